From an optimization exercise on the open Yosys and OpenROAD flow, aimed at small area; shortcuts taken in it are not production practice.
Where RTL was checked, it was by simulation tests only, not by an equivalence proof against the original.
Runs are listed by start time; runs that overlapped did not see each other's results, and the first one shown may already differ from the original design.
The series may have gaps, and a smaller design here may also do less where the tests do not look.
Only the layout flow was run in runs 2 to 4 and 14; the RTL was not checked for function there.
Power is estimated from default activity; no workload was simulated.

`flow/config.mk`:
```
export PLATFORM = sky130hd
export DESIGN_NAME = debug_interpreter
export DESIGN_NICKNAME = debug_interpreter
export VERILOG_FILES = /design/flow/design.v
export SDC_FILE = /design/flow/constraint.sdc
export NUM_CORES = 4
export LEC_CHECK = 0
export CAP_MARGIN = 20
export CORE_MARGIN = 2
export CORE_UTILIZATION = 40
export SLEW_MARGIN = 20
```
`flow/constraint.sdc`:
```
create_clock -name core_clock -period 5.0 [get_ports {clk}]
set_input_delay 1.0000 -clock core_clock [delete_from_list [all_inputs] [get_ports {clk}]]
set_output_delay 1.0000 -clock core_clock [all_outputs]
set_load 0.01 [all_outputs]
```
`flow/design.v`:
```
`default_nettype none
package interp_cmd_pkg;
    typedef enum logic [8-1:0] {
        OP_ADD_ACC      = 8'h41,  
        OP_SET_END      = 8'h44,  
        OP_WRITE_CLK    = 8'h43,  
        OP_READ_ACC_POS = 8'h47,  
        OP_READ_MEM     = 8'h4C,  
        OP_RESET_CORE   = 8'h52,  
        OP_STOP_CLK     = 8'h53,  
        OP_SET_TIMEOUT  = 8'h54,  
        OP_LOAD_UPPER   = 8'h55,  
        OP_WRITE_MEM    = 8'h57,  
        OP_GET_ACC      = 8'h61,  
        OP_LOAD_LOWER   = 8'h6C,  
        OP_PING         = 8'h70,  
        OP_RESUME_CLK   = 8'h72,  
        OP_UNTIL        = 8'h75   
    } opcode_t;
    typedef logic [24-1:0] arg_t;
    typedef enum logic [1:0] {
        ACC_NONE,
        ACC_LOAD_UPPER,
        ACC_LOAD_LOWER,
        ACC_ADD
    } acc_op_t;
    typedef enum logic [2:0] {
        CORE_NONE,
        CORE_WRITE_CLK,
        CORE_STOP_CLK,
        CORE_RESUME_CLK,
        CORE_RESET,
        CORE_SET_TIMEOUT,
        CORE_SET_END,
        CORE_UNTIL
    } core_cmd_t;
endpackage
`default_nettype wire
`default_nettype none
package interp_bus_pkg;
    typedef logic [31:0] word_t;
    typedef logic [31:0] addr_t;
    typedef logic [63:0] acc_t;
    typedef logic [31:0] cycles_t;
endpackage
`default_nettype wire
`default_nettype none
module acc_unit (
    input  wire                         clk,
    input  wire                         reset,
    input  wire interp_cmd_pkg::acc_op_t acc_op,
    input  wire interp_cmd_pkg::arg_t   arg,
    output interp_bus_pkg::acc_t        acc_value
);
    interp_bus_pkg::acc_t arg_sext;
    assign arg_sext = {{(64 - 24){arg[24-1]}}, arg};
    always_ff @(posedge clk) begin
        if (reset) begin
            acc_value <= '0;
        end else begin
            case (acc_op)
                interp_cmd_pkg::ACC_LOAD_UPPER:
                    acc_value <= {32'h0, arg, acc_value[7:0]};  
                interp_cmd_pkg::ACC_LOAD_LOWER:
                    acc_value <= {acc_value[63:8], arg[7:0]};
                interp_cmd_pkg::ACC_ADD:
                    acc_value <= acc_value + arg_sext;
                default: ;
            endcase
        end
    end
endmodule
`default_nettype wire
`default_nettype none
module core_ctrl (
    input  wire                           clk,
    input  wire                           reset,
    input  wire interp_cmd_pkg::core_cmd_t core_cmd,
    input  wire interp_cmd_pkg::arg_t     arg,
    input  wire                           finish_execution,
    output logic                          core_clk_enable,
    output logic                          core_reset,
    output logic                          write_pulse,
    output logic                          reset_bus,
    output logic                          memory_mux_selector,
    output interp_bus_pkg::cycles_t       num_of_cycles_to_pulse,
    output interp_bus_pkg::addr_t         end_position,
    output logic                          core_done,
    output interp_bus_pkg::word_t         report_word
);
    typedef enum logic [1:0] {C_IDLE, C_RESET, C_ENABLE, C_WAIT} state_t;
    state_t                  state;
    logic [7:0]              reset_count;
    interp_bus_pkg::cycles_t timeout;
    interp_bus_pkg::cycles_t wait_count;
    assign report_word = {wait_count[30:0], timeout >= wait_count};
    always_ff @(posedge clk) begin
        write_pulse <= 1'b0;
        core_reset  <= 1'b0;
        reset_bus   <= 1'b0;
        core_done   <= 1'b0;
        if (reset) begin
            state                  <= C_IDLE;
            reset_count            <= '0;
            timeout                <= '0;
            wait_count             <= '0;
            end_position           <= '0;
            num_of_cycles_to_pulse <= '0;
            core_clk_enable        <= 1'b0;
            memory_mux_selector    <= 1'b0;
            reset_bus              <= 1'b1;
        end else begin
            case (state)
                C_IDLE: begin
                    case (core_cmd)
                        interp_cmd_pkg::CORE_WRITE_CLK: begin
                            core_clk_enable        <= 1'b1;
                            num_of_cycles_to_pulse <= interp_bus_pkg::cycles_t'(arg);
                            write_pulse            <= 1'b1;
                        end
                        interp_cmd_pkg::CORE_STOP_CLK:    core_clk_enable <= 1'b0;
                        interp_cmd_pkg::CORE_RESUME_CLK:  core_clk_enable <= 1'b1;
                        interp_cmd_pkg::CORE_SET_TIMEOUT: timeout <= interp_bus_pkg::cycles_t'(arg);
                        interp_cmd_pkg::CORE_SET_END:
                            end_position <= interp_bus_pkg::addr_t'({arg, 2'b00});
                        interp_cmd_pkg::CORE_RESET, interp_cmd_pkg::CORE_UNTIL: begin
                            if (core_cmd == interp_cmd_pkg::CORE_UNTIL) begin
                                memory_mux_selector <= 1'b1;  
                                reset_bus           <= 1'b1;
                                wait_count          <= '0;
                            end
                            core_reset             <= 1'b1;
                            core_clk_enable        <= 1'b1;
                            num_of_cycles_to_pulse <= interp_bus_pkg::cycles_t'(8'd20);
                            write_pulse            <= 1'b1;
                            reset_count            <= '0;
                            state                  <= C_RESET;
                        end
                        default: ;
                    endcase
                end
                C_RESET: begin
                    core_reset  <= 1'b1;
                    reset_count <= reset_count + 8'd1;
                    if (reset_count == 8'd20) begin
                        core_clk_enable <= 1'b0;
                        if (memory_mux_selector) begin
                            state <= C_ENABLE;
                        end else begin
                            core_done <= 1'b1;
                            state     <= C_IDLE;
                        end
                    end
                end
                C_ENABLE: begin
                    core_clk_enable        <= 1'b1;
                    num_of_cycles_to_pulse <= timeout;
                    write_pulse            <= 1'b1;
                    state                  <= C_WAIT;
                end
                C_WAIT: begin
                    if (finish_execution || wait_count == timeout) begin
                        core_clk_enable     <= 1'b0;
                        memory_mux_selector <= 1'b0;
                        reset_bus           <= 1'b1;
                        core_done           <= 1'b1;
                        state               <= C_IDLE;
                    end else begin
                        wait_count <= wait_count + 32'd1;
                    end
                end
                default: state <= C_IDLE;
            endcase
        end
    end
endmodule
`default_nettype wire
`default_nettype none
module mem_access (
    input  wire                        clk,
    input  wire                        reset,
    input  wire                        mem_write_req,
    input  wire                        mem_read_req,
    input  wire                        mem_use_acc,
    input  wire interp_cmd_pkg::arg_t  arg,
    input  wire interp_bus_pkg::word_t data_word,
    input  wire interp_bus_pkg::acc_t  acc_value,
    input  wire interp_bus_pkg::word_t read_data,
    output logic                       memory_read,
    output logic                       memory_write,
    output interp_bus_pkg::addr_t      address,
    output interp_bus_pkg::word_t      write_data,
    output interp_bus_pkg::word_t      mem_data,
    output logic                       mem_data_valid
);
    interp_bus_pkg::addr_t base;
    logic                  read_dly;  
    assign base = mem_use_acc ? acc_value[31:0] : '0;
    always_ff @(posedge clk) begin
        if (reset) begin
            memory_read    <= 1'b0;
            memory_write   <= 1'b0;
            read_dly       <= 1'b0;
            mem_data_valid <= 1'b0;
        end else begin
            memory_read    <= mem_read_req;
            memory_write   <= mem_write_req;
            read_dly       <= memory_read;
            mem_data_valid <= read_dly;
        end
    end
    always_ff @(posedge clk) begin
        if (mem_read_req || mem_write_req)
            address <= base + interp_bus_pkg::addr_t'({arg, 2'b00});  
        if (mem_write_req)
            write_data <= data_word;
        if (read_dly)
            mem_data <= read_data;
    end
endmodule
`default_nettype wire
`default_nettype none
module reply_sender (
    input  wire                        clk,
    input  wire                        reset,
    input  wire                        send_req,
    input  wire interp_bus_pkg::word_t send_word,
    input  wire                        uart_write_response,
    output logic                       uart_write,
    output interp_bus_pkg::word_t      uart_write_data,
    output logic                       send_done
);
    logic pending;  
    always_ff @(posedge clk) begin
        uart_write <= 1'b0;
        send_done  <= 1'b0;
        if (reset) begin
            pending <= 1'b0;
        end else if (send_req && !pending) begin
            uart_write_data <= send_word;
            uart_write      <= 1'b1;
            pending         <= 1'b1;
        end else if (pending && uart_write_response) begin
            pending   <= 1'b0;
            send_done <= 1'b1;
        end
    end
endmodule
`default_nettype wire
`default_nettype none
module cmd_sequencer (
    input  wire                         clk,
    input  wire                         reset,
    input  wire                         uart_rx_empty,
    input  wire                         uart_read_response,
    input  wire interp_bus_pkg::word_t  uart_read_data,
    output logic                        uart_read,
    output interp_cmd_pkg::opcode_t     opcode,
    output interp_cmd_pkg::arg_t        arg,
    output interp_bus_pkg::word_t       data_word,
    output interp_cmd_pkg::acc_op_t     acc_op,
    output logic                        mem_write_req,
    output logic                        mem_read_req,
    output logic                        mem_use_acc,
    input  wire                         mem_data_valid,
    output interp_cmd_pkg::core_cmd_t   core_cmd,
    input  wire                         core_done,
    input  wire interp_bus_pkg::word_t  report_word,
    output logic                        send_req,
    output interp_bus_pkg::word_t       send_word,
    input  wire                         send_done,
    input  wire interp_bus_pkg::acc_t   acc_value,
    input  wire interp_bus_pkg::word_t  mem_data
);
    typedef enum logic [2:0] {
        S_IDLE,
        S_FETCH,
        S_DECODE,
        S_DATA_WAIT,
        S_FETCH_DATA,
        S_MEM_WAIT,
        S_CORE_WAIT,
        S_SEND_WAIT
    } state_t;
    state_t                state;
    interp_bus_pkg::word_t cmd_word;
    logic                  report_next;  
    assign opcode    = interp_cmd_pkg::opcode_t'(cmd_word[7:0]);
    assign arg       = cmd_word[31:8];
    assign uart_read = (state == S_FETCH) || (state == S_FETCH_DATA);
    always_ff @(posedge clk) begin
        acc_op        <= interp_cmd_pkg::ACC_NONE;
        core_cmd      <= interp_cmd_pkg::CORE_NONE;
        mem_write_req <= 1'b0;
        mem_read_req  <= 1'b0;
        send_req      <= 1'b0;
        if (reset) begin
            state       <= S_IDLE;
            report_next <= 1'b0;
            mem_use_acc <= 1'b0;
        end else begin
            case (state)
                S_IDLE: begin
                    if (!uart_rx_empty)
                        state <= S_FETCH;
                end
                S_FETCH: begin
                    if (uart_read_response) begin
                        cmd_word <= uart_read_data;
                        state    <= S_DECODE;
                    end
                end
                S_DECODE: begin
                    state <= S_IDLE;  
                    case (opcode)
                        interp_cmd_pkg::OP_PING: begin
                            send_word <= 32'h7700006A;
                            send_req  <= 1'b1;
                            state     <= S_SEND_WAIT;
                        end
                        interp_cmd_pkg::OP_GET_ACC: begin
                            send_word <= acc_value[31:0];
                            send_req  <= 1'b1;
                            state     <= S_SEND_WAIT;
                        end
                        interp_cmd_pkg::OP_LOAD_UPPER: acc_op <= interp_cmd_pkg::ACC_LOAD_UPPER;
                        interp_cmd_pkg::OP_LOAD_LOWER: acc_op <= interp_cmd_pkg::ACC_LOAD_LOWER;
                        interp_cmd_pkg::OP_ADD_ACC:    acc_op <= interp_cmd_pkg::ACC_ADD;
                        interp_cmd_pkg::OP_WRITE_MEM:  state  <= S_DATA_WAIT;
                        interp_cmd_pkg::OP_READ_MEM: begin
                            mem_read_req <= 1'b1;
                            mem_use_acc  <= 1'b0;
                            state        <= S_MEM_WAIT;
                        end
                        interp_cmd_pkg::OP_READ_ACC_POS: begin
                            mem_read_req <= 1'b1;
                            mem_use_acc  <= 1'b1;
                            state        <= S_MEM_WAIT;
                        end
                        interp_cmd_pkg::OP_WRITE_CLK:   core_cmd <= interp_cmd_pkg::CORE_WRITE_CLK;
                        interp_cmd_pkg::OP_STOP_CLK:    core_cmd <= interp_cmd_pkg::CORE_STOP_CLK;
                        interp_cmd_pkg::OP_RESUME_CLK:  core_cmd <= interp_cmd_pkg::CORE_RESUME_CLK;
                        interp_cmd_pkg::OP_SET_TIMEOUT: core_cmd <= interp_cmd_pkg::CORE_SET_TIMEOUT;
                        interp_cmd_pkg::OP_SET_END:     core_cmd <= interp_cmd_pkg::CORE_SET_END;
                        interp_cmd_pkg::OP_RESET_CORE: begin
                            core_cmd <= interp_cmd_pkg::CORE_RESET;
                            state    <= S_CORE_WAIT;
                        end
                        interp_cmd_pkg::OP_UNTIL: begin
                            core_cmd <= interp_cmd_pkg::CORE_UNTIL;
                            state    <= S_CORE_WAIT;
                        end
                        default: state <= S_IDLE;  
                    endcase
                end
                S_DATA_WAIT: begin
                    if (!uart_rx_empty)
                        state <= S_FETCH_DATA;
                end
                S_FETCH_DATA: begin
                    if (uart_read_response) begin
                        data_word     <= uart_read_data;
                        mem_write_req <= 1'b1;
                        mem_use_acc   <= 1'b0;
                        state         <= S_IDLE;
                    end
                end
                S_MEM_WAIT: begin
                    if (mem_data_valid) begin
                        send_word <= mem_data;
                        send_req  <= 1'b1;
                        state     <= S_SEND_WAIT;
                    end
                end
                S_CORE_WAIT: begin
                    if (core_done) begin
                        if (opcode == interp_cmd_pkg::OP_UNTIL) begin
                            send_word   <= 32'h6C75636B;
                            send_req    <= 1'b1;
                            report_next <= 1'b1;
                            state       <= S_SEND_WAIT;
                        end else begin
                            state <= S_IDLE;
                        end
                    end
                end
                S_SEND_WAIT: begin
                    if (send_done) begin
                        if (report_next) begin
                            send_word   <= report_word;
                            send_req    <= 1'b1;
                            report_next <= 1'b0;
                        end else begin
                            state <= S_IDLE;
                        end
                    end
                end
                default: state <= S_IDLE;
            endcase
        end
    end
endmodule
`default_nettype wire
`default_nettype none
module debug_interpreter (
    input  wire                          clk,
    input  wire                          reset,
    input  wire                          uart_rx_empty,
    input  wire                          uart_read_response,
    input  wire interp_bus_pkg::word_t   uart_read_data,
    output logic                         uart_read,
    input  wire                          uart_write_response,
    output logic                         uart_write,
    output interp_bus_pkg::word_t        uart_write_data,
    input  wire                          finish_execution,
    output logic                         core_clk_enable,
    output logic                         core_reset,
    output logic                         write_pulse,
    output interp_bus_pkg::cycles_t      num_of_cycles_to_pulse,
    output logic                         reset_bus,
    output logic                         memory_mux_selector,
    output interp_bus_pkg::addr_t        end_position,
    output logic                         memory_read,
    output logic                         memory_write,
    output interp_bus_pkg::addr_t        address,
    output interp_bus_pkg::word_t        write_data,
    input  wire interp_bus_pkg::word_t   read_data
);
    interp_cmd_pkg::arg_t      arg;
    interp_bus_pkg::word_t     data_word;
    interp_cmd_pkg::acc_op_t   acc_op;
    interp_bus_pkg::acc_t      acc_value;
    logic                      mem_write_req;
    logic                      mem_read_req;
    logic                      mem_use_acc;
    logic                      mem_data_valid;
    interp_bus_pkg::word_t     mem_data;
    interp_cmd_pkg::core_cmd_t core_cmd;
    logic                      core_done;
    interp_bus_pkg::word_t     report_word;
    logic                      send_req;
    interp_bus_pkg::word_t     send_word;
    logic                      send_done;
    cmd_sequencer seq_i (
        .clk(clk), .reset(reset),
        .uart_rx_empty(uart_rx_empty),
        .uart_read_response(uart_read_response),
        .uart_read_data(uart_read_data),
        .uart_read(uart_read),
        .opcode(),
        .arg(arg),
        .data_word(data_word),
        .acc_op(acc_op),
        .mem_write_req(mem_write_req),
        .mem_read_req(mem_read_req),
        .mem_use_acc(mem_use_acc),
        .mem_data_valid(mem_data_valid),
        .core_cmd(core_cmd),
        .core_done(core_done),
        .report_word(report_word),
        .send_req(send_req),
        .send_word(send_word),
        .send_done(send_done),
        .acc_value(acc_value),
        .mem_data(mem_data)
    );
    acc_unit acc_i (
        .clk(clk), .reset(reset),
        .acc_op(acc_op),
        .arg(arg),
        .acc_value(acc_value)
    );
    core_ctrl core_i (
        .clk(clk), .reset(reset),
        .core_cmd(core_cmd),
        .arg(arg),
        .finish_execution(finish_execution),
        .core_clk_enable(core_clk_enable),
        .core_reset(core_reset),
        .write_pulse(write_pulse),
        .reset_bus(reset_bus),
        .memory_mux_selector(memory_mux_selector),
        .num_of_cycles_to_pulse(num_of_cycles_to_pulse),
        .end_position(end_position),
        .core_done(core_done),
        .report_word(report_word)
    );
    mem_access mem_i (
        .clk(clk), .reset(reset),
        .mem_write_req(mem_write_req),
        .mem_read_req(mem_read_req),
        .mem_use_acc(mem_use_acc),
        .arg(arg),
        .data_word(data_word),
        .acc_value(acc_value),
        .read_data(read_data),
        .memory_read(memory_read),
        .memory_write(memory_write),
        .address(address),
        .write_data(write_data),
        .mem_data(mem_data),
        .mem_data_valid(mem_data_valid)
    );
    reply_sender reply_i (
        .clk(clk), .reset(reset),
        .send_req(send_req),
        .send_word(send_word),
        .uart_write_response(uart_write_response),
        .uart_write(uart_write),
        .uart_write_data(uart_write_data),
        .send_done(send_done)
    );
endmodule
`default_nettype wire
```
`flow/run.sh`:
```
#!/bin/bash
# synth_recipe.tcl (not shown) runs the flow's synth.tcl, then flattens the netlist and writes it again
# the make line also repeats each setting of config.mk as NAME=value (left out here)
make -C /OpenROAD-flow-scripts/flow DESIGN_CONFIG=/design/flow/config.mk WORK_HOME=/design/flow/orfs CLKGATE_MAP_FILE= SYNTH_SCRIPT=/design/flow/synth_recipe.tcl finish
```
==> results of run 1 <==
## placed cells by master (no fill, tap or decap), types with 7 or more instances in the layout
master / n
sky130_fd_sc_hd__edfxtp_1: 224
sky130_fd_sc_hd__clkdlybuf4s50_1: 221
sky130_fd_sc_hd__nand2_1: 209
sky130_fd_sc_hd__a21oi_1: 170
sky130_fd_sc_hd__dfxtp_1: 169
sky130_fd_sc_hd__nor2_1: 158
sky130_fd_sc_hd__ha_1: 87
sky130_fd_sc_hd__o21ai_0: 63
sky130_fd_sc_hd__mux2i_1: 55
sky130_fd_sc_hd__xnor2_1: 54
sky130_fd_sc_hd__inv_1: 52
sky130_fd_sc_hd__a211oi_1: 51
sky130_fd_sc_hd__clkbuf_16: 45
sky130_fd_sc_hd__a21o_1: 41
sky130_fd_sc_hd__and2_1: 32
sky130_fd_sc_hd__nand3_1: 29
sky130_fd_sc_hd__xor2_1: 26
sky130_fd_sc_hd__a22oi_1: 26
sky130_fd_sc_hd__nand2b_1: 20
sky130_fd_sc_hd__nor3_1: 20
sky130_fd_sc_hd__nor2b_1: 20
sky130_fd_sc_hd__and3_1: 19
sky130_fd_sc_hd__a31oi_1: 17
sky130_fd_sc_hd__conb_1: 16
sky130_fd_sc_hd__buf_4: 16
sky130_fd_sc_hd__nand4_1: 15
sky130_fd_sc_hd__or3_1: 13
sky130_fd_sc_hd__o21bai_1: 11
sky130_fd_sc_hd__clkinv_1: 9
sky130_fd_sc_hd__or2_2: 8
sky130_fd_sc_hd__o211ai_1: 8
sky130_fd_sc_hd__a211o_1: 7
sky130_fd_sc_hd__nor4_1: 7
sky130_fd_sc_hd__o21a_1: 7
sky130_fd_sc_hd__clkbuf_1: 7
sky130_fd_sc_hd__clkinv_2: 7
## critical path: stages, from the launching register on
cell and delay [ps]:
sky130_fd_sc_hd__dfxtp_1 760, sky130_fd_sc_hd__and2_1 250, sky130_fd_sc_hd__ha_1 290, sky130_fd_sc_hd__a21o_1 220, sky130_fd_sc_hd__a21oi_1 220, sky130_fd_sc_hd__o21ai_0 190
sky130_fd_sc_hd__o41ai_2 550, sky130_fd_sc_hd__o21ai_1 260, sky130_fd_sc_hd__a211oi_1 520, sky130_fd_sc_hd__or3_1 180, sky130_fd_sc_hd__a21oi_1 70
## routing by layer
layer,vias up,global-route usage
li1,6953,-
met1,6940,0.327
met2,469,0.345
met3,79,0.0467
met4,2,0.0563
met5,-,0
## registers in the layout (all words and copies together), names as in the netlist, 2 cells and up, named ones only
name,count
seq_i.data_word,32
seq_i.cmd_word,32
seq_i.send_word,32
seq_i.state,3
seq_i.core_cmd,3
core_i.timeout,24
seq_i.acc_op,2
mem_i.write_data,32
acc_i.acc_value,32
core_i.reset_count,8
core_i.num_of_cycles_to_pulse,24
reply_i.uart_write_data,32
core_i.wait_count,32
core_i.end_position,24
mem_i.address,32
mem_i.mem_data,32
## power groups by stage
stage	combinational, µW	sequential, µW	clock, µW
after CTS	667	3630	3330
after detailed placement	663	3700	0
after global placement	659	3700	0
final	678	3630	3260
after global routing	741	3640	3470
after floorplan	439	3640	0
## cells by family (layout without fill, tap and decap cells)
group           Yosys count  in the layout  share of synthesized area
compound gates          454            454                      0.154
flops                   396            396                      0.541
other cells               1             16                   0.000199
xor+xnor                 80             80                     0.0373
fa+ha+maj                89             89                     0.0600
simple gates            580            580                      0.144
buf+inv                 152            375                     0.0336
mux                      57             57                     0.0305
## final cells by class
type,count,area (µm²),share of cell area
tap,607,759,0.0328
timing repair buffer,241,2420,0.105
sequential,396,10200,0.440
clock inverter,24,255,0.0110
clock buffer,57,1210,0.0524
inverter,53,199,0.00860
multi-input combinational,1276,8110,0.351
## through the flow
step	hold WS [ps]	total power (µW)	cells
floorplan	400	4080	1824
global placement	402	4360	2570
detailed placement	405	4360	2570
CTS	414	7630	2651
global route	421	7850	2654
finish	414	7570	2654
## worst max path at each step
stage / to / slack, ps / cells past startpoint
after global routing: mem_i.address[27]$_DFFE_PP_ / 990 / 10
after floorplan: seq_i.send_word[0]$_DFFE_PP_ / 840 / 5
after global placement: mem_i.address[27]$_DFFE_PP_ / 1470 / 11
after detailed placement: mem_i.address[27]$_DFFE_PP_ / 1290 / 10
final: mem_i.address[29]$_DFFE_PP_ / 1240 / 10
after CTS: mem_i.address[27]$_DFFE_PP_ / 1270 / 10
==> results list, run 1 <==
- The run finished with no timing, DRC or antenna violations.
- After detailed routing, the met2 layer carries about 25,000 µm of wire.
* Critical path data arrival time: slightly above 4000 ps
* Die area: 48,800 µm²
* Post-route core utilization: 0.498
- TritonCTS built the clock tree.
- IO Count: 239
* Post-route fraction of the period consumed by the critical path: 0.752
- Most frequently used cell type in the post-synthesis netlist: sky130_fd_sc_hd__edfxtp_1
- Leakage power of the design: roughly 0.0084 µW
- The layout has ~4,300 filler cells.
* Reg clk slew, reported paths: 60 ps
- Critical hold path startpoint: seq_i.send_word[9]$_DFFE_PP_
* Final-report max-slew violation count: 0
- After detailed routing, the average wire length per cell comes to between 20 and 25 µm.
- Static timing analysis puts the maximum clock frequency at around 270 MHz.
- The share of total power dissipated in combinational logic is 0.090.
* Cells taking the most area after synthesis: sky130_fd_sc_hd__edfxtp_1, sky130_fd_sc_hd__dfxtp_1, sky130_fd_sc_hd__ha_1
* Number of cells on the worst hold path: 0
- Effective utilization at floorplan: 0.405
- DRC violations left: 0
- Proportion of power drawn by flip-flops and latches: 0.480
- Peak supply drop: roughly 0.25 mV
- Global route overflow: 0
- Post-synthesis sequential element count: between 300 and 400
- After synthesis, the most frequently instantiated cells are sky130_fd_sc_hd__edfxtp_1, sky130_fd_sc_hd__nand2_1, sky130_fd_sc_hd__dfxtp_1, sky130_fd_sc_hd__a21oi_1, sky130_fd_sc_hd__nor2_1.
- Once detailed placement completed, the half-perimeter wirelength came to approximately 41,000 µm.
- The floorplan has 79 rows.
- CTS root buf: sky130_fd_sc_hd__clkbuf_16
- Length of routed met3 wiring: 3780 µm
- Slew headroom: 0.306
- Power per unit of standard cell area: ~330 nW/µm²
- Detail Route Antenna Nets: 0
* Clock insertion delay at the later pin of the skew report: 580 ps
* Number of clock sinks seen by CTS: a little under 400
* Total of cells resized after clock tree synthesis: 0
* Total negative setup slack: 0 ps
- The worst path in the final design needs a cycle of 3760 ps, including I/O delays and setup.
* Count of buffers from port buffering: between 200 and 250
- Mean cell area of the mapped netlist: between 10 and 15 µm²
- Internal portion of total power: approximately 5700 µW
- The worst setup path is of the register to register kind.
* Final weighted congestion in routability-driven placement: ~0.9
- Largest fanout of any net on the critical path: 18
* Final worst clock skew: about 20 ps
- Least-Margin Pin Slew: 1040 ps
- Crit. End Element: register
- Critical path launch point type: register
- The floorplan step set the die height to 221 µm.
* Area of the core: around 46,000 µm²
* Via count normalized by instance count: roughly 5.4
* Max-Cap Viols: 0
- Largest area contributor in the netlist: sky130_fd_sc_hd__edfxtp_1
- Counting flops with a built-in enable in the synthesized netlist gives 224.
- Clock tree synthesis inserted a total of 44 buffers.
* Width of the chip: approximately 220 µm
- Via count of the first global-routing pass: 13,700
- At the end of the flow, the number of nets in the layout was 2,171.
- Of the total power, the share spent switching nets is 0.244.
* Seq/Total Area, Yosys: 0.541
* Length in cells of the worst reg-to-reg path: 10
- Top-area cell type share of the netlist area: 0.358
* Clock tree buffer depth: 3
- Final Hold Violating Endpoints: 0
* Clock group share of total power: 0.431
* Highest signal layer in the routed design: met5
- The path with the worst hold slack has its endpoint at reply_i.uart_write_data[9]$_DFFE_PP_.
- In this run the cell area of the synthesized design comes to between 15,000 and 20,000 µm².
* Register-to-register setup slack: about 1200 ps
- Entering global routing, the biggest net connects 144 pins.
- Wires add up to between 50,000 and 60,000 µm.
- Counting every instance in the synthesized netlist gives 1,809.
* Met1 Wirelength: roughly 26,000 µm
- Top_reg_cell synth: sky130_fd_sc_hd__edfxtp_1
* Area delta synth->final: 23.0%
* Worst slack at placement: ~1300 ps
- For this run, the number of Yosys warnings is 5.
- Across all setup checks in the final design, the least slack found is about 1200 ps.
* Post-Layout Inst Area: between 20,000 and 25,000 µm²
* Routed via count: around 14,000
- Count of TritonRoute iterations in the first routing pass: 7
- First-iteration detailed-routing DRC count: 1,303
- Wire length of the first global-routing pass: ~85,000 µm
- Instance area after placement: between 20,000 and 25,000 µm²
- Final-report setup violation count: 0
- Worst Hold Class: register to register
- The initial antenna violation count was 1.
- The worst register-to-register path begins at seq_i.mem_use_acc$_SDFFE_PP0P_.
- End of the worst register-to-register path: mem_i.address[29]$_DFFE_PP_
* Cts-stage hold buffer count: 0
- For this run, the total global-route usage over all layers was measured as 0.226.
- Start point of the critical path: seq_i.mem_use_acc$_SDFFE_PP0P_
- CTS built an H-tree with a depth of 2.
- In this run the post-CTS setup repair buffer count came out at 0.
* Post-synth ARST share: 0
- For the worst setup path, the data required time is approximately 5300 ps.
* RSZ-0062 raised after global routing: false
- Net switching component of the power: 1850 µW
- 0 antenna diodes ended up in the layout.
- Count of cell types in the netlist: 71
- Of the cells placed in the final design, the portion with a size suffix greater than 1 is 0.0572.
==> inputs of run 2 (changes only) <==
==> flow/design.v (replaced) <==
`default_nettype none
package interp_cmd_pkg;
    typedef enum logic [8-1:0] {
        OP_ADD_ACC      = 8'h41,  
        OP_SET_END      = 8'h44,  
        OP_WRITE_CLK    = 8'h43,  
        OP_READ_ACC_POS = 8'h47,  
        OP_READ_MEM     = 8'h4C,  
        OP_RESET_CORE   = 8'h52,  
        OP_STOP_CLK     = 8'h53,  
        OP_SET_TIMEOUT  = 8'h54,  
        OP_LOAD_UPPER   = 8'h55,  
        OP_WRITE_MEM    = 8'h57,  
        OP_GET_ACC      = 8'h61,  
        OP_LOAD_LOWER   = 8'h6C,  
        OP_PING         = 8'h70,  
        OP_RESUME_CLK   = 8'h72,  
        OP_UNTIL        = 8'h75   
    } opcode_t;
    typedef logic [24-1:0] arg_t;
    typedef enum logic [1:0] {
        ACC_NONE,
        ACC_LOAD_UPPER,
        ACC_LOAD_LOWER,
        ACC_ADD
    } acc_op_t;
    typedef enum logic [2:0] {
        CORE_NONE,
        CORE_WRITE_CLK,
        CORE_STOP_CLK,
        CORE_RESUME_CLK,
        CORE_RESET,
        CORE_SET_TIMEOUT,
        CORE_SET_END,
        CORE_UNTIL
    } core_cmd_t;
endpackage
`default_nettype wire
`default_nettype none
package interp_bus_pkg;
    typedef logic [31:0] word_t;
    typedef logic [31:0] addr_t;
    typedef logic [63:0] acc_t;
    typedef logic [31:0] cycles_t;
endpackage
`default_nettype wire
`default_nettype none
module debug_interpreter (
    input  wire          clk,
    input  wire          reset,
    input  wire          uart_rx_empty,
    input  wire          uart_read_response,
    input  wire [31:0]   uart_read_data,
    output logic         uart_read,
    input  wire          uart_write_response,
    output logic         uart_write,
    output logic [31:0]  uart_write_data,
    input  wire          finish_execution,
    output logic         core_clk_enable,
    output logic         core_reset,
    output logic         write_pulse,
    output logic [31:0]  num_of_cycles_to_pulse,
    output logic         reset_bus,
    output logic         memory_mux_selector,
    output logic [31:0]  end_position,
    output logic         memory_read,
    output logic         memory_write,
    output logic [31:0]  address,
    output logic [31:0]  write_data,
    input  wire  [31:0]  read_data
);
    localparam logic [4:0]
        S_IDLE   = 5'd0,
        S_FETCH  = 5'd1,
        S_DECODE = 5'd2,
        S_POST   = 5'd3,    
        S_DWAIT  = 5'd4,
        S_FDATA  = 5'd5,
        S_W1     = 5'd6,    
        S_MEM1   = 5'd7,
        S_MEM2   = 5'd8,    
        S_MEM3   = 5'd9,    
        S_MEM4   = 5'd10,
        S_TX0    = 5'd11,
        S_TX1    = 5'd12,   
        S_TXW    = 5'd13,
        S_TXD    = 5'd14,
        S_CSTART = 5'd15,
        S_RST    = 5'd16,
        S_RDONE  = 5'd17,
        S_EN     = 5'd18,
        S_RUN    = 5'd19,
        S_UDONE  = 5'd20;
    logic [4:0]  st;
    logic [31:0] cw;
    logic [31:0] wc;
    logic [31:0] acc;
    logic [23:0] timeout;
    logic [23:0] endp;
    logic        rep;       
    logic        wp;
    logic        mw;
    logic        rb;
    logic        clk_en;
    logic        msel;
    wire [7:0]  op  = cw[7:0];
    wire [23:0] arg = cw[31:8];
    wire op_p = op == 8'h70;
    wire op_a = op == 8'h61;
    wire op_U = op == 8'h55;
    wire op_l = op == 8'h6C;
    wire op_A = op == 8'h41;
    wire op_W = op == 8'h57;
    wire op_L = op == 8'h4C;
    wire op_G = op == 8'h47;
    wire op_C = op == 8'h43;
    wire op_S = op == 8'h53;
    wire op_r = op == 8'h72;
    wire op_T = op == 8'h54;
    wire op_D = op == 8'h44;
    wire op_R = op == 8'h52;
    wire op_u = op == 8'h75;
    wire [31:0] arg_sext = {{8{arg[23]}}, arg};
    wire [31:0] arg_addr = {6'b0, arg, 2'b00};
    wire        run_end  = finish_execution || (wc[24:1] == timeout);
    wire [23:0] wc_inc   = wc[24:1] + 24'd1;
    always_ff @(posedge clk) begin
        wp <= 1'b0;
        mw <= 1'b0;
        rb <= 1'b0;
        if (reset) begin
            st      <= S_IDLE;
            rep     <= 1'b0;
            acc     <= '0;
            timeout <= '0;
            endp    <= '0;
            clk_en  <= 1'b0;
            msel    <= 1'b0;
            rb      <= 1'b1;
        end else begin
            case (st)
                S_IDLE:  if (!uart_rx_empty) st <= S_FETCH;
                S_FETCH: if (uart_read_response) begin
                    cw <= uart_read_data;
                    st <= S_DECODE;
                end
                S_DECODE: begin
                    st <= S_IDLE;
                    if (op_p) st <= S_TX0;
                    if (op_a) begin
                        wc <= acc;
                        st <= S_TX0;
                    end
                    if (op_U) acc[31:8] <= arg;
                    if (op_l) acc[7:0] <= arg[7:0];
                    if (op_A) acc <= acc + arg_sext;
                    if (op_W) begin
                        wc <= arg_addr;
                        st <= S_DWAIT;
                    end
                    if (op_L) begin
                        wc <= arg_addr;
                        st <= S_MEM1;
                    end
                    if (op_G) begin
                        wc <= acc + arg_addr;
                        st <= S_MEM1;
                    end
                    if (op_C || op_S || op_r || op_D) st <= S_POST;
                    if (op_T) timeout <= arg;
                    if (op_R || op_u) st <= S_CSTART;
                end
                S_POST, S_W1: begin
                    st <= uart_rx_empty ? S_IDLE : S_FETCH;
                    if (st == S_W1) mw <= 1'b1;
                    else begin
                        if (op_C) begin
                            clk_en <= 1'b1;
                            wp     <= 1'b1;
                        end
                        if (op_S) clk_en <= 1'b0;
                        if (op_r) clk_en <= 1'b1;
                        if (op_D) endp <= arg;
                    end
                end
                S_DWAIT: if (!uart_rx_empty) st <= S_FDATA;
                S_FDATA: if (uart_read_response) begin
                    cw <= uart_read_data;
                    st <= S_W1;
                end
                S_MEM1: st <= S_MEM2;
                S_MEM2: st <= S_MEM3;
                S_MEM3: begin
                    wc <= read_data;
                    st <= S_MEM4;
                end
                S_MEM4: st <= S_TX0;
                S_TX0:  st <= S_TX1;
                S_TX1, S_TXW: st <= uart_write_response ? S_TXD : S_TXW;
                S_TXD: begin
                    rep <= 1'b0;
                    st  <= rep ? S_TX0 : S_IDLE;
                end
                S_CSTART: begin
                    wc     <= 32'd1;
                    msel   <= op_u;
                    rb     <= op_u;
                    clk_en <= 1'b1;
                    wp     <= 1'b1;
                    st     <= S_RST;
                end
                S_RST: begin
                    wc[24:1] <= wc_inc;
                    if (wc[5:1] == 5'd20) begin
                        clk_en <= 1'b0;
                        st     <= msel ? S_EN : S_RDONE;
                    end
                end
                S_RDONE: st <= S_IDLE;
                S_EN: begin
                    wc     <= 32'd1;
                    clk_en <= 1'b1;
                    wp     <= 1'b1;
                    st     <= S_RUN;
                end
                S_RUN: begin
                    if (run_end) begin
                        clk_en <= 1'b0;
                        msel   <= 1'b0;
                        rb     <= 1'b1;
                        st     <= S_UDONE;
                    end else begin
                        wc[24:1] <= wc_inc;
                    end
                end
                S_UDONE: begin
                    rep <= 1'b1;
                    st  <= S_TX0;
                end
                default: st <= S_IDLE;
            endcase
        end
    end
    assign uart_read           = (st == S_FETCH) || (st == S_FDATA);
    assign uart_write          = (st == S_TX1);
    assign uart_write_data     = op_p ? 32'h7700006A : rep ? 32'h6C75636B : wc;
    assign core_clk_enable     = clk_en;
    assign core_reset          = (st == S_RST) || (st == S_RDONE) || (st == S_EN);
    assign write_pulse         = wp;
    assign num_of_cycles_to_pulse = (st == S_RST) ? {24'd0, 8'd20}
                                  : (st == S_RUN) ? {8'd0, timeout}
                                  : {8'd0, arg};
    assign reset_bus           = rb;
    assign memory_mux_selector = msel;
    assign end_position        = {6'd0, endp, 2'b00};
    assign memory_read         = (st == S_MEM2);
    assign memory_write        = mw;
    assign address             = wc;
    assign write_data          = cw;
endmodule
`default_nettype wire
==> run 2 against run 1 <==
Sequential share of layout area down 17 points. Worst setup slack worse by 260 ps. Synthesized cell count down 24%. Register-to-register slack better by 210 ps. Critical endpoint is now uart_write_data[17]. Still clean. Core utilization up 2.2 points. Non-clock buffer count up 3. Count of clock-buffer cells in the layout down 40.
==> results list, run 2 <==
- Cells taking the most area after synthesis: sky130_fd_sc_hd__edfxtp_1, sky130_fd_sc_hd__dfxtp_1, sky130_fd_sc_hd__nand2_1
- The via count of the first global-routing pass is 10,000.
- Net count, final: 1,687
- Category of the critical setup timing path: register to output port
* Crit Reg-Reg Startpoint: st[4]$_SDFFE_PP0P_
- Measured against its own limit, the worst slew margin works out to 0.329.
- The most critical setup path has its startpoint at cw[7]$_DFFE_PP_.
- Worst Hold Class: register to register
* Result of the run: no timing/DRC/antenna violations
* Clock insertion delay at the later pin of the skew report: around 440 ps
- Die area: between 20,000 and 30,000 µm²
- Post-route fraction of the period consumed by the critical path: 0.804
- Met3 usage in global routing: 0.0476
* Most frequently used cell type in the post-synthesis netlist: sky130_fd_sc_hd__nand2_1
* Diodes inserted: 0
- Die H: 170 µm
* RSZ-0062 raised after global routing: false
- The critical path goes through nand2b_1 > nor2_1 > and3_1 > nor2_1 > and2_1 > clkdlybuf4s50_1.
- Before antenna repair, the detailed router went through 5 iterations.
- Data on the critical path arrives at its endpoint at just over 3000 ps.
- Number of antenna violations at the first check in global routing: 0
* Leakage power of the design: 0.00530 µW
* Xor/xnor share of the synthesized area: 0.0758
- After clock tree synthesis, the clock-pin slew on the worst setup and hold paths is 70 ps.
- In this run the most used layer during global routing was met1.
- Cts-stage hold buffer count: 0
- After synthesis, the largest family of logic cells by area is compound AO/OA/AOI/OAI gates.
- Synth warn: 1
- The largest total area in the synthesized netlist belongs to sky130_fd_sc_hd__edfxtp_1.
* Number of clock sinks seen by CTS: about 160
- Total of cells resized after clock tree synthesis: 0
- Port buffering added 222 buffers.
- Seq/Total Area, Yosys: 0.341
- The area growth from synthesis to layout is 27.6%.
* Detailed-route wire length: about 42,000 µm
- Mux share of post-synthesis cell area: 0.00365
- Commonest non-fill, non-tap cell in the layout: sky130_fd_sc_hd__nand2_1
- Pin placement for this block handled approximately 240 I/O pins.
* Final worst clock skew: roughly 19 ps
* Critical hold path startpoint: endp[10]$_SDFFE_PP0P_
* Maximum number of pins on one net before global-route repair: 79
- Via count normalized by instance count: ~5.8
- Library cell appearing most often on the critical path: sky130_fd_sc_hd__nor2_1
- Total negative setup slack: 0 ps
- For the pin with the worst max-slew slack, the measured transition is ~1000 ps.
* Final min period: 4020 ps
- Final-report setup violation count: 0
* Number of placement rows: 60
- Met2 routing resource usage after global routing: 0.418
- TritonCTS built the clock tree.
- Synthesis inferred 155 register bits.
- Fraction of the mapped netlist area in simple logic gates: 0.223
- Synth Instances: between 1,000 and 1,500
* Post-synth ARST share: 0
* Largest registers: acc x32, cw x32, wc x32
- After clock tree synthesis, the setup repair step added 0 buffers.
- At the worst endpoint, the required time is roughly 4000 ps.
- The worst setup path is captured at an output port.
- Of the cells placed in the final design, the portion with a size suffix greater than 1 is 0.0528.
- The HPWL after detailed placement is between 30,000 and 40,000 µm.
- For met1 alone, demand over resource in global routing was 0.433.
- In this run the worst path has a maximum fanout of 20.
- The routed layout has 11,100 vias.
* Most numerous cell types in the synthesized netlist: sky130_fd_sc_hd__nand2_1, sky130_fd_sc_hd__a21oi_1, sky130_fd_sc_hd__nor2_1, sky130_fd_sc_hd__dfxtp_1, sky130_fd_sc_hd__clkbuf_1
- The synthesized netlist occupies a cell area of between 10,000 and 15,000 µm².
- Maximum clock frequency: between 200 and 250 MHz
- In this run the deepest clock path goes through 2 buffers.
- The largest single stage delay on the critical path is between 600 and 700 ps.
- Buffers inserted during clock tree synthesis total 17.
* Critical path launch point type: register
- Synthesis instantiated 77 different standard cells from the library.
* Area of the core: 27,000 µm²
- Wire length of the first global-routing pass: ~62,000 µm
- Total GRT Usage: 0.287
- The kind of cell with the highest combined delay along the critical path is simple AND/OR/NAND/NOR gates.
- The H-tree generated during clock tree synthesis spans 4 levels.
- Global route overflow: 0
- In the synthesized netlist the dominant register cell turns out to be sky130_fd_sc_hd__dfxtp_1.
- Width of the chip: ~170 µm
- The share of the synthesized area in compound gates (AO/OA/AOI/OAI) was 0.238.
- Top-area cell type share of the netlist area: 0.175
- Mean cell area of the mapped netlist: about 8 µm²
- Final-report max-slew violation count: 0
- Average detailed-routed wire length per instance: about 22 µm
- Routability-driven placement finished with a final weighted congestion of between 0.9 and 1.
- Number of flops mapped to enable cells by yosys: 64
* Count of buffer and inverter cells on the critical path: 1
- Of the total synthesized cell area, the portion taken by full adders, half adders and majority gates is 0.0675.
- Slowest stage cell, crit path: sky130_fd_sc_hd__and3_1
* DRC violations left: 0
* Max-Cap Viols: 0
- Total power for the finished layout comes to around 3000 µW.
- CTS root buf: sky130_fd_sc_hd__clkbuf_16
- Detail Route Antenna Nets: 0
- The worst-case IR drop observed on VDD is 0.193 mV.
- For this configuration, the core starts out at a cell density of 0.407.
- Highest-count cells in the layout ignoring fill and taps: sky130_fd_sc_hd__nand2_1, sky130_fd_sc_hd__clkdlybuf4s50_1, sky130_fd_sc_hd__a21oi_1, sky130_fd_sc_hd__nor2_1, sky130_fd_sc_hd__dfxtp_1
- First-iteration detailed-routing DRC count: 1,174
* Power per unit of standard cell area: ~220 nW/µm²
* Final Hold Violating Endpoints: 0
[run 2: cell type report]
class                      instances  area (µm²)
clock buffer                      17         425
clock inverter                    15         179
fill                            2600       12900
inverter                          22        82.6
multi-input combinational       1119        6760
sequential                       155        3740
tap                              341         427
timing repair buffer             244        2380
[run 2: metrics by stage]
| stage | std cells | setup WS [ps] | area, µm² | util | hold slack, ps |
|---|---|---|---|---|---|
| 5_1_grt | 1913 | 735 | 14000 | 0.520 | 482 |
| 3_5_place_dp | 1881 | 1450 | 13400 | 0.497 | 447 |
| 4_1_cts | 1913 | 986 | 14000 | 0.520 | 457 |
| 2_1_floorplan | 1396 | 842 | 11000 | - | 457 |
| 3_3_place_gp | 1880 | 1230 | 13400 | 0.497 | 442 |
| 6_report | 1913 | 978 | 14000 | 0.520 | 458 |
[run 2: worst register-to-register path, cell delays in order, from the launching register on]
cell                       delay (ps)
sky130_fd_sc_hd__dfxtp_1          720
sky130_fd_sc_hd__nand2b_1         340
sky130_fd_sc_hd__nor2_1           130
sky130_fd_sc_hd__o21ai_1          530
sky130_fd_sc_hd__o21ai_0          390
sky130_fd_sc_hd__nor2_2           710
sky130_fd_sc_hd__nand2_1          320
sky130_fd_sc_hd__o21ai_0          250
[run 2: cell families (layout without fill, tap and decap cells)]
logic type / count (synthesis) / after routing
flops: 155 / 155
xor+xnor: 95 / 95
compound gates: 409 / 409
fa+ha+maj: 58 / 58
mux: 4 / 4
buf+inv: 122 / 298
simple gates: 537 / 537
other cells: 1 / 16
[run 2: power by group]
part	switching, µW	internal (µW)
combinational	161	156
sequential	62.8	1340
clock	643	674
[run 2: routing by layer]
layer / vias to the layer above / part of all wire
met4: 0 / 0.020
li1: 5333 / -
met1: 5185 / 0.47
met5: - / 0
met3: 41 / 0.082
met2: 522 / 0.42
[run 2: path summary, 6_finish.rpt]
check | slack, ps | depth (start not counted) | end
worst max register to register | 1450 | 7 | wc[22]$_DFFE_PP_
worst min-delay path | 460 | 2 | endp[10]$_SDFFE_PP0P_
worst max-delay path | 980 | 6 | uart_write_data[17]
worst min register to register | 460 | 2 | endp[10]$_SDFFE_PP0P_
==> inputs of run 3 (changes only) <==
--- a/flow/design.v
+++ b/flow/design.v
@@ -121,8 +121,35 @@
     wire op_R = op == 8'h52;
     wire op_u = op == 8'h75;
-    wire [31:0] arg_sext = {{8{arg[23]}}, arg};
-    wire [31:0] arg_addr = {6'b0, arg, 2'b00};
-    wire        run_end  = finish_execution || (wc[24:1] == timeout);
-    wire [23:0] wc_inc   = wc[24:1] + 24'd1;
+    wire in_dec  = !reset && st == S_DECODE;
+    wire in_post = !reset && st == S_POST;
+    wire in_cnt  = !reset && (st == S_RST || st == S_RUN);
+    wire in_clr  = !reset && (st == S_CSTART || st == S_EN);
+    wire in_rd   = !reset && st == S_MEM3;
+    wire a_hi   = in_dec && (op_A || op_l || op_a || op_G);
+    wire a_lo   = in_dec && (op_A || op_U || op_a || op_G);
+    wire b_slo  = (in_dec && (op_A || op_l || op_T)) || (in_post && op_D);
+    wire b_shi  = (in_dec && (op_A || op_T)) || (in_post && op_D);
+    wire b_addr = in_dec && (op_L || op_G || op_W);
+    wire b_up   = in_dec && op_U;
+    wire a_wc   = !reset && !(in_dec && (op_U || op_l || op_A || op_T || op_a || op_L || op_G || op_W))
+                  && !(in_post && op_D) && !in_clr && !in_rd;
+    wire [31:0] a_op = ({32{a_wc}} & wc)
+                     | ({{24{a_hi}}, {8{a_lo}}} & acc);
+    wire [31:0] b_op = ({{24{b_shi}}, {8{b_slo}}} & {{8{arg[23]}}, arg})
+                     | ({32{b_addr}} & {6'b0, arg, 2'b00})
+                     | ({32{b_up}} & {arg, 8'b0})
+                     | ({32{in_rd}} & read_data)
+                     | {30'b0, in_cnt && !(st == S_RUN && run_end), in_clr};
+    wire [31:0] sum = a_op + b_op;
+    wire run_end = finish_execution || (wc[24:1] == timeout);
+    wire ld_acc  = reset || (in_dec && (op_U || op_l || op_A));
+    wire ld_tmo  = reset || (in_dec && op_T);
+    wire ld_end  = reset || (in_post && op_D);
+    always_ff @(posedge clk) begin
+        if (ld_acc) acc     <= sum;
+        if (ld_tmo) timeout <= sum[23:0];
+        if (ld_end) endp    <= sum[23:0];
+        wc <= sum;
+    end
     always_ff @(posedge clk) begin
         wp <= 1'b0;
@@ -132,7 +159,4 @@
             st      <= S_IDLE;
             rep     <= 1'b0;
-            acc     <= '0;
-            timeout <= '0;
-            endp    <= '0;
             clk_en  <= 1'b0;
             msel    <= 1'b0;
@@ -147,26 +171,8 @@
                 S_DECODE: begin
                     st <= S_IDLE;
-                    if (op_p) st <= S_TX0;
-                    if (op_a) begin
-                        wc <= acc;
-                        st <= S_TX0;
-                    end
-                    if (op_U) acc[31:8] <= arg;
-                    if (op_l) acc[7:0] <= arg[7:0];
-                    if (op_A) acc <= acc + arg_sext;
-                    if (op_W) begin
-                        wc <= arg_addr;
-                        st <= S_DWAIT;
-                    end
-                    if (op_L) begin
-                        wc <= arg_addr;
-                        st <= S_MEM1;
-                    end
-                    if (op_G) begin
-                        wc <= acc + arg_addr;
-                        st <= S_MEM1;
-                    end
+                    if (op_p || op_a) st <= S_TX0;
+                    if (op_W) st <= S_DWAIT;
+                    if (op_L || op_G) st <= S_MEM1;
                     if (op_C || op_S || op_r || op_D) st <= S_POST;
-                    if (op_T) timeout <= arg;
                     if (op_R || op_u) st <= S_CSTART;
                 end
@@ -181,5 +187,4 @@
                         if (op_S) clk_en <= 1'b0;
                         if (op_r) clk_en <= 1'b1;
-                        if (op_D) endp <= arg;
                     end
                 end
@@ -191,8 +196,5 @@
                 S_MEM1: st <= S_MEM2;
                 S_MEM2: st <= S_MEM3;
-                S_MEM3: begin
-                    wc <= read_data;
-                    st <= S_MEM4;
-                end
+                S_MEM3: st <= S_MEM4;
                 S_MEM4: st <= S_TX0;
                 S_TX0:  st <= S_TX1;
@@ -203,5 +205,4 @@
                 end
                 S_CSTART: begin
-                    wc     <= 32'd1;
                     msel   <= op_u;
                     rb     <= op_u;
@@ -211,5 +212,4 @@
                 end
                 S_RST: begin
-                    wc[24:1] <= wc_inc;
                     if (wc[5:1] == 5'd20) begin
                         clk_en <= 1'b0;
@@ -219,5 +219,4 @@
                 S_RDONE: st <= S_IDLE;
                 S_EN: begin
-                    wc     <= 32'd1;
                     clk_en <= 1'b1;
                     wp     <= 1'b1;
@@ -230,6 +229,4 @@
                         rb     <= 1'b1;
                         st     <= S_UDONE;
-                    end else begin
-                        wc[24:1] <= wc_inc;
                     end
                 end
==> run 3 against run 2 <==
Sequential share of layout area increased by 6.7 points. Final area decreased by 9.7%. Final cell count decreased by 25%. Highest routed layer unchanged. Die area decreased by 19%. First-iteration DRC count decreased by 45%. Critical path depth increased by 10. Area after synthesis decreased by 19%. Critical path type is now primary input to register. Core utilization increased by 6.1 points. Synthesized cell count decreased by 38%. Via count decreased by 26%. Clock skew increased by 3.8 ps.
==> results list, run 3 <==
* Crit Reg-Reg Startpoint: st[0]$_SDFFE_PP0P_
- Netlist Area Pre-Place: approximately 8800 µm²
- At the placement stage, the worst setup path has a slack of -105 ps.
- Counting distinct cell types in the post-synthesis netlist gives 74.
- CP Data Required Time: ~5200 ps
* First-iteration detailed-routing DRC count: about 650
- For this design the ratio of total power to cell area is 247 nW/µm².
* Top_reg_cell synth: sky130_fd_sc_hd__edfxtp_1
* Total of cells resized after clock tree synthesis: 0
- Setup violations remaining at the end of the flow were counted as 0.
- The run finished with no timing, DRC or antenna violations.
- STA puts the critical path data arrival time at 4910 ps.
- Wire length of the first global-routing pass: between 50,000 and 60,000 µm
* Least-Margin Pin Slew: 926 ps
- Largest fanout of any net on the critical path: 10
- The core region is between 20,000 and 25,000 µm².
* Number of clock buffers inserted by TritonCTS: 17
* Slew headroom: 0.383
- Category of the critical setup timing path: primary input to register
- Synth warn: 1
* Post-synthesis sequential element count: between 150 and 200
- Number of cells on the worst hold path: 2
- The via count of the first global-routing pass was a little over 8,000.
- Deepest level of the CTS H-tree: 4
- Internal portion of total power: about 2300 µW
- The first detailed-routing pass ran for 5 iterations.
- For hold timing, the worst endpoint is clk_en$_SDFFE_PP0P_.
- Average detailed-routed wire length per instance: 23.2 µm
* Number of setup buffers added after CTS: 0
- Net count, final: between 1,000 and 1,500
- In the finished design, the share of the clock period the worst path needs comes to 0.946.
- RSZ-0062 raised after global routing: false
- Leakage power of the design: roughly 0.0051 µW
* Crit. End Element: register
- Cells taking the most area after synthesis: sky130_fd_sc_hd__edfxtp_1, sky130_fd_sc_hd__dfxtp_1, sky130_fd_sc_hd__a22o_1
* Net switching component of the power: 837 µW
- After detailed routing, the number of vias per cell comes to 5.68.
- The total overflow left after global routing is 0.
* Setup ws final: 272 ps
* Mean cell area of the mapped netlist: ~10 µm²
- Fill count: 1,942
- For this run, the total global-route usage over all layers was measured as 0.287.
- Most numerous cell types in the synthesized netlist: sky130_fd_sc_hd__edfxtp_1, sky130_fd_sc_hd__nand2_1, sky130_fd_sc_hd__a21oi_1, sky130_fd_sc_hd__a22o_1
- Max-cap violations in this run came to 0.
* Post-Layout Inst Area: 12,600 µm²
- Diodes inserted: 0
- Number of flops mapped to enable cells by yosys: around 110
- Including well taps, the total number of placed cells is around 1,400.
- Cts-stage hold buffer count: 0
- Maximum clock frequency: 212 MHz
- Clock tree synthesis found a total of roughly 160 sinks.
- After floorplanning, the core was divided into 54 placement rows.
- Final weighted congestion in routability-driven placement: 0.980
* Reg clk slew, reported paths: 70 ps
- STA classifies the critical path startpoint as a primary input.
- On the final layout, the worst clock skew is between 20 and 25 ps.
* Routed via count: about 8,200
- The library cell used most frequently in the layout, excluding fill and tap cells, is sky130_fd_sc_hd__clkdlybuf4s50_1.
* Proportion of layout cells with a drive suffix above 1: 0.134
- The routed design has about 34,000 µm of wire.
* Largest registers: acc x32, cw x32, wc x32
* Highest-count cells in the layout ignoring fill and taps: sky130_fd_sc_hd__clkdlybuf4s50_1, sky130_fd_sc_hd__edfxtp_1, sky130_fd_sc_hd__buf_4, sky130_fd_sc_hd__nand2_1, sky130_fd_sc_hd__a21oi_1
- The count of nets left with antenna violations once routing finished came out at 0.
* Hold WS: around 510 ps
* Final Hold Violating Endpoints: 0
* Seq/Total Area, Yosys: 0.478
- The initial antenna violation count was 0.
* End of the worst register-to-register path: acc[24]$_DFFE_PP_
- Part of the power in combinational logic: 0.084
* Clock tree buffer depth: 2
- The most common cell in the synthesized netlist is sky130_fd_sc_hd__edfxtp_1.
* DRC violations left: 0
- Detailed placement HPWL: 25,100 µm
- The floorplan step defined a die boundary enclosing 23,300 µm².
- Maximum number of pins on one net before global-route repair: 33
* Clock group share of total power: 0.449
- Of the post-synthesis cell area, the dominant cell type holds 0.380.
* Worst Hold Class: register to register
* CTS tree: done
- The area growth from synthesis to layout is 43.0%.
- The clock period could shrink to 4730 ps.
- Synth Instances: roughly 860
* Clock insertion delay at the later pin of the skew report: 450 ps
* Register-to-register setup slack: 360 ps
- CTS root buf: sky130_fd_sc_hd__clkbuf_16
* IO Count: between 200 and 250
- After synthesis, the share of flip-flops with an asynchronous set or reset is 0.
- Effective utilization at floorplan: 0.406
- For this run, the share of the core covered by cells in the final layout is 0.581.
- From bottom edge to top edge, the die measures 153 µm.
* Count of buffers from port buffering: around 220
* Instance area after placement: approximately 12,000 µm²
- Width of the chip: 153 µm
- Peak supply drop: about 0.19 mV
* Critical hold path startpoint: clk_en$_SDFFE_PP0P_
- Proportion of power drawn by flip-flops and latches: 0.467
* Switching fraction of total power: 0.268
- The number of pins with negative max-slew slack in the final report was 0.
- Layout Cells excl Fill: ~1,400
- The worst register-to-register path has a depth of 16.
- Of all cell types, the one taking the most synthesized area is sky130_fd_sc_hd__edfxtp_1.
[run 3: changes by cell type in the layout (fill, tap and decap cells not counted), moves of 17 or more]
cell                       delta
sky130_fd_sc_hd__nand2_1    -151
sky130_fd_sc_hd__a21oi_1     -90
sky130_fd_sc_hd__buf_4       +74
sky130_fd_sc_hd__nor2_1      -73
sky130_fd_sc_hd__o21ai_0     -49
sky130_fd_sc_hd__dfxtp_1     -48
sky130_fd_sc_hd__edfxtp_1    +48
sky130_fd_sc_hd__a22o_1      +40
sky130_fd_sc_hd__xor2_1      -28
sky130_fd_sc_hd__ha_1        -25
sky130_fd_sc_hd__a221o_1     +20
sky130_fd_sc_hd__a221oi_1    -18
sky130_fd_sc_hd__nand3_1     -17
[run 3: layout make-up]
type | count | area, µm² | area share
Tap cell | 280 | 350 | 0.0277
Clock buffer | 17 | 425 | 0.0337
Inverter | 22 | 82.6 | 0.00653
Sequential cell | 155 | 4220 | 0.334
Multi-Input combinational cell | 630 | 4290 | 0.340
Clock inverter | 15 | 223 | 0.0176
Timing Repair Buffer | 323 | 3040 | 0.241
[run 3: cell families (layout without fill, tap and decap cells)]
group           after synthesis  in the layout  share of synthesized area
compound gates              269            269                      0.223
flops                       155            155                      0.478
mux                           2              2                    0.00241
xor+xnor                     55             55                     0.0560
buf+inv                      89            377                     0.0463
simple gates                256            256                      0.148
fa+ha+maj                    32             32                     0.0461
other cells                   1             16                   0.000424
[run 3: worst max-delay path by stage]
| stage | from | endpoint | slack [ps] | depth (start not counted) |
|---|---|---|---|---|
| floorplan | reset | acc[24]$_DFFE_PP_ | 140 | 17 |
| global placement | reset | acc[24]$_DFFE_PP_ | -60 | 16 |
| detailed placement | reset | acc[31]$_DFFE_PP_ | -110 | 16 |
| CTS | reset | acc[24]$_DFFE_PP_ | 350 | 16 |
| global route | reset | acc[29]$_DFFE_PP_ | 10 | 15 |
| finish | reset | acc[24]$_DFFE_PP_ | 270 | 16 |
[run 3: power groups by stage]
stage	logic (µW)	registers [µW]	clock network, µW
2_1_floorplan	112	1470	0
3_3_place_gp	262	1490	0
3_5_place_dp	262	1480	0
4_1_cts	264	1460	1430
5_1_grt	282	1460	1480
6_report	263	1460	1400
[run 3: per-layer routing]
layer,vias up,GRT usage,share of wire
li1,3814,-,-
met1,3980,0.387,0.44
met2,355,0.474,0.48
met3,40,0.0563,0.061
met4,0,0.0767,0.018
met5,-,0,0
[run 3: critical path, cell delays in order]
cell                              delay (ps)
sky130_fd_sc_hd__clkdlybuf4s50_1         490
sky130_fd_sc_hd__nor3_1                   80
sky130_fd_sc_hd__and2_1                  210
sky130_fd_sc_hd__a31o_2                  260
sky130_fd_sc_hd__nor4_4                  400
sky130_fd_sc_hd__buf_12                  180
sky130_fd_sc_hd__a22o_1                  140
sky130_fd_sc_hd__ha_1                    240
sky130_fd_sc_hd__a21o_1                  180
sky130_fd_sc_hd__a21o_1                  200
sky130_fd_sc_hd__or4_1                   420
sky130_fd_sc_hd__o41ai_2                 370
sky130_fd_sc_hd__a211oi_1                160
sky130_fd_sc_hd__buf_4                   180
sky130_fd_sc_hd__a311oi_2                280
sky130_fd_sc_hd__xnor2_1                 110
[run 3: per-stage QoR]
step	setup TNS, ps	power [µW]
finish	0	3120
global route	0	3220
CTS	0	3140
detailed placement	-325	1750
global placement	-159	1750
floorplan	0	1580
==> inputs of run 4 (changes only) <==
--- a/flow/config.mk
+++ b/flow/config.mk
@@ -9,3 +9,4 @@
 export CORE_MARGIN = 2
 export CORE_UTILIZATION = 40
+export GPL_TIMING_DRIVEN = 0
 export SLEW_MARGIN = 20
==> run 4 against run 3 <==
Still clean on timing, DRC and antenna. Die area is the same. Fmax shrank 2.9%. Worst setup slack got worse by 140 ps. Power shrank 0.40%. Worst hold slack better by 29 ps. Critical path depth did not move. Synthesized cell count did not move. Critical endpoint is now acc[30]$_DFFE_PP_. Largest power group unchanged. Highest routed layer unchanged.
==> results list, run 4 <==
- Instance area after placement: 11,500 µm²
* Detail Route Antenna Nets: 0
* Peak supply drop: between 0.15 and 0.2 mV
* Detailed placement HPWL: 26,000 µm
* CTS root buf: sky130_fd_sc_hd__clkbuf_16
- Most frequently used cell type in the post-synthesis netlist: sky130_fd_sc_hd__edfxtp_1
* Count of buffers from port buffering: 221
- For the final database, setup skew stands at 11.0 ps.
- In the synthesized netlist, the number of instances is about 860.
- In this run the worst path has a maximum fanout of 11.
* Post-synth ARST share: 0
* Clock tree buffer depth: 2
- Setup violations remaining at the end of the flow were counted as 0.
- Category of the critical setup timing path: primary input to register
- Maximum clock frequency: 205 MHz
- For this run, the register share of the synthesized area comes to 0.478.
* Via count normalized by instance count: between 5 and 6
- For this block, the via count after detailed routing is 8,203.
- Total negative setup slack: 0 ps
- Largest delay share family, worst path: compound AO/OA/AOI/OAI gates
* Number of flops mapped to enable cells by yosys: roughly 110
* Critical path data arrival time: around 5100 ps
* Clock insertion delay at the later pin of the skew report: approximately 440 ps
* Cts-stage hold buffer count: 0
- On the final layout, the worst hold slack is approximately 540 ps.
* Top-area cell type share of the netlist area: 0.380
* Count of TritonRoute iterations in the first routing pass: 6
* IO Count: 239
* Effective utilization at floorplan: 0.406
- Commonest non-fill, non-tap cell in the layout: sky130_fd_sc_hd__clkdlybuf4s50_1
- Crit. End Element: register
- The initial antenna violation count came to 1.
- The die is 153 µm tall.
* First-iteration detailed-routing DRC count: 869
* Cells taking the most area after synthesis: sky130_fd_sc_hd__edfxtp_1, sky130_fd_sc_hd__dfxtp_1, sky130_fd_sc_hd__a22o_1
* Highest-count cells in the layout ignoring fill and taps: sky130_fd_sc_hd__clkdlybuf4s50_1, sky130_fd_sc_hd__edfxtp_1, sky130_fd_sc_hd__nand2_1, sky130_fd_sc_hd__a21oi_1, sky130_fd_sc_hd__a22o_1
* Area delta synth->final: 39.7%
- Number of clock buffers inserted by TritonCTS: 17
* Global route overflow: 0
- Post-route fraction of the period consumed by the critical path: 0.974
* RSZ-0062 raised after global routing: true
* Library cell appearing most often on the critical path: sky130_fd_sc_hd__a21oi_1
* Post-Layout Inst Area: around 12,000 µm²
- Synth warn: 1
* Number of placement rows: 54
- Summing every instance area after synthesis gives a little under 9000 µm².
* Final weighted congestion in routability-driven placement: between 0.9 and 1
* Top_reg_cell synth: sky130_fd_sc_hd__edfxtp_1
- At the pin with the least slew margin, the transition time is ~1000 ps.
- The tool flagged a number of max-cap violations equal to 0.
* Reg clk slew, reported paths: ~70 ps
- Mean cell area of the mapped netlist: 10.3 µm²
* Largest area contributor in the netlist: sky130_fd_sc_hd__edfxtp_1
- Cell breakdown of the critical path: clkbuf_4 > nor3_2 > and2_2 > a31o_4 > nor4_4 > buf_4 > buf_2 > a22o_1 > ha_1 > a21o_1 > a21oi_1 > nor2_1 > or3_4 > a2111o_1 > a21oi_1 > and4b_1
* Power per unit of standard cell area: roughly 250 nW/µm²
- Slew headroom: 0.326
- Total GRT Usage: 0.294
- Result of the run: no timing/DRC/antenna violations
- Area of the core: approximately 22,000 µm²
- Ranked by instance count, the synthesized netlist is headed by sky130_fd_sc_hd__edfxtp_1, sky130_fd_sc_hd__nand2_1, sky130_fd_sc_hd__a21oi_1, sky130_fd_sc_hd__a22o_1.
* Count of cell types in the netlist: 74
* Final min period: ~4900 ps
* DRC violations left: 0
* Post-synthesis sequential element count: approximately 160
* Leakage power of the design: 0.00490 µW
- The critical path contains buffers and inverters numbering 3 combined.
- Post-route core utilization: 0.568
* Slowest stage cell, crit path: sky130_fd_sc_hd__a2111o_1
- After detailed routing, the average wire length per cell comes to between 20 and 25 µm.
- Via count of the first global-routing pass: 7,986
- Die area: 23,300 µm²
- Worst Hold Class: register to register
- Width of the chip: roughly 150 µm
- At the worst endpoint, the required time is a little over 5000 ps.
* CTS tree: done
- Detailed-route wire length: between 30,000 and 40,000 µm
* Deepest level of the CTS H-tree: 4
* Final-report max-slew violation count: 0
- The net count of the finished layout is about 1,200.
* Worst stage delay on the critical path: 500 ps
* Proportion of layout cells with a drive suffix above 1: 0.107
- In the final layout, the registers with the most flip-flops are acc x32, cw x32, wc x32.
* Final Hold Violating Endpoints: 0
- Maximum number of pins on one net before global-route repair: 33
- Wire length of the first global-routing pass: slightly above 50,000 µm
- The worst setup path is launched from a primary input.
* Number of clock sinks seen by CTS: between 150 and 200
-- run 4: cell count changes in the layout (fill, tap and decap cells not counted), moves of 3 or more --
cell	change
sky130_fd_sc_hd__buf_2	+10
sky130_fd_sc_hd__buf_12	-3
sky130_fd_sc_hd__inv_6	+3
sky130_fd_sc_hd__clkbuf_1	+25
sky130_fd_sc_hd__clkinv_8	-4
sky130_fd_sc_hd__buf_4	-71
sky130_fd_sc_hd__clkbuf_2	+9
-- run 4: layout make-up --
cell class | count | area [µm²]
multi-input combinational | 631 | 4430
fill | 1926 | 9400
clock inverter | 15 | 195
clock buffer | 17 | 425
sequential | 155 | 4220
inverter | 22 | 82.6
buffer | 64 | 335
tap | 280 | 350
antenna | 1 | 2.50
timing repair buffer | 230 | 2300
-- run 4: worst paths after layout --
| kind | from | to | slack [ps] | depth (start not counted) |
|---|---|---|---|---|
| worst max-delay path | reset | acc[30]$_DFFE_PP_ | 130 | 16 |
| worst min register to register | clk_en$_SDFFE_PP0P_ | clk_en$_SDFFE_PP0P_ | 540 | 2 |
| worst min-delay path | clk_en$_SDFFE_PP0P_ | clk_en$_SDFFE_PP0P_ | 540 | 2 |
| worst max register to register | cw[5]$_DFFE_PP_ | acc[31]$_DFFE_PP_ | 160 | 16 |
-- run 4: worst register-to-register path, stage by stage, from the launching register on --
cell	delay (ps)
sky130_fd_sc_hd__edfxtp_1	410
sky130_fd_sc_hd__clkbuf_1	240
sky130_fd_sc_hd__nand2b_1	210
sky130_fd_sc_hd__or4_1	480
sky130_fd_sc_hd__a21oi_1	290
sky130_fd_sc_hd__nor4_4	80
sky130_fd_sc_hd__buf_4	180
sky130_fd_sc_hd__buf_2	220
sky130_fd_sc_hd__a22o_1	300
sky130_fd_sc_hd__ha_1	430
sky130_fd_sc_hd__nand3_1	110
sky130_fd_sc_hd__nor3_1	390
sky130_fd_sc_hd__nand3_1	250
sky130_fd_sc_hd__a21oi_1	280
sky130_fd_sc_hd__nor2_1	120
sky130_fd_sc_hd__o21ai_1	180
sky130_fd_sc_hd__xnor3_1	430
-- run 4: metrics by stage --
stage / instances / worst slack (ps) / total power, µW
after floorplan: 874 / 138 / 1580
after global placement: 1375 / -1540 / 1750
after detailed placement: 1377 / -1530 / 1760
after CTS: 1411 / 5.53 / 3120
after global routing: 1415 / -54.6 / 3210
final: 1415 / 130 / 3110
-- run 4: routing by layer --
layer | vias to the layer above | global-route usage | part of all wire
met3 | 39 | 0.0594 | 0.074
met5 | - | 0 | 0
li1 | 3777 | - | -
met4 | 0 | 0.0648 | 0.015
met2 | 384 | 0.491 | 0.48
met1 | 4003 | 0.398 | 0.43
-- run 4: cells by family (layout without fill, tap and decap cells) --
family	after synthesis	in the layout	share of synthesized area
adders and majority gates	32	32	0.0461
muxes	2	2	0.00241
xor gates and xnor gates	55	55	0.0560
and+or+nand+nor	256	256	0.148
other	1	17	0.000424
DFF	155	155	0.478
buffers and inverters	89	348	0.0463
AOI/OAI and AO/OA	269	270	0.223
-- run 4: timing repair --
item | in CTS | in global routing
setup buffers | 1 | 6
hold endpoints to repair | 0 | 0
pin swaps | 1 | 4
cloned | 1 | 0
setup endpoints to repair | 87 | 47
gates resized for setup | 19 | 27
-- run 4: power breakdown --
group | internal (µW) | switching [µW] | leakage (µW)
registers | 1410 | 33.9 | 0.00146
clock network | 726 | 640 | 0.000304
logic | 146 | 148 | 0.00313
total | 2290 | 822 | 0.00490
==> inputs of run 5 (changes only) <==
--- a/flow/design.v
+++ b/flow/design.v
@@ -104,4 +104,5 @@
     logic        clk_en;
     logic        msel;
+    logic        rst_q;     
     wire [7:0]  op  = cw[7:0];
     wire [23:0] arg = cw[31:8];
@@ -121,9 +122,9 @@
     wire op_R = op == 8'h52;
     wire op_u = op == 8'h75;
-    wire in_dec  = !reset && st == S_DECODE;
-    wire in_post = !reset && st == S_POST;
-    wire in_cnt  = !reset && (st == S_RST || st == S_RUN);
-    wire in_clr  = !reset && (st == S_CSTART || st == S_EN);
-    wire in_rd   = !reset && st == S_MEM3;
+    wire in_dec  = st == S_DECODE;
+    wire in_post = st == S_POST;
+    wire in_cnt  = st == S_RST || st == S_RUN;
+    wire in_clr  = st == S_CSTART || st == S_EN;
+    wire in_rd   = st == S_MEM3;
     wire a_hi   = in_dec && (op_A || op_l || op_a || op_G);
     wire a_lo   = in_dec && (op_A || op_U || op_a || op_G);
@@ -132,5 +133,5 @@
     wire b_addr = in_dec && (op_L || op_G || op_W);
     wire b_up   = in_dec && op_U;
-    wire a_wc   = !reset && !(in_dec && (op_U || op_l || op_A || op_T || op_a || op_L || op_G || op_W))
+    wire a_wc   = !rst_q && !(in_dec && (op_U || op_l || op_A || op_T || op_a || op_L || op_G || op_W))
                   && !(in_post && op_D) && !in_clr && !in_rd;
     wire [31:0] a_op = ({32{a_wc}} & wc)
@@ -143,11 +144,12 @@
     wire [31:0] sum = a_op + b_op;
     wire run_end = finish_execution || (wc[24:1] == timeout);
-    wire ld_acc  = reset || (in_dec && (op_U || op_l || op_A));
-    wire ld_tmo  = reset || (in_dec && op_T);
+    wire ld_acc  = rst_q || (in_dec && (op_U || op_l || op_A));
+    wire ld_tmo  = rst_q || (in_dec && op_T);
     wire ld_end  = reset || (in_post && op_D);
     always_ff @(posedge clk) begin
         if (ld_acc) acc     <= sum;
         if (ld_tmo) timeout <= sum[23:0];
-        if (ld_end) endp    <= sum[23:0];
+        if (ld_end) endp    <= reset ? 24'd0 : sum[23:0];
+        rst_q <= reset;
         wc <= sum;
     end
--- a/flow/config.mk
+++ b/flow/config.mk
@@ -9,4 +9,4 @@
 export CORE_MARGIN = 2
 export CORE_UTILIZATION = 40
-export GPL_TIMING_DRIVEN = 0
+export CTS_BUF_LIST = sky130_fd_sc_hd__clkbuf_8
 export SLEW_MARGIN = 20
==> run 5 against run 4 <==
Area after synthesis is 1.0% higher. Worst hold slack got worse by 28 ps. Count of clock-buffer cells in the layout up 1. Largest power group unchanged. Highest routed layer is now met5.
==> results list, run 5 <==
- Result of the run: no timing/DRC/antenna violations
- Via count of the first global-routing pass: 7,902
- The share of synthesized area in the top cell type comes to 0.377.
- Of all flip-flops after synthesis, the portion carrying an async set or reset was 0.
* Post-Layout Inst Area: ~12,000 µm²
- Leaving out fill and tap cells, the most frequent cells in the layout are sky130_fd_sc_hd__clkdlybuf4s50_1, sky130_fd_sc_hd__nand2_1, sky130_fd_sc_hd__edfxtp_1, sky130_fd_sc_hd__a21oi_1.
* Largest area contributor in the netlist: sky130_fd_sc_hd__edfxtp_1
* Synth Instances: slightly above 900
- Counting flops with a built-in enable in the synthesized netlist gives about 110.
* Length in cells of the worst reg-to-reg path: 15
- Setup violations remaining at the end of the flow were counted as 0.
- Dividing the detail-routed via count by the number of cells gives roughly 5.6.
* Final-report max-slew violation count: 0
- Across the run, the number of max-cap violations was 0.
- Total power for the finished layout comes to 2760 µW.
- Mean cell area of the mapped netlist: 9.86 µm²
- Clock insertion delay at the later pin of the skew report: around 490 ps
* Power per unit of standard cell area: approximately 230 nW/µm²
- Clock-pin slew was measured on the worst setup and hold paths at 100 ps.
* Worst Hold Class: register to register
- The worst setup path is captured at a register.
- Along the worst path, the maximum fanout reaches 12.
- Entering global routing, the biggest net connects 39 pins.
- At the pin with the least slew margin, the transition time is ~900 ps.
* Leakage power of the design: about 0.0046 µW
- At the worst endpoint, the arrival time is 5000 ps.
* Cts-stage hold buffer count: 0
* Number of placement rows: 54
- Total negative setup slack: 0 ps
- Detailed-route wire length: 32,800 µm
- Summing all placed instances gives a cell area of about 12,000 µm².
* CTS root buf: sky130_fd_sc_hd__clkbuf_8
* Diodes inserted: 0
- In this run, the number of DRC markers left after iteration 0 of detailed routing was between 600 and 700.
* Final Hold Violating Endpoints: 0
- The die covers between 20,000 and 25,000 µm².
- Count of TritonRoute iterations in the first routing pass: 5
- Top_reg_cell synth: sky130_fd_sc_hd__edfxtp_1
- In the finished design, the share of the clock period the worst path needs comes to 0.932.
- The tightest hold path in the finished design has a slack of about 510 ps.
- Detail Route Antenna Nets: 0
- Wire length of the first global-routing pass: about 48,000 µm
- Detailed placement HPWL: about 24,000 µm
* Routed via count: slightly above 8,000
- The clock drives ~160 sinks.
- The critical path is of the register to register type.
- Post-synthesis sequential element count: 156
- DRC violations left: 0
- Register-to-register setup slack: 340 ps
- TritonCTS built the clock tree.
- Final weighted congestion in routability-driven placement: 0.926
- Area of the core: between 20,000 and 25,000 µm²
- Number of cells on the worst hold path: 2
* Average detailed-routed wire length per instance: approximately 23 µm
* Most numerous cell types in the synthesized netlist: sky130_fd_sc_hd__nand2_1, sky130_fd_sc_hd__edfxtp_1, sky130_fd_sc_hd__a21oi_1, sky130_fd_sc_hd__dfxtp_1, sky130_fd_sc_hd__xnor2_1
* Proportion of layout cells with a drive suffix above 1: 0.0875
- Maximum clock frequency: roughly 210 MHz
- Area delta synth->final: 34.4%
- Total GRT Usage: 0.274
* Net count, final: approximately 1,200
- For this run, the register share of the synthesized area comes to 0.475.
- Cells taking the most area after synthesis: sky130_fd_sc_hd__edfxtp_1, sky130_fd_sc_hd__dfxtp_1, sky130_fd_sc_hd__nand2_1
- In this run the tool buffered the top-level ports with ~220 buffer cells.
- Setup repair after global routing left no endpoint under its margin.
* Number of antenna violations at the first check in global routing: 1
* Count of cell types in the netlist: 80
* Die H: between 150 and 200 µm
- STA puts the critical path data required time at roughly 5300 ps.
- The filler cells instantiated in the layout total approximately 2,000.
* Netlist Area Pre-Place: just under 9000 µm²
- For this run, the share of the core covered by cells in the final layout is 0.549.
- VDD sags by at most ~0.12 mV.
- For this configuration, the core starts out at a cell density of 0.408.
* Deepest level of the CTS H-tree: 4
* Critical path launch point type: register
* Global route overflow: 0
* Commonest non-fill, non-tap cell in the layout: sky130_fd_sc_hd__clkdlybuf4s50_1
- On the final layout, the worst clock skew is approximately 27 ps.
- Clock tree buffer depth: 2
- Final min period: 4660 ps
- Synth warn: 1
- The die is about 150 µm wide.
- Yosys instantiated no cell more often than sky130_fd_sc_hd__nand2_1.
- Slew headroom: 0.404
* Number of clock buffers inserted by TritonCTS: 17
- Largest registers: acc x32, cw x32, wc x32
- IO Count: about 240
run 5: final cells by class:
cell class / instances / area (µm²) / share of cell area
multi-input cells: 688 / 4430 / 0.369
well taps: 280 / 350 / 0.0292
clock buffers: 18 / 248 / 0.0206
clock inverters: 14 / 140 / 0.0117
inverters: 12 / 45.0 / 0.00375
flip-flops and latches: 156 / 4240 / 0.353
repair buffers: 266 / 2550 / 0.213
run 5: power breakdown:
group	internal (µW)	total, µW	leakage (µW)	switching (µW)
Sequential	1430	1480	0.00147	44.6
Combinational	160	318	0.00297	158
Clock	387	971	0.000199	584
Total	1980	2760	0.00464	787
run 5: final timing paths:
path | start | end
max | cw[0]$_DFFE_PP_ | acc[24]$_DFFE_PP_
min | clk_en$_SDFFE_PP0P_ | clk_en$_SDFFE_PP0P_
max reg2reg | cw[0]$_DFFE_PP_ | acc[24]$_DFFE_PP_
min reg2reg | clk_en$_SDFFE_PP0P_ | clk_en$_SDFFE_PP0P_
run 5: kinds of logic after synthesis:
logic type | after synthesis | share of synthesized area
AND/OR/NAND/NOR | 347 | 0.196
multiplexers | 3 | 0.00350
flip-flops | 156 | 0.475
buffers and inverters | 77 | 0.0405
other | 1 | 0.000420
adder cells (fa/ha/maj) | 32 | 0.0457
XOR/XNOR | 49 | 0.0480
AO/OA/AOI/OAI | 241 | 0.191
run 5: stage by stage:
step | worst slack [ps] | cells
final | 342 | 1434
after global routing | 20.8 | 1434
after CTS | 284 | 1429
after detailed placement | 327 | 1397
after global placement | 431 | 1397
after floorplan | 577 | 921
run 5: critical path, cell delays in order, from the launching register on:
cell,delay [ps]
sky130_fd_sc_hd__edfxtp_1,560
sky130_fd_sc_hd__or2_2,380
sky130_fd_sc_hd__o31a_1,270
sky130_fd_sc_hd__nor3_1,250
sky130_fd_sc_hd__nor4b_1,100
sky130_fd_sc_hd__and2_1,210
sky130_fd_sc_hd__a22o_1,250
sky130_fd_sc_hd__ha_1,230
sky130_fd_sc_hd__fa_1,430
sky130_fd_sc_hd__a21o_1,200
sky130_fd_sc_hd__a221oi_2,400
sky130_fd_sc_hd__nor3_2,130
sky130_fd_sc_hd__o32ai_2,390
sky130_fd_sc_hd__a21oi_2,130
sky130_fd_sc_hd__or4b_1,480
sky130_fd_sc_hd__nand3_1,110
run 5: repair_timing:
action,CTS,global route
setup endpoints to repair,0,2
resized for setup,0,1
setup buffers,0,5
run 5: layer usage:
metal	GRT usage	vias to the layer above	wire length (µm)
met5	0	-	13
met4	0.0965	2	994
met3	0.0595	58	2190
met2	0.453	335	15500
met1	0.356	3905	14000
li1	-	3797	-
==> inputs of run 6 (changes only) <==
--- a/flow/config.mk
+++ b/flow/config.mk
@@ -9,4 +9,5 @@
 export CORE_MARGIN = 2
 export CORE_UTILIZATION = 40
-export CTS_BUF_LIST = sky130_fd_sc_hd__clkbuf_8
+export CTS_BUF_LIST = sky130_fd_sc_hd__clkbuf_4 sky130_fd_sc_hd__clkbuf_8
+export CTS_CLUSTER_SIZE = 10
 export SLEW_MARGIN = 20
==> run 6 against run 5 <==
Core utilization unchanged. Clock skew unchanged. Final area unchanged. Count of clock-buffer cells in the layout unchanged. Critical endpoint unchanged. Largest power group unchanged. First-iteration DRC count unchanged. Still clean.
==> results list, run 6 <==
* Commonest non-fill, non-tap cell in the layout: sky130_fd_sc_hd__clkdlybuf4s50_1
- In the final timing run, aggregate negative setup slack is 0 ps.
* Clock insertion delay at the later pin of the skew report: 490 ps
- Crit. End Element: register
* CTS tree: done
- Between clock sinks in the finished design, the worst skew comes to 26.9 ps.
- Routability-driven placement finished with a final weighted congestion of between 0.9 and 1.
- Largest registers: acc x32, cw x32, wc x32
* Wire length of the first global-routing pass: 48,400 µm
* Synth Instances: slightly above 900
- Power comes to 2760 µW.
* Critical path launch point type: register
* Count of cell types in the netlist: 80
* Clock tree buffer depth: 2
- From left edge to right edge, the die measures between 150 and 200 µm.
- IO Count: ~240
* Number of antenna violations at the first check in global routing: 1
- RSZ-0062 raised after global routing: false
- Slew headroom: 0.404
- Maximum number of pins on one net before global-route repair: 39
- Count of buffers from port buffering: 222
* Deepest level of the CTS H-tree: 4
* Die area: around 24,000 µm²
- Among all flip-flop cells after synthesis, the most frequent one is sky130_fd_sc_hd__edfxtp_1.
- Register-to-register setup slack: roughly 340 ps
- CTS root buf: sky130_fd_sc_hd__clkbuf_8
- Global route overflow: 0
- Length in cells of the worst reg-to-reg path: 15
- Netlist Area Pre-Place: just under 9000 µm²
- Number of clock sinks seen by CTS: about 160
- Average detailed-routed wire length per instance: ~23 µm
- The number of pins with negative max-slew slack in the final report came to 0.
* Area delta synth->final: 34.4%
* Via count normalized by instance count: between 5 and 6
* Post-synth ARST share: 0
- For the pin with the worst max-slew slack, the measured transition is around 890 ps.
* Critical path data arrival time: ~5000 ps
- The repair_antennas step left the layout with diodes totalling 0.
- Fill count: between 2,000 and 2,500
- The worst hold path was traced through 2 stages.
* Power per unit of standard cell area: around 230 nW/µm²
- Most numerous cell types in the synthesized netlist: sky130_fd_sc_hd__nand2_1, sky130_fd_sc_hd__edfxtp_1, sky130_fd_sc_hd__a21oi_1, sky130_fd_sc_hd__dfxtp_1, sky130_fd_sc_hd__xnor2_1
- By instance count, the leading cell after synthesis is sky130_fd_sc_hd__nand2_1.
* Count of TritonRoute iterations in the first routing pass: 5
- Seq/Total Area, Yosys: 0.475
- The via count of the first global-routing pass was 7,902.
- Largest area contributor in the netlist: sky130_fd_sc_hd__edfxtp_1
- Highest-count cells in the layout ignoring fill and taps: sky130_fd_sc_hd__clkdlybuf4s50_1, sky130_fd_sc_hd__nand2_1, sky130_fd_sc_hd__edfxtp_1, sky130_fd_sc_hd__a21oi_1
* Synth warn: 1
- Largest fanout of any net on the critical path: 12
* Post-route fraction of the period consumed by the critical path: 0.932
- In the post-route analysis, the smallest setup slack over all paths is about 340 ps.
- Number of flops mapped to enable cells by yosys: 112
- Net count, final: 1,243
- Proportion of layout cells with a drive suffix above 1: 0.0875
- First-iteration detailed-routing DRC count: 628
- Based on the critical path, the design can be clocked at up to roughly 210 MHz.
- The number of hold violations in the final report came to 0.
- Post-synthesis sequential element count: 156
- DRC violations left: 0
- After layout, the minimum clock period comes to 4660 ps.
- Peak supply drop: ~0.12 mV
- Detailed-route wire length: between 30,000 and 40,000 µm
* Detailed placement HPWL: approximately 24,000 µm
- In this run the vertical extent of the chip is between 150 and 200 µm.
- STA puts the critical path data required time at about 5300 ps.
* Worst Hold Class: register to register
* Detail Route Antenna Nets: 0
- Result of the run: no timing/DRC/antenna violations
- For this design, the CTS-stage hold fixing added 0 buffers.
- Category of the critical setup timing path: register to register
- Of the post-synthesis cell area, the dominant cell type holds 0.377.
- The number of clock buffers added by TritonCTS is 17.
- Cells taking the most area after synthesis: sky130_fd_sc_hd__edfxtp_1, sky130_fd_sc_hd__dfxtp_1, sky130_fd_sc_hd__nand2_1
* Routed via count: a little over 8,000
- Number of placement rows: 54
- For this design the static power due to leakage is roughly 0.0046 µW.
- Across every metal layer, demand over resource in global routing totals 0.274.
- Final-report setup violation count: 0
- At the placement stage, the worst setup path has a slack of between 300 and 400 ps.
- Max-Cap Viols: 0
- Effective utilization at floorplan: 0.408
- Mean cell area of the mapped netlist: around 10 µm²
- In this run the standard cell core region covers ~22,000 µm².
* Reg clk slew, reported paths: around 100 ps
==> run 6: cell counts after synthesis <==
No cell type changed its count.
==> run 6: critical path, stage by stage (launching register included) <==
cell and delay [ps]:
sky130_fd_sc_hd__edfxtp_1 560, sky130_fd_sc_hd__or2_2 380, sky130_fd_sc_hd__o31a_1 270, sky130_fd_sc_hd__nor3_1 250, sky130_fd_sc_hd__nor4b_1 100, sky130_fd_sc_hd__and2_1 210
sky130_fd_sc_hd__a22o_1 250, sky130_fd_sc_hd__ha_1 230, sky130_fd_sc_hd__fa_1 430, sky130_fd_sc_hd__a21o_1 200, sky130_fd_sc_hd__a221oi_2 400, sky130_fd_sc_hd__nor3_2 130
sky130_fd_sc_hd__o32ai_2 390, sky130_fd_sc_hd__a21oi_2 130, sky130_fd_sc_hd__or4b_1 480, sky130_fd_sc_hd__nand3_1 110
==> run 6: final timing paths <==
path	from	end
setup / recovery	cw[0]$_DFFE_PP_	acc[24]$_DFFE_PP_
hold / removal	clk_en$_SDFFE_PP0P_	clk_en$_SDFFE_PP0P_
setup reg to reg	cw[0]$_DFFE_PP_	acc[24]$_DFFE_PP_
hold reg to reg	clk_en$_SDFFE_PP0P_	clk_en$_SDFFE_PP0P_
==> run 6: logic make-up after synthesis <==
logic type      count (synthesis)  share of synthesized area
compound gates                241                      0.191
flops                         156                      0.475
mux                             3                    0.00350
other cells                     1                   0.000420
fa+ha+maj                      32                     0.0457
buf+inv                        77                     0.0405
simple gates                  347                      0.196
xor+xnor                       49                     0.0480
==> run 6: per-stage QoR <==
| stage | util | hold WS (ps) | instance area [µm²] | std cells |
|---|---|---|---|---|
| after CTS | 0.547 | 511 | 12000 | 1429 |
| final | 0.549 | 510 | 12000 | 1434 |
| after global routing | 0.549 | 534 | 12000 | 1434 |
| after detailed placement | 0.529 | 497 | 11600 | 1397 |
| after global placement | 0.529 | 487 | 11600 | 1397 |
| after floorplan | - | 518 | 8990 | 921 |
==> run 6: timing repair <==
item	CTS	global route
setup endpoints to repair	0	2
gates resized for setup	0	1
setup buffers	0	5
==> run 6: final cells by class <==
| cell class | count | area (µm²) | area share |
|---|---|---|---|
| Timing Repair Buffer | 266 | 2550 | 0.213 |
| Clock inverter | 14 | 140 | 0.0117 |
| Tap cell | 280 | 350 | 0.0292 |
| Sequential cell | 156 | 4240 | 0.353 |
| Clock buffer | 18 | 248 | 0.0206 |
| Inverter | 12 | 45.0 | 0.00375 |
| Multi-Input combinational cell | 688 | 4430 | 0.369 |
==> run 6: layer usage <==
layer / part of all wire / vias to the layer above / GRT usage
li1: - / 3797 / -
met1: 0.43 / 3905 / 0.356
met2: 0.47 / 335 / 0.453
met3: 0.067 / 58 / 0.0595
met4: 0.030 / 2 / 0.0965
met5: 0.00040 / - / 0
==> run 6: power by group <==
group | total, µW | internal, µW | leakage [µW] | switching [µW]
registers | 1480 | 1430 | 0.00147 | 44.6
logic | 318 | 160 | 0.00297 | 158
clock network | 971 | 387 | 0.000199 | 584
==> inputs of run 7 (changes only) <==
--- a/flow/config.mk
+++ b/flow/config.mk
@@ -8,6 +8,6 @@
 export CAP_MARGIN = 20
 export CORE_MARGIN = 2
-export CORE_UTILIZATION = 40
-export CTS_BUF_LIST = sky130_fd_sc_hd__clkbuf_4 sky130_fd_sc_hd__clkbuf_8
-export CTS_CLUSTER_SIZE = 10
+export CORE_UTILIZATION = 55
+export CTS_BUF_LIST = sky130_fd_sc_hd__clkbuf_8
+export GPL_TIMING_DRIVEN = 0
 export SLEW_MARGIN = 20
==> run 7 against run 6 <==
Critical path depth grew 3. Power grew 0.28%. Die area fell by 27%. Wire length fell by 1.6%. Core utilization increased by 22 points. Worst hold slack improved by 11 ps. First-iteration DRC count increased by 74%. Global-route usage increased by 9.2 points. Critical path type unchanged.
==> results list, run 7 <==
* Slew headroom: 0.174
* Largest delay share family, worst path: simple AND/OR/NAND/NOR gates
* Result of the run: no timing/DRC/antenna violations
* IO Count: around 240
- End point of the most critical hold path: clk_en$_SDFFE_PP0P_
- Final worst clock skew: roughly 15 ps
- From bottom edge to top edge, the die measures roughly 130 µm.
- Hold repair after CTS inserted 0 buffers.
- On the worst path, the slowest cell contributes a delay of around 500 ps.
* Fill count: 1,153
- CTS built an H-tree with a depth of 4.
- The critical path is of the register to register type.
- In this run the most critical hold path is launched from clk_en$_SDFFE_PP0P_.
* Largest registers: acc x32, cw x32, wc x32
* Clock insertion delay at the later pin of the skew report: roughly 470 ps
* Worst Hold Class: register to register
- In the post-synthesis netlist, the cell with the most instances is sky130_fd_sc_hd__nand2_1.
* Total negative setup slack: 0 ps
- The tool flagged a number of max-cap violations equal to 0.
* Highest-count cells in the layout ignoring fill and taps: sky130_fd_sc_hd__clkdlybuf4s50_1, sky130_fd_sc_hd__nand2_1, sky130_fd_sc_hd__edfxtp_1, sky130_fd_sc_hd__a21oi_1, sky130_fd_sc_hd__dfxtp_1
* RSZ-0062 raised after global routing: false
* Count of TritonRoute iterations in the first routing pass: 5
- Count of buffer and inverter cells on the critical path: 3
* Post-synth ARST share: 0
- Synth Instances: between 900 and 1,000
- CP Data Required Time: between 5000 and 6000 ps
* Final min period: a little under 5000 ps
- In this run the worst path has a maximum fanout of 10.
- Setup violations remaining at the end of the flow were counted as 0.
* End of the worst register-to-register path: endp[22]$_SDFFCE_PP0P_
- Crit Reg-Reg Startpoint: cw[7]$_DFFE_PP_
- First-iteration detailed-routing DRC count: ~1,100
* Detailed-route wire length: 32,200 µm
* Detailed placement HPWL: between 20,000 and 25,000 µm
* Number of flops mapped to enable cells by yosys: ~110
- Counting cells, the worst reg-to-reg path comes to 18.
- Total GRT Usage: 0.367
- In the final layout, the share of cells above drive strength 1 is 0.0984.
- Detailed routing inserted a total of between 8,000 and 9,000 vias.
* Post-route fraction of the period consumed by the critical path: 0.962
- In this run the core area contains 46 standard-cell rows.
- CTS tree: done
* Mean cell area of the mapped netlist: 9.86 µm²
- Via count normalized by instance count: approximately 6.2
* Power per unit of standard cell area: 227 nW/µm²
* Instance area after placement: roughly 12,000 µm²
- DRC violations left: 0
- The floorplan step defined a die boundary enclosing approximately 17,000 µm².
- After synthesis, the netlist uses 80 different library cells.
- Synth warn: 1
- Maximum clock frequency: 208 MHz
* Final-report max-slew violation count: 0
- Routability-driven placement finished with a final weighted congestion of 0.969.
* Average detailed-routed wire length per instance: around 23 µm
- Final Hold Violating Endpoints: 0
- The via count of the first global-routing pass came to 8,379.
- Top-area cell type share of the netlist area: 0.377
- The finished cells cover approximately 12,000 µm².
- Crit. End Element: register
- Wire length of the first global-routing pass: between 40,000 and 50,000 µm
- Across the VDD grid, the largest voltage drop is around 0.19 mV.
- In this run the cell area of the synthesized design comes to roughly 9000 µm².
* Number of cells on the worst hold path: 2
- Count of buffers from port buffering: around 220
- Relative to the synthesized area, the layout overhead comes to 36.6%.
* Maximum number of pins on one net before global-route repair: 25
* Largest area contributor in the netlist: sky130_fd_sc_hd__edfxtp_1
- Cell breakdown of the critical path: and4bb_2 > and4_1 > clkbuf_4 > nor2_1 > nor4b_2 > and2_2 > buf_6 > a22o_1 > ha_1 > fa_1 > a21o_1 > a221oi_4 > nor3_2 > o32ai_2 > buf_4 > a21bo_2 > a21oi_1 > nor2b_1
- Critical path data arrival time: 5010 ps
- Global route overflow: 0
- In the final layout, flip-flops and latches occupy roughly 4200 µm².
- Critical path launch point type: register
* Register-to-register setup slack: roughly 190 ps
* Commonest non-fill, non-tap cell in the layout: sky130_fd_sc_hd__clkdlybuf4s50_1
* Post-synthesis sequential element count: 156
- In this run, CTS created clock tree buffers numbering 17.
- In the final layout, the multi-input gates occupy 4520 µm².
- For this run, the post-layout net count is about 1,300.
* Number of clock sinks seen by CTS: 156
- Detail Route Antenna Nets: 0
- For this run, the leading register cell type out of synthesis is sky130_fd_sc_hd__edfxtp_1.
- Number of antenna violations at the first check in global routing: 0
- At the pin with the least slew margin, the transition time is between 1000 and 1500 ps.
- Leakage power of the design: 0.00472 µW
- No sink is reached through more buffers than the 2 on the longest clock path.
* CTS root buf: sky130_fd_sc_hd__clkbuf_8
- Cells taking the most area after synthesis: sky130_fd_sc_hd__edfxtp_1, sky130_fd_sc_hd__dfxtp_1, sky130_fd_sc_hd__nand2_1
* Most numerous cell types in the synthesized netlist: sky130_fd_sc_hd__nand2_1, sky130_fd_sc_hd__edfxtp_1, sky130_fd_sc_hd__a21oi_1, sky130_fd_sc_hd__dfxtp_1, sky130_fd_sc_hd__xnor2_1
* Effective utilization at floorplan: 0.562
- The share of the Yosys chip area taken by registers is 0.475.
- Slowest stage cell, crit path: sky130_fd_sc_hd__edfxtp_1
- Clock-pin slew was measured on the worst setup and hold paths at about 100 ps.
- Width of the chip: 131 µm
* Diodes inserted: 0
- The region available for standard cell placement spans ~16,000 µm².
-- run 7: cell count changes in the layout (fill, tap and decap cells not counted), sizes merged --
cell | previous run | this run
buf | 44 | 39
bufinv | 0 | 1
clkbuf | 18 | 57
clkinv | 2 | 8
clkinvlp | 1 | 0
inv | 23 | 18
-- run 7: metrics by stage --
| step | power (µW) | hold WS, ps | util | setup WS, ps | std cells |
|---|---|---|---|---|---|
| floorplan | 1630 | 518 | - | 577 | 921 |
| global placement | 1820 | 489 | 0.723 | -1250 | 1359 |
| detailed placement | 1830 | 505 | 0.729 | -577 | 1363 |
| CTS | 2770 | 519 | 0.760 | 4.31 | 1401 |
| global route | 2840 | 530 | 0.768 | 30.5 | 1405 |
| finish | 2770 | 521 | 0.768 | 189 | 1405 |
-- run 7: cell type report --
cell class	instances	share of cell area
timing repair buffer	238	0.196
clock buffer	17	0.0192
multi-input combinational	688	0.371
buffer	63	0.0273
clock inverter	15	0.0130
sequential	156	0.348
inverter	12	0.00369
tap	216	0.0222
-- run 7: how the worst max path moves through the flow --
stage | start | endpoint | cells after the start | slack [ps]
5_1_grt | st[1]$_SDFFE_PP0P_ | acc[24]$_DFFE_PP_ | 17 | 30
2_1_floorplan | cw[4]$_DFFE_PP_ | acc[24]$_DFFE_PP_ | 17 | 580
3_3_place_gp | cw[4]$_DFFE_PP_ | acc[11]$_DFFE_PP_ | 3 | -1250
3_5_place_dp | cw[4]$_DFFE_PP_ | acc[30]$_DFFE_PP_ | 17 | -580
6_report | cw[7]$_DFFE_PP_ | endp[22]$_SDFFCE_PP0P_ | 18 | 190
4_1_cts | cw[4]$_DFFE_PP_ | acc[31]$_DFFE_PP_ | 17 | 4
-- run 7: worst reg2reg max path: stages, from the launching register on --
cell                       delay, ps
sky130_fd_sc_hd__edfxtp_1        490
sky130_fd_sc_hd__and4bb_2        390
sky130_fd_sc_hd__and4_1          190
sky130_fd_sc_hd__clkbuf_4        190
sky130_fd_sc_hd__nor2_1           90
sky130_fd_sc_hd__nor4b_2         170
sky130_fd_sc_hd__and2_2          250
sky130_fd_sc_hd__buf_6           180
sky130_fd_sc_hd__a22o_1          250
sky130_fd_sc_hd__ha_1            240
sky130_fd_sc_hd__fa_1            440
sky130_fd_sc_hd__a21o_1          210
sky130_fd_sc_hd__a221oi_4        340
sky130_fd_sc_hd__nor3_2          140
sky130_fd_sc_hd__o32ai_2         350
sky130_fd_sc_hd__buf_4           190
sky130_fd_sc_hd__a21bo_2         120
sky130_fd_sc_hd__a21oi_1         130
sky130_fd_sc_hd__nor2b_1         180
-- run 7: cells by family (layout without fill, tap and decap cells) --
family,after synthesis,count (layout),synth area share
simple gates,347,347,0.196
compound gates,241,241,0.191
flops,156,156,0.475
buf+inv,77,345,0.0405
xor+xnor,49,49,0.0480
fa+ha+maj,32,32,0.0457
mux,3,3,0.00350
other cells,1,16,0.000420
-- run 7: power breakdown --
part | internal (µW) | switching [µW] | total [µW]
Sequential | 1430 | 41.3 | 1470
Clock | 413 | 543 | 956
Combinational | 174 | 172 | 345
Total | 2020 | 756 | 2770
-- run 7: per-layer routing --
layer,track usage,share of wire,up-vias
li1,-,-,3878
met2,0.609,0.48,573
met5,0,0,-
met4,0.143,0.034,0
met3,0.0737,0.10,89
met1,0.473,0.39,4187
-- run 7: timing repair --
item,CTS,global route
pin swaps,3,4
cloned,0,0
setup buffers,6,6
endpoints found under the setup margin,52,39
resized for setup,10,22
==> inputs of run 8 (changes only) <==
--- a/flow/design.v
+++ b/flow/design.v
@@ -105,4 +105,5 @@
     logic        msel;
     logic        rst_q;     
+    logic        x_A, x_U, x_l, x_T, x_a, x_G, x_LW;
     wire [7:0]  op  = cw[7:0];
     wire [23:0] arg = cw[31:8];
@@ -127,12 +128,20 @@
     wire in_clr  = st == S_CSTART || st == S_EN;
     wire in_rd   = st == S_MEM3;
-    wire a_hi   = in_dec && (op_A || op_l || op_a || op_G);
-    wire a_lo   = in_dec && (op_A || op_U || op_a || op_G);
-    wire b_slo  = (in_dec && (op_A || op_l || op_T)) || (in_post && op_D);
-    wire b_shi  = (in_dec && (op_A || op_T)) || (in_post && op_D);
-    wire b_addr = in_dec && (op_L || op_G || op_W);
-    wire b_up   = in_dec && op_U;
-    wire a_wc   = !rst_q && !(in_dec && (op_U || op_l || op_A || op_T || op_a || op_L || op_G || op_W))
-                  && !(in_post && op_D) && !in_clr && !in_rd;
+    always_ff @(posedge clk) begin
+        x_A  <= !reset && in_dec && op_A;
+        x_U  <= !reset && in_dec && op_U;
+        x_l  <= !reset && in_dec && op_l;
+        x_T  <= !reset && in_dec && op_T;
+        x_a  <= !reset && in_dec && op_a;
+        x_G  <= !reset && in_dec && op_G;
+        x_LW <= !reset && in_dec && (op_L || op_W);
+    end
+    wire a_hi   = x_A || x_l || x_a || x_G;
+    wire a_lo   = x_A || x_U || x_a || x_G;
+    wire b_slo  = x_A || x_l || x_T;
+    wire b_shi  = x_A || x_T;
+    wire b_addr = x_G || x_LW;
+    wire b_up   = x_U;
+    wire a_wc   = !rst_q && !(x_A || x_U || x_l || x_T || x_a || x_G || x_LW) && !in_clr && !in_rd;
     wire [31:0] a_op = ({32{a_wc}} & wc)
                      | ({{24{a_hi}}, {8{a_lo}}} & acc);
@@ -144,11 +153,11 @@
     wire [31:0] sum = a_op + b_op;
     wire run_end = finish_execution || (wc[24:1] == timeout);
-    wire ld_acc  = rst_q || (in_dec && (op_U || op_l || op_A));
-    wire ld_tmo  = rst_q || (in_dec && op_T);
+    wire ld_acc  = rst_q || x_U || x_l || x_A;
+    wire ld_tmo  = rst_q || x_T;
     wire ld_end  = reset || (in_post && op_D);
     always_ff @(posedge clk) begin
         if (ld_acc) acc     <= sum;
         if (ld_tmo) timeout <= sum[23:0];
-        if (ld_end) endp    <= reset ? 24'd0 : sum[23:0];
+        if (ld_end) endp    <= reset ? 24'd0 : arg;
         rst_q <= reset;
         wc <= sum;
==> flow/flow/run.sh (new file) <==
#!/bin/bash
# Own flow: the standard layout (standard.sh, unchanged synthesis) with two
# placement/CTS options set through the environment:
#  - port buffers: every input and output port still gets its own buffer, but the
#    smallest one (buf_1) instead of the default clkdlybuf4s50_1;
#  - clock tree: clkbuf_8 buffers and no dummy loads.
# Each tool's output goes to ORFS's own logs under orfs/logs; make's output to standard.log.
set -euo pipefail
export BUFFER_PORTS_ARGS="-buffer_cell sky130_fd_sc_hd__buf_1"
export CTS_ARGS="-sink_clustering_enable -repair_clock_nets -dont_use_dummy_load -buf_list sky130_fd_sc_hd__clkbuf_8"
bash standard.sh > standard.log 2>&1
==> flow/standard.sh (new file) <==
#!/bin/bash
# synth_recipe.tcl (not shown) runs the flow's synth.tcl, then flattens the netlist and writes it again
# the make line also repeats each setting of config.mk as NAME=value (left out here)
make -C /OpenROAD-flow-scripts/flow DESIGN_CONFIG=/design/flow/config.mk WORK_HOME=/design/flow/orfs CLKGATE_MAP_FILE= SYNTH_SCRIPT=/design/flow/synth_recipe.tcl "${@:-finish}"
--- a/flow/config.mk
+++ b/flow/config.mk
@@ -8,6 +8,5 @@
 export CAP_MARGIN = 20
 export CORE_MARGIN = 2
-export CORE_UTILIZATION = 55
-export CTS_BUF_LIST = sky130_fd_sc_hd__clkbuf_8
+export CORE_UTILIZATION = 40
 export GPL_TIMING_DRIVEN = 0
 export SLEW_MARGIN = 20
removed: flow/run.sh
==> run 8 against run 7 <==
Die area grew 36%. Highest routed layer unchanged. Fmax rose by 2.9%. Core utilization fell by 29 points. Critical path type unchanged. Still clean. Count of clock-buffer cells in the layout stayed put. Final area decreased by 14%. Power decreased by 9.7%. Largest cell class is now flip-flops and latches. Wire length down 3.2%.
==> results list, run 8 <==
- Commonest non-fill, non-tap cell in the layout: sky130_fd_sc_hd__buf_1
- Net count, final: approximately 1,200
- For this run, the number of Yosys warnings is 1.
- Die H: 153 µm
* Final Hold Violating Endpoints: 0
- In this run the number of cells on the critical path is 15.
- Across the VDD grid, the largest voltage drop is between 0.1 and 0.15 mV.
- The root buffer cell chosen for the clock tree is sky130_fd_sc_hd__clkbuf_8.
* DRC violations left: 0
- Yosys instantiated no cell more often than sky130_fd_sc_hd__nand2_1.
- Diodes inserted: 0
* Worst stage delay on the critical path: a little under 500 ps
- Layout Cells excl Fill: 1,420
- The first routing iteration left 690 violations.
* Effective utilization at floorplan: 0.408
* Power per unit of standard cell area: 239 nW/µm²
- In the layout the commonest cells are sky130_fd_sc_hd__buf_1, sky130_fd_sc_hd__nand2_1, sky130_fd_sc_hd__edfxtp_1, sky130_fd_sc_hd__a21oi_1, sky130_fd_sc_hd__dfxtp_1.
* Detail Route Antenna Nets: 0
* Critical path data arrival time: around 4900 ps
- Detailed placement finished with a half-perimeter wire length of approximately 24,000 µm.
- Dividing the detail-routed wire length by the instance count gives ~22 µm.
- Among all flip-flop cells after synthesis, the most frequent one is sky130_fd_sc_hd__edfxtp_1.
* Final weighted congestion in routability-driven placement: slightly above 0.9
- Count of buffer and inverter cells on the critical path: 1
- TritonCTS created 17 clock buffers.
* Seq/Total Area, Yosys: 0.491
* Mean cell area of the mapped netlist: between 10 and 15 µm²
* Number of flops mapped to enable cells by yosys: about 110
* Number of placement rows: 54
* Post-synthesis sequential element count: ~160
* Width of the chip: roughly 150 µm
- The area growth from synthesis to layout is 17.3%.
- The number of pins with negative max-slew slack in the final report was 0.
* CTS tree: done
* Via count of the first global-routing pass: about 7,600
- For the worst setup path, the data required time is between 5000 and 6000 ps.
* Cts-stage hold buffer count: 0
- Deepest level of the CTS H-tree: 4
- Of the cells placed in the final design, the portion with a size suffix greater than 1 is 0.0535.
- The first global-routing pass estimated approximately 45,000 µm of wire.
- Clock insertion delay at the later pin of the skew report: about 460 ps
- Leakage power of the design: ~0.0042 µW
* Largest delay share family, worst path: compound AO/OA/AOI/OAI gates
- Maximum clock frequency: 214 MHz
- Number of cells on the worst hold path: 2
- Clock tree buffer depth: 2
- Summing every instance area after synthesis gives 8930 µm².
* Largest fanout of any net on the critical path: 10
* Max-Cap Viols: 0
- After synthesis, the cell types taking the most area are sky130_fd_sc_hd__edfxtp_1, sky130_fd_sc_hd__dfxtp_1, sky130_fd_sc_hd__nand2_1.
- Hold WS: roughly 580 ps
- Maximum number of pins on one net before global-route repair: 31
- Crit. End Element: register
- Final worst clock skew: between 20 and 30 ps
- Count of TritonRoute iterations in the first routing pass: 9
- Fill count: about 2,200
- Post-route fraction of the period consumed by the critical path: 0.935
- Least-Margin Pin Slew: approximately 840 ps
- The die covers between 20,000 and 25,000 µm².
- The signal on the critical path passes through nand2b_1 > o22ai_1 > and2_1 > nor4_4 > clkbuf_2 > a22o_1 > ha_1 > a21o_1 > a21o_1 > a221o_1 > nor4_4 > o21ai_2 > a221oi_2 > o31ai_1 > xor2_1.
* Via count normalized by instance count: roughly 5.7
- Top-area cell type share of the netlist area: 0.377
- The largest registers in the layout are acc x32, cw x32, wc x32.
* IO Count: between 200 and 250
* Number of setup buffers added after CTS: 0
- DP Cell Count: 1,403
- In this run the tool buffered the top-level ports with 222 buffer cells.
- By startpoint and endpoint, the worst setup path is classified as register to register.
* Detailed-route wire length: 31,200 µm
- Global route overflow: 0
- The tree built by TritonCTS fans out to about 160 sinks.
* Length in cells of the worst reg-to-reg path: 15
* Number of antenna violations at the first check in global routing: 0
* Largest area contributor in the netlist: sky130_fd_sc_hd__edfxtp_1
* Routed via count: roughly 8,100
- Counting instances in the post-synthesis netlist gives the leading cell types as sky130_fd_sc_hd__nand2_1, sky130_fd_sc_hd__edfxtp_1, sky130_fd_sc_hd__a21oi_1, sky130_fd_sc_hd__clkbuf_1, sky130_fd_sc_hd__dfxtp_1.
- For this run, asynchronously set or reset flops after synthesis account for 0.
* Count of cell types in the netlist: 75
- Worst slack at placement: -124 ps
- Total GRT Usage: 0.257
* Worst Hold Class: register to register
* Area of the core: approximately 22,000 µm²
* Total of cells resized after clock tree synthesis: 3
* Setup ws final: about 320 ps
* Final-report setup violation count: 0
- Measured against its own limit, the worst slew margin works out to 0.435.
- After clock tree synthesis, the clock-pin slew on the worst setup and hold paths is 70 ps.
* RSZ-0062 raised after global routing: false
* Slowest stage cell, crit path: sky130_fd_sc_hd__dfxtp_1
- Final min period: about 4700 ps
* Critical path launch point type: register
* Result of the run: no timing/DRC/antenna violations
- Synthesis produced approximately 880 cells.
[run 8: cell types whose count changed after synthesis, moves of 8 or more]
| cell | before | now |
|---|---|---|
| sky130_fd_sc_hd__nor4_1 | 4 | 12 |
| sky130_fd_sc_hd__a22oi_1 | 31 | 3 |
| sky130_fd_sc_hd__inv_1 | 12 | 20 |
| sky130_fd_sc_hd__nand3_1 | 37 | 18 |
| sky130_fd_sc_hd__nand2_1 | 136 | 128 |
| sky130_fd_sc_hd__buf_2 | 10 | 0 |
| sky130_fd_sc_hd__clkbuf_1 | 39 | 53 |
| sky130_fd_sc_hd__xor2_1 | 7 | 18 |
| sky130_fd_sc_hd__a222oi_1 | 0 | 21 |
[run 8: kinds of logic (layout without fill, tap and decap cells)]
kind of cell,after synthesis,count (layout),synth area share
xor+xnor,53,53,0.0520
buf+inv,91,332,0.0450
simple gates,308,308,0.171
flops,163,163,0.491
other cells,1,16,0.000420
compound gates,234,234,0.193
mux,2,2,0.00238
fa+ha+maj,32,32,0.0457
[run 8: area by class of cell]
class | instances | area, µm² | share of cell area
plain buffers | 71 | 334 | 0.0319
flip-flops and latches | 163 | 4380 | 0.418
clock buffers | 17 | 234 | 0.0223
multi-input cells | 645 | 4220 | 0.403
repair buffers | 224 | 881 | 0.0841
inverters | 20 | 75.1 | 0.00717
well taps | 280 | 350 | 0.0334
[run 8: path summary, 6_finish.rpt]
path                 startpoint                 to  slack (ps)
min           msel$_SDFFE_PP0P_  msel$_SDFFE_PP0P_         580
min reg2reg   msel$_SDFFE_PP0P_  msel$_SDFFE_PP0P_         580
max reg2reg  st[4]$_SDFFE_PP0P_  acc[30]$_DFFE_PP_         320
max          st[4]$_SDFFE_PP0P_  acc[30]$_DFFE_PP_         320
[run 8: routing by layer]
layer	vias up	share of wire	GRT usage
li1	3772	-	-
met1	3853	0.43	0.339
met2	392	0.47	0.419
met3	64	0.067	0.0417
met4	0	0.038	0.113
met5	-	0	0
[run 8: tightest hold or removal path, delay by kind of cell, from the launching register on]
kind | cells | cell delay [ps]
compound gates | 1 | 70
flops | 1 | 380
simple gates | 1 | 80
[run 8: power by group]
part,switching [µW],internal (µW)
logic,162,85.6
clock network,424,300
registers,42.0,1490
total,628,1880
[run 8: metrics by stage]
stage	instance area (µm²)	total power [µW]	TNS, ps	util
after floorplan	8980	1690	0	-
after global placement	10200	1800	-408	0.465
after detailed placement	10200	1810	-274	0.467
after CTS	10500	2520	0	0.478
after global routing	10500	2580	0	0.479
final	10500	2500	0	0.479
==> inputs of run 9 (changes only) <==
--- a/flow/design.v
+++ b/flow/design.v
@@ -105,5 +105,4 @@
     logic        msel;
     logic        rst_q;     
-    logic        x_A, x_U, x_l, x_T, x_a, x_G, x_LW;
     wire [7:0]  op  = cw[7:0];
     wire [23:0] arg = cw[31:8];
@@ -128,20 +127,12 @@
     wire in_clr  = st == S_CSTART || st == S_EN;
     wire in_rd   = st == S_MEM3;
-    always_ff @(posedge clk) begin
-        x_A  <= !reset && in_dec && op_A;
-        x_U  <= !reset && in_dec && op_U;
-        x_l  <= !reset && in_dec && op_l;
-        x_T  <= !reset && in_dec && op_T;
-        x_a  <= !reset && in_dec && op_a;
-        x_G  <= !reset && in_dec && op_G;
-        x_LW <= !reset && in_dec && (op_L || op_W);
-    end
-    wire a_hi   = x_A || x_l || x_a || x_G;
-    wire a_lo   = x_A || x_U || x_a || x_G;
-    wire b_slo  = x_A || x_l || x_T;
-    wire b_shi  = x_A || x_T;
-    wire b_addr = x_G || x_LW;
-    wire b_up   = x_U;
-    wire a_wc   = !rst_q && !(x_A || x_U || x_l || x_T || x_a || x_G || x_LW) && !in_clr && !in_rd;
+    wire a_hi   = in_dec && (op_A || op_l || op_a || op_G);
+    wire a_lo   = in_dec && (op_A || op_U || op_a || op_G);
+    wire b_slo  = (in_dec && (op_A || op_l || op_T)) || (in_post && op_D);
+    wire b_shi  = (in_dec && (op_A || op_T)) || (in_post && op_D);
+    wire b_addr = in_dec && (op_L || op_G || op_W);
+    wire b_up   = in_dec && op_U;
+    wire a_wc   = !rst_q && !(in_dec && (op_U || op_l || op_A || op_T || op_a || op_L || op_G || op_W))
+                  && !(in_post && op_D) && !in_clr && !in_rd;
     wire [31:0] a_op = ({32{a_wc}} & wc)
                      | ({{24{a_hi}}, {8{a_lo}}} & acc);
@@ -153,11 +144,11 @@
     wire [31:0] sum = a_op + b_op;
     wire run_end = finish_execution || (wc[24:1] == timeout);
-    wire ld_acc  = rst_q || x_U || x_l || x_A;
-    wire ld_tmo  = rst_q || x_T;
+    wire ld_acc  = rst_q || (in_dec && (op_U || op_l || op_A));
+    wire ld_tmo  = rst_q || (in_dec && op_T);
     wire ld_end  = reset || (in_post && op_D);
     always_ff @(posedge clk) begin
         if (ld_acc) acc     <= sum;
         if (ld_tmo) timeout <= sum[23:0];
-        if (ld_end) endp    <= reset ? 24'd0 : arg;
+        if (ld_end) endp    <= reset ? 24'd0 : sum[23:0];
         rst_q <= reset;
         wc <= sum;
==> run 9 against run 8 <==
Worst setup slack worse by 180 ps. Global-route usage is 1.3 points higher. Via count is 3.7% higher. Synthesized cell count is 2.5% higher. Sequential share of layout area is 2.4 points lower. Clock power is 1% higher. Fmax is 3.7% lower. Wire length is 4.5% higher. Final cell count is 3.0% higher. Non-clock buffer count is 13 higher. Largest cell class is now multi-input gates. Largest power group unchanged.
==> results list, run 9 <==
- The flow ran to the end and the layout has no timing, DRC or antenna violations.
* Leakage power of the design: roughly 0.0041 µW
* Peak supply drop: 0.122 mV
- Compared with the post-synthesis result, the final layout area differs by 20.5%.
- Maximum number of pins on one net before global-route repair: 25
- Between clock sinks in the finished design, the worst skew comes to ~38 ps.
* Final min period: between 4000 and 5000 ps
- Area taken by flip-flops and latches: 4240 µm²
* Die area: 23,500 µm²
- First-iteration detailed-routing DRC count: between 600 and 700
* Via count normalized by instance count: roughly 5.7
- Final Hold Violating Endpoints: 0
* Final weighted congestion in routability-driven placement: 0.963
- Max-Cap Viols: 0
* Least-Margin Pin Slew: 1070 ps
- The die is about 150 µm wide.
- Measured against its own limit, the worst slew margin works out to 0.282.
- The share of synthesized area in the top cell type comes to 0.377.
- Wire length of the first global-routing pass: ~48,000 µm
- Top_reg_cell synth: sky130_fd_sc_hd__edfxtp_1
* Routed via count: 8,376
- Clock tree buffer depth: 2
* Number of placement rows: 54
- The cell sitting at the root of the clock tree is a sky130_fd_sc_hd__clkbuf_8.
* Total negative setup slack: 0 ps
* Cts-stage hold buffer count: 0
- Crit. End Element: register
- Deepest level of the CTS H-tree: 4
- Total power for the finished layout comes to 2470 µW.
* Synth warn: 1
* Detail Route Antenna Nets: 0
- STA puts the critical path data arrival time at between 5000 and 6000 ps.
- After global routing the overflow that remains totals 0.
- Netlist Area Pre-Place: roughly 9000 µm²
* Via count of the first global-routing pass: 7,815
- Leaving out fill and tap cells, the most frequent cell in the layout is sky130_fd_sc_hd__buf_1.
* Count of buffers from port buffering: approximately 220
- Worst slack at placement: -429 ps
- Leaving out fill and tap cells, the most frequent cells in the layout are sky130_fd_sc_hd__buf_1, sky130_fd_sc_hd__nand2_1, sky130_fd_sc_hd__edfxtp_1, sky130_fd_sc_hd__a21oi_1, sky130_fd_sc_hd__dfxtp_1.
- After legalization and detailed placement, the total HPWL measured about 25,000 µm.
- Clock-pin slew was measured on the worst setup and hold paths at about 90 ps.
- Total GRT Usage: 0.270
* Final-report max-slew violation count: 0
- In this run, distinct cell masters in the synthesized netlist total 80.
- Data on the critical path is required at its endpoint by slightly above 5000 ps.
- Final-report setup violation count: 0
- Most frequently used cell type in the post-synthesis netlist: sky130_fd_sc_hd__nand2_1
- Yosys attributes the largest share of cell area to sky130_fd_sc_hd__edfxtp_1, sky130_fd_sc_hd__dfxtp_1, sky130_fd_sc_hd__nand2_1.
- Most numerous cell types in the synthesized netlist: sky130_fd_sc_hd__nand2_1, sky130_fd_sc_hd__edfxtp_1, sky130_fd_sc_hd__a21oi_1, sky130_fd_sc_hd__dfxtp_1, sky130_fd_sc_hd__xnor2_1
- After technology mapping, the gate count stands at 906.
- Count of TritonRoute iterations in the first routing pass: 7
- For this design the ratio of total power to cell area is between 200 and 250 nW/µm².
- ~240 I/O pins were placed.
* Worst Hold Class: register to register
* DP Cell Count: about 1,400
* Layout Cells excl Fill: approximately 1,500
* Die H: around 150 µm
- Across all setup checks in the final design, the least slack found is between 100 and 150 ps.
* Proportion of layout cells with a drive suffix above 1: 0.0914
* Average detailed-routed wire length per instance: approximately 22 µm
- Of all nets on the critical path, the largest fanout is 10.
- In the routed design, unresolved DRC markers number 0.
- Yosys mapped a number of flops with a built-in enable equal to between 100 and 150.
- For this configuration, the core starts out at a cell density of 0.408.
- Post-synth ARST share: 0
* Category of the critical setup timing path: register to register
* CTS tree: done
- Clock latency on the worst-skew pair, taken at its later pin, is ~460 ps.
* Fill count: between 2,000 and 2,500
- Mean cell area of the mapped netlist: about 10 µm²
- STA classifies the critical path startpoint as a register.
* Post-synthesis sequential element count: around 160
- Number of clock buffers inserted by TritonCTS: 17
* Area of the core: 21,900 µm²
* Number of clock sinks seen by CTS: ~160
- Net count, final: between 1,000 and 1,500
* Number of antenna violations at the first check in global routing: 1
- Seq/Total Area, Yosys: 0.475
* Maximum clock frequency: just over 200 MHz
* Largest registers: acc x32, cw x32, wc x32
- Largest area contributor in the netlist: sky130_fd_sc_hd__edfxtp_1
- The final layout contains routed wiring with a total length of approximately 33,000 µm.
- Of the available clock period, the critical path in the final layout requires 0.972.
- Multi-input gate area: between 4000 and 5000 µm²
==> run 9: cell types whose count changed after synthesis, sizes merged, moves of 8 or more <==
cell / delta
nor4: -10
nand3: +19
nand2: +8
inv: -8
a222oi: -21
clkbuf: -14
xor2: -11
a22oi: +28
buf: +8
==> run 9: critical path, stage by stage (launching register included) <==
cell and delay (ps):
sky130_fd_sc_hd__edfxtp_1 450, sky130_fd_sc_hd__buf_4 170, sky130_fd_sc_hd__or2_2 320, sky130_fd_sc_hd__o31a_1 280, sky130_fd_sc_hd__nor3_2 220, sky130_fd_sc_hd__nor4b_2 80
sky130_fd_sc_hd__and2_1 160, sky130_fd_sc_hd__clkbuf_1 130, sky130_fd_sc_hd__buf_4 210, sky130_fd_sc_hd__a22o_1 260, sky130_fd_sc_hd__ha_1 410, sky130_fd_sc_hd__and3_1 270
sky130_fd_sc_hd__a21boi_2 280, sky130_fd_sc_hd__a211oi_4 90, sky130_fd_sc_hd__buf_4 190, sky130_fd_sc_hd__o32a_1 410, sky130_fd_sc_hd__a311oi_2 370, sky130_fd_sc_hd__xor2_2 150
sky130_fd_sc_hd__nor2b_1 160
==> run 9: report_power, final <==
part	leakage [µW]	switching, µW	internal [µW]
clock network	0.000122	433	301
registers	0.00147	43.0	1430
logic	0.00251	168	96.9
total	0.00410	644	1830
==> run 9: kinds of logic after synthesis <==
kind of cell               after synthesis  synth area share
AOI/OAI and AO/OA                      241             0.191
muxes                                    3           0.00350
buffers and inverters                   77            0.0405
adders and majority gates               32            0.0457
DFF                                    156             0.475
and+or+nand+nor                        347             0.196
xor gates and xnor gates                49            0.0480
other                                    1          0.000420
==> run 9: area by class of cell <==
type | instances | area share
timing repair buffer | 244 | 0.0972
multi-input combinational | 688 | 0.420
sequential | 156 | 0.394
antenna | 1 | 0.000232
buffer | 64 | 0.0303
inverter | 12 | 0.00418
clock buffer | 17 | 0.0217
tap | 280 | 0.0325
==> run 9: what timing repair did <==
item | in CTS | in global routing
setup buffers | 6 | 12
endpoints found under the setup margin | 35 | 39
gates resized for setup | 10 | 20
pin swaps | 1 | 5
==> run 9: worst paths after layout <==
| kind | start | endpoint | slack [ps] | depth (start not counted) |
|---|---|---|---|---|
| worst max register to register | cw[0]$_DFFE_PP_ | endp[21]$_SDFFCE_PP0P_ | 140 | 18 |
| worst min register to register | clk_en$_SDFFE_PP0P_ | clk_en$_SDFFE_PP0P_ | 510 | 2 |
| worst min-delay path | clk_en$_SDFFE_PP0P_ | clk_en$_SDFFE_PP0P_ | 510 | 2 |
| worst max-delay path | cw[0]$_DFFE_PP_ | endp[21]$_SDFFCE_PP0P_ | 140 | 18 |
==> run 9: routing by layer <==
metal | vias up | global-route usage | part of all wire
met4 | 0 | 0.110 | 0.036
li1 | 3873 | - | -
met3 | 59 | 0.0610 | 0.091
met1 | 3982 | 0.365 | 0.42
met2 | 462 | 0.422 | 0.45
met5 | - | 0 | 0
==> run 9: through the flow <==
stage	hold WS [ps]	utilization	cell area [µm²]
3_3_place_gp	500	0.465	10200
6_report	506	0.492	10800
4_1_cts	508	0.485	10600
3_5_place_dp	498	0.469	10300
2_1_floorplan	518	-	8990
5_1_grt	530	0.492	10800
==> inputs of run 10 (changes only) <==
--- a/flow/design.v
+++ b/flow/design.v
@@ -105,4 +105,5 @@
     logic        msel;
     logic        rst_q;     
+    logic        x_A, x_U, x_l, x_T, x_a, x_G, x_LW;
     wire [7:0]  op  = cw[7:0];
     wire [23:0] arg = cw[31:8];
@@ -127,12 +128,20 @@
     wire in_clr  = st == S_CSTART || st == S_EN;
     wire in_rd   = st == S_MEM3;
-    wire a_hi   = in_dec && (op_A || op_l || op_a || op_G);
-    wire a_lo   = in_dec && (op_A || op_U || op_a || op_G);
-    wire b_slo  = (in_dec && (op_A || op_l || op_T)) || (in_post && op_D);
-    wire b_shi  = (in_dec && (op_A || op_T)) || (in_post && op_D);
-    wire b_addr = in_dec && (op_L || op_G || op_W);
-    wire b_up   = in_dec && op_U;
-    wire a_wc   = !rst_q && !(in_dec && (op_U || op_l || op_A || op_T || op_a || op_L || op_G || op_W))
-                  && !(in_post && op_D) && !in_clr && !in_rd;
+    always_ff @(posedge clk) begin
+        x_A  <= !reset && in_dec && op_A;
+        x_U  <= !reset && in_dec && op_U;
+        x_l  <= !reset && in_dec && op_l;
+        x_T  <= !reset && in_dec && op_T;
+        x_a  <= !reset && in_dec && op_a;
+        x_G  <= !reset && in_dec && op_G;
+        x_LW <= !reset && in_dec && (op_L || op_W);
+    end
+    wire a_hi   = x_A || x_l || x_a || x_G;
+    wire a_lo   = x_A || x_U || x_a || x_G;
+    wire b_slo  = x_A || x_l || x_T;
+    wire b_shi  = x_A || x_T;
+    wire b_addr = x_G || x_LW;
+    wire b_up   = x_U;
+    wire a_wc   = !rst_q && !(x_A || x_U || x_l || x_T || x_a || x_G || x_LW) && !in_clr && !in_rd;
     wire [31:0] a_op = ({32{a_wc}} & wc)
                      | ({{24{a_hi}}, {8{a_lo}}} & acc);
@@ -144,11 +153,11 @@
     wire [31:0] sum = a_op + b_op;
     wire run_end = finish_execution || (wc[24:1] == timeout);
-    wire ld_acc  = rst_q || (in_dec && (op_U || op_l || op_A));
-    wire ld_tmo  = rst_q || (in_dec && op_T);
+    wire ld_acc  = rst_q || x_U || x_l || x_A;
+    wire ld_tmo  = rst_q || x_T;
     wire ld_end  = reset || (in_post && op_D);
     always_ff @(posedge clk) begin
         if (ld_acc) acc     <= sum;
         if (ld_tmo) timeout <= sum[23:0];
-        if (ld_end) endp    <= reset ? 24'd0 : sum[23:0];
+        if (ld_end) endp    <= reset ? 24'd0 : arg;
         rst_q <= reset;
         wc <= sum;
==> flow/flow/run.sh (replaced) <==
#!/bin/bash
# Own flow: the standard layout (standard.sh, unchanged synthesis) with a few
# ORFS options set through the environment:
#  - port buffers: every input and output port still gets its own buffer, but the
#    smallest one (buf_1) instead of the default clkdlybuf4s50_1;
#  - the buffers ABC inserted during synthesis are removed at floorplan (placement is
#    not timing driven, so nothing else removes them); repair then adds what timing needs;
#  - clock tree: clkbuf_8 buffers and no dummy loads.
# ORFS writes each tool's full log under orfs/logs; make's own output goes to standard.log.
set -euo pipefail
export BUFFER_PORTS_ARGS="-buffer_cell sky130_fd_sc_hd__buf_1"
export REMOVE_ABC_BUFFERS=1
export CTS_ARGS="-sink_clustering_enable -repair_clock_nets -dont_use_dummy_load -buf_list sky130_fd_sc_hd__clkbuf_8"
bash standard.sh > standard.log 2>&1
==> run 10 against run 9 <==
Still clean. Area after synthesis about the same. Via count down 7.6%. Register-to-register slack better by 260 ps. Global-route usage shrank 2.5 points. Power grew 0.60%. Flip-flop and latch count increased by 7. Worst setup slack improved by 260 ps. Final cell count fell by 7.0%. Clock power fell by 1%.
==> results list, run 10 <==
- Clock insertion delay at the later pin of the skew report: roughly 460 ps
* End of the worst register-to-register path: acc[31]$_DFFE_PP_
* Routed via count: 7,743
- Worst Hold Class: register to register
- Max-Cap Viols: 0
- The commonest cells after synthesis are sky130_fd_sc_hd__nand2_1, sky130_fd_sc_hd__edfxtp_1, sky130_fd_sc_hd__a21oi_1, sky130_fd_sc_hd__clkbuf_1, sky130_fd_sc_hd__dfxtp_1.
- Final Hold Violating Endpoints: 0
* Mean cell area of the mapped netlist: slightly above 10 µm²
- After floorplanning, the core was sized to cover ~22,000 µm².
* DRC violations left: 0
- The first global-routing pass estimated 43,900 µm of wire.
- Crit. End Element: register
- The die is 153 µm tall.
- Via count normalized by instance count: between 5 and 6
* Critical path launch point type: register
- Count of buffers from port buffering: around 220
- Result of the run: no timing/DRC/antenna violations
- Once placement finished, the instance area stood at around 10,000 µm².
* Maximum clock frequency: around 220 MHz
* Netlist Area Pre-Place: slightly below 9000 µm²
- Post-route fraction of the period consumed by the critical path: 0.919
- Final-report max-slew violation count: 0
- Routability-driven placement finished with a final weighted congestion of around 0.9.
* Post-layout power: about 2500 µW
* RSZ-0062 raised after global routing: false
- Headroom to the max-slew limit came out at 0.273.
- The number of clock buffers added by TritonCTS is 17.
- Proportion of power drawn by flip-flops and latches: 0.623
* CP Data Required Time: ~5200 ps
- The worst hold path begins at msel$_SDFFE_PP0P_.
* Final worst clock skew: roughly 31 ps
- Setup violations remaining at the end of the flow were counted as 0.
- Dividing total power by cell area gives a power density of 242 nW/µm².
* Clock group share of total power: 0.292
- After detailed routing, the average wire length per cell comes to roughly 21 µm.
- Leakage power of the design: ~0.004 µW
- The repair_antennas step left the layout with diodes totalling 0.
- Walking the worst path, the cells encountered are nor2_1 > nand2_1 > o22ai_1 > and2_1 > nor4_4 > buf_4 > buf_4 > a22o_1 > ha_1 > o21ai_0 > nor3_1 > o211ai_2 > o21ai_1 > o211ai_2 > a211oi_2 > o21ai_0 > xnor2_1.
- The number of different library cells used by synthesis comes to between 70 and 80.
* Crit Reg-Reg Startpoint: st[2]$_SDFFE_PP0P_
- Net count, final: around 1,200
- Deepest level of the CTS H-tree: 4
- The via count of the first global-routing pass is about 7,300.
- Critical path data arrival time: between 4000 and 5000 ps
* Proportion of layout cells with a drive suffix above 1: 0.0565
* Count of TritonRoute iterations in the first routing pass: 7
* Slowest stage cell, crit path: sky130_fd_sc_hd__dfxtp_1
- Top-area cell type share of the netlist area: 0.377
- Net switching component of the power: just over 600 µW
- Post-Layout Inst Area: 10,300 µm²
- TritonCTS built the clock tree.
- After technology mapping, the gate count stands at approximately 880.
* Part of the power in combinational logic: 0.085
* Category of the critical setup timing path: register to register
* Total GRT Usage: 0.246
- Total negative setup slack: 0 ps
- Layout Cells excl Fill: between 1,000 and 1,500
- The initial utilization of the core area, before any placement, comes to 0.408.
* IO Count: 239
- Seq/Total Area, Yosys: 0.491
- Clock tree synthesis selected as its root buffer the cell sky130_fd_sc_hd__clkbuf_8.
* Number of clock sinks seen by CTS: between 150 and 200
- After global routing the overflow that remains totals 0.
* Commonest non-fill, non-tap cell in the layout: sky130_fd_sc_hd__buf_1
- Largest fanout of any net on the critical path: 11
- Least-Margin Pin Slew: around 1100 ps
- Entering global routing, the biggest net connects 40 pins.
* Most frequently used cell type in the post-synthesis netlist: sky130_fd_sc_hd__nand2_1
- Synth warn: 1
- Largest registers: acc x32, cw x32, wc x32
- Summed over all layers, the routed wires come to around 29,000 µm.
* Width of the chip: around 150 µm
- Largest area contributor in the netlist: sky130_fd_sc_hd__edfxtp_1
* DP Cell Count: 1,340
* Post-synth ARST share: 0
- Top_reg_cell synth: sky130_fd_sc_hd__edfxtp_1
* Number of cells on the worst hold path: 2
- Number of flops mapped to enable cells by yosys: about 110
- Clock-pin slew was measured on the worst setup and hold paths at 90 ps.
* End point of the most critical hold path: msel$_SDFFE_PP0P_
* Die area: 23,500 µm²
- Highest-count cells in the layout ignoring fill and taps: sky130_fd_sc_hd__buf_1, sky130_fd_sc_hd__nand2_1, sky130_fd_sc_hd__edfxtp_1, sky130_fd_sc_hd__a21oi_1, sky130_fd_sc_hd__dfxtp_1
- Cells taking the most area after synthesis: sky130_fd_sc_hd__edfxtp_1, sky130_fd_sc_hd__dfxtp_1, sky130_fd_sc_hd__nand2_1
* Switching fraction of total power: 0.249
- Area delta synth->final: 15.0%
* Detailed placement HPWL: 21,400 µm
* Peak supply drop: just under 0.1 mV
- Hold WS: 543 ps
* Detail Route Antenna Nets: 0
- Worst stage delay on the critical path: 440 ps
* Final min period: between 4000 and 5000 ps
- The clock passes through at most 2 buffers.
- Number of placement rows: 54
- Internal power comes to around 1900 µW.
* Register-to-register setup slack: 410 ps
- Length in cells of the worst reg-to-reg path: 17
* Post-synthesis sequential element count: ~160
* First-iteration detailed-routing DRC count: 610
- Number of antenna violations at the first check in global routing: 1
## run 10: cell types whose count changed after synthesis, sizes merged, moves of 10 or more
| cell | before | now |
|---|---|---|
| a222oi | 0 | 21 |
| xor2 | 7 | 18 |
| clkbuf | 39 | 53 |
| a22oi | 31 | 3 |
| nand3 | 37 | 18 |
| nor4 | 4 | 14 |
## run 10: kinds of logic (layout without fill, tap and decap cells)
group | after synthesis | count (layout) | synth area share
buffers and inverters | 91 | 272 | 0.0450
AND/OR/NAND/NOR | 308 | 308 | 0.171
flip-flops | 163 | 163 | 0.491
other | 1 | 16 | 0.000420
multiplexers | 2 | 2 | 0.00238
adder cells (fa/ha/maj) | 32 | 32 | 0.0457
XOR/XNOR | 53 | 53 | 0.0520
AO/OA/AOI/OAI | 234 | 234 | 0.193
## run 10: power by group through the flow
stage | clock network [µW] | logic (µW) | registers [µW]
2_1_floorplan | 0 | 103 | 1570
3_3_place_gp | 0 | 197 | 1580
3_5_place_dp | 0 | 207 | 1580
4_1_cts | 747 | 211 | 1550
5_1_grt | 785 | 232 | 1560
6_report | 726 | 211 | 1550
## run 10: worst max-delay path by stage
| stage | start | to | cells after the start |
|---|---|---|---|
| finish | st[2]$_SDFFE_PP0P_ | acc[31]$_DFFE_PP_ | 17 |
| CTS | x_G$_DFF_P_ | acc[30]$_DFFE_PP_ | 15 |
| global placement | st[0]$_SDFFE_PP0P_ | acc[30]$_DFFE_PP_ | 14 |
| detailed placement | st[3]$_SDFFE_PP0P_ | acc[30]$_DFFE_PP_ | 16 |
| global route | st[4]$_SDFFE_PP0P_ | acc[25]$_DFFE_PP_ | 15 |
| floorplan | st[0]$_SDFFE_PP0P_ | acc[30]$_DFFE_PP_ | 14 |
## run 10: area by class of cell
type | count | area, µm²
Tap cell | 280 | 350
Clock buffer | 17 | 234
Fill cell | 2113 | 11600
Timing Repair Buffer | 235 | 983
Multi-Input combinational cell | 645 | 4240
Inverter | 20 | 75.1
Sequential cell | 163 | 4390
## run 10: through the flow
stage	util	setup WS (ps)
floorplan	-	-987
global placement	0.450	-4020
detailed placement	0.457	-51.2
CTS	0.469	183
global route	0.469	1.00
finish	0.469	406
## run 10: timing repair
item,in CTS,in global routing
hold buffers,0,0
pin swaps,1,0
setup buffers,3,0
resized for setup,0,5
setup endpoints to repair,7,14
## run 10: critical path: cells and delay by family, from the launching register on
kind / cells / cell delay [ps]
AO/OA/AOI/OAI: 8 / 1950
XOR/XNOR: 1 / 190
adder cells (fa/ha/maj): 1 / 340
buffers and inverters: 2 / 310
flip-flops: 1 / 440
AND/OR/NAND/NOR: 5 / 1120
## run 10: layer usage
metal	global-route usage	routed length (µm)
met4	0.0721	546
met1	0.332	12600
met3	0.0437	1960
met5	0	0
met2	0.405	14000
==> inputs of run 11 (changes only) <==
--- a/flow/flow/run.sh
+++ b/flow/flow/run.sh
@@ -6,9 +6,9 @@
 #  - the buffers ABC inserted during synthesis are removed at floorplan (placement is
 #    not timing driven, so nothing else removes them); repair then adds what timing needs;
-#  - clock tree: clkbuf_8 buffers and no dummy loads.
+#  - clock tree: clkbuf_8 root, clkbuf_4/8 leaves in clusters at most 40 um across, no dummy loads.
 # ORFS writes each tool's full log under orfs/logs; make's own output goes to standard.log.
 set -euo pipefail
 export BUFFER_PORTS_ARGS="-buffer_cell sky130_fd_sc_hd__buf_1"
 export REMOVE_ABC_BUFFERS=1
-export CTS_ARGS="-sink_clustering_enable -repair_clock_nets -dont_use_dummy_load -buf_list sky130_fd_sc_hd__clkbuf_8"
+export CTS_ARGS="-sink_clustering_enable -repair_clock_nets -dont_use_dummy_load -root_buf sky130_fd_sc_hd__clkbuf_8 -buf_list \"sky130_fd_sc_hd__clkbuf_4 sky130_fd_sc_hd__clkbuf_8\" -sink_clustering_max_diameter 40"
 bash standard.sh > standard.log 2>&1
==> run 11 against run 10 <==
Still clean. Critical path depth unchanged. Area after synthesis unchanged. Flip-flop and latch count unchanged. Worst setup slack unchanged. Clock skew unchanged. Clock power about the same. Sequential share of layout area unchanged. Largest cell class unchanged.
==> results list, run 11 <==
- Entering global routing, the biggest net connects 40 pins.
- The tightest min-delay check is of the register to register type.
- In the global route stage, overall resource usage came out at 0.246.
- CTS tree: done
- The number of pins with negative max-slew slack in the final report came to 0.
* Clock insertion delay at the later pin of the skew report: between 400 and 500 ps
* Total negative setup slack: 0 ps
- The slowest stage of the critical path belongs to the cell sky130_fd_sc_hd__dfxtp_1.
- Detailed placement HPWL: between 20,000 and 25,000 µm
* Synth Instances: between 800 and 900
- Fill count: approximately 2,100
- Final weighted congestion in routability-driven placement: roughly 0.9
- The worst register-to-register path ends at acc[31]$_DFFE_PP_.
- Slew headroom: 0.273
* Detail Route Antenna Nets: 0
* Number of cells on the worst hold path: 2
- Largest registers: acc x32, cw x32, wc x32
- The number of placed instances, taps included, is approximately 1,300.
* IO Count: about 240
- The critical path crosses 17 cells after its start point.
- Length in cells of the worst reg-to-reg path: 17
- The region available for standard cell placement spans between 20,000 and 25,000 µm².
- The number of hold buffers added after CTS was 0.
- The clock net in this run drives a total of ~160 sinks.
- Register-to-register setup slack: ~400 ps
- For this run, the detailed router's first-pass iteration total came to 7.
* Area delta synth->final: 15.0%
- Result of the run: no timing/DRC/antenna violations
- Number of flops mapped to enable cells by yosys: 112
* Effective utilization at floorplan: 0.408
- Critical path data arrival time: about 4800 ps
- Count of cell types in the netlist: 75
* Number of clock buffers inserted by TritonCTS: 17
* Mean cell area of the mapped netlist: 10.1 µm²
- Post-route fraction of the period consumed by the critical path: 0.919
* Netlist Area Pre-Place: 8930 µm²
- First-iteration detailed-routing DRC count: slightly above 600
- The finished layout holds 1,360 standard cells, fillers aside.
- At the worst endpoint, the required time is about 5200 ps.
* Final min period: 4590 ps
* Hold WS: 543 ps
* Cells taking the most area after synthesis: sky130_fd_sc_hd__edfxtp_1, sky130_fd_sc_hd__dfxtp_1, sky130_fd_sc_hd__nand2_1
- Crit Reg-Reg Startpoint: st[2]$_SDFFE_PP0P_
- Least-Margin Pin Slew: 1090 ps
- Leakage power of the design: roughly 0.0041 µW
* Critical path launch point type: register
* Commonest non-fill, non-tap cell in the layout: sky130_fd_sc_hd__buf_1
- Deepest level of the CTS H-tree: 4
- Net count, final: between 1,000 and 1,500
- In the synthesized netlist the dominant register cell turns out to be sky130_fd_sc_hd__edfxtp_1.
- Once layout is complete, the utilization of the core stands at 0.469.
- Count of buffers from port buffering: ~220
* Max-Cap Viols: 0
* Highest-count cells in the layout ignoring fill and taps: sky130_fd_sc_hd__buf_1, sky130_fd_sc_hd__nand2_1, sky130_fd_sc_hd__edfxtp_1, sky130_fd_sc_hd__a21oi_1, sky130_fd_sc_hd__dfxtp_1
- End point of the most critical hold path: msel$_SDFFE_PP0P_
- Post-synth ARST share: 0
- IR analysis of the VDD net gives a maximum drop of 0.0993 mV.
* Critical hold path startpoint: msel$_SDFFE_PP0P_
- Final worst clock skew: 31.1 ps
- Setup ws final: between 400 and 500 ps
- CTS root buf: sky130_fd_sc_hd__clkbuf_8
* Category of the critical setup timing path: register to register
- In the final layout, flip-flops and latches occupy roughly 4400 µm².
- Cell breakdown of the critical path: nor2_1 > nand2_1 > o22ai_1 > and2_1 > nor4_4 > buf_4 > buf_4 > a22o_1 > ha_1 > o21ai_0 > nor3_1 > o211ai_2 > o21ai_1 > o211ai_2 > a211oi_2 > o21ai_0 > xnor2_1
- Worst stage delay on the critical path: around 440 ps
- In this design, the largest share of critical-path delay is due to compound AO/OA/AOI/OAI gates.
- Average detailed-routed wire length per instance: approximately 21 µm
* Most frequently used cell type in the post-synthesis netlist: sky130_fd_sc_hd__nand2_1
* Width of the chip: around 150 µm
- Dividing the detail-routed via count by the number of cells gives 5.69.
- Setup repair after global routing left no endpoint under its margin.
- Final Hold Violating Endpoints: 0
- The initial antenna violation count is 1.
- Along the worst path, the maximum fanout reaches 11.
- Final-report setup violation count: 0
* Most numerous cell types in the synthesized netlist: sky130_fd_sc_hd__nand2_1, sky130_fd_sc_hd__edfxtp_1, sky130_fd_sc_hd__a21oi_1, sky130_fd_sc_hd__clkbuf_1, sky130_fd_sc_hd__dfxtp_1
- The share of synthesized area in the top cell type comes to 0.377.
- For this run, the number of Yosys warnings is 1.
* Post-synthesis sequential element count: between 150 and 200
- Die H: 153 µm
* Clock tree buffer depth: 2
- Reg clk slew, reported paths: 90 ps
- Worst slack at placement: -51.2 ps
- Multi-input gate area: roughly 4200 µm²
* Routed via count: between 7,000 and 8,000
* Diodes inserted: 0
- Via count of the first global-routing pass: roughly 7,300
- The total overflow left after global routing is 0.
- The final layout contains routed wiring with a total length of ~29,000 µm.
* Number of placement rows: 54
- Die area: between 20,000 and 25,000 µm²
- The biggest area contributor in the post-synthesis netlist is sky130_fd_sc_hd__edfxtp_1.
- Wire length of the first global-routing pass: 43,900 µm
- Power per unit of standard cell area: 242 nW/µm²
- Seq/Total Area, Yosys: 0.491
- The worst setup path is captured at a register.
- Proportion of layout cells with a drive suffix above 1: 0.0565
- The critical path contains buffers and inverters numbering 2 combined.
- In the routed design, unresolved DRC markers number 0.
- Maximum clock frequency: roughly 220 MHz
## run 11: cell counts after synthesis
No cell type changed its count.
## run 11: worst max-delay path by stage
stage,endpoint,from
2_1_floorplan,acc[30]$_DFFE_PP_,st[0]$_SDFFE_PP0P_
3_3_place_gp,acc[30]$_DFFE_PP_,st[0]$_SDFFE_PP0P_
3_5_place_dp,acc[30]$_DFFE_PP_,st[3]$_SDFFE_PP0P_
4_1_cts,acc[30]$_DFFE_PP_,x_G$_DFF_P_
5_1_grt,acc[25]$_DFFE_PP_,st[4]$_SDFFE_PP0P_
6_report,acc[31]$_DFFE_PP_,st[2]$_SDFFE_PP0P_
## run 11: kinds of logic after synthesis
kind of cell               after synthesis  synth area share
AOI/OAI and AO/OA                      234             0.193
xor gates and xnor gates                53            0.0520
adders and majority gates               32            0.0457
buffers and inverters                   91            0.0450
DFF                                    163             0.491
muxes                                    2           0.00238
other                                    1          0.000420
and+or+nand+nor                        308             0.171
## run 11: cell type report
class,count,area share
inverter,20,0.00731
sequential,163,0.427
multi-input combinational,645,0.413
clock buffer,17,0.0228
tap,280,0.0341
timing repair buffer,235,0.0958
## run 11: what timing repair did
item	4_1_cts	5_1_grt
endpoints found under the setup margin	7	14
setup buffers	3	0
resized for setup	0	5
pin swaps	1	0
## run 11: per-stage QoR
stage	power [µW]	cell area (µm²)
global route	2570	10300
finish	2490	10300
CTS	2510	10300
detailed placement	1790	10000
global placement	1780	9840
floorplan	1670	8660
## run 11: routing by layer
| layer | routed length [µm] | share of wire | GRT usage |
|---|---|---|---|
| met4 | 546 | 0.019 | 0.0721 |
| met1 | 12600 | 0.43 | 0.332 |
| met3 | 1960 | 0.067 | 0.0437 |
| met5 | 0 | 0 | 0 |
| met2 | 14000 | 0.48 | 0.405 |
## run 11: report_power, final
part | switching [µW] | internal [µW] | total, µW
Combinational | 133 | 78.1 | 211
Clock | 425 | 300 | 726
Sequential | 59.7 | 1490 | 1550
Total | 618 | 1870 | 2490
## run 11: worst reg2reg max path, delay by kind of cell, from the launching register on
kind / cells / cell delay, ps
and+or+nand+nor: 5 / 1120
xor gates and xnor gates: 1 / 190
adders and majority gates: 1 / 340
AOI/OAI and AO/OA: 8 / 1950
DFF: 1 / 440
buffers and inverters: 2 / 310
==> inputs of run 12 (changes only) <==
==> flow/flow/run.sh (replaced) <==
#!/bin/bash
# Own flow: the standard layout (standard.sh, unchanged synthesis) with a few
# ORFS options set through the environment:
#  - port buffers: every input and output port still gets its own buffer, but the
#    smallest one (buf_1) instead of the default clkdlybuf4s50_1;
#  - the buffers ABC inserted during synthesis are removed at floorplan (placement is
#    not timing driven, so nothing else removes them); repair then adds what timing needs;
#  - clock tree: clkbuf_8 buffers and no dummy loads.
# ORFS writes each tool's full log under orfs/logs; make's own output goes to standard.log.
set -euo pipefail
export BUFFER_PORTS_ARGS="-buffer_cell sky130_fd_sc_hd__buf_1"
export REMOVE_ABC_BUFFERS=1
export CTS_ARGS="-sink_clustering_enable -repair_clock_nets -dont_use_dummy_load -buf_list sky130_fd_sc_hd__clkbuf_8"
bash standard.sh > standard.log 2>&1
--- a/flow/config.mk
+++ b/flow/config.mk
@@ -8,5 +8,5 @@
 export CAP_MARGIN = 20
 export CORE_MARGIN = 2
-export CORE_UTILIZATION = 40
+export CORE_UTILIZATION = 55
 export GPL_TIMING_DRIVEN = 0
 export SLEW_MARGIN = 20
==> run 12 against run 11 <==
Highest routed layer unchanged. Final cell count down 4.7%. Worst setup slack worse by 58 ps. Clock skew down 8.1 ps. First-iteration DRC count up 43%. Sequential power about the same. Still clean on timing, DRC and antenna. Fmax down 1.2%. Via count up 2.5%.
==> results list, run 12 <==
- Result of the run: no timing/DRC/antenna violations
- Number of antenna violations at the first check in global routing: 0
* Count of TritonRoute iterations in the first routing pass: 8
- After detailed routing, the average wire length per cell comes to 21.5 µm.
- The cell area that synthesis handed to floorplanning was a little under 9000 µm².
- The die is about 130 µm wide.
- Proportion of layout cells with a drive suffix above 1: 0.0583
- After routing, the total negative slack on setup checks comes to 0 ps.
- Die H: 131 µm
- Cell breakdown of the critical path: or2_4 > or4_1 > nor4_4 > buf_4 > buf_8 > a22o_1 > ha_1 > a211oi_1 > o21ai_0 > o211ai_2 > o21ai_1 > o211ai_2 > and2_1 > o21ai_1 > o311ai_1
* Final min period: approximately 4700 ps
- The number of hold violations in the final report is 0.
- The most used flip-flop cell after synthesis is sky130_fd_sc_hd__edfxtp_1.
* Number of clock sinks seen by CTS: approximately 160
- Least-Margin Pin Slew: 1100 ps
* Diodes inserted: 0
- The total area inside the core boundary comes to approximately 16,000 µm².
- Clock-pin slew was measured on the worst setup and hold paths at ~80 ps.
* Crit. End Element: register
* Count of buffer and inverter cells on the critical path: 2
* Total GRT Usage: 0.320
- For this run, the slowest stage of the critical path takes around 500 ps.
* Deepest level of the CTS H-tree: 4
- After the last flow step, the layout net total stands at 1,184.
- The tightest hold path in the finished design has a slack of roughly 560 ps.
- Counting every instance in the synthesized netlist gives around 880.
- For the worst-skew pair, the clock arrives at the later sink with an insertion delay of around 460 ps.
- Mean cell area of the mapped netlist: ~10 µm²
- Highest-count cells in the layout ignoring fill and taps: sky130_fd_sc_hd__buf_1, sky130_fd_sc_hd__nand2_1, sky130_fd_sc_hd__edfxtp_1, sky130_fd_sc_hd__a21oi_1, sky130_fd_sc_hd__dfxtp_1
* Largest registers: acc x32, cw x32, wc x32
* Top-area cell type share of the netlist area: 0.377
- For the worst setup path, the data arrival time is approximately 4900 ps.
- Peak supply drop: between 0.15 and 0.2 mV
* Effective utilization at floorplan: 0.562
- Detail Route Antenna Nets: 0
* Count of cell types in the netlist: 75
- Clock tree buffer depth: 2
- In this run, the number of DRC markers left after iteration 0 of detailed routing was 871.
- Via count normalized by instance count: just over 6
- In this run the worst path has a maximum fanout of 25.
- Grouping stages by cell kind, the critical path spends the most delay in compound AO/OA/AOI/OAI gates.
* Power per unit of standard cell area: roughly 240 nW/µm²
* Cells taking the most area after synthesis: sky130_fd_sc_hd__edfxtp_1, sky130_fd_sc_hd__dfxtp_1, sky130_fd_sc_hd__nand2_1
- DRC violations left: 0
- Area delta synth->final: 14.4%
- At the placement stage, the worst setup path has a slack of between 100 and 150 ps.
* Leakage power of the design: about 0.0041 µW
- Post-layout power: ~2500 µW
- Routed via count: between 7,000 and 8,000
- The slowest stage of the critical path belongs to the cell sky130_fd_sc_hd__or4_1.
- TritonCTS built the clock tree.
- Of the available clock period, the critical path in the final layout requires 0.930.
* Final worst clock skew: 23.0 ps
- Routability-driven placement finished with a final weighted congestion of 0.916.
- In this run the tool buffered the top-level ports with ~220 buffer cells.
- In this run, synthesis produced a sequential element count of ~160.
- RSZ-0062 raised after global routing: false
- Setup ws final: between 300 and 400 ps
- The library cell used most frequently in the layout, excluding fill and tap cells, is sky130_fd_sc_hd__buf_1.
- In the synthesized netlist the async set-or-reset flop fraction comes to 0.
- The die covers around 17,000 µm².
- Maximum number of pins on one net before global-route repair: 39
- The synthesized design contains approximately 110 enable-type register cells.
- Detailed-route wire length: between 20,000 and 30,000 µm
- For this run, the number of Yosys warnings is 1.
* Max-Cap Viols: 0
- Summing all placed instances gives a cell area of 9970 µm².
- Critical path launch point type: register
- The via count of the first global-routing pass is roughly 7,400.
- STA puts the critical path data required time at between 5000 and 6000 ps.
- The worst pin sits at a relative slew slack of 0.263.
- The number of clock buffers added by TritonCTS is 17.
* Post-Layout Inst Area: 10,200 µm²
* Category of the critical setup timing path: register to register
- Seq/Total Area, Yosys: 0.491
- Sorting the synthesized cells by how often they occur yields sky130_fd_sc_hd__nand2_1, sky130_fd_sc_hd__edfxtp_1, sky130_fd_sc_hd__a21oi_1, sky130_fd_sc_hd__clkbuf_1, sky130_fd_sc_hd__dfxtp_1.
* Fill count: about 1,400
- Worst Hold Class: register to register
- Largest area contributor in the netlist: sky130_fd_sc_hd__edfxtp_1
* Detailed placement HPWL: a little under 20,000 µm
* Final-report max-slew violation count: 0
- CTS root buf: sky130_fd_sc_hd__clkbuf_8
- Final-report setup violation count: 0
- Wire length of the first global-routing pass: roughly 42,000 µm
- Number of placement rows: 46
* IO Count: 239
* Global route overflow: 0
- Among all cell types in the netlist, the one instantiated most often is sky130_fd_sc_hd__nand2_1.
- Timing would allow up to 215 MHz.
## run 12: what timing repair did
action,4_1_cts,5_1_grt
hold buffers,0,0
endpoints found under the hold margin,0,0
setup buffers,0,1
resized for setup,0,6
endpoints found under the setup margin,0,17
## run 12: final timing paths
check	start	to	slack (ps)	depth (start not counted)
setup reg to reg	x_G$_DFF_P_	acc[25]$_DFFE_PP_	350	15
hold reg to reg	msel$_SDFFE_PP0P_	msel$_SDFFE_PP0P_	560	2
setup / recovery	x_G$_DFF_P_	acc[25]$_DFFE_PP_	350	15
hold / removal	msel$_SDFFE_PP0P_	msel$_SDFFE_PP0P_	560	2
## run 12: final cells by class
cell class | count | area (µm²) | share of cell area
sequential | 163 | 4390 | 0.430
multi-input combinational | 645 | 4240 | 0.415
tap | 216 | 270 | 0.0265
clock buffer | 17 | 234 | 0.0229
timing repair buffer | 235 | 1010 | 0.0986
inverter | 20 | 75.1 | 0.00735
## run 12: cells by family after synthesis
| group | synth area share |
|---|---|
| compound gates | 0.193 |
| mux | 0.00238 |
| xor+xnor | 0.0520 |
| buf+inv | 0.0450 |
| other cells | 0.000420 |
| simple gates | 0.171 |
| fa+ha+maj | 0.0457 |
| flops | 0.491 |
## run 12: per-stage QoR
| stage | util | std cells |
|---|---|---|
| floorplan | - | 828 |
| global placement | 0.615 | 1266 |
| detailed placement | 0.627 | 1278 |
| CTS | 0.642 | 1295 |
| global route | 0.643 | 1296 |
| finish | 0.643 | 1296 |
## run 12: worst reg2reg max path, cell delays in order, from the launching register on
cell and delay [ps]:
sky130_fd_sc_hd__dfxtp_1 330, sky130_fd_sc_hd__or2_4 370, sky130_fd_sc_hd__or4_1 500, sky130_fd_sc_hd__nor4_4 370, sky130_fd_sc_hd__buf_4 280, sky130_fd_sc_hd__buf_8 180, sky130_fd_sc_hd__a22o_1 160, sky130_fd_sc_hd__ha_1 290
sky130_fd_sc_hd__a211oi_1 340, sky130_fd_sc_hd__o21ai_0 170, sky130_fd_sc_hd__o211ai_2 240, sky130_fd_sc_hd__o21ai_1 190, sky130_fd_sc_hd__o211ai_2 320, sky130_fd_sc_hd__and2_1 200, sky130_fd_sc_hd__o21ai_1 120, sky130_fd_sc_hd__o311ai_1 370
## run 12: where the power goes
group / internal, µW / switching (µW) / total, µW
Sequential: 1490 / 56.7 / 1550
Combinational: 80.0 / 137 / 217
Clock: 300 / 419 / 719
Total: 1870 / 612 / 2480
## run 12: per-layer routing
| layer | up-vias | track usage | wire length, µm |
|---|---|---|---|
| met2 | 493 | 0.499 | 12600 |
| met4 | 0 | 0.114 | 749 |
| met3 | 52 | 0.0637 | 2810 |
| met5 | - | 0 | 0 |
| met1 | 3759 | 0.445 | 11700 |
| li1 | 3636 | - | - |
==> inputs of run 13 (changes only) <==
--- a/flow/design.v
+++ b/flow/design.v
@@ -105,5 +105,4 @@
     logic        msel;
     logic        rst_q;     
-    logic        x_A, x_U, x_l, x_T, x_a, x_G, x_LW;
     wire [7:0]  op  = cw[7:0];
     wire [23:0] arg = cw[31:8];
@@ -128,20 +127,12 @@
     wire in_clr  = st == S_CSTART || st == S_EN;
     wire in_rd   = st == S_MEM3;
-    always_ff @(posedge clk) begin
-        x_A  <= !reset && in_dec && op_A;
-        x_U  <= !reset && in_dec && op_U;
-        x_l  <= !reset && in_dec && op_l;
-        x_T  <= !reset && in_dec && op_T;
-        x_a  <= !reset && in_dec && op_a;
-        x_G  <= !reset && in_dec && op_G;
-        x_LW <= !reset && in_dec && (op_L || op_W);
-    end
-    wire a_hi   = x_A || x_l || x_a || x_G;
-    wire a_lo   = x_A || x_U || x_a || x_G;
-    wire b_slo  = x_A || x_l || x_T;
-    wire b_shi  = x_A || x_T;
-    wire b_addr = x_G || x_LW;
-    wire b_up   = x_U;
-    wire a_wc   = !rst_q && !(x_A || x_U || x_l || x_T || x_a || x_G || x_LW) && !in_clr && !in_rd;
+    wire a_hi   = in_dec && (op_A || op_l || op_a || op_G);
+    wire a_lo   = in_dec && (op_A || op_U || op_a || op_G);
+    wire b_slo  = (in_dec && (op_A || op_l || op_T)) || (in_post && op_D);
+    wire b_shi  = (in_dec && (op_A || op_T)) || (in_post && op_D);
+    wire b_addr = in_dec && (op_L || op_G || op_W);
+    wire b_up   = in_dec && op_U;
+    wire a_wc   = !rst_q && !(in_dec && (op_U || op_l || op_A || op_T || op_a || op_L || op_G || op_W))
+                  && !(in_post && op_D) && !in_clr && !in_rd;
     wire [31:0] a_op = ({32{a_wc}} & wc)
                      | ({{24{a_hi}}, {8{a_lo}}} & acc);
@@ -153,11 +144,11 @@
     wire [31:0] sum = a_op + b_op;
     wire run_end = finish_execution || (wc[24:1] == timeout);
-    wire ld_acc  = rst_q || x_U || x_l || x_A;
-    wire ld_tmo  = rst_q || x_T;
+    wire ld_acc  = rst_q || (in_dec && (op_U || op_l || op_A));
+    wire ld_tmo  = rst_q || (in_dec && op_T);
     wire ld_end  = reset || (in_post && op_D);
     always_ff @(posedge clk) begin
         if (ld_acc) acc     <= sum;
         if (ld_tmo) timeout <= sum[23:0];
-        if (ld_end) endp    <= reset ? 24'd0 : arg;
+        if (ld_end) endp    <= reset ? 24'd0 : sum[23:0];
         rst_q <= reset;
         wc <= sum;
--- a/flow/config.mk
+++ b/flow/config.mk
@@ -8,5 +8,5 @@
 export CAP_MARGIN = 20
 export CORE_MARGIN = 2
-export CORE_UTILIZATION = 55
+export CORE_UTILIZATION = 40
 export GPL_TIMING_DRIVEN = 0
 export SLEW_MARGIN = 20
==> run 13 against run 12 <==
Combinational power rose by 12%. Power down 1.2%. Clock power up 0.8%. Core utilization down 15 points. First-iteration DRC count fell by 11%. Clock skew is 16 ps higher. Critical endpoint is now acc[24]$_DFFE_PP_. Highest routed layer unchanged.
==> results list, run 13 <==
- Most frequently used cell type in the post-synthesis netlist: sky130_fd_sc_hd__nand2_1
* Post-layout power: ~2500 µW
- Result of the run: no timing/DRC/antenna violations
* Final-report max-slew violation count: 0
- The worst-case IR drop observed on VDD is about 0.13 mV.
- Worst Hold Class: register to register
- For this run, the register share of the synthesized area comes to 0.475.
* First-iteration detailed-routing DRC count: a little under 800
* Die area: between 20,000 and 25,000 µm²
- Of the total synthesized cell area, the portion taken by XOR and XNOR cells is 0.0480.
- Synth warn: 1
* Proportion of layout cells with a drive suffix above 1: 0.0908
- Clock-pin slew was measured on the worst setup and hold paths at around 80 ps.
- For this design the top-level I/O count stands at 239.
* Die H: ~150 µm
- Critical path launch point type: register
- Width of the chip: 153 µm
- Post-synthesis share of cell area spent on full adders, half adders and majority gates: 0.0457
* Via count normalized by instance count: between 5 and 6
- The mapped netlist covers between 8000 and 9000 µm².
* Post-synthesis sequential element count: ~160
- Top Usage Layer GRT: met2
- Category of the critical setup timing path: register to register
- The placed instances occupy a cell area of roughly 10,000 µm².
* Count of TritonRoute iterations in the first routing pass: 6
- The synthesized design contains 112 enable-type register cells.
* CTS tree: done
- Clock latency on the worst-skew pair, taken at its later pin, is between 400 and 500 ps.
- Effective utilization at floorplan: 0.408
* Number of clock buffers inserted by TritonCTS: 17
* Maximum number of pins on one net before global-route repair: 29
* Combinational family with the most area after synthesis: simple AND/OR/NAND/NOR gates
- DRC violations left: 0
- Of all nets on the critical path, the largest fanout is 19.
- In the final design database the tool counted about 1,200 nets.
- Leakage power of the design: 0.00404 µW
- Power per unit of standard cell area: 229 nW/µm²
- Cts-stage hold buffer count: 0
- The library cell used most frequently in the layout, excluding fill and tap cells, is sky130_fd_sc_hd__buf_1.
- Across the whole layout, storage elements account for about 4300 µm².
- Area delta synth->final: 19.7%
- Once detailed placement completed, the half-perimeter wirelength came to approximately 23,000 µm.
- Summing all multi-input logic gate instances after layout gives ~4600 µm².
- Slew headroom: 0.271
- Dividing the final minimum period by the clock period gives 0.963.
- Met1 Track Usage GR: 0.355
* Crit. End Element: register
- At the worst endpoint, the required time is between 5000 and 6000 ps.
- Final-report setup violation count: 0
* Count of cell types in the netlist: 80
- Routability-driven placement finished with a final weighted congestion of around 0.91.
- Met2 routing resource usage after global routing: 0.406
- Number of clock sinks seen by CTS: ~160
* Fill count: 2,084
- With fillers left out, the area of the finished cells amounts to between 10,000 and 15,000 µm².
- For met3 alone, demand over resource in global routing was 0.0476.
- Detailed-route wire length: approximately 31,000 µm
- For the pin with the worst max-slew slack, the measured transition is 1090 ps.
- In the layout the commonest cells are sky130_fd_sc_hd__buf_1, sky130_fd_sc_hd__nand2_1, sky130_fd_sc_hd__edfxtp_1, sky130_fd_sc_hd__a21oi_1, sky130_fd_sc_hd__xnor2_1.
* Clock tree buffer depth: 2
- Detail Route Antenna Nets: 0
- CTS root buf: sky130_fd_sc_hd__clkbuf_8
- Measured against the total synthesized area, the mux share comes to 0.00350.
- Mean cell area of the mapped netlist: between 9 and 10 µm²
- The first global-routing pass estimated 46,500 µm of wire.
* Fraction of the mapped netlist area in simple logic gates: 0.196
* Top-area cell type share of the netlist area: 0.377
- Average detailed-routed wire length per instance: 22.0 µm
- In this run the core area contains between 50 and 60 standard-cell rows.
- For this run, the top clock speed supported by timing is between 200 and 250 MHz.
* Total GRT Usage: 0.259
- Synth Instances: 906
- The detailed router placed slightly above 8,000 vias in this run.
- Top_reg_cell synth: sky130_fd_sc_hd__edfxtp_1
- The largest total area in the synthesized netlist belongs to sky130_fd_sc_hd__edfxtp_1.
- Data arrives at the worst endpoint at a little over 5000 ps.
- Count of buffers from port buffering: roughly 220
- Area of the core: 21,900 µm²
* Cells taking the most area after synthesis: sky130_fd_sc_hd__edfxtp_1, sky130_fd_sc_hd__dfxtp_1, sky130_fd_sc_hd__nand2_1
- Global route overflow: 0
- Number of antenna violations at the first check in global routing: 1
* Post-synth ARST share: 0
- By count the netlist is led by sky130_fd_sc_hd__nand2_1, sky130_fd_sc_hd__edfxtp_1, sky130_fd_sc_hd__a21oi_1, sky130_fd_sc_hd__dfxtp_1, sky130_fd_sc_hd__xnor2_1.
- Final worst clock skew: just under 40 ps
- Final min period: between 4000 and 5000 ps
- Diodes inserted: 0
* Final Hold Violating Endpoints: 0
- The H-tree was split into 4 levels.
- Via count of the first global-routing pass: between 7,000 and 8,000
- Compound-Gate Fraction of Synth Area: 0.191
- Largest registers: acc x32, cw x32, wc x32
- Max-Cap Viols: 0
## run 13: cell types whose count changed in the layout (fill, tap and decap cells not counted), moves of 8 or more
| cell | delta |
|---|---|
| sky130_fd_sc_hd__buf_4 | +20 |
| sky130_fd_sc_hd__inv_1 | -8 |
| sky130_fd_sc_hd__nand3_1 | +18 |
| sky130_fd_sc_hd__dfxtp_1 | -8 |
| sky130_fd_sc_hd__nor4_1 | -9 |
| sky130_fd_sc_hd__xor2_1 | -12 |
| sky130_fd_sc_hd__a222oi_1 | -21 |
| sky130_fd_sc_hd__nand2_1 | +8 |
| sky130_fd_sc_hd__a22oi_1 | +28 |
## run 13: layer usage
| metal | vias to the layer above | part of all wire |
|---|---|---|
| met5 | - | 0 |
| met4 | 0 | 0.037 |
| met2 | 407 | 0.45 |
| met1 | 3901 | 0.44 |
| met3 | 73 | 0.073 |
| li1 | 3784 | - |
## run 13: repair_timing
action	4_1_cts	5_1_grt
gates cloned	1	0
setup buffers	15	7
setup endpoints to repair	81	16
gates resized for setup	16	9
pin swaps	1	4
## run 13: cell families after synthesis
group	after synthesis
XOR/XNOR	49
other	1
AND/OR/NAND/NOR	347
adder cells (fa/ha/maj)	32
flip-flops	156
multiplexers	3
buffers and inverters	77
AO/OA/AOI/OAI	241
## run 13: cell type report
cell class / count / area share
Tap cell: 280 / 0.0328
Sequential cell: 156 / 0.398
Inverter: 12 / 0.00421
Multi-Input combinational cell: 689 / 0.427
Timing Repair Buffer: 260 / 0.116
Clock buffer: 17 / 0.0219
## run 13: path summary, 6_finish.rpt
kind,to,start,depth (start not counted),slack (ps)
setup / recovery,acc[24]$_DFFE_PP_,st[4]$_SDFFE_PP0P_,15,180
hold / removal,clk_en$_SDFFE_PP0P_,clk_en$_SDFFE_PP0P_,2,510
setup reg to reg,acc[24]$_DFFE_PP_,st[4]$_SDFFE_PP0P_,15,180
hold reg to reg,clk_en$_SDFFE_PP0P_,clk_en$_SDFFE_PP0P_,2,510
## run 13: critical path, stage by stage (launching register included)
cell                       delay (ps)
sky130_fd_sc_hd__dfxtp_2          560
sky130_fd_sc_hd__nor2_2           170
sky130_fd_sc_hd__nand2_1          290
sky130_fd_sc_hd__o21ai_4          170
sky130_fd_sc_hd__buf_8            180
sky130_fd_sc_hd__or2_2            380
sky130_fd_sc_hd__a221o_1          390
sky130_fd_sc_hd__ha_1             220
sky130_fd_sc_hd__fa_1             440
sky130_fd_sc_hd__a21o_1           220
sky130_fd_sc_hd__a221oi_4         360
sky130_fd_sc_hd__nor3_2           160
sky130_fd_sc_hd__o32ai_4          350
sky130_fd_sc_hd__a21oi_2          140
sky130_fd_sc_hd__or4b_1           490
sky130_fd_sc_hd__nand3_1          120
## run 13: power by group
group / internal (µW) / total, µW / switching, µW
logic: 91.3 / 244 / 153
clock network: 301 / 725 / 424
registers: 1430 / 1480 / 52.8
## run 13: metrics by stage
stage,TNS [ps],util,hold slack (ps),cells,setup WS (ps)
final,0,0.489,514,1414,183
after global routing,-39.1,0.489,562,1414,-24.9
after CTS,0,0.484,518,1407,70.9
after detailed placement,-41650,0.465,507,1374,-1000
after global placement,-340440,0.450,502,1358,-3490
after floorplan,-40360,-,513,856,-981
==> inputs of run 14 (changes only) <==
--- a/flow/design.v
+++ b/flow/design.v
@@ -105,4 +105,5 @@
     logic        msel;
     logic        rst_q;     
+    logic        x_A, x_U, x_l, x_T, x_a, x_G, x_LW;
     wire [7:0]  op  = cw[7:0];
     wire [23:0] arg = cw[31:8];
@@ -124,15 +125,24 @@
     wire in_dec  = st == S_DECODE;
     wire in_post = st == S_POST;
-    wire in_cnt  = st == S_RST || st == S_RUN;
-    wire in_clr  = st == S_CSTART || st == S_EN;
-    wire in_rd   = st == S_MEM3;
-    wire a_hi   = in_dec && (op_A || op_l || op_a || op_G);
-    wire a_lo   = in_dec && (op_A || op_U || op_a || op_G);
-    wire b_slo  = (in_dec && (op_A || op_l || op_T)) || (in_post && op_D);
-    wire b_shi  = (in_dec && (op_A || op_T)) || (in_post && op_D);
-    wire b_addr = in_dec && (op_L || op_G || op_W);
-    wire b_up   = in_dec && op_U;
-    wire a_wc   = !rst_q && !(in_dec && (op_U || op_l || op_A || op_T || op_a || op_L || op_G || op_W))
-                  && !(in_post && op_D) && !in_clr && !in_rd;
+    logic q_rst, q_run, q_clr, q_rd;
+    wire in_cnt  = q_rst || q_run;    
+    wire in_clr  = q_clr;             
+    wire in_rd   = q_rd;              
+    always_ff @(posedge clk) begin
+        x_A  <= !reset && in_dec && op_A;
+        x_U  <= !reset && in_dec && op_U;
+        x_l  <= !reset && in_dec && op_l;
+        x_T  <= !reset && in_dec && op_T;
+        x_a  <= !reset && in_dec && op_a;
+        x_G  <= !reset && in_dec && op_G;
+        x_LW <= !reset && in_dec && (op_L || op_W);
+    end
+    wire a_hi   = x_A || x_l || x_a || x_G;
+    wire a_lo   = x_A || x_U || x_a || x_G;
+    wire b_slo  = x_A || x_l || x_T;
+    wire b_shi  = x_A || x_T;
+    wire b_addr = x_G || x_LW;
+    wire b_up   = x_U;
+    wire a_wc   = !rst_q && !(x_A || x_U || x_l || x_T || x_a || x_G || x_LW) && !in_clr && !in_rd;
     wire [31:0] a_op = ({32{a_wc}} & wc)
                      | ({{24{a_hi}}, {8{a_lo}}} & acc);
@@ -141,14 +151,20 @@
                      | ({32{b_up}} & {arg, 8'b0})
                      | ({32{in_rd}} & read_data)
-                     | {30'b0, in_cnt && !(st == S_RUN && run_end), in_clr};
+                     | {30'b0, in_cnt && !(q_run && run_end), in_clr};
     wire [31:0] sum = a_op + b_op;
     wire run_end = finish_execution || (wc[24:1] == timeout);
-    wire ld_acc  = rst_q || (in_dec && (op_U || op_l || op_A));
-    wire ld_tmo  = rst_q || (in_dec && op_T);
+    always_ff @(posedge clk) begin
+        q_rst <= !reset && (st == S_CSTART || (st == S_RST && wc[5:1] != 5'd20));
+        q_run <= !reset && (st == S_EN || (st == S_RUN && !run_end));
+        q_clr <= !reset && ((st == S_DECODE && (op_R || op_u)) || (st == S_RST && wc[5:1] == 5'd20 && msel));
+        q_rd  <= !reset && st == S_MEM2;
+    end
+    wire ld_acc  = rst_q || x_U || x_l || x_A;
+    wire ld_tmo  = rst_q || x_T;
     wire ld_end  = reset || (in_post && op_D);
     always_ff @(posedge clk) begin
         if (ld_acc) acc     <= sum;
         if (ld_tmo) timeout <= sum[23:0];
-        if (ld_end) endp    <= reset ? 24'd0 : sum[23:0];
+        if (ld_end) endp    <= reset ? 24'd0 : arg;
         rst_q <= reset;
         wc <= sum;
==> run 14 against run 13 <==
Flip-flop and latch count rose by 11. Combinational power fell by about 20%. Worst hold slack improved by 2.3 ps. Final cell count fell by 4.0%. Sequential power rose by 7%. Clock power rose by 4.7%. Fmax rose by 5.7%. Still clean. Area after synthesis rose by 0.95%.
==> results list, run 14 <==
* Top Usage Layer GRT: met2
- Largest area contributor in the netlist: sky130_fd_sc_hd__edfxtp_1
- Once the clock tree was built, the setup fixing pass inserted 0 buffers.
- Setup repair after global routing left no endpoint under its margin.
- TritonCTS built the clock tree.
- After detailed routing, the number of remaining DRC violations is 0.
- Power spread over the standard cell area amounts to 244 nW/µm².
- Of the available clock period, the critical path in the final layout requires 0.911.
- Hold is met by just over 500 ps.
* Worst slack at placement: 370 ps
* Clock group share of total power: 0.300
* Synth warn: 1
- For this run, the slowest stage of the critical path takes approximately 460 ps.
- The initial antenna violation count came to 0.
* Post-Layout Inst Area: a little over 10,000 µm²
- The number of different library cells used by synthesis comes to 64.
- Across the routed clock network, the largest skew measured is 33.1 ps.
- Final-report setup violation count: 0
- Seq/Total Area, Yosys: 0.495
* Met3 usage in global routing: 0.0392
* Synth Instances: 885
* Clock tree buffer depth: 2
* Cts-stage hold buffer count: 0
- Maximum clock frequency: 220 MHz
- First-iteration detailed-routing DRC count: approximately 700
- Die area: roughly 24,000 µm²
* Detail Route Antenna Nets: 0
- Including well taps, the total number of placed cells is 1,340.
* CTS root buf: sky130_fd_sc_hd__clkbuf_8
* CP Data Required Time: between 5000 and 6000 ps
- Total GRT Usage: 0.247
- The H-tree was split into 4 levels.
- Top-area cell type share of the netlist area: 0.373
- Proportion of power drawn by flip-flops and latches: 0.624
- Post-route core utilization: 0.472
- The library cells used most frequently in the layout, excluding fill and tap cells, are sky130_fd_sc_hd__buf_1, sky130_fd_sc_hd__nand2_1, sky130_fd_sc_hd__edfxtp_1, sky130_fd_sc_hd__a21oi_1, sky130_fd_sc_hd__dfxtp_1.
- Once layout is complete, the cells apart from fillers number around 1,400.
- A synthesized cell averages 10.2 µm².
- Entering global routing, the biggest net connects 34 pins.
- After the last flow step, the layout net total stands at 1,181.
- In the final layout, the registers with the most flip-flops are acc x32, cw x32, wc x32.
- Detailed-route wire length: a little under 30,000 µm
- Among all flip-flop cells after synthesis, the most frequent one is sky130_fd_sc_hd__edfxtp_1.
- IO Count: between 200 and 250
- The startpoint identified for the worst register-to-register timing path is timeout[18]$_DFFE_PP_.
* Via count of the first global-routing pass: 7,424
- Detailed placement HPWL: 21,600 µm
- In this run the cell area measured after placement is ~10,000 µm².
- The worst hold path begins at clk_en$_SDFFE_PP0P_.
- The first detailed-routing pass ran for 8 iterations.
- Post-synth ARST share: 0
- Critical path data arrival time: 4740 ps
- Largest delay share family, worst path: compound AO/OA/AOI/OAI gates
* Max-Cap Viols: 0
- Clock insertion delay at the later pin of the skew report: 480 ps
- Most frequently used cell type in the post-synthesis netlist: sky130_fd_sc_hd__nand2_1
- Least-Margin Pin Slew: between 900 and 1000 ps
- Of the total power, combinational logic draws 0.076.
- Routed via count: ~7,800
- Dividing the detail-routed wire length by the instance count gives ~22 µm.
- Via count normalized by instance count: ~5.7
- Together, buffers and inverters on the worst path number 0.
- Met2 routing resource usage after global routing: 0.392
* Reg clk slew, reported paths: roughly 90 ps
- The worst setup path is launched from a register.
* Number of placement rows: 54
* Final weighted congestion in routability-driven placement: about 0.87
- Met1 Track Usage GR: 0.343
- Most numerous cell types in the synthesized netlist: sky130_fd_sc_hd__nand2_1, sky130_fd_sc_hd__edfxtp_1, sky130_fd_sc_hd__a21oi_1, sky130_fd_sc_hd__dfxtp_1, sky130_fd_sc_hd__clkbuf_1
- The core region is 22,000 µm².
- Yosys attributes the largest share of cell area to sky130_fd_sc_hd__edfxtp_1, sky130_fd_sc_hd__dfxtp_1, sky130_fd_sc_hd__nand2_1.
* Wire length of the first global-routing pass: ~44,000 µm
- Counting every sink on the clock net gives between 150 and 200.
* Internal portion of total power: 1890 µW
* Netlist Area Pre-Place: 9020 µm²
- Die H: 154 µm
- Relative to the synthesized area, the layout overhead comes to 14.9%.
- Global route overflow: 0
- Start point of the critical path: timeout[18]$_DFFE_PP_
- Leaving out fill and tap cells, the most frequent cell in the layout is sky130_fd_sc_hd__buf_1.
- The worst path in the final design needs a cycle of 4560 ps, including I/O delays and setup.
- In this run, synthesis produced a sequential element count of approximately 170.
* Slowest stage cell, crit path: sky130_fd_sc_hd__a221oi_2
- In this run the tool buffered the top-level ports with roughly 220 buffer cells.
- Cell breakdown of the critical path: xnor2_1 > nand4_1 > nor4_1 > a31oi_1 > mux2i_1 > nand2_1 > fa_1 > a21o_1 > a221oi_2 > a211o_1 > a21oi_1 > o21a_1 > a211o_1 > a21oi_1 > xnor2_1
- Result of the run: no timing/DRC/antenna violations
- Buffers inserted during clock tree synthesis total 17.
* Width of the chip: about 150 µm
* Setup ws final: about 440 ps
* Net switching component of the power: between 600 and 700 µW
- Fill count: roughly 2,100
* Slew headroom: 0.349
- Category of the critical setup timing path: register to register
* Effective utilization at floorplan: 0.411
* Worst Hold Class: register to register
- Number of flops mapped to enable cells by yosys: between 100 and 150
* Leakage power of the design: between 0.004 and 0.005 µW
* Final Hold Violating Endpoints: 0
- Of the cells placed in the final design, the portion with a size suffix greater than 1 is 0.0455.
* Switching fraction of total power: 0.253
- Diodes inserted: 0
- Largest fanout of any net on the critical path: 6
- Crit. End Element: register
* Peak supply drop: roughly 0.12 mV
- The number of pins with negative max-slew slack in the final report is 0.
==> run 14: area by class of cell <==
type	instances	area, µm²	area share
multi-input combinational	647	4260	0.411
clock buffer	17	234	0.0226
tap	280	350	0.0338
sequential	167	4470	0.431
inverter	15	56.3	0.00543
timing repair buffer	231	990	0.0955
==> run 14: path summary, 6_finish.rpt <==
kind | to | slack (ps) | depth (start not counted)
setup / recovery | acc[26]$_DFFE_PP_ | 440 | 15
hold reg to reg | clk_en$_SDFFE_PP0P_ | 520 | 1
setup reg to reg | acc[26]$_DFFE_PP_ | 440 | 15
hold / removal | clk_en$_SDFFE_PP0P_ | 520 | 1
==> run 14: power by group through the flow <==
stage                     logic [µW]  registers, µW  clock network [µW]
after global routing             212           1580                 816
after floorplan                 88.2           1600                   0
after CTS                        194           1580                 772
after global placement           181           1610                   0
after detailed placement         193           1610                   0
final                            194           1580                 759
==> run 14: kinds of logic (layout without fill, tap and decap cells) <==
kind of cell	count (synthesis)	count (layout)	share of synthesized area
adders and majority gates	32	32	0.0452
AOI/OAI and AO/OA	229	229	0.185
and+or+nand+nor	314	314	0.176
buffers and inverters	86	263	0.0425
DFF	167	167	0.495
other	1	16	0.000416
xor gates and xnor gates	54	54	0.0533
muxes	2	2	0.00222
==> run 14: through the flow <==
stage	power, µW	TNS (ps)
global route	2610	0
global placement	1790	-95640
detailed placement	1800	0
floorplan	1680	-1.47
finish	2530	0
CTS	2540	0
==> run 14: timing repair <==
item / in CTS / in global routing
resized for setup: 0 / 1
endpoints found under the setup margin: 0 / 1
endpoints found under the hold margin: 0 / 0
==> run 14: layer usage <==
metal / up-vias / share of wire
met5: - / 0
met4: 0 / 0.026
met3: 40 / 0.076
met2: 384 / 0.46
met1: 3733 / 0.44
li1: 3635 / -
==> inputs of run 15 (changes only) <==
--- a/flow/design.v
+++ b/flow/design.v
@@ -125,8 +125,7 @@
     wire in_dec  = st == S_DECODE;
     wire in_post = st == S_POST;
-    logic q_rst, q_run, q_clr, q_rd;
-    wire in_cnt  = q_rst || q_run;    
-    wire in_clr  = q_clr;             
-    wire in_rd   = q_rd;              
+    wire in_cnt  = st == S_RST || st == S_RUN;
+    wire in_clr  = st == S_CSTART || st == S_EN;
+    wire in_rd   = st == S_MEM3;
     always_ff @(posedge clk) begin
         x_A  <= !reset && in_dec && op_A;
@@ -151,13 +150,7 @@
                      | ({32{b_up}} & {arg, 8'b0})
                      | ({32{in_rd}} & read_data)
-                     | {30'b0, in_cnt && !(q_run && run_end), in_clr};
+                     | {30'b0, in_cnt && !(st == S_RUN && run_end), in_clr};
     wire [31:0] sum = a_op + b_op;
     wire run_end = finish_execution || (wc[24:1] == timeout);
-    always_ff @(posedge clk) begin
-        q_rst <= !reset && (st == S_CSTART || (st == S_RST && wc[5:1] != 5'd20));
-        q_run <= !reset && (st == S_EN || (st == S_RUN && !run_end));
-        q_clr <= !reset && ((st == S_DECODE && (op_R || op_u)) || (st == S_RST && wc[5:1] == 5'd20 && msel));
-        q_rd  <= !reset && st == S_MEM2;
-    end
     wire ld_acc  = rst_q || x_U || x_l || x_A;
     wire ld_tmo  = rst_q || x_T;
--- a/flow/config.mk
+++ b/flow/config.mk
@@ -9,4 +9,4 @@
 export CORE_MARGIN = 2
 export CORE_UTILIZATION = 40
-export GPL_TIMING_DRIVEN = 0
+export GPL_TIMING_DRIVEN = 1
 export SLEW_MARGIN = 20
==> run 15 against run 14 <==
Wire length rose by 3.6%. Fmax grew 4.3%. Global-route usage increased by 0.95 points. Worst setup slack improved by 190 ps. Synthesized cell count decreased by 0.11%. Largest power group unchanged. Register-to-register slack better by 190 ps. Die area fell by 0.96%. Power decreased by 1.4%. First-iteration DRC count grew 0.58%. Still clean on timing, DRC and antenna. Via count rose by 1.6%.
==> results list, run 15 <==
- Derived from the worst setup path, the maximum achievable clock frequency is about 230 MHz.
- DP Cell Count: 1,345
- In this run the tool buffered the top-level ports with about 220 buffer cells.
- IO Count: around 240
* Largest registers: acc x32, cw x32, wc x32
- Netlist Area Pre-Place: 8930 µm²
* Total negative setup slack: 0 ps
- The library cells used most frequently in the layout, excluding fill and tap cells, are sky130_fd_sc_hd__buf_1, sky130_fd_sc_hd__nand2_1, sky130_fd_sc_hd__edfxtp_1, sky130_fd_sc_hd__a21oi_1, sky130_fd_sc_hd__dfxtp_1.
* Number of placement rows: 54
* Die area: about 24,000 µm²
- Mean cell area of the mapped netlist: just over 10 µm²
- Result of the run: no timing/DRC/antenna violations
- Sorting the synthesized cells by area gives the leading types as sky130_fd_sc_hd__edfxtp_1, sky130_fd_sc_hd__dfxtp_1, sky130_fd_sc_hd__nand2_1.
* Cell breakdown of the critical path: nor2_1 > nand2_1 > o22ai_1 > and2_1 > nor4_4 > buf_12 > a22o_1 > ha_1 > fa_1 > a21o_1 > nand4_1 > a21oi_1 > nor2_1 > o21ai_1 > a21o_1 > a21oi_1 > xnor2_1
- The min-delay analysis places its worst path in the category register to register.
* Area of the core: 21,900 µm²
- Total GRT Usage: 0.256
* Most numerous cell types in the synthesized netlist: sky130_fd_sc_hd__nand2_1, sky130_fd_sc_hd__edfxtp_1, sky130_fd_sc_hd__a21oi_1, sky130_fd_sc_hd__clkbuf_1, sky130_fd_sc_hd__dfxtp_1
- After clock tree synthesis, the clock-pin slew on the worst setup and hold paths is around 80 ps.
* Count of cell types in the netlist: 75
- Final min period: 4370 ps
* First-iteration detailed-routing DRC count: approximately 700
* Via count of the first global-routing pass: ~7,500
* Final-report setup violation count: 0
- End point of the most critical hold path: msel$_SDFFE_PP0P_
- In this run the worst path has a maximum fanout of 32.
* Detailed-route wire length: 30,800 µm
* Critical path data arrival time: about 4600 ps
- Net count, final: between 1,000 and 1,500
* Hold WS: ~550 ps
* Number of logic stages on the critical path including buffering: 17
- For the worst setup path, the data required time is approximately 5200 ps.
- Measured on the finished design, the core utilization comes to 0.467.
- Number of clock buffers inserted by TritonCTS: 17
- Count of buffer and inverter cells on the critical path: 1
- Die H: roughly 150 µm
- Number of clock sinks seen by CTS: ~160
- Synth warn: 1
- In the routed layout, each cell is associated on average with a via count of a little under 6.
* Post-synthesis sequential element count: around 160
* DRC violations left: 0
- Summed over all cells, the static leakage comes to between 0.004 and 0.005 µW.
- Layout Cells excl Fill: 1,362
* Post-layout power: approximately 2500 µW
- After detailed routing, the average wire length per cell comes to roughly 23 µm.
* Seq/Total Area, Yosys: 0.491
* Width of the chip: approximately 150 µm
- Synth Instances: about 880
- Deepest level of the CTS H-tree: 4
- Cts-stage hold buffer count: 0
- At the end of routability-driven placement, the weighted congestion stood at roughly 0.99.
* Final worst clock skew: roughly 30 ps
- Global route overflow: 0
- Count of TritonRoute iterations in the first routing pass: 8
- In the synthesized netlist the async set-or-reset flop fraction comes to 0.
- Detailed placement HPWL: about 22,000 µm
- The worst hold path was traced through 2 stages.
- CTS placed an instance of sky130_fd_sc_hd__clkbuf_8 at the clock tree root.
* Effective utilization at floorplan: 0.408
- Yosys mapped a number of flops with a built-in enable equal to 112.
* Critical path launch point type: register
- Measured against its own limit, the worst slew margin works out to 0.385.
- Measured in cells, the most critical reg-to-reg path has a length of 17.
* End of the worst register-to-register path: acc[16]$_DFFE_PP_
- The library cell used most frequently in the layout, excluding fill and tap cells, is sky130_fd_sc_hd__buf_1.
- The largest total area in the synthesized netlist belongs to sky130_fd_sc_hd__edfxtp_1.
* Top-area cell type share of the netlist area: 0.377
- Crit Reg-Reg Startpoint: st[2]$_SDFFE_PP0P_
- Least-Margin Pin Slew: between 900 and 1000 ps
* Post-route fraction of the period consumed by the critical path: 0.873
* Largest delay share family, worst path: compound AO/OA/AOI/OAI gates
* Peak supply drop: 0.142 mV
- STA classifies the critical path endpoint as a register.
- Max-Cap Viols: 0
* Diodes inserted: 0
- Entering global routing, the biggest net connects 40 pins.
* Area delta synth->final: 14.6%
- In this run the power density over the cells is 244 nW/µm².
- The first global-routing pass estimated ~46,000 µm of wire.
- Once detail routing completed, the nets flagged for antenna violations numbered 0.
- Most frequently used cell type in the post-synthesis netlist: sky130_fd_sc_hd__nand2_1
* Total of cells resized after clock tree synthesis: 0
* Clock insertion delay at the later pin of the skew report: roughly 460 ps
- Setup repair after global routing left no endpoint under its margin.
- Top_reg_cell synth: sky130_fd_sc_hd__edfxtp_1
- The most critical setup path has its startpoint at st[2]$_SDFFE_PP0P_.
* Critical hold path startpoint: msel$_SDFFE_PP0P_
- Routed via count: approximately 8,000
- Number of antenna violations at the first check in global routing: 1
- The slowest stage of the critical path is the sky130_fd_sc_hd__dfxtp_1 cell.
- The number of pins with negative max-slew slack in the final report is 0.
- Of the cells placed in the final design, the portion with a size suffix greater than 1 is 0.0518.
* Final Hold Violating Endpoints: 0
- CTS tree: done
- In this design, the stage delay of the slowest critical-path cell is between 500 and 600 ps.
- Fill count: 2,154
- After clock tree synthesis, the setup repair step added 0 buffers.
- For flop-to-flop paths, the worst setup slack is 630 ps.
* Clock tree buffer depth: 2
- Category of the critical setup timing path: register to register
## run 15: changes by cell type in the layout (fill, tap and decap cells not counted), moves of 4 or more
| cell | before | now |
|---|---|---|
| sky130_fd_sc_hd__buf_4 | 2 | 14 |
| sky130_fd_sc_hd__nand2_1 | 120 | 128 |
| sky130_fd_sc_hd__and3_1 | 9 | 2 |
| sky130_fd_sc_hd__a211oi_1 | 0 | 5 |
| sky130_fd_sc_hd__inv_1 | 15 | 20 |
| sky130_fd_sc_hd__nor4_1 | 7 | 12 |
| sky130_fd_sc_hd__o211ai_1 | 9 | 4 |
| sky130_fd_sc_hd__nor3_1 | 14 | 10 |
| sky130_fd_sc_hd__o21a_1 | 18 | 14 |
| sky130_fd_sc_hd__o21ai_1 | 0 | 4 |
## run 15: cells by family (layout without fill, tap and decap cells)
group	Yosys count	after routing	share of synthesized area
buffers and inverters	91	274	0.0450
XOR/XNOR	53	53	0.0520
AND/OR/NAND/NOR	308	308	0.171
adder cells (fa/ha/maj)	32	32	0.0457
AO/OA/AOI/OAI	234	234	0.193
multiplexers	2	2	0.00238
flip-flops	163	163	0.491
other	1	16	0.000420
## run 15: worst max path at each step
stage / endpoint
detailed placement: acc[30]$_DFFE_PP_
floorplan: acc[30]$_DFFE_PP_
CTS: acc[16]$_DFFE_PP_
global placement: timeout[16]$_DFFE_PP_
global route: acc[25]$_DFFE_PP_
finish: acc[16]$_DFFE_PP_
## run 15: layout make-up
class	count	area, µm²	area share
clock buffer	17	234	0.0229
timing repair buffer	237	960	0.0938
sequential	163	4380	0.429
inverter	20	75.1	0.00734
multi-input combinational	645	4230	0.413
tap	280	350	0.0343
## run 15: routing by layer
| metal | wire length, µm | global-route usage |
|---|---|---|
| met1 | 13400 | 0.344 |
| met2 | 14100 | 0.404 |
| met3 | 1950 | 0.0405 |
| met4 | 1350 | 0.128 |
| met5 | 0 | 0 |
## run 15: metrics by stage
| stage | worst slack [ps] | cell area (µm²) |
|---|---|---|
| 2_1_floorplan | -987 | 8660 |
| 3_3_place_gp | 760 | 9990 |
| 3_5_place_dp | 697 | 9990 |
| 4_1_cts | 654 | 10200 |
| 5_1_grt | 311 | 10200 |
| 6_report | 634 | 10200 |
## run 15: where the power goes
group | internal, µW | leakage (µW) | total, µW | switching, µW
clock | 300 | 0.000122 | 731 | 431
combinational | 74.5 | 0.00246 | 227 | 152
sequential | 1490 | 0.00152 | 1540 | 46.0
## run 15: worst reg2reg max path, cell delays in order (launching register included)
cell,delay (ps)
sky130_fd_sc_hd__dfxtp_1,560
sky130_fd_sc_hd__nor2_1,160
sky130_fd_sc_hd__nand2_1,180
sky130_fd_sc_hd__o22ai_1,120
sky130_fd_sc_hd__and2_1,210
sky130_fd_sc_hd__nor4_4,330
sky130_fd_sc_hd__buf_12,250
sky130_fd_sc_hd__a22o_1,180
sky130_fd_sc_hd__ha_1,230
sky130_fd_sc_hd__fa_1,240
sky130_fd_sc_hd__a21o_1,150
sky130_fd_sc_hd__nand4_1,130
sky130_fd_sc_hd__a21oi_1,360
sky130_fd_sc_hd__nor2_1,120
sky130_fd_sc_hd__o21ai_1,300
sky130_fd_sc_hd__a21o_1,170
sky130_fd_sc_hd__a21oi_1,70
sky130_fd_sc_hd__xnor2_1,380
==> inputs of run 16 (changes only) <==
==> flow/run.sh (new file) <==
#!/bin/bash
# synth_recipe.tcl (not shown) runs the flow's synth.tcl, then flattens the netlist and writes it again
# the make line also repeats each setting of config.mk as NAME=value (left out here)
make -C /OpenROAD-flow-scripts/flow DESIGN_CONFIG=/design/flow/config.mk WORK_HOME=/design/flow/orfs CLKGATE_MAP_FILE= SYNTH_SCRIPT=/design/flow/synth_recipe.tcl finish
--- a/flow/config.mk
+++ b/flow/config.mk
@@ -9,4 +9,4 @@
 export CORE_MARGIN = 2
 export CORE_UTILIZATION = 40
-export GPL_TIMING_DRIVEN = 1
+export CTS_BUF_LIST = sky130_fd_sc_hd__clkbuf_8
 export SLEW_MARGIN = 20
removed: flow/flow/run.sh
removed: flow/standard.sh
==> run 16 against run 15 <==
Still clean. First-iteration DRC count fell by 6.2%. Worst setup slack got worse by 160 ps. Sequential share of layout area fell by 5.6 points. Clock power rose by 31%. Area after synthesis did not move. Combinational power rose by 35%. Fmax fell by 3.6%. Final area rose by 15%. Wire length rose by 1.4%. Critical path type unchanged.
==> results list, run 16 <==
- The worst setup path is captured at a register.
* CTS root buf: sky130_fd_sc_hd__clkbuf_8
* DRC violations left: 0
- After clock tree synthesis, the setup repair step added 0 buffers.
- Synth warn: 1
* Largest registers: acc x32, cw x32, wc x32
- Worst stage delay on the critical path: around 480 ps
- The number of hold violations in the final report was 0.
* Critical path data arrival time: about 4700 ps
- Proportion of layout cells with a drive suffix above 1: 0.0637
- Cell breakdown of the critical path: nor2_1 > nand2_1 > o22ai_1 > and2_1 > nor4_4 > buf_12 > a22o_1 > ha_1 > fa_1 > a21o_1 > nand4_1 > a21oi_1 > buf_4 > nor4_4 > o21ai_2 > a221oi_2 > o31ai_1 > xor2_1
- Clock tree buffer depth: 2
- For this design, the slowest cell found on the critical path is sky130_fd_sc_hd__dfxtp_1.
* Mean cell area of the mapped netlist: between 10 and 15 µm²
- Detailed-route wire length: ~31,000 µm
- After synthesis, the cell types taking the most area are sky130_fd_sc_hd__edfxtp_1, sky130_fd_sc_hd__dfxtp_1, sky130_fd_sc_hd__nand2_1.
* Cts-stage hold buffer count: 0
- The synthesized netlist contains 75 unique library cells.
- Worst Hold Class: register to register
- For this run, global-route usage on met1 was measured as 0.359.
- Most numerous cell types in the synthesized netlist: sky130_fd_sc_hd__nand2_1, sky130_fd_sc_hd__edfxtp_1, sky130_fd_sc_hd__a21oi_1, sky130_fd_sc_hd__clkbuf_1, sky130_fd_sc_hd__dfxtp_1
* Category of the critical setup timing path: register to register
- Library cell appearing most often on the critical path: sky130_fd_sc_hd__nor4_4
- In this run the most used layer during global routing was met2.
- At the end of routability-driven placement, the weighted congestion stood at between 0.9 and 1.
* Maximum number of pins on one net before global-route repair: 33
- Routed via count: between 7,000 and 8,000
- Count of TritonRoute iterations in the first routing pass: 6
- The library cell used most frequently in the layout, excluding fill and tap cells, is sky130_fd_sc_hd__clkdlybuf4s50_1.
* Final-report setup violation count: 0
* Power per unit of standard cell area: 238 nW/µm²
- For the pin with the worst max-slew slack, the measured transition is ~910 ps.
- The clock net in this run drives a total of 163 sinks.
- Max-Cap Viols: 0
* Area delta synth->final: 32.0%
* IO Count: around 240
- Clock-pin slew was measured on the worst setup and hold paths at roughly 90 ps.
- The most critical setup path has its startpoint at st[3]$_SDFFE_PP0P_.
* Most frequently used cell type in the post-synthesis netlist: sky130_fd_sc_hd__nand2_1
- The die is around 150 µm wide.
- Clock insertion delay at the later pin of the skew report: around 460 ps
- In the finished design, the share of the clock period the worst path needs comes to 0.906.
- In the final timing run, aggregate negative setup slack is 0 ps.
- Detail Route Antenna Nets: 0
* Peak supply drop: around 0.15 mV
- TritonCTS built the clock tree.
* Global route overflow: 0
- Top-area cell type share of the netlist area: 0.377
- Top_reg_cell synth: sky130_fd_sc_hd__edfxtp_1
- Largest area contributor in the netlist: sky130_fd_sc_hd__edfxtp_1
* Met3 usage in global routing: 0.0380
* Count of buffers from port buffering: between 200 and 250
* Number of flops mapped to enable cells by yosys: approximately 110
- The worst register-to-register path begins at st[3]$_SDFFE_PP0P_.
* Largest delay share family, worst path: compound AO/OA/AOI/OAI gates
- Final min period: 4530 ps
- Via count of the first global-routing pass: 7,726
- Wire length of the first global-routing pass: 46,400 µm
- Final hold analysis gives a worst-case slack of between 500 and 600 ps.
- The floorplan has 54 rows.
* Leakage power of the design: between 0.004 and 0.005 µW
* Number of antenna violations at the first check in global routing: 2
* Area of the core: about 22,000 µm²
* Final worst clock skew: about 17 ps
* Critical hold path startpoint: msel$_SDFFE_PP0P_
- For this configuration, the core starts out at a cell density of 0.408.
* Die area: 23,500 µm²
- Die H: 153 µm
- Deepest level of the CTS H-tree: 4
- Via count normalized by instance count: 5.66
* First-iteration detailed-routing DRC count: 651
- Count of buffer and inverter cells on the critical path: 2
- The worst setup path is launched from a register.
- Synth Instances: slightly below 900
- Maximum clock frequency: around 220 MHz
* Highest-count cells in the layout ignoring fill and taps: sky130_fd_sc_hd__clkdlybuf4s50_1, sky130_fd_sc_hd__nand2_1, sky130_fd_sc_hd__edfxtp_1, sky130_fd_sc_hd__a21oi_1, sky130_fd_sc_hd__dfxtp_1
- The flow ran to the end and the layout has no timing, DRC or antenna violations.
* Slew headroom: 0.395
* Met2 routing resource usage after global routing: 0.412
* RSZ-0062 raised after global routing: false
- Largest fanout of any net on the critical path: 32
- Final-report max-slew violation count: 0
- Seq/Total Area, Yosys: 0.491
- Net count, final: 1,188
- CP Data Required Time: between 5000 and 6000 ps
* Detailed placement HPWL: about 23,000 µm
- Average detailed-routed wire length per instance: roughly 23 µm
* Netlist Area Pre-Place: slightly below 9000 µm²
- Number of clock buffers inserted by TritonCTS: 17
* Post-synthesis sequential element count: roughly 160
- After synthesis, the share of flip-flops with an asynchronous set or reset is 0.
- In the global route stage, overall resource usage came out at 0.259.
## run 16: kinds of logic (layout without fill, tap and decap cells)
kind of cell,Yosys count,count (layout),synth area share
other,1,17,0.000420
adder cells (fa/ha/maj),32,32,0.0457
multiplexers,2,2,0.00238
AO/OA/AOI/OAI,234,234,0.193
AND/OR/NAND/NOR,308,308,0.171
XOR/XNOR,53,53,0.0520
flip-flops,163,163,0.491
buffers and inverters,91,291,0.0450
## run 16: power by group
| group | leakage (µW) | total (µW) | internal [µW] | switching (µW) |
|---|---|---|---|---|
| clock network | 0.000195 | 960 | 411 | 549 |
| logic | 0.00304 | 307 | 155 | 152 |
| registers | 0.00152 | 1540 | 1490 | 45.6 |
## run 16: path summary, 6_finish.rpt
path	to	cells after the start	slack, ps
worst max-delay path	acc[30]$_DFFE_PP_	18	470
worst max register to register	acc[30]$_DFFE_PP_	18	470
worst min-delay path	msel$_SDFFE_PP0P_	2	570
worst min register to register	msel$_SDFFE_PP0P_	2	570
## run 16: area by class of cell
type                            instances  area (µm²)
Multi-Input combinational cell        645        4220
Timing Repair Buffer                  239        2370
Fill cell                            2041       10100
Tap cell                              280         350
Inverter                               20        75.1
Clock inverter                         15         149
Clock buffer                           17         234
Sequential cell                       163        4380
Antenna cell                            1        2.50
## run 16: repair_timing
item,in CTS,in global routing
setup endpoints to repair,0,1
resized for setup,0,1
hold endpoints to repair,0,0
## run 16: metrics by stage
step | utilization | power [µW] | worst slack (ps) | cell area, µm² | std cells
floorplan | - | 1690 | 993 | 8980 | 899
global placement | 0.520 | 1870 | 644 | 11400 | 1346
detailed placement | 0.520 | 1870 | 563 | 11400 | 1346
CTS | 0.537 | 2820 | 218 | 11800 | 1378
global route | 0.538 | 2900 | 226 | 11800 | 1379
finish | 0.538 | 2800 | 472 | 11800 | 1380
## run 16: layer usage
metal | wire length [µm] | up-vias
met2 | 14500 | 346
met3 | 1920 | 45
met5 | 0 | -
met4 | 942 | 0
li1 | - | 3663
met1 | 13900 | 3752
## run 16: tightest hold or removal path: cells and delay by family (launching register included)
kind	cells	cell delay (ps)
AOI/OAI and AO/OA	1	80
DFF	1	380
and+or+nand+nor	1	80
==> inputs of run 17 (changes only) <==
==> flow/flow/run.sh (new file) <==
#!/bin/bash
# Own flow: the standard layout (standard.sh, unchanged synthesis) with a few
# ORFS options set through the environment:
#  - port buffers: every input and output port still gets its own buffer, but the
#    smallest one (buf_1) instead of the default clkdlybuf4s50_1;
#  - the buffers ABC inserted during synthesis are removed at floorplan (placement is
#    not timing driven, so nothing else removes them); repair then adds what timing needs;
#  - clock tree: clkbuf_8 buffers and no dummy loads.
# ORFS writes each tool's full log under orfs/logs; make's own output goes to standard.log.
set -euo pipefail
export BUFFER_PORTS_ARGS="-buffer_cell sky130_fd_sc_hd__buf_1"
export REMOVE_ABC_BUFFERS=1
export CTS_ARGS="-sink_clustering_enable -repair_clock_nets -dont_use_dummy_load -buf_list sky130_fd_sc_hd__clkbuf_8"
bash standard.sh > standard.log 2>&1
==> flow/standard.sh (new file) <==
#!/bin/bash
# synth_recipe.tcl (not shown) runs the flow's synth.tcl, then flattens the netlist and writes it again
# the make line also repeats each setting of config.mk as NAME=value (left out here)
make -C /OpenROAD-flow-scripts/flow DESIGN_CONFIG=/design/flow/config.mk WORK_HOME=/design/flow/orfs CLKGATE_MAP_FILE= SYNTH_SCRIPT=/design/flow/synth_recipe.tcl "${@:-finish}"
--- a/flow/config.mk
+++ b/flow/config.mk
@@ -9,4 +9,5 @@
 export CORE_MARGIN = 2
 export CORE_UTILIZATION = 40
-export CTS_BUF_LIST = sky130_fd_sc_hd__clkbuf_8
+export GPL_TIMING_DRIVEN = 1
+export PLACE_DENSITY = 0.75
 export SLEW_MARGIN = 20
removed: flow/run.sh
==> run 17 against run 16 <==
Global-route usage fell by 1.4 points. Flip-flop and latch count did not move. Largest cell class unchanged. Via count rose by 2.3%. Worst setup slack got worse by 130 ps. Non-clock buffer count rose by 1.
==> results list, run 17 <==
* Cells taking the most area after synthesis: sky130_fd_sc_hd__edfxtp_1, sky130_fd_sc_hd__dfxtp_1, sky130_fd_sc_hd__nand2_1
* Crit. End Element: register
- Switching fraction of total power: 0.251
* Wire length of the first global-routing pass: between 40,000 and 50,000 µm
* Largest delay share family, worst path: compound AO/OA/AOI/OAI gates
- Power per unit of standard cell area: 244 nW/µm²
* Area of the core: 21,900 µm²
* Total GRT Usage: 0.245
- Leakage power of the design: ~0.0041 µW
* Most frequently used cell type in the post-synthesis netlist: sky130_fd_sc_hd__nand2_1
* Post-layout power: about 2500 µW
- The worst pin sits at a relative slew slack of 0.289.
- STA puts the critical path data required time at between 5000 and 6000 ps.
- Final-report max-slew violation count: 0
* Count of cell types in the netlist: 75
- Of the cells placed in the final design, the portion with a size suffix greater than 1 is 0.0525.
- Critical hold path startpoint: msel$_SDFFE_PP0P_
- The number of buffers and inverters on the critical path is 1.
- In this run the vertical extent of the chip is about 150 µm.
* Top_reg_cell synth: sky130_fd_sc_hd__edfxtp_1
- 0 antenna diodes ended up in the layout.
- Area delta synth->final: 14.6%
- Width of the chip: 153 µm
- The path with the worst hold slack has its endpoint at msel$_SDFFE_PP0P_.
- Critical path data arrival time: 4870 ps
* Commonest non-fill, non-tap cell in the layout: sky130_fd_sc_hd__buf_1
* Highest-count cells in the layout ignoring fill and taps: sky130_fd_sc_hd__buf_1, sky130_fd_sc_hd__nand2_1, sky130_fd_sc_hd__edfxtp_1, sky130_fd_sc_hd__a21oi_1, sky130_fd_sc_hd__dfxtp_1
- The worst register-to-register path has a depth of 16.
* Deepest level of the CTS H-tree: 4
- The via count of the first global-routing pass is about 7,500.
- Buffers inserted to repair hold after CTS numbered 0.
- The pre-antenna-repair detailed-routing pass consisted of 9 iterations.
- Post-synthesis sequential element count: 163
- After clock tree synthesis, the repair step resized 0 gates.
- IO Count: 239
* Average detailed-routed wire length per instance: around 21 µm
* CTS root buf: sky130_fd_sc_hd__clkbuf_8
- Slowest stage cell, crit path: sky130_fd_sc_hd__dfxtp_1
* Number of setup buffers added after CTS: 0
- Internal portion of total power: between 1500 and 2000 µW
* Net count, final: between 1,000 and 1,500
- Effective utilization at floorplan: 0.408
- Setup violations remaining at the end of the flow were counted as 0.
* First-iteration detailed-routing DRC count: 955
* Least-Margin Pin Slew: roughly 1100 ps
* Final min period: 4660 ps
- Critical path launch point type: register
* Number of clock buffers inserted by TritonCTS: 17
* Worst Hold Class: register to register
* Largest area contributor in the netlist: sky130_fd_sc_hd__edfxtp_1
- Final worst clock skew: roughly 23 ps
* Maximum number of pins on one net before global-route repair: 40
* DRC violations left: 0
* Final weighted congestion in routability-driven placement: around 0.97
- Once detailed placement completed, the half-perimeter wirelength came to 21,700 µm.
* Proportion of power drawn by flip-flops and latches: 0.617
- After clock tree synthesis, the clock-pin slew on the worst setup and hold paths is around 70 ps.
- The number of hold violations in the final report was 0.
- The critical path crosses 16 cells after its start point.
- The die covers roughly 24,000 µm².
- The setup path with the least slack is of type register to register.
* Count of buffers from port buffering: around 220
- Clock tree buffer depth: 2
- Detailed-route wire length: a little under 30,000 µm
* CTS tree: done
* Register-to-register setup slack: 340 ps
- Synth warn: 1
- Across the VDD grid, the largest voltage drop is roughly 0.13 mV.
- The share of synthesized area in the top cell type comes to 0.377.
* Most numerous cell types in the synthesized netlist: sky130_fd_sc_hd__nand2_1, sky130_fd_sc_hd__edfxtp_1, sky130_fd_sc_hd__a21oi_1, sky130_fd_sc_hd__clkbuf_1, sky130_fd_sc_hd__dfxtp_1
- Number of clock sinks seen by CTS: ~160
- Post-route fraction of the period consumed by the critical path: 0.932
- Net switching component of the power: roughly 630 µW
* RSZ-0062 raised after global routing: false
* Synth Instances: between 800 and 900
- Via count normalized by instance count: 5.85
- The share of the Yosys chip area taken by registers is 0.491.
* Number of flops mapped to enable cells by yosys: ~110
- Along the worst hold path, the cell count comes to 2.
- After floorplanning, the core was divided into 54 placement rows.
* End of the worst register-to-register path: acc[31]$_DFFE_PP_
- The share of total power dissipated in combinational logic is 0.090.
- Summed over all layers, the global routing overflow is 0.
- Post-synth ARST share: 0
- For the final routed database, the setup TNS stands at 0 ps.
- Timing would allow up to around 210 MHz.
- Of all nets on the critical path, the largest fanout is 16.
* Largest registers: acc x32, cw x32, wc x32
* Crit Reg-Reg Startpoint: st[3]$_SDFFE_PP0P_
- The later pin in the worst-skew pair is clocked with a latency of around 470 ps.
- In this run the remaining antenna-violating nets after routing total 0.
- Result of the run: no timing/DRC/antenna violations
* Netlist Area Pre-Place: 8930 µm²
- The final route contains between 7,000 and 8,000 vias.
- In this design, the stage delay of the slowest critical-path cell is 610 ps.
* Cell breakdown of the critical path: nor2_1 > nand2_1 > o22ai_1 > and2_1 > nor4_4 > buf_4 > a22o_1 > ha_1 > o21ai_0 > nor3_1 > o211ai_2 > o21ai_1 > o211ai_2 > a211oi_2 > o21ai_0 > xnor2_1
- Averaged over all synthesized cells, the footprint is between 10 and 15 µm².
* Clock group share of total power: 0.293
- The initial antenna violation count came to 1.
- Max-cap violations in this run came to 0.
[run 17: cell counts after synthesis]
No cell type changed its count.
[run 17: worst reg2reg max path, stage by stage (launching register included)]
cell and delay [ps]:
sky130_fd_sc_hd__dfxtp_1 610, sky130_fd_sc_hd__nor2_1 150, sky130_fd_sc_hd__nand2_1 180, sky130_fd_sc_hd__o22ai_1 130
sky130_fd_sc_hd__and2_1 220, sky130_fd_sc_hd__nor4_4 580, sky130_fd_sc_hd__buf_4 300, sky130_fd_sc_hd__a22o_1 160
sky130_fd_sc_hd__ha_1 190, sky130_fd_sc_hd__o21ai_0 130, sky130_fd_sc_hd__nor3_1 300, sky130_fd_sc_hd__o211ai_2 150
sky130_fd_sc_hd__o21ai_1 380, sky130_fd_sc_hd__o211ai_2 180, sky130_fd_sc_hd__a211oi_2 400, sky130_fd_sc_hd__o21ai_0 190
sky130_fd_sc_hd__xnor2_1 160
[run 17: worst max-delay path by stage]
stage	from	end	slack (ps)
finish	st[3]$_SDFFE_PP0P_	acc[31]$_DFFE_PP_	340
global route	st[3]$_SDFFE_PP0P_	acc[31]$_DFFE_PP_	50
CTS	st[3]$_SDFFE_PP0P_	acc[31]$_DFFE_PP_	450
detailed placement	st[3]$_SDFFE_PP0P_	acc[31]$_DFFE_PP_	500
global placement	st[3]$_SDFFE_PP0P_	acc[31]$_DFFE_PP_	570
floorplan	st[0]$_SDFFE_PP0P_	acc[30]$_DFFE_PP_	-990
[run 17: layer usage]
metal | GRT usage | part of all wire | vias up | wire [µm]
met1 | 0.317 | 0.41 | 3796 | 12000
met4 | 0.180 | 0.068 | 0 | 1980
li1 | - | - | 3641 | -
met2 | 0.365 | 0.45 | 436 | 13100
met3 | 0.0482 | 0.075 | 111 | 2200
met5 | 0 | 0 | - | 0
[run 17: power groups by stage]
stage	logic, µW	clock network (µW)	registers (µW)
final	225	730	1540
after global routing	241	794	1540
after CTS	223	745	1540
after detailed placement	221	0	1570
after global placement	220	0	1570
after floorplan	103	0	1570
[run 17: logic make-up after synthesis]
kind of cell	Yosys count	synth area share
AOI/OAI and AO/OA	234	0.193
xor gates and xnor gates	53	0.0520
adders and majority gates	32	0.0457
buffers and inverters	91	0.0450
DFF	163	0.491
muxes	2	0.00238
other	1	0.000420
and+or+nand+nor	308	0.171
[run 17: cell type report]
cell class,instances,area [µm²]
tap,280,350
sequential,163,4380
multi-input combinational,645,4220
fill,2085,11700
timing repair buffer,240,970
clock buffer,17,234
inverter,20,75.1
[run 17: stage by stage]
stage          setup WS (ps)  cells   util  hold WS, ps  area, µm²
2_1_floorplan           -987    828      -          512       8660
3_3_place_gp             570   1348  0.457          523      10000
3_5_place_dp             498   1348  0.457          539      10000
4_1_cts                  446   1365  0.467          548      10200
5_1_grt                 48.4   1365  0.467          593      10200
6_report                 340   1365  0.467          556      10200

port drivers added, routing unchanged:
In the flow no input, the clock included, has a driving cell. The finished layouts below were timed again as built, in two steps. Step 1 (the two cells are an assumption about what drives the block):
set clk [get_ports {clk}]
set_driving_cell -lib_cell sky130_fd_sc_hd__clkbuf_16 $clk
set_driving_cell -lib_cell sky130_fd_sc_hd__buf_2 [delete_from_list [all_inputs] $clk]
Step 2 moves the port delays by t, midway between the first and last clock arrival at a register: inputs arrive t later, outputs are due t later. That takes back most of the time a late clock gives input paths. a / b / c = ideal / step 1 / step 2; a / b = the first two.
run | t (ns) | setup slack, ns | worst register clock-pin slew, ns | pins driven straight from the clock port
run 1 | 0.631 | 1.242 / 1.242 / 1.242 | 0.07 / 0.07 | 1
run 2 | 0.479 | 0.978 / 0.930 / 1.409 | 0.08 / 0.08 | 1
run 3 | 0.491 | 0.272 / 0.291 / -0.200 | 0.08 / 0.08 | 1
run 4 | 0.484 | 0.130 / 0.149 / -0.335 | 0.08 / 0.08 | 1
run 5 | 0.523 | 0.342 / 0.342 / 0.342 | 0.11 / 0.11 | 1
run 6 | 0.523 | 0.342 / 0.342 / 0.342 | 0.11 / 0.11 | 1
run 7 | 0.500 | 0.189 / 0.189 / 0.189 | 0.10 / 0.10 | 1
run 8 | 0.486 | 0.324 / 0.324 / 0.324 | 0.09 / 0.09 | 1
run 9 | 0.485 | 0.142 / 0.142 / 0.142 | 0.10 / 0.10 | 1
run 10 | 0.488 | 0.406 / 0.406 / 0.406 | 0.09 / 0.09 | 1
run 11 | 0.488 | 0.406 / 0.406 / 0.406 | 0.09 / 0.09 | 1
run 12 | 0.490 | 0.348 / 0.348 / 0.348 | 0.09 / 0.09 | 1
run 13 | 0.479 | 0.183 / 0.183 / 0.183 | 0.10 / 0.10 | 1
run 14 | 0.504 | 0.444 / 0.444 / 0.444 | 0.10 / 0.10 | 1
run 15 | 0.492 | 0.634 / 0.634 / 0.634 | 0.10 / 0.10 | 1
run 16 | 0.491 | 0.472 / 0.472 / 0.472 | 0.10 / 0.10 | 1
run 17 | 0.502 | 0.340 / 0.340 / 0.340 | 0.09 / 0.09 | 1
With both steps, setup timing fails in run 3 and run 4, where it was met with ideal ports. For run 3, which loses most, drivers alone change the setup slack by +0.019 ns; drivers and shift together by -0.472 ns.
